From an optimization exercise on the open Yosys and OpenROAD flow, aimed at small area; shortcuts taken in it are not production practice. RTL that was checked went through simulation tests only; none was proved equivalent to the original. Runs are listed by start time; runs that overlapped did not see each other's results, and the first one shown may already differ from the original design. Some runs may be left out. An edit can pass the tests and still lose a function that they never use. For runs 7 and 10, only the layout was checked, not whether the RTL still works.

`design/flow/constraint.sdc`:
```
create_clock -name core_clock -period 6.0 [get_ports {clk_i}]
set_input_delay 1.2000 -clock core_clock [delete_from_list [all_inputs] [get_ports {clk_i}]]
set_output_delay 1.2000 -clock core_clock [all_outputs]
set_load 0.01 [all_outputs]
```
`design/flow/run.sh`:
```
#!/bin/bash
# synth_recipe.tcl (not shown) runs the flow's synth.tcl, then flattens the netlist and writes it again
# the make line also repeats each setting of config.mk as NAME=value (left out here)
make -C /OpenROAD-flow-scripts/flow DESIGN_CONFIG=/design/flow/config.mk WORK_HOME=/design/flow/orfs CLKGATE_MAP_FILE= SYNTH_SCRIPT=/design/flow/synth_recipe.tcl finish
```
`design/flow/design.v`:
```
package cpu_pkg;
    localparam int DATA_W     = 32;
    localparam int INST_W     = 32;
    localparam int REG_ADDR_W = 5;
    localparam int REG_NUM    = 32;
    localparam int SHAMT_W    = 5;
    localparam int ALU_OP_W   = 4;
    localparam int WB_ADR_W   = 6;
    typedef logic [DATA_W-1:0]     data_t;
    typedef logic [INST_W-1:0]     inst_t;
    typedef logic [REG_ADDR_W-1:0] reg_addr_t;
    typedef logic [SHAMT_W-1:0]    shamt_t;
    typedef logic [ALU_OP_W-1:0]   alu_op_t;
    typedef logic [WB_ADR_W-1:0]   wb_adr_t;
    typedef enum logic {
        WB_IDLE,
        WB_ACK
    } wb_state_e;
    localparam logic [5:0] OP_SPECIAL = 6'b000000;
    localparam logic [5:0] OP_ADDI    = 6'b001000;
    localparam logic [5:0] OP_ADDIU   = 6'b001001;
    localparam logic [5:0] OP_SLTI    = 6'b001010;
    localparam logic [5:0] OP_SLTIU   = 6'b001011;
    localparam logic [5:0] OP_ANDI    = 6'b001100;
    localparam logic [5:0] OP_ORI     = 6'b001101;
    localparam logic [5:0] OP_XORI    = 6'b001110;
    localparam logic [5:0] OP_LUI     = 6'b001111;
    localparam logic [5:0] FN_SLL  = 6'b000000;
    localparam logic [5:0] FN_SRL  = 6'b000010;
    localparam logic [5:0] FN_SRA  = 6'b000011;
    localparam logic [5:0] FN_SLLV = 6'b000100;
    localparam logic [5:0] FN_SRLV = 6'b000110;
    localparam logic [5:0] FN_SRAV = 6'b000111;
    localparam logic [5:0] FN_ADD  = 6'b100000;
    localparam logic [5:0] FN_ADDU = 6'b100001;
    localparam logic [5:0] FN_SUB  = 6'b100010;
    localparam logic [5:0] FN_SUBU = 6'b100011;
    localparam logic [5:0] FN_AND  = 6'b100100;
    localparam logic [5:0] FN_OR   = 6'b100101;
    localparam logic [5:0] FN_XOR  = 6'b100110;
    localparam logic [5:0] FN_NOR  = 6'b100111;
    localparam logic [5:0] FN_SLT  = 6'b101010;
    localparam logic [5:0] FN_SLTU = 6'b101011;
    localparam alu_op_t ALU_NOP  = 4'd0;
    localparam alu_op_t ALU_OR   = 4'd1;
    localparam alu_op_t ALU_AND  = 4'd2;
    localparam alu_op_t ALU_XOR  = 4'd3;
    localparam alu_op_t ALU_NOR  = 4'd4;
    localparam alu_op_t ALU_SLL  = 4'd5;
    localparam alu_op_t ALU_SRL  = 4'd6;
    localparam alu_op_t ALU_SRA  = 4'd7;
    localparam alu_op_t ALU_ADD  = 4'd8;
    localparam alu_op_t ALU_SUB  = 4'd9;
    localparam alu_op_t ALU_SLT  = 4'd10;
    localparam alu_op_t ALU_SLTU = 4'd11;
    localparam data_t ZERO_WORD = '0;
    localparam wb_adr_t INST_ADR    = 6'd0;
    localparam int      REG_ADR_BIT = 5;         
endpackage
`timescale 1ns/100ps
import cpu_pkg::*;
module wb_slave (
    input  logic               clk_i,
    input  logic               rst_n_i,
    input  logic               wb_cyc_i,
    input  logic               wb_stb_i,
    input  logic               wb_we_i,
    input  cpu_pkg::wb_adr_t   wb_adr_i,
    input  cpu_pkg::inst_t     wb_dat_i,
    input  cpu_pkg::data_t     rd_data_i,
    output cpu_pkg::data_t     wb_dat_o,
    output logic               wb_ack_o,
    output logic               inst_valid_o,
    output cpu_pkg::inst_t     inst_o,
    output cpu_pkg::reg_addr_t rd_addr_o
);
    cpu_pkg::wb_state_e state_q;
    cpu_pkg::wb_state_e state_d;
    logic      reg_read;
    always_comb begin
        state_d = state_q;
        case (state_q)
            WB_IDLE: begin
                if (wb_cyc_i && wb_stb_i) begin
                    state_d = WB_ACK;
                end
            end
            default: begin
                state_d = WB_IDLE;   
            end
        endcase
    end
    always_ff @(posedge clk_i) begin
        if (!rst_n_i) begin
            state_q <= WB_IDLE;
        end else begin
            state_q <= state_d;
        end
    end
    assign wb_ack_o = (state_q == WB_ACK) && wb_cyc_i && wb_stb_i;
    assign inst_valid_o = wb_ack_o && wb_we_i && (wb_adr_i == INST_ADR);
    assign inst_o       = wb_dat_i;
    assign reg_read  = wb_ack_o && !wb_we_i && wb_adr_i[REG_ADR_BIT];
    assign rd_addr_o = wb_adr_i[REG_ADDR_W-1:0];
    assign wb_dat_o  = reg_read ? rd_data_i : ZERO_WORD;   
endmodule
`timescale 1ns/100ps
import cpu_pkg::*;
module inst_decoder (
    input  logic               inst_valid_i,
    input  cpu_pkg::inst_t     inst_i,
    input  cpu_pkg::data_t     reg1_data_i,
    input  cpu_pkg::data_t     reg2_data_i,
    input  logic               ex_wreg_i,
    input  cpu_pkg::reg_addr_t ex_wd_i,
    input  cpu_pkg::data_t     ex_wdata_i,
    output cpu_pkg::reg_addr_t reg1_addr_o,
    output cpu_pkg::reg_addr_t reg2_addr_o,
    output cpu_pkg::alu_op_t   aluop_o,
    output cpu_pkg::data_t     reg1_o,
    output cpu_pkg::data_t     reg2_o,
    output cpu_pkg::reg_addr_t wd_o,
    output logic               wreg_o
);
    logic [5:0] op;
    logic [5:0] funct;
    cpu_pkg::reg_addr_t  rs;
    cpu_pkg::reg_addr_t  rt;
    cpu_pkg::reg_addr_t  rd;
    cpu_pkg::shamt_t     sa;
    logic [15:0] imm16;
    cpu_pkg::data_t      imm;
    logic       reg1_read;
    logic       reg2_read;
    assign op    = inst_i[31:26];
    assign rs    = inst_i[25:21];
    assign rt    = inst_i[20:16];
    assign rd    = inst_i[15:11];
    assign sa    = inst_i[10:6];
    assign funct = inst_i[5:0];
    assign imm16 = inst_i[15:0];
    assign reg1_addr_o = rs;
    assign reg2_addr_o = rt;
    function automatic cpu_pkg::data_t pick_operand(input logic rd_en, input cpu_pkg::reg_addr_t addr,
                                           input cpu_pkg::data_t rf_data, input cpu_pkg::data_t imm_val,
                                           input logic fwd_en, input cpu_pkg::reg_addr_t fwd_addr,
                                           input cpu_pkg::data_t fwd_data);
        pick_operand = (rd_en && fwd_en && (fwd_addr == addr)) ? fwd_data :
                       rd_en                                   ? rf_data  : imm_val;
    endfunction
    always_comb begin
        aluop_o   = ALU_NOP;
        wd_o      = rd;
        reg1_read = 1'b0;
        reg2_read = 1'b0;
        imm       = ZERO_WORD;
        case (op)
            OP_SPECIAL: begin
                reg1_read = 1'b1;
                reg2_read = 1'b1;
                case (funct)
                    FN_SLL:          aluop_o = ALU_SLL;
                    FN_SRL:          aluop_o = ALU_SRL;
                    FN_SRA:          aluop_o = ALU_SRA;
                    FN_SLLV:         aluop_o = ALU_SLL;
                    FN_SRLV:         aluop_o = ALU_SRL;
                    FN_SRAV:         aluop_o = ALU_SRA;
                    FN_OR:           aluop_o = ALU_OR;
                    FN_AND:          aluop_o = ALU_AND;
                    FN_XOR:          aluop_o = ALU_XOR;
                    FN_NOR:          aluop_o = ALU_NOR;
                    FN_ADD, FN_ADDU: aluop_o = ALU_ADD;
                    FN_SUB, FN_SUBU: aluop_o = ALU_SUB;
                    FN_SLT:          aluop_o = ALU_SLT;
                    FN_SLTU:         aluop_o = ALU_SLTU;
                    default:         aluop_o = ALU_NOP;
                endcase
                if ((funct == FN_SLL) || (funct == FN_SRL) || (funct == FN_SRA)) begin
                    reg1_read = 1'b0;            
                    imm[SHAMT_W-1:0] = sa;
                    if (rs != '0) begin
                        aluop_o = ALU_NOP;
                    end
                end else if (sa != '0) begin
                    aluop_o = ALU_NOP;
                end
            end
            OP_ORI, OP_ANDI, OP_XORI: begin
                reg1_read = 1'b1;
                wd_o      = rt;
                imm       = {16'h0, imm16};
                aluop_o   = (op == OP_ORI) ? ALU_OR : (op == OP_ANDI) ? ALU_AND : ALU_XOR;
            end
            OP_LUI: begin
                wd_o    = rt;
                imm     = {imm16, 16'h0};    
                aluop_o = ALU_OR;
            end
            OP_ADDI, OP_ADDIU, OP_SLTI, OP_SLTIU: begin
                reg1_read = 1'b1;
                wd_o      = rt;
                imm       = {{16{imm16[15]}}, imm16};
                aluop_o   = (op == OP_SLTI) ? ALU_SLT : (op == OP_SLTIU) ? ALU_SLTU : ALU_ADD;
            end
            default: begin
            end
        endcase
    end
    assign wreg_o = inst_valid_i && (aluop_o != ALU_NOP) && (wd_o != '0);
    assign reg1_o = pick_operand(reg1_read, rs, reg1_data_i, imm, ex_wreg_i, ex_wd_i, ex_wdata_i);
    assign reg2_o = pick_operand(reg2_read, rt, reg2_data_i, imm, ex_wreg_i, ex_wd_i, ex_wdata_i);
endmodule
`timescale 1ns/100ps
import cpu_pkg::*;
module reg_file (
    input  logic               clk_i,
    input  logic               rst_n_i,
    input  logic               we_i,
    input  cpu_pkg::reg_addr_t waddr_i,
    input  cpu_pkg::data_t     wdata_i,
    input  cpu_pkg::reg_addr_t raddr1_i,
    input  cpu_pkg::reg_addr_t raddr2_i,
    input  cpu_pkg::reg_addr_t raddr3_i,
    output cpu_pkg::data_t     rdata1_o,
    output cpu_pkg::data_t     rdata2_o,
    output cpu_pkg::data_t     rdata3_o
);
    cpu_pkg::data_t regs [REG_NUM];
    always_ff @(posedge clk_i) begin
        if (!rst_n_i) begin
            for (int i = 0; i < REG_NUM; i++) begin
                regs[i] <= ZERO_WORD;
            end
        end else if (we_i && (waddr_i != '0)) begin
            regs[waddr_i] <= wdata_i;
        end
    end
    function automatic cpu_pkg::data_t read_reg(input cpu_pkg::reg_addr_t addr);
        read_reg = (addr == '0) ? ZERO_WORD : regs[addr];
    endfunction
    assign rdata1_o = read_reg(raddr1_i);
    assign rdata2_o = read_reg(raddr2_i);
    assign rdata3_o = read_reg(raddr3_i);   
endmodule
`timescale 1ns/100ps
module id_ex_reg (
    input  logic               clk_i,
    input  logic               rst_n_i,
    input  logic               valid_i,
    input  cpu_pkg::alu_op_t   aluop_i,
    input  cpu_pkg::data_t     reg1_i,
    input  cpu_pkg::data_t     reg2_i,
    input  cpu_pkg::reg_addr_t wd_i,
    input  logic               wreg_i,
    output logic               valid_o,
    output cpu_pkg::alu_op_t   aluop_o,
    output cpu_pkg::data_t     reg1_o,
    output cpu_pkg::data_t     reg2_o,
    output cpu_pkg::reg_addr_t wd_o,
    output logic               wreg_o
);
    always_ff @(posedge clk_i) begin
        if (!rst_n_i) begin
            valid_o <= 1'b0;
            wreg_o  <= 1'b0;
        end else begin
            valid_o <= valid_i;
            wreg_o  <= wreg_i;
        end
    end
    always_ff @(posedge clk_i) begin
        aluop_o <= aluop_i;
        reg1_o  <= reg1_i;    
        reg2_o  <= reg2_i;
        wd_o    <= wd_i;
    end
endmodule
`timescale 1ns/100ps
import cpu_pkg::*;
module exec_unit (
    input  logic               valid_i,
    input  cpu_pkg::alu_op_t   aluop_i,
    input  cpu_pkg::data_t     reg1_i,
    input  cpu_pkg::data_t     reg2_i,
    input  cpu_pkg::reg_addr_t wd_i,
    input  logic               wreg_i,
    output logic               ex_wreg_o,
    output cpu_pkg::reg_addr_t ex_wd_o,
    output cpu_pkg::data_t     ex_wdata_o
);
    cpu_pkg::shamt_t shamt;
    cpu_pkg::data_t  result;
    assign shamt = reg1_i[SHAMT_W-1:0];     
    always_comb begin
        case (aluop_i)
            ALU_OR: begin
                result = reg1_i | reg2_i;
            end
            ALU_AND: begin
                result = reg1_i & reg2_i;
            end
            ALU_XOR: begin
                result = reg1_i ^ reg2_i;
            end
            ALU_NOR: begin
                result = ~(reg1_i | reg2_i);
            end
            ALU_SLL: begin
                result = reg2_i << shamt;
            end
            ALU_SRL: begin
                result = reg2_i >> shamt;
            end
            ALU_SRA: begin
                result = 32'($signed(reg2_i) >>> shamt);
            end
            ALU_ADD: begin
                result = reg1_i + reg2_i;      
            end
            ALU_SUB: begin
                result = reg1_i - reg2_i;
            end
            ALU_SLT: begin
                result = 32'($signed(reg1_i) < $signed(reg2_i));
            end
            ALU_SLTU: begin
                result = 32'(reg1_i < reg2_i);
            end
            default: begin
                result = ZERO_WORD;
            end
        endcase
    end
    assign ex_wreg_o  = valid_i && wreg_i;
    assign ex_wd_o    = wd_i;
    assign ex_wdata_o = result;
endmodule
`timescale 1ns/100ps
import cpu_pkg::*;
module mips_core_top (
    input  logic             clk_i,
    input  logic             rst_n_i,
    input  logic             wb_cyc_i,
    input  logic             wb_stb_i,
    input  logic             wb_we_i,
    input  cpu_pkg::wb_adr_t wb_adr_i,
    input  cpu_pkg::data_t   wb_dat_i,
    output cpu_pkg::data_t   wb_dat_o,
    output logic             wb_ack_o
);
    logic      inst_valid;
    cpu_pkg::inst_t     inst;
    cpu_pkg::reg_addr_t bus_rd_addr;
    cpu_pkg::data_t     bus_rd_data;
    cpu_pkg::reg_addr_t reg1_addr;
    cpu_pkg::reg_addr_t reg2_addr;
    cpu_pkg::data_t     reg1_data;
    cpu_pkg::data_t     reg2_data;
    cpu_pkg::alu_op_t   id_aluop;
    cpu_pkg::data_t     id_reg1;
    cpu_pkg::data_t     id_reg2;
    cpu_pkg::reg_addr_t id_wd;
    logic      id_wreg;
    logic      ex_valid;
    cpu_pkg::alu_op_t   ex_aluop;
    cpu_pkg::data_t     ex_reg1;
    cpu_pkg::data_t     ex_reg2;
    cpu_pkg::reg_addr_t ex_wd_in;
    logic      ex_wreg_in;
    logic      ex_wreg;
    cpu_pkg::reg_addr_t ex_wd;
    cpu_pkg::data_t     ex_wdata;
    wb_slave u_wb_slave (
        .clk_i        (clk_i),
        .rst_n_i      (rst_n_i),
        .wb_cyc_i     (wb_cyc_i),
        .wb_stb_i     (wb_stb_i),
        .wb_we_i      (wb_we_i),
        .wb_adr_i     (wb_adr_i),
        .wb_dat_i     (wb_dat_i),
        .rd_data_i    (bus_rd_data),
        .wb_dat_o     (wb_dat_o),
        .wb_ack_o     (wb_ack_o),
        .inst_valid_o (inst_valid),
        .inst_o       (inst),
        .rd_addr_o    (bus_rd_addr)
    );
    inst_decoder u_inst_decoder (
        .inst_valid_i (inst_valid),
        .inst_i       (inst),
        .reg1_data_i  (reg1_data),
        .reg2_data_i  (reg2_data),
        .ex_wreg_i    (ex_wreg),
        .ex_wd_i      (ex_wd),
        .ex_wdata_i   (ex_wdata),
        .reg1_addr_o  (reg1_addr),
        .reg2_addr_o  (reg2_addr),
        .aluop_o      (id_aluop),
        .reg1_o       (id_reg1),
        .reg2_o       (id_reg2),
        .wd_o         (id_wd),
        .wreg_o       (id_wreg)
    );
    reg_file u_reg_file (
        .clk_i    (clk_i),
        .rst_n_i  (rst_n_i),
        .we_i     (ex_wreg),
        .waddr_i  (ex_wd),
        .wdata_i  (ex_wdata),
        .raddr1_i (reg1_addr),
        .raddr2_i (reg2_addr),
        .raddr3_i (bus_rd_addr),
        .rdata1_o (reg1_data),
        .rdata2_o (reg2_data),
        .rdata3_o (bus_rd_data)
    );
    id_ex_reg u_id_ex_reg (
        .clk_i   (clk_i),
        .rst_n_i (rst_n_i),
        .valid_i (inst_valid),
        .aluop_i (id_aluop),
        .reg1_i  (id_reg1),
        .reg2_i  (id_reg2),
        .wd_i    (id_wd),
        .wreg_i  (id_wreg),
        .valid_o (ex_valid),
        .aluop_o (ex_aluop),
        .reg1_o  (ex_reg1),
        .reg2_o  (ex_reg2),
        .wd_o    (ex_wd_in),
        .wreg_o  (ex_wreg_in)
    );
    exec_unit u_exec_unit (
        .valid_i    (ex_valid),
        .aluop_i    (ex_aluop),
        .reg1_i     (ex_reg1),
        .reg2_i     (ex_reg2),
        .wd_i       (ex_wd_in),
        .wreg_i     (ex_wreg_in),
        .ex_wreg_o  (ex_wreg),
        .ex_wd_o    (ex_wd),
        .ex_wdata_o (ex_wdata)
    );
endmodule
```
`design/flow/config.mk`:
```
export PLATFORM = sky130hd
export DESIGN_NAME = mips_core_top
export DESIGN_NICKNAME = mips_core_top
export VERILOG_FILES = /design/flow/design.v
export SDC_FILE = /design/flow/constraint.sdc
export NUM_CORES = 4
export LEC_CHECK = 0
export CAP_MARGIN = 20
export CORE_MARGIN = 2
export CORE_UTILIZATION = 40
export SLEW_MARGIN = 20
```
==> results of run 1 <==
==> synth_stat cells (16+ instances only) <==
cell,n
clkbuf_1,389
mux2i_1,235
a211oi_1,43
nor3_1,41
buf_2,78
nand2b_1,25
ha_1,100
a22oi_1,18
o21ai_0,110
a21oi_1,176
inv_1,97
o221ai_1,48
dfxtp_1,76
nor2b_1,16
buf_1,100
edfxtp_1,1024
nand3_1,36
a221oi_1,71
o211ai_1,30
mux2_2,67
o22ai_1,54
mux4_2,904
nand2_1,210
nor2_1,1215
==> flip-flops by register name (all words and copies together) (netlist names) <==
register and count:
u_id_ex_reg.aluop_o 4, u_id_ex_reg.reg1_o 32, u_id_ex_reg.reg2_o 32, u_id_ex_reg.valid_o 1, u_id_ex_reg.wd_o 5, u_id_ex_reg.wreg_o 1, u_reg_file.regs 1024, u_wb_slave.state_q 1
==> layout make-up <==
class                           count  area share (%)
Clock inverter                     66          0.7807
Sequential cell                  1100           40.60
Tap cell                         2355           3.707
Timing Repair Buffer              314           3.875
Antenna cell                        4         0.01259
Multi-Input combinational cell   3716           46.90
Inverter                          102          0.4816
Clock buffer                      134           3.636
==> critical path: stages <==
cell and delay, ns:
buf_8 0.45, buf_12 0.31, mux4_2 0.35, mux4_2 0.48
mux2i_1 0.60, buf_4 0.25, nor2_1 0.04, clkdlybuf4s50_1 0.51
==> routing by layer <==
metal / GRT usage (%) / up-vias / share of wire (%)
met5: 0 / - / 0.025
met4: 20.24 / 12 / 7.3
met3: 9.556 / 1021 / 14
met2: 49.19 / 4850 / 45
met1: 40.00 / 28190 / 34
li1: - / 21220 / -
==> logic make-up (layout without fill, tap and decap cells) <==
family,after synthesis,in the layout,share of synthesized area (%)
other,1,36,0.005237
AO/OA/AOI/OAI,733,733,7.201
multiplexers,1206,1206,32.77
buffers and inverters,680,616,3.779
adder cells (fa/ha/maj),102,102,1.803
AND/OR/NAND/NOR,1624,1624,9.142
flip-flops,1100,1100,45.07
XOR/XNOR,19,19,0.2324
==> path summary, 6_finish.rpt <==
path,start,end,slack [ns],cells past startpoint
max,wb_adr_i[1],wb_dat_o[18],0.46,8
min,u_wb_slave.state_q,u_wb_slave.state_q,0.42,1
max reg2reg,u_id_ex_reg.reg2_o[0],u_reg_file.regs[20][29],1.06,11
min reg2reg,u_wb_slave.state_q,u_wb_slave.state_q,0.42,1
==> stage by stage <==
| stage | hold slack [ns] | instance area (um2) | util [%] |
|---|---|---|---|
| 2_1_floorplan | 0.3894 | 71720 | - |
| 3_3_place_gp | 0.3982 | 75960 | 42.62 |
| 3_5_place_dp | 0.4102 | 75970 | 42.62 |
| 4_1_cts | 0.4191 | 79480 | 44.59 |
| 5_1_grt | 0.4488 | 79490 | 44.60 |
| 6_report | 0.4183 | 79500 | 44.60 |
==> results by group, run 1 <==
Status
  • Status: finished clean

Synthesis
  • Synthesized area per cell: 13.10 um2
  • Synthesized area: 71610 um2
  • Ys Warns: 5
  • Most used DFF post-synth: edfxtp_1
  • Gate Count Post-Synth: 5465
  • Dominant cell type by area after synthesis: edfxtp_1
  • Synth area leaders: edfxtp_1, mux4_2, nor2_1
  • EDFF count, synth: 1024
  • Top cell type's share of synthesized area: 42.94%
  • Ys async rst share: 0%
  • Yosys reg bits: 1100
  • Sequential share of the synthesized area: 45.07%
  • Post-synthesis cell type count: 83

Clock tree
  • Post-CTS Hold Buffers: 0
  • CTS tree: built
  • Number of post-CTS setup repair buffers: 0
  • CTS sink cnt: 1100
  • Clk latency of the worst-skew pair: 0.75 ns
  • H-tree depth: 3
  • Reg clk slew, reported paths: 0.06 ns
  • Root buf cell: clkbuf_16
  • Longest Clk Path Bufs: 3
  • Post-cts sizing count: 0
  • CTS buffer count: 108

Flow run
  • Max Cap Viol: 0

Global route
  • Initial antenna violation count: 12
  • Grt ovf: 0
  • First-pass GRT wire length: 412500 um
  • Pin count of the biggest net entering global routing: 84
  • Vias in the first global route: 53290
  • All-Layer GR Usage: 32.16%

Timing
  • Final setup margin: 0.4582 ns
  • Fin crit share: 92.36%
  • RSZ-0062 raised after global routing: no
  • Max transition margin: 22.56%
  • Final Critical Period: 5.542 ns
  • Worst Clk Skew: 0.02702 ns
  • Final setup fails: 0
  • Worst-Margin Slew: 1.162 ns
  • Slew Viols, Final: 0
  • Total Neg Setup Slack: 0 ns
  • Final hold violations: 0
  • FMAX: 180.4 MHz

Layout
  • FF/Latch Area: 32280 um2
  • Most common cell after layout, fill and taps aside: nor2_1
  • Multi-input logic area: 37290 um2
  • Post-route insts no fill: 7791
  • Fillers: 15700
  • Nets: 5487
  • Most frequent cells in the layout: nor2_1, edfxtp_1, mux4_2
  • P&R area growth vs syn: 11.02%
  • Layout cell share with drive strength beyond 1: 28.09%

Worst setup path
  • Crit-path max FO: 56
  • CP required: 4.80 ns
  • Critical path class: in -> out
  • Nature of the critical path endpoint: output pin
  • Crit path launch type: input port
  • Critical Path AT: 4.34 ns

Placed design
  • Detailed-placement wirelength estimate: 181600 um
  • I/O Buffers: 75
  • RD Place Congestion: 0.9519
  • Post-placement setup slack: 0.4528 ns
  • Placed Cells: 7587

Die
  • Core Region: 178200 um2
  • IO Count: 76
  • Initial Util: 40.18%
  • Die X: 427.1 um
  • Row count: 155
  • Die Height: 427.1 um
  • Die Area: 182400 um2

Drt
  • DRC: 0
  • Vias per std cell: 7.097
  • DRT Wirelength: 295800 um
  • Avg WL per Cell: 37.96 um
  • Final ANT Viol Nets: 0
  • First-pass DRT Iterations: 6
  • Drt initial violations: 9194
  • Vias: 55300

Worst hold path
  • Hold Path Class: reg -> reg
Power of run 1 is not shown: the default activity estimate is doubtful for this run.
==> run 2: changes to the inputs <==
==> design/flow/design.v (replaced) <==
package cpu_pkg;
    localparam int DATA_W     = 32;
    localparam int INST_W     = 32;
    localparam int REG_ADDR_W = 5;
    localparam int REG_NUM    = 32;
    localparam int SHAMT_W    = 5;
    localparam int ALU_OP_W   = 4;
    localparam int WB_ADR_W   = 6;
    typedef logic [DATA_W-1:0]     data_t;
    typedef logic [INST_W-1:0]     inst_t;
    typedef logic [REG_ADDR_W-1:0] reg_addr_t;
    typedef logic [SHAMT_W-1:0]    shamt_t;
    typedef logic [ALU_OP_W-1:0]   alu_op_t;
    typedef logic [WB_ADR_W-1:0]   wb_adr_t;
    typedef enum logic {
        WB_IDLE,
        WB_ACK
    } wb_state_e;
    localparam logic [5:0] OP_SPECIAL = 6'b000000;
    localparam logic [5:0] OP_ADDI    = 6'b001000;
    localparam logic [5:0] OP_ADDIU   = 6'b001001;
    localparam logic [5:0] OP_SLTI    = 6'b001010;
    localparam logic [5:0] OP_SLTIU   = 6'b001011;
    localparam logic [5:0] OP_ANDI    = 6'b001100;
    localparam logic [5:0] OP_ORI     = 6'b001101;
    localparam logic [5:0] OP_XORI    = 6'b001110;
    localparam logic [5:0] OP_LUI     = 6'b001111;
    localparam logic [5:0] FN_SLL  = 6'b000000;
    localparam logic [5:0] FN_SRL  = 6'b000010;
    localparam logic [5:0] FN_SRA  = 6'b000011;
    localparam logic [5:0] FN_SLLV = 6'b000100;
    localparam logic [5:0] FN_SRLV = 6'b000110;
    localparam logic [5:0] FN_SRAV = 6'b000111;
    localparam logic [5:0] FN_ADD  = 6'b100000;
    localparam logic [5:0] FN_ADDU = 6'b100001;
    localparam logic [5:0] FN_SUB  = 6'b100010;
    localparam logic [5:0] FN_SUBU = 6'b100011;
    localparam logic [5:0] FN_AND  = 6'b100100;
    localparam logic [5:0] FN_OR   = 6'b100101;
    localparam logic [5:0] FN_XOR  = 6'b100110;
    localparam logic [5:0] FN_NOR  = 6'b100111;
    localparam logic [5:0] FN_SLT  = 6'b101010;
    localparam logic [5:0] FN_SLTU = 6'b101011;
    localparam alu_op_t ALU_NOP  = 4'd0;
    localparam alu_op_t ALU_OR   = 4'd1;
    localparam alu_op_t ALU_AND  = 4'd2;
    localparam alu_op_t ALU_XOR  = 4'd3;
    localparam alu_op_t ALU_NOR  = 4'd4;
    localparam alu_op_t ALU_SLL  = 4'd5;
    localparam alu_op_t ALU_SRL  = 4'd6;
    localparam alu_op_t ALU_SRA  = 4'd7;
    localparam alu_op_t ALU_ADD  = 4'd8;
    localparam alu_op_t ALU_SUB  = 4'd9;
    localparam alu_op_t ALU_SLT  = 4'd10;
    localparam alu_op_t ALU_SLTU = 4'd11;
    localparam data_t ZERO_WORD = '0;
    localparam wb_adr_t INST_ADR    = 6'd0;
    localparam int      REG_ADR_BIT = 5;         
endpackage
`timescale 1ns/100ps
module mips_core_top (
    input  logic        clk_i,
    input  logic        rst_n_i,
    input  logic        wb_cyc_i,
    input  logic        wb_stb_i,
    input  logic        wb_we_i,
    input  logic [5:0]  wb_adr_i,
    input  logic [31:0] wb_dat_i,
    output logic [31:0] wb_dat_o,
    output logic        wb_ack_o
);
    logic        ack_q;
    logic [31:1] vld_q;
    logic [31:0] regs [1:31];
    logic stb;
    assign stb      = wb_cyc_i & wb_stb_i;
    assign wb_ack_o = ack_q & stb;
    always_ff @(posedge clk_i) begin
        ack_q <= rst_n_i & stb & ~ack_q;
    end
    logic [5:0]  op;
    logic [5:0]  fn;
    logic [4:0]  rs;
    logic [4:0]  sa;
    assign op = wb_dat_i[31:26];
    assign rs = wb_dat_i[25:21];
    assign sa = wb_dat_i[10:6];
    assign fn = wb_dat_i[5:0];
    logic rtype;
    logic itype;
    logic fix_sh;
    logic var_sh;
    logic arith;
    logic valid;
    assign rtype  = (op == 6'b000000);
    assign itype  = (op[5:3] == 3'b001);
    assign fix_sh = (fn[5:2] == 4'b0000) && (fn[1:0] != 2'b01);
    assign var_sh = (fn[5:2] == 4'b0001) && (fn[1:0] != 2'b01);
    assign arith  = (fn[5:3] == 3'b100) || (fn[5:1] == 5'b10101);
    assign valid  = itype || (rtype && ((fix_sh && (rs == 5'd0)) || ((var_sh || arith) && (sa == 5'd0))));
    logic        exe_q;                         
    logic        rtype_q;
    logic [2:0]  f3_q;                          
    logic [4:0]  rt_q;
    logic [15:0] imm_q;                         
    logic [31:0] a_q;                           
    logic [4:0]  raddr;
    logic        ren;
    logic [31:0] rdata;
    assign raddr = !ack_q ? rt_q : (wb_we_i ? rs : wb_adr_i[4:0]);
    assign ren   = !ack_q | wb_we_i | wb_adr_i[5];     
    always_comb begin
        rdata = '0;
        for (int i = 1; i < 32; i++) begin
            rdata = rdata | ({32{ren && vld_q[i] && (raddr == 5'(i))}} & regs[i]);
        end
    end
    assign wb_dat_o = rdata;
    always_ff @(posedge clk_i) begin
        exe_q   <= rst_n_i && wb_ack_o && wb_we_i && (wb_adr_i == 6'd0) && valid;
        rtype_q <= rtype;
        f3_q    <= rtype ? fn[2:0] : op[2:0];
        rt_q    <= wb_dat_i[20:16];
        imm_q   <= wb_dat_i[15:0];
        a_q     <= rdata;
    end
    logic [4:0]  wd;
    logic        is_shift;
    logic        is_cmp;
    assign wd       = rtype_q ? imm_q[15:11] : rt_q;
    assign is_shift = rtype_q && !imm_q[5];
    assign is_cmp   = rtype_q ? imm_q[3] : 1'b1;
    logic [31:0] x;
    logic [31:0] y;
    assign x = a_q;
    always_comb begin
        if (rtype_q) begin
            y = rdata;
        end else if (!f3_q[2]) begin
            y = {{16{imm_q[15]}}, imm_q};
        end else if (f3_q[1:0] == 2'b11) begin
            y = {imm_q, 16'h0};
        end else begin
            y = {16'h0, imm_q};
        end
    end
    logic        sub;
    logic [32:0] sum;
    logic        lt;
    assign sub = f3_q[1];
    assign sum = {1'b0, x} + {1'b0, sub ? ~y : y} + {32'd0, sub};
    assign lt  = f3_q[0] ? !sum[32] : ((x[31] != y[31]) ? x[31] : sum[31]);
    logic [31:0] logic_res;
    always_comb begin
        case (f3_q[1:0])
            2'b00:   logic_res = x & y;
            2'b01:   logic_res = x | y;
            2'b10:   logic_res = x ^ y;
            default: logic_res = rtype_q ? ~(x | y) : y;
        endcase
    end
    logic [4:0]  shamt;
    logic        sh_left;
    logic [31:0] sh_in;
    logic [31:0] sh_r;
    logic [31:0] sh_res;
    logic        fill;
    assign shamt   = a_q[4:0] | imm_q[10:6];    
    assign sh_left = !imm_q[1];
    assign fill    = imm_q[0] & rdata[31];
    always_comb begin
        for (int i = 0; i < 32; i++) begin
            sh_in[i] = sh_left ? rdata[31-i] : rdata[i];
        end
    end
    assign sh_r = 32'({{32{fill}}, sh_in} >> shamt);
    always_comb begin
        for (int i = 0; i < 32; i++) begin
            sh_res[i] = sh_left ? sh_r[31-i] : sh_r[i];
        end
    end
    logic [31:0] result;
    always_comb begin
        if (is_shift) begin
            result = sh_res;
        end else if (f3_q[2]) begin
            result = logic_res;
        end else if (f3_q[1] && is_cmp) begin
            result = {31'd0, lt};
        end else begin
            result = sum[31:0];
        end
    end
    always_ff @(posedge clk_i) begin
        for (int i = 1; i < 32; i++) begin
            if (exe_q && (wd == 5'(i))) begin
                regs[i] <= result;
            end
        end
    end
    always_ff @(posedge clk_i) begin
        for (int i = 1; i < 32; i++) begin
            vld_q[i] <= rst_n_i && (vld_q[i] || (exe_q && (wd == 5'(i))));
        end
    end
endmodule
==> run 2 against run 1 <==
Global-route usage rose by 2.3 points. Cell area fell by 18%. Non-clock buffer count rose by 726. Clock skew rose by 0.035 ns. Register-to-register slack got worse by 1.6 ns. Synthesized area fell by 32%. Critical path type is now in -> reg. Largest cell class is now flip-flops and latches. First-iteration DRC count fell by 24%. Flip-flop and latch count fell by 18. Final cell count fell by 18%. The layout now fails its checks (negative setup slack).
==> results by group, run 2 <==
Synthesis
  • Post-synthesis cell type count: 97
  • Top cell type's share of synthesized area: 61.37%
  • Synthesized area per cell: 13.13 um2
  • Ys Warns: 2
  • Synthesized area: 48540 um2
  • EDFF count, synth: 992
  • Most used DFF post-synth: edfxtp_1
  • Synth top cells by count: edfxtp_1, inv_1, nor3_1
  • Sequential share of the synthesized area: 65.08%
  • Dominant cell type by area after synthesis: edfxtp_1
  • Yosys reg bits: 1082
  • Dominant cell by count in the synthesized netlist: edfxtp_1
  • Synth area leaders: edfxtp_1, dfxtp_1, nor3_1
  • Gate Count Post-Synth: 3697
  • Ys async rst share: 0%

Worst setup path
  • Critical path class: in -> reg
  • Crit-path max FO: 8
  • Register-to-Register Path Depth: 30
  • Reg2Reg Setup Slack: -0.55 ns
  • CP required: 6.57 ns
  • Slowest-stage cell, CP: nor4_4
  • Crit path launch type: input port
  • Reg-to-Reg Start: ack_q
  • Critical Path AT: 7.28 ns
  • Top cell by count, worst path: buf_12
  • CP peak stage delay: 0.54 ns
  • Nature of the critical path endpoint: register
  • Worst Setup SP: wb_we_i

Timing
  • FMAX: 148.8 MHz
  • Worst Clk Skew: 0.06216 ns
  • RSZ-0062 raised after global routing: yes
  • Final hold violations: 0
  • Slew Viols, Final: 0
  • Max transition margin: 17.64%
  • Final setup margin: -0.7187 ns
  • Final Critical Period: 6.719 ns
  • Final setup fails: 982
  • Total Neg Setup Slack: -381.58 ns
  • Worst-Margin Slew: 1.232 ns
  • Worst hold slack: 0.4888 ns
  • Fin crit share: 112.0%

Clock tree
  • CTS buffer count: 111
  • Longest Clk Path Bufs: 3
  • Reg clk slew, reported paths: 0.06 ns
  • Clk latency of the worst-skew pair: 0.74 ns
  • H-tree depth: 3
  • Root buf cell: clkbuf_16
  • Post-CTS Hold Buffers: 0
  • CTS sink cnt: 1082
  • CTS tree: built

Placed design
  • I/O Buffers: 75
  • RD Place Congestion: 0.9962
  • Detailed-placement wirelength estimate: 149100 um

Die
  • Row count: 127
  • Die X: 352.3 um
  • Initial Util: 40.40%
  • Core Region: 120100 um2
  • Die Height: 352.3 um
  • IO Count: 76
  • Die Area: 124100 um2

Global route
  • Vias in the first global route: 37570
  • Pin count of the biggest net entering global routing: 54
  • Grt ovf: 0
  • Initial antenna violation count: 5
  • All-Layer GR Usage: 34.50%
  • First-pass GRT wire length: 299700 um

Worst hold path
  • Worst hold stages: 1
  • HP Start: vld_q[6]
  • Hold Path Class: reg -> reg

Layout
  • Final Core Density: 54.51%
  • P&R area growth vs syn: 34.92%
  • Largest registers: regs (992), a_q (32), vld_q (31)
  • Top reg by flops: regs
  • Most common cell after layout, fill and taps aside: edfxtp_1
  • Nets: 4802
  • Layout cell share with drive strength beyond 1: 32.84%
  • Fillers: 9861
  • Most frequent cells in the layout: edfxtp_1, buf_4, inv_1
  • Max reg flops: 992

Flow run
  • Max Cap Viol: 0

Drt
  • Vias: 39950
  • Final ANT Viol Nets: 0
  • Drt initial violations: 7004
  • DRC: 0
  • Vias per std cell: 6.266
  • Avg WL per Cell: 34.63 um
  • DRT Wirelength: 220800 um
  • First-pass DRT Iterations: 8

Status
  • SO Faults: negative setup slack
  • Status: failed layout checks
-- run 2: cell families (layout without fill, tap and decap cells) --
| logic type | after synthesis | after routing | share of synthesized area [%] |
|---|---|---|---|
| DFF | 1082 | 1082 | 65.08 |
| other | 0 | 3 | 0 |
| xor gates and xnor gates | 55 | 55 | 0.9925 |
| muxes | 89 | 89 | 2.983 |
| adders and majority gates | 96 | 96 | 2.490 |
| and+or+nand+nor | 933 | 934 | 10.07 |
| buffers and inverters | 640 | 1698 | 5.766 |
| AOI/OAI and AO/OA | 802 | 806 | 12.62 |
-- run 2: stage by stage --
step           worst slack, ns  area (um2)  instances
4_1_cts                -0.6884       64440       6329
6_report               -0.7187       65490       6375
3_3_place_gp            -2.779       58550       6038
2_1_floorplan          -0.4040       49150       3697
5_1_grt                -0.7378       65480       6372
3_5_place_dp            -2.638       58640       6041
-- run 2: per-layer routing --
layer,part of all wire (%),global-route usage (%)
met1,37,46.04
met2,43,50.88
met3,14,9.842
met4,6.5,18.51
met5,0.014,0
-- run 2: final timing paths --
| kind | end |
|---|---|
| hold / removal | vld_q[6] |
| setup reg to reg | regs[2][30] |
| setup / recovery | regs[2][30] |
| hold reg to reg | vld_q[6] |
-- run 2: area by class of cell --
type | count | area, um2 | area share [%]
clock inverters | 79 | 842.1 | 1.286
diodes | 3 | 7.507 | 0.01146
flip-flops and latches | 1082 | 31600 | 48.25
multi-input cells | 1980 | 16570 | 25.30
well taps | 1612 | 2017 | 3.080
inverters | 448 | 1682 | 2.568
repair buffers | 1040 | 9879 | 15.09
clock buffers | 131 | 2895 | 4.421
-- run 2: worst max-delay path: cells and delay by family --
kind,cells,cell delay (ns)
buffers and inverters,8,1.16
adders and majority gates,1,0.42
AOI/OAI and AO/OA,13,2.81
muxes,1,0.20
and+or+nand+nor,5,1.13
xor gates and xnor gates,2,0.31
-- run 2: what timing repair did --
item / in CTS / in global routing
pin swaps: 101 / 65
setup endpoints to repair: 1024 / 1020
resized for setup: 277 / 126
gates cloned: 12 / 4
setup buffers: 66 / 36
Power of run 2 is not shown: the default activity estimate is doubtful for this run.
==> run 3: changes to the inputs <==
--- a/design/flow/design.v
+++ b/design/flow/design.v
@@ -111,8 +111,15 @@
     assign ren   = !ack_q | wb_we_i | wb_adr_i[5];     
-    always_comb begin
-        rdata = '0;
-        for (int i = 1; i < 32; i++) begin
-            rdata = rdata | ({32{ren && vld_q[i] && (raddr == 5'(i))}} & regs[i]);
-        end
-    end
+    logic [31:1]  rsel;
+    logic [991:0] rflat;
+    always_comb begin
+        for (int i = 1; i < 32; i++) begin
+            rsel[i] = ren && vld_q[i] && (raddr == 5'(i));
+            rflat[(i-1)*32 +: 32] = regs[i];
+        end
+    end
+    rf_read u_rf_read (
+        .sel_i  (rsel),
+        .data_i (rflat),
+        .data_o (rdata)
+    );
     assign wb_dat_o = rdata;
@@ -127,36 +134,120 @@
     logic [4:0]  wd;
+    assign wd = rtype_q ? imm_q[15:11] : rt_q;
+    logic [31:0] result;
+    exec_alu u_alu (
+        .rtype_i  (rtype_q),
+        .f3_i     (f3_q),
+        .imm_i    (imm_q),
+        .a_i      (a_q),
+        .b_i      (rdata),
+        .result_o (result)
+    );
+    always_ff @(posedge clk_i) begin
+        for (int i = 1; i < 32; i++) begin
+            if (exe_q && (wd == 5'(i))) begin
+                regs[i] <= result;
+            end
+        end
+    end
+    always_ff @(posedge clk_i) begin
+        for (int i = 1; i < 32; i++) begin
+            vld_q[i] <= rst_n_i && (vld_q[i] || (exe_q && (wd == 5'(i))));
+        end
+    end
+endmodule
+module rf_read (
+    input  logic [31:1]  sel_i,
+    input  logic [991:0] data_i,
+    output logic [31:0]  data_o
+);
+    always_comb begin
+        data_o = '0;
+        for (int i = 1; i < 32; i++) begin
+            data_o = data_o | ({32{sel_i[i]}} & data_i[(i-1)*32 +: 32]);
+        end
+    end
+endmodule
+module exec_alu (
+    input  logic        rtype_i,
+    input  logic [2:0]  f3_i,
+    input  logic [15:0] imm_i,
+    input  logic [31:0] a_i,
+    input  logic [31:0] b_i,
+    output logic [31:0] result_o
+);
     logic        is_shift;
-    logic        is_cmp;
-    assign wd       = rtype_q ? imm_q[15:11] : rt_q;
-    assign is_shift = rtype_q && !imm_q[5];
-    assign is_cmp   = rtype_q ? imm_q[3] : 1'b1;
+    logic        is_slt;
+    logic        arith;
+    logic        sub;
+    assign is_shift = rtype_i && !imm_i[5];
+    assign arith    = !f3_i[2];
+    assign sub      = arith && f3_i[1];
+    assign is_slt   = sub && (rtype_i ? imm_i[3] : 1'b1);
     logic [31:0] x;
     logic [31:0] y;
-    assign x = a_q;
-    always_comb begin
-        if (rtype_q) begin
-            y = rdata;
-        end else if (!f3_q[2]) begin
-            y = {{16{imm_q[15]}}, imm_q};
-        end else if (f3_q[1:0] == 2'b11) begin
-            y = {imm_q, 16'h0};
+    assign x = a_i;
+    always_comb begin
+        if (rtype_i) begin
+            y = b_i;
+        end else if (!f3_i[2]) begin
+            y = {{16{imm_i[15]}}, imm_i};
+        end else if (f3_i[1:0] == 2'b11) begin
+            y = {imm_i, 16'h0};
         end else begin
-            y = {16'h0, imm_q};
-        end
-    end
-    logic        sub;
-    logic [32:0] sum;
-    logic        lt;
-    assign sub = f3_q[1];
-    assign sum = {1'b0, x} + {1'b0, sub ? ~y : y} + {32'd0, sub};
-    assign lt  = f3_q[0] ? !sum[32] : ((x[31] != y[31]) ? x[31] : sum[31]);
-    logic [31:0] logic_res;
-    always_comb begin
-        case (f3_q[1:0])
-            2'b00:   logic_res = x & y;
-            2'b01:   logic_res = x | y;
-            2'b10:   logic_res = x ^ y;
-            default: logic_res = rtype_q ? ~(x | y) : y;
-        endcase
-    end
+            y = {16'h0, imm_i};
+        end
+    end
+    logic [3:0] tt;
+    always_comb begin
+        if (arith) begin
+            tt = sub ? 4'b1001 : 4'b0110;           
+        end else begin
+            case (f3_i[1:0])
+                2'b00:   tt = 4'b1000;              
+                2'b01:   tt = 4'b1110;              
+                2'b10:   tt = 4'b0110;              
+                default: tt = rtype_i ? 4'b0001 : 4'b1010;    
+            endcase
+        end
+    end
+    logic [31:0] f;
+    always_comb begin
+        for (int k = 0; k < 32; k++) begin
+            f[k] = tt[{x[k], y[k]}];
+        end
+    end
+    logic [31:0] yb;
+    logic [31:0] g0;
+    logic [31:0] p0;
+    assign yb = y ^ {32{sub}};
+    assign g0 = x & yb;
+    assign p0 = x ^ yb;
+    logic [31:0] gl [6];
+    logic [31:0] pl [6];
+    always_comb begin
+        gl[0] = g0;
+        pl[0] = p0;
+        for (int l = 0; l < 5; l++) begin
+            for (int k = 0; k < 32; k++) begin
+                if (k & (1 << l)) begin
+                    gl[l+1][k] = gl[l][k] | (pl[l][k] & gl[l][(k | ((1 << l) - 1)) - (1 << l)]);
+                    pl[l+1][k] = pl[l][k] & pl[l][(k | ((1 << l) - 1)) - (1 << l)];
+                end else begin
+                    gl[l+1][k] = gl[l][k];
+                    pl[l+1][k] = pl[l][k];
+                end
+            end
+        end
+    end
+    logic [32:0] c;
+    always_comb begin
+        c[0] = sub;
+        for (int k = 0; k < 32; k++) begin
+            c[k+1] = gl[5][k] | (pl[5][k] & sub);
+        end
+    end
+    logic [31:0] t;
+    assign t = f ^ (c[31:0] & {32{arith}});
+    logic lt;
+    assign lt = f3_i[0] ? !c[32] : ((x[31] != y[31]) ? x[31] : t[31]);
     logic [4:0]  shamt;
@@ -167,8 +258,8 @@
     logic        fill;
-    assign shamt   = a_q[4:0] | imm_q[10:6];    
-    assign sh_left = !imm_q[1];
-    assign fill    = imm_q[0] & rdata[31];
+    assign shamt   = a_i[4:0] | imm_i[10:6];    
+    assign sh_left = !imm_i[1];
+    assign fill    = imm_i[0] & b_i[31];
     always_comb begin
         for (int i = 0; i < 32; i++) begin
-            sh_in[i] = sh_left ? rdata[31-i] : rdata[i];
+            sh_in[i] = sh_left ? b_i[31-i] : b_i[i];
         end
@@ -181,24 +272,9 @@
     end
-    logic [31:0] result;
     always_comb begin
         if (is_shift) begin
-            result = sh_res;
-        end else if (f3_q[2]) begin
-            result = logic_res;
-        end else if (f3_q[1] && is_cmp) begin
-            result = {31'd0, lt};
+            result_o = sh_res;
+        end else if (is_slt) begin
+            result_o = {31'd0, lt};
         end else begin
-            result = sum[31:0];
-        end
-    end
-    always_ff @(posedge clk_i) begin
-        for (int i = 1; i < 32; i++) begin
-            if (exe_q && (wd == 5'(i))) begin
-                regs[i] <= result;
-            end
-        end
-    end
-    always_ff @(posedge clk_i) begin
-        for (int i = 1; i < 32; i++) begin
-            vld_q[i] <= rst_n_i && (vld_q[i] || (exe_q && (wd == 5'(i))));
+            result_o = t;
         end
--- a/design/flow/config.mk
+++ b/design/flow/config.mk
@@ -11 +11,2 @@
 export SLEW_MARGIN = 20
+export SYNTH_HIERARCHICAL = 1
==> run 3 against run 2 <==
The layout still fails its checks (negative setup slack). Routed wire length shrank 22%. Sequential share of layout area grew 6.4 points. Hold slack got worse by 0.025 ns.
==> results by group, run 3 <==
Clock tree
  • Post-CTS Hold Buffers: 0
  • Clk latency of the worst-skew pair: 0.74 ns
  • Root buf cell: clkbuf_16
  • CTS tree: built
  • CTS sink cnt: 1082
  • CTS buffer count: 107
  • Longest Clk Path Bufs: 3
  • H-tree depth: 3
  • Reg clk slew, reported paths: 0.07 ns

Drt
  • Vias: 31700
  • DRC: 0
  • Drt initial violations: 4885
  • Vias per std cell: 6.439
  • DRT Wirelength: 172000 um
  • Avg WL per Cell: 34.94 um
  • First-pass DRT Iterations: 7
  • Final ANT Viol Nets: 0

Timing
  • RSZ-0062 raised after global routing: yes
  • Final setup margin: -0.2320 ns
  • Worst Clk Skew: 0.05177 ns
  • Worst-Margin Slew: 1.160 ns
  • FMAX: 160.5 MHz
  • Worst hold slack: 0.4633 ns
  • Slew Viols, Final: 0
  • Final hold violations: 0
  • Final Critical Period: 6.232 ns
  • Max transition margin: 22.38%
  • Fin crit share: 103.9%
  • Final setup fails: 452

Layout
  • Fillers: 8629
  • Max reg flops: 992
  • Top reg by flops: regs
  • Largest registers: regs (992), a_q (32), vld_q (31)
  • P&R area growth vs syn: 31.32%
  • Nets: 3495
  • FF/Latch Area: 31590 um2
  • Multi-input logic area: 13360 um2
  • Layout cell share with drive strength beyond 1: 33.85%
  • Most frequent cells in the layout: edfxtp_1, buf_4, a22oi_1
  • Most common cell after layout, fill and taps aside: edfxtp_1

Worst setup path
  • Nature of the critical path endpoint: register
  • Crit-path max FO: 8
  • Top cell by count, worst path: buf_4
  • Critical path class: in -> reg
  • Critical Path AT: 6.68 ns
  • Worst Path Buf+Inv: 10
  • Register-to-Register Path Depth: 28
  • Crit path launch type: input port
  • Largest delay share family, worst path: compound AO/OA/AOI/OAI gates
  • Slowest-stage cell, CP: or4_4
  • CP required: 6.45 ns
  • CP peak stage delay: 0.62 ns
  • Crit path depth: 28

Die
  • Core Region: 109000 um2
  • Die Height: 335.6 um
  • Initial Util: 40.35%
  • Row count: 121
  • Die X: 335.6 um
  • IO Count: 76
  • Die Area: 112600 um2

Placed design
  • I/O Buffers: 75
  • Detailed-placement wirelength estimate: 105300 um
  • RD Place Congestion: 0.9812

Synthesis
  • Synthesized area: 43990 um2
  • Gate Count Post-Synth: 2747
  • Synth area leaders: edfxtp_1, a22oi_1, dfxtp_1
  • Synthesized area per cell: 16.01 um2
  • Top cell type's share of synthesized area: 67.72%
  • Sequential share of the synthesized area: 71.82%
  • Synth top cells by count: edfxtp_1, a22oi_1, clkbuf_1
  • Ys async rst share: 0%
  • Yosys reg bits: 1082
  • EDFF count, synth: 992
  • Dominant cell by count in the synthesized netlist: edfxtp_1
  • Post-synthesis cell type count: 78
  • Dominant cell type by area after synthesis: edfxtp_1
  • Ys Warns: 12
  • Most used DFF post-synth: edfxtp_1

Global route
  • Initial antenna violation count: 10
  • Grt ovf: 0
  • First-pass GRT wire length: 237100 um
  • All-Layer GR Usage: 30.09%
  • Vias in the first global route: 31030
  • Pin count of the biggest net entering global routing: 37

Worst hold path
  • Hold Path Class: reg -> reg
  • Worst hold stages: 1

Status
  • Status: failed layout checks
  • SO Faults: negative setup slack

Flow run
  • Max Cap Viol: 0
[run 3: changes by cell type after synthesis, moves of 32 or more]
cell,previous run,this run
ha_1,95,36
clkbuf_1,87,124
nand2_1,178,88
and3_1,8,40
inv_1,443,19
a2111oi_0,88,0
nor3_1,357,18
buf_2,50,13
o21ai_0,93,51
a22oi_1,232,408
or4_1,1,33
[run 3: final timing paths]
path / from / to / slack [ns]
worst min-delay path: vld_q[27] / vld_q[27] / 0.46
worst max-delay path: wb_adr_i[4] / regs[5][19] / -0.23
worst max register to register: ack_q / regs[5][19] / -0.10
worst min register to register: vld_q[27] / vld_q[27] / 0.46
[run 3: area by class of cell]
class	count	share of cell area (%)
Inverter	20	0.1300
Tap cell	1414	3.063
Multi-Input combinational cell	1494	23.12
Timing Repair Buffer	711	12.92
Clock buffer	134	4.884
Antenna cell	2	0.008664
Clock inverter	66	1.176
Sequential cell	1082	54.69
[run 3: per-module statistics from Yosys, one instance, submodules excluded]
module / cells inside / cell area [um2]
mips_core_top: 1282 / 32740
exec_alu: 732 / 5904
rf_read: 733 / 5344
[run 3: kinds of logic after synthesis]
kind of cell             share of synthesized area, %
flip-flops                                      71.82
AO/OA/AOI/OAI                                   13.43
AND/OR/NAND/NOR                                 5.552
buffers and inverters                           1.951
multiplexers                                    5.012
XOR/XNOR                                        1.215
adder cells (fa/ha/maj)                         1.024
[run 3: metal layers]
metal,vias up,track usage [%],share of wire (%),routed length (um)
met1,16260,39.28,37,64070
met4,8,12.67,4.8,8316
met2,2240,47.47,46,78920
met5,-,0,0.033,56
met3,399,8.091,12,20620
li1,12800,-,-,-
[run 3: stage by stage]
step	cell area, um2	utilization [%]	setup TNS [ns]	setup slack [ns]	instances
global route	57770	52.99	-107.66	-0.3995	4923
finish	57770	52.99	-44.14	-0.2320	4923
floorplan	44360	-	-0.8641	-0.01427	2747
global placement	51260	47.03	-1334.06	-1.814	4569
detailed placement	51270	47.04	-1404.19	-1.909	4570
CTS	57360	52.62	-7.886	-0.1173	4901
[run 3: what timing repair did]
item	in CTS	in global routing
setup buffers	105	17
resized for setup	242	73
endpoints found under the hold margin	0	0
endpoints found under the setup margin	1024	836
pin swaps	117	56
cloned	32	4
Power of run 3 is not shown: the default activity estimate is doubtful for this run.
==> run 4: changes to the inputs <==
--- a/design/flow/design.v
+++ b/design/flow/design.v
@@ -100,3 +100,2 @@
     assign valid  = itype || (rtype && ((fix_sh && (rs == 5'd0)) || ((var_sh || arith) && (sa == 5'd0))));
-    logic        exe_q;                         
     logic        rtype_q;
@@ -105,3 +104,10 @@
     logic [15:0] imm_q;                         
+    logic        exe1_q;                        
+    logic        exe2_q;                        
+    logic [31:0] b_q;                           
     logic [31:0] a_q;                           
+    logic [4:0]  wd;
+    logic        fwd;
+    logic [31:0] result;
+    assign wd = rtype_q ? imm_q[15:11] : rt_q;
     logic [4:0]  raddr;
@@ -109,10 +115,13 @@
     logic [31:0] rdata;
-    assign raddr = !ack_q ? rt_q : (wb_we_i ? rs : wb_adr_i[4:0]);
+    assign raddr = ack_q ? (wb_we_i ? rs : wb_adr_i[4:0]) : rt_q;
     assign ren   = !ack_q | wb_we_i | wb_adr_i[5];     
-    logic [31:1]  rsel;
-    logic [991:0] rflat;
-    always_comb begin
+    assign fwd   = exe2_q && (wd != 5'd0) && (raddr == wd);
+    logic [31:0]   rsel;
+    logic [1023:0] rflat;
+    always_comb begin
+        rsel[0] = ren && fwd;
+        rflat[31:0] = result;
         for (int i = 1; i < 32; i++) begin
-            rsel[i] = ren && vld_q[i] && (raddr == 5'(i));
-            rflat[(i-1)*32 +: 32] = regs[i];
+            rsel[i] = ren && !fwd && vld_q[i] && (raddr == 5'(i));
+            rflat[i*32 +: 32] = regs[i];
         end
@@ -126,12 +135,15 @@
     always_ff @(posedge clk_i) begin
-        exe_q   <= rst_n_i && wb_ack_o && wb_we_i && (wb_adr_i == 6'd0) && valid;
-        rtype_q <= rtype;
-        f3_q    <= rtype ? fn[2:0] : op[2:0];
-        rt_q    <= wb_dat_i[20:16];
-        imm_q   <= wb_dat_i[15:0];
-        a_q     <= rdata;
-    end
-    logic [4:0]  wd;
-    assign wd = rtype_q ? imm_q[15:11] : rt_q;
-    logic [31:0] result;
+        if (ack_q) begin
+            rtype_q <= rtype;
+            f3_q    <= rtype ? fn[2:0] : op[2:0];
+            rt_q    <= wb_dat_i[20:16];
+            imm_q   <= wb_dat_i[15:0];
+        end
+    end
+    always_ff @(posedge clk_i) begin
+        exe1_q <= rst_n_i && wb_ack_o && wb_we_i && (wb_adr_i == 6'd0) && valid;
+        exe2_q <= rst_n_i && exe1_q;
+        b_q    <= rdata;
+        a_q    <= b_q;
+    end
     exec_alu u_alu (
@@ -141,3 +153,3 @@
         .a_i      (a_q),
-        .b_i      (rdata),
+        .b_i      (b_q),
         .result_o (result)
@@ -146,3 +158,3 @@
         for (int i = 1; i < 32; i++) begin
-            if (exe_q && (wd == 5'(i))) begin
+            if (exe2_q && (wd == 5'(i))) begin
                 regs[i] <= result;
@@ -153,3 +165,3 @@
         for (int i = 1; i < 32; i++) begin
-            vld_q[i] <= rst_n_i && (vld_q[i] || (exe_q && (wd == 5'(i))));
+            vld_q[i] <= rst_n_i && (vld_q[i] || (exe2_q && (wd == 5'(i))));
         end
@@ -158,5 +170,5 @@
 module rf_read (
-    input  logic [31:1]  sel_i,
-    input  logic [991:0] data_i,
-    output logic [31:0]  data_o
+    input  logic [31:0]   sel_i,
+    input  logic [1023:0] data_i,
+    output logic [31:0]   data_o
 );
@@ -164,4 +176,4 @@
         data_o = '0;
-        for (int i = 1; i < 32; i++) begin
-            data_o = data_o | ({32{sel_i[i]}} & data_i[(i-1)*32 +: 32]);
+        for (int i = 0; i < 32; i++) begin
+            data_o = data_o | ({32{sel_i[i]}} & data_i[i*32 +: 32]);
         end
==> run 4 against run 3 <==
The layout still fails its checks (negative setup slack). Cell area increased by 2.0%. Synthesized cell count up 4.4%. Sequential share of layout area grew 0.47 points. Via count rose by 1.9%. Final cell count is 4.9% higher. Critical path depth fell by 4. Flip-flop and latch count grew 33. Die area up 2.8%. Fmax fell by 5.7%. First-iteration DRC count decreased by 16%. Critical endpoint is now wb_dat_o[31].
==> results by group, run 4 <==
Synthesis
  • Post-synthesis cell type count: 79
  • Sequential share of the synthesized area: 71.83%
  • Synthesized area per cell: 15.78 um2
  • EDFF count, synth: 1017
  • Top cell type's share of synthesized area: 67.50%
  • Ys async rst share: 0%
  • Synth top cells by count: edfxtp_1, a22oi_1, nor2_1
  • Most used DFF post-synth: edfxtp_1
  • Dominant cell by count in the synthesized netlist: edfxtp_1
  • Dominant cell type by area after synthesis: edfxtp_1
  • Ys Warns: 12
  • Yosys reg bits: 1115
  • Gate Count Post-Synth: 2867
  • Synthesized area: 45250 um2
  • Synth area leaders: edfxtp_1, a22oi_1, dfxtp_1

Flow run
  • Max Cap Viol: 0

Global route
  • Vias in the first global route: 31660
  • All-Layer GR Usage: 28.74%
  • Grt ovf: 0
  • First-pass GRT wire length: 236600 um
  • Pin count of the biggest net entering global routing: 34
  • Initial antenna violation count: 4

Die
  • Core Region: 112300 um2
  • IO Count: 76
  • Die Height: 340.3 um
  • Row count: 123
  • Die Area: 115800 um2
  • Initial Util: 40.27%
  • Die X: 340.3 um

Drt
  • Avg WL per Cell: 32.88 um
  • Vias per std cell: 6.255
  • Drt initial violations: 4118
  • Final ANT Viol Nets: 0
  • DRC: 0
  • DRT Wirelength: 169800 um
  • Vias: 32310
  • First-pass DRT Iterations: 5

Clock tree
  • CTS buffer count: 109
  • H-tree depth: 3
  • CTS sink cnt: 1115
  • Reg clk slew, reported paths: 0.06 ns
  • Longest Clk Path Bufs: 3
  • Root buf cell: clkbuf_16
  • CTS tree: built
  • Clk latency of the worst-skew pair: 0.71 ns

Worst setup path
  • CP required: 4.80 ns
  • Nature of the critical path endpoint: output pin
  • Crit path launch type: register
  • Critical path class: reg -> out
  • Critical Path AT: 5.41 ns
  • Crit-path max FO: 4

Layout
  • P&R area growth vs syn: 30.22%
  • Layout cell share with drive strength beyond 1: 34.65%
  • Largest registers: regs (992), a_q (32), b_q (32)
  • Top reg by flops: regs
  • Max reg flops: 992
  • Nets: 3650
  • Most frequent cells in the layout: edfxtp_1, buf_4, a22oi_1
  • Final Core Density: 52.44%
  • Most common cell after layout, fill and taps aside: edfxtp_1
  • Fillers: 9100

Timing
  • Final Critical Period: 6.612 ns
  • Final setup margin: -0.6118 ns
  • Slew Viols, Final: 0
  • Worst Clk Skew: 0.03693 ns
  • Final setup fails: 30
  • Max transition margin: 18.38%
  • RSZ-0062 raised after global routing: yes
  • Final hold violations: 0
  • Fin crit share: 110.2%
  • Worst-Margin Slew: 1.223 ns
  • FMAX: 151.2 MHz

Placed design
  • RD Place Congestion: 0.9922
  • I/O Buffers: 75
  • Detailed-placement wirelength estimate: 104100 um

Status
  • Status: failed layout checks
  • SO Faults: negative setup slack

Worst hold path
  • Hold Path Class: reg -> reg
==> run 4: changes by cell type after synthesis, sizes merged, moves of 25 or more <==
cell	delta
nor2	+27
nand3	-41
buf	+39
clkbuf	-28
nand4	+69
a22o	-32
a221oi	-31
a22oi	+130
and3	-30
a222oi	-32
edfxtp	+25
==> run 4: cell families after synthesis <==
logic type               synth area share (%)
AND/OR/NAND/NOR                         5.885
flip-flops                              71.83
multiplexers                            4.903
adder cells (fa/ha/maj)                0.9955
AO/OA/AOI/OAI                           12.86
XOR/XNOR                                1.374
buffers and inverters                   2.149
==> run 4: final cells by class <==
type | count | area [um2] | share of cell area (%)
clock inverters | 70 | 743.2 | 1.261
multi-input cells | 1571 | 13840 | 23.49
flip-flops and latches | 1115 | 32500 | 55.17
well taps | 1500 | 1877 | 3.185
inverters | 19 | 72.57 | 0.1232
clock buffers | 132 | 2887 | 4.899
repair buffers | 755 | 6985 | 11.86
diodes | 4 | 10.01 | 0.01699
==> run 4: worst paths after layout <==
| path | start | to | slack [ns] | cells past startpoint |
|---|---|---|---|---|
| hold reg to reg | vld_q[11] | vld_q[11] | 0.47 | 1 |
| hold / removal | vld_q[11] | vld_q[11] | 0.47 | 1 |
| setup / recovery | f3_q[0] | wb_dat_o[31] | -0.61 | 24 |
| setup reg to reg | f3_q[1] | b_q[27] | 1.07 | 23 |
==> run 4: routing by layer <==
layer | share of wire (%) | global-route usage (%)
met5 | 0.015 | 0
met1 | 37 | 37.25
met3 | 11 | 6.831
met4 | 5.6 | 14.34
met2 | 46 | 45.38
==> run 4: metrics by stage <==
stage,instance area [um2],setup slack (ns),hold slack (ns),std cells,TNS [ns]
detailed placement,52150,-0.7797,0.4301,4789,-21.65
finish,58920,-0.6118,0.4725,5166,-10.65
global route,58910,-0.8120,0.4752,5162,-15.84
floorplan,45280,0.02499,0.3604,2867,0
global placement,52020,-0.8274,0.4324,4783,-22.66
CTS,58200,-0.5571,0.4652,5131,-9.443
==> run 4: modules after synthesis, one instance, submodules excluded <==
module         times used  cells  flip-flops and latches
mips_core_top           1   1367                    1115
exec_alu                1    732                       0
rf_read                 1    768                       0
==> run 4: worst max-delay path: stages, from the launching register on <==
cell	delay, ns
edfxtp_1	0.43
ha_2	0.24
a21oi_4	0.15
buf_6	0.17
buf_12	0.12
a22oi_2	0.06
xnor2_1	0.15
ha_1	0.32
nand4_1	0.18
nor2_1	0.16
buf_4	0.19
o2111ai_4	0.14
buf_4	0.16
buf_4	0.14
a31oi_4	0.18
buf_4	0.15
and3_4	0.18
o31ai_2	0.06
xnor2_1	0.16
buf_4	0.17
o2bb2ai_4	0.12
a22oi_2	0.20
nand4_1	0.11
or4_4	0.61
buf_6	0.15
==> run 4: repair_timing <==
action,CTS,global route
hold endpoints to repair,0,0
cloned,15,1
hold buffers,0,0
resized for setup,424,82
pin swaps,180,121
endpoints found under the setup margin,32,32
setup buffers,126,40
Power of run 4 is not shown: the default activity estimate is doubtful for this run.
==> run 5: changes to the inputs <==
--- a/design/flow/design.v
+++ b/design/flow/design.v
@@ -106,4 +106,4 @@
     logic        exe2_q;                        
-    logic [31:0] b_q;                           
     logic [31:0] a_q;                           
+    logic [31:0] res_q;                         
     logic [4:0]  wd;
@@ -111,2 +111,3 @@
     logic [31:0] result;
+    logic [31:0] alu_res;
     assign wd = rtype_q ? imm_q[15:11] : rt_q;
@@ -145,4 +146,4 @@
         exe2_q <= rst_n_i && exe1_q;
-        b_q    <= rdata;
-        a_q    <= b_q;
+        a_q    <= rdata;
+        res_q  <= alu_res;
     end
@@ -153,5 +154,6 @@
         .a_i      (a_q),
-        .b_i      (b_q),
-        .result_o (result)
+        .b_i      (rdata),
+        .result_o (alu_res)
     );
+    assign result = res_q;
     always_ff @(posedge clk_i) begin
==> run 5 against run 4 <==
The layout still fails its checks (negative setup slack). Setup slack better by 0.32 ns. Count of clock-buffer cells in the layout unchanged. Clock skew up 0.016 ns. Non-clock buffer count down 22. Global-route usage down 0.84 points. First-iteration DRC count up 19%. Flip-flop and latch count unchanged. Register-to-register slack worse by 1.2 ns. Hold slack worse by 0.023 ns. Critical path depth up 3. Fmax up 5.1%. Critical path type is now in -> reg. Largest cell class unchanged. Highest routed layer unchanged.
==> results by group, run 5 <==
Layout
  • P&R area growth vs syn: 28.56%
  • Top reg by flops: regs
  • Largest registers: regs (992), a_q (32), res_q (32)
  • Nets: 3620
  • Post-route insts no fill: 5134
  • Fillers: 9182
  • Final Core Density: 51.78%
  • Max reg flops: 992
  • Most frequent cells in the layout: edfxtp_1, buf_4, a22oi_1
  • Final instance area: 58170 um2
  • Most common cell after layout, fill and taps aside: edfxtp_1
  • Layout cell share with drive strength beyond 1: 34.53%

Worst hold path
  • Worst Hold Path EP: exe2_q
  • Worst hold stages: 1
  • Hold Path Class: reg -> reg
  • HP Start: exe1_q

Timing
  • Total Neg Setup Slack: -3.830 ns
  • Final hold violations: 0
  • Fin crit share: 104.8%
  • Max transition margin: 25.27%
  • FMAX: 159.0 MHz
  • Worst-Margin Slew: 1.121 ns
  • RSZ-0062 raised after global routing: yes
  • Slew Viols, Final: 0
  • Final setup margin: -0.2899 ns
  • Final Critical Period: 6.290 ns
  • Final setup fails: 33
  • Worst Clk Skew: 0.05282 ns

Worst setup path
  • Register-to-Register Path Depth: 27
  • Slowest-stage cell, CP: or4_4
  • Nature of the critical path endpoint: register
  • Largest delay share family, worst path: simple AND/OR/NAND/NOR gates
  • Critical path class: in -> reg
  • CP peak stage delay: 0.50 ns
  • Reg-to-Reg Start: rtype_q
  • Critical Path AT: 6.86 ns
  • Crit path launch type: input port
  • CP required: 6.57 ns
  • Top cell by count, worst path: buf_12
  • Crit-path max FO: 7
  • Worst Path Buf+Inv: 7
  • R2R Path End: res_q[26]
  • Reg2Reg Setup Slack: -0.16 ns

Synthesis
  • Yosys reg bits: 1115
  • Post-synthesis cell type count: 79
  • Ys async rst share: 0%
  • Ys Warns: 12
  • Synth top cells by count: edfxtp_1, a22oi_1, nor2_1
  • Dominant cell type by area after synthesis: edfxtp_1
  • Gate Count Post-Synth: 2867
  • Dominant cell by count in the synthesized netlist: edfxtp_1
  • Most used DFF post-synth: edfxtp_1
  • Synthesized area: 45250 um2
  • Synthesized area per cell: 15.78 um2
  • Top cell type's share of synthesized area: 67.50%
  • Sequential share of the synthesized area: 71.83%
  • Synth area leaders: edfxtp_1, a22oi_1, dfxtp_1
  • EDFF count, synth: 1017

Status
  • Status: failed layout checks
  • SO Faults: negative setup slack

Placed design
  • Placed cell area: 51870 um2
  • Detailed-placement wirelength estimate: 109800 um
  • I/O Buffers: 75
  • RD Place Congestion: 0.9379
  • Placed Cells: 4798

Clock tree
  • Root buf cell: clkbuf_16
  • CTS sink cnt: 1115
  • Clk latency of the worst-skew pair: 0.71 ns
  • Reg clk slew, reported paths: 0.06 ns
  • Post-CTS Hold Buffers: 0
  • CTS buffer count: 106
  • CTS tree: built
  • Longest Clk Path Bufs: 3
  • H-tree depth: 3

Global route
  • Vias in the first global route: 30750
  • Initial antenna violation count: 11
  • First-pass GRT wire length: 231700 um
  • All-Layer GR Usage: 27.90%
  • Pin count of the biggest net entering global routing: 46
  • Grt ovf: 0

Die
  • Initial Util: 40.27%
  • IO Count: 76
  • Die Height: 340.3 um
  • Die X: 340.3 um
  • Die Area: 115800 um2
  • Row count: 123
  • Core Region: 112300 um2

Drt
  • Vias: 32050
  • Avg WL per Cell: 32.31 um
  • First-pass DRT Iterations: 6
  • DRC: 0
  • DRT Wirelength: 165900 um
  • Final ANT Viol Nets: 0
  • Drt initial violations: 4885
  • Vias per std cell: 6.242

Flow run
  • Max Cap Viol: 0
-- run 5: layout make-up --
| cell class | instances | area [um2] | area share (%) |
|---|---|---|---|
| clock inverters | 67 | 685.7 | 1.179 |
| well taps | 1500 | 1877 | 3.226 |
| clock buffers | 132 | 2834 | 4.872 |
| multi-input cells | 1566 | 13690 | 23.53 |
| repair buffers | 733 | 6507 | 11.19 |
| flip-flops and latches | 1115 | 32500 | 55.88 |
| inverters | 19 | 71.32 | 0.1226 |
| diodes | 2 | 5.005 | 0.008604 |
-- run 5: cell families (layout without fill, tap and decap cells) --
kind of cell / count (synthesis) / in the layout / synth area share [%]
DFF: 1115 / 1115 / 71.83
adders and majority gates: 36 / 36 / 0.9955
xor gates and xnor gates: 71 / 71 / 1.374
buffers and inverters: 193 / 951 / 2.149
muxes: 127 / 127 / 4.903
other: 0 / 2 / 0
and+or+nand+nor: 516 / 523 / 5.885
AOI/OAI and AO/OA: 809 / 809 / 12.86
-- run 5: worst max-delay path by stage --
stage,start,endpoint,slack [ns],depth (start not counted)
2_1_floorplan,wb_we_i,res_q[26],0.0008,26
3_3_place_gp,wb_we_i,res_q[21],-1.97,25
3_5_place_dp,wb_we_i,res_q[21],-1.93,25
4_1_cts,wb_we_i,res_q[26],-0.04,27
5_1_grt,wb_we_i,res_q[26],-0.38,27
6_report,wb_we_i,res_q[26],-0.29,27
-- run 5: through the flow --
stage,hold slack [ns],setup WS [ns]
floorplan,0.4119,0.0008198
global placement,0.4307,-1.965
detailed placement,0.4203,-1.930
CTS,0.4475,-0.04499
global route,0.4820,-0.3758
finish,0.4497,-0.2899
-- run 5: Yosys stat by module, one instance, submodules excluded --
module / area [um2] / times used / flops+latches
mips_core_top: 33960 / 1 / 1115
rf_read: 5381 / 1 / 0
exec_alu: 5904 / 1 / 0
-- run 5: routing by layer --
metal	GRT usage (%)	vias to the layer above	part of all wire [%]
li1	-	13170	-
met1	38.97	16420	39
met2	42.53	2096	45
met3	5.865	349	11
met4	11.54	10	4.6
met5	0	-	0.036
-- run 5: what timing repair did --
item	CTS	global route
resized for setup	241	227
gates cloned	9	3
pin swaps	146	105
setup buffers	80	55
endpoints found under the setup margin	64	64
-- run 5: worst reg2reg max path, cell delays in order (launching register included) --
cell       delay [ns]
edfxtp_1         0.42
buf_12           0.18
mux2i_1          0.19
and2_2           0.20
o211ai_1         0.13
a221oi_2         0.34
and3_4           0.32
buf_12           0.15
buf_16           0.14
buf_4            0.12
buf_12           0.10
nor2_4           0.08
a22oi_2          0.18
nand4_1          0.19
buf_4            0.21
or4_4            0.50
buf_12           0.17
a22oi_2          0.23
xnor2_1          0.12
ha_1             0.34
nand2_2          0.09
a21oi_4          0.21
o2111ai_4        0.20
a31oi_4          0.27
nand4_1          0.22
a21boi_2         0.21
nor4_1           0.08
or4_1            0.50
Power of run 5 is not shown: the default activity estimate is doubtful for this run.
==> run 6: changes to the inputs <==
--- a/design/flow/config.mk
+++ b/design/flow/config.mk
@@ -7,6 +7,8 @@
 export LEC_CHECK = 0
-export CAP_MARGIN = 20
+export CAP_MARGIN = 10
 export CORE_MARGIN = 2
-export CORE_UTILIZATION = 40
-export SLEW_MARGIN = 20
+export CORE_UTILIZATION = 55
+export CTS_BUF_LIST = sky130_fd_sc_hd__clkbuf_8
+export CTS_CLUSTER_SIZE = 30
+export SLEW_MARGIN = 10
 export SYNTH_HIERARCHICAL = 1
==> run 6 against run 5 <==
The layout still fails its checks (negative setup slack). Global-route usage rose by 10 points. Die area fell by 27%. Setup slack improved by 0.092 ns. First-iteration DRC count is 6.3% lower. Register-to-register slack better by 0.02 ns. Largest cell class unchanged. Highest routed layer unchanged.
==> results by group, run 6 <==
Status
  • Status: failed layout checks
  • SO Faults: negative setup slack

Synthesis
  • XOR/XNOR share of the synthesized area: 1.374%
  • Synthesized area: 45250 um2
  • Fraction of the mapped netlist area in adder cells: 0.9955%
  • Synth area leaders: edfxtp_1, a22oi_1, dfxtp_1
  • Mux cell area share after synthesis: 4.903%
  • Main combinational cell family by area after synthesis: compound AO/OA/AOI/OAI gates
  • Dominant cell type by area after synthesis: edfxtp_1
  • Yosys reg bits: 1115
  • Top cell type's share of synthesized area: 67.50%
  • Synthesized-area fraction occupied by ao, oa, aoi and oai cells: 12.86%
  • Ys async rst share: 0%
  • EDFF count, synth: 1017
  • Simple-Gate Fraction of Synth Area: 5.885%
  • Sequential share of the synthesized area: 71.83%
  • Synth top cells by count: edfxtp_1, a22oi_1, nor2_1
  • Gate Count Post-Synth: 2867
  • Synthesized area per cell: 15.78 um2
  • Most used DFF post-synth: edfxtp_1
  • Dominant cell by count in the synthesized netlist: edfxtp_1
  • Post-synthesis cell type count: 79
  • Ys Warns: 12

Layout
  • Largest registers: regs (992), a_q (32), res_q (32)
  • Layout cell share with drive strength beyond 1: 34.31%
  • Nets: 3715
  • Most frequent cells in the layout: edfxtp_1, buf_4, a22oi_1
  • P&R area growth vs syn: 27.18%
  • Most common cell after layout, fill and taps aside: edfxtp_1
  • Top reg by flops: regs
  • Max reg flops: 992

Timing
  • RSZ-0062 raised after global routing: yes
  • Fin crit share: 103.3%
  • Total Neg Setup Slack: -1.125 ns
  • Final setup fails: 12
  • Final setup margin: -0.1980 ns
  • Final hold violations: 0
  • Worst Clk Skew: 0.05143 ns
  • FMAX: 161.3 MHz
  • Worst-Margin Slew: 1.284 ns
  • Slew Viols, Final: 0
  • Final Critical Period: 6.198 ns
  • Max transition margin: 14.26%

Die
  • Die Area: 84580 um2
  • Die Height: 290.8 um
  • Initial Util: 55.37%
  • Row count: 105
  • Die X: 290.8 um
  • IO Count: 76
  • Core Region: 81720 um2

Worst setup path
  • Nature of the critical path endpoint: output pin
  • Reg2Reg Setup Slack: -0.14 ns
  • Critical path class: in -> out
  • Top cell by count, worst path: buf_4
  • CP Cell Sequence: clkdlybuf4s15_2, mux2i_4, a21oi_1, and2b_1, and2_1, nand3_1, nor2_4, buf_6, a22oi_1, nand4_1, or4_4, buf_4, buf_4, dlygate4sd2_1
  • Slowest-stage cell, CP: or4_4
  • Crit path launch type: input port
  • CP peak stage delay: 0.62 ns
  • CP required: 4.80 ns
  • Crit-path max FO: 9
  • Critical Path AT: 5.00 ns

Drt
  • DRT Wirelength: 165500 um
  • First-pass DRT Iterations: 6
  • Drt initial violations: 4576
  • Final ANT Viol Nets: 0
  • DRC: 0
  • Avg WL per Cell: 34.03 um
  • Vias: 32600
  • Vias per std cell: 6.705

Placed design
  • Detailed-placement wirelength estimate: 103600 um
  • RD Place Congestion: 0.9950
  • I/O Buffers: 75

Global route
  • Grt ovf: 0
  • Initial antenna violation count: 9
  • All-Layer GR Usage: 38.37%
  • Vias in the first global route: 31540
  • First-pass GRT wire length: 229100 um
  • Pin count of the biggest net entering global routing: 46

Clock tree
  • CTS tree: built
  • Root buf cell: clkbuf_8
  • Clk latency of the worst-skew pair: 0.86 ns
  • Reg clk slew, reported paths: 0.07 ns
  • Post-CTS Hold Buffers: 0
  • Longest Clk Path Bufs: 3
  • CTS sink cnt: 1115
  • H-tree depth: 4
  • CTS buffer count: 171

Flow run
  • Max Cap Viol: 0

Worst hold path
  • Hold Path Class: reg -> reg
==> run 6: per-layer routing <==
metal	GRT usage, %	part of all wire [%]	vias up
li1	-	-	13440
met1	50.38	37	16460
met2	58.36	45	2223
met3	10.32	12	466
met4	21.65	6.3	8
met5	0	0.024	-
==> run 6: Yosys stat by module, one instance, submodules excluded <==
module / cells / times used / flip-flops and latches
mips_core_top: 1367 / 1 / 1115
rf_read: 768 / 1 / 0
exec_alu: 732 / 1 / 0
==> run 6: final timing paths <==
| path | startpoint | endpoint | cells past startpoint |
|---|---|---|---|
| hold / removal | exe1_q | exe2_q | 1 |
| setup / recovery | wb_dat_i[21] | wb_dat_o[27] | 14 |
| hold reg to reg | exe1_q | exe2_q | 1 |
| setup reg to reg | rtype_q | res_q[26] | 28 |
==> run 6: final cells by class <==
cell class,count,area (um2)
Multi-Input combinational cell,1576,13500
Timing Repair Buffer,753,6900
Fill cell,5541,24170
Antenna cell,9,22.52
Clock inverter,138,704.4
Clock buffer,182,2505
Inverter,19,71.32
Tap cell,1070,1339
Sequential cell,1115,32500
==> run 6: logic make-up (layout without fill, tap and decap cells) <==
group | Yosys count | after routing
AOI/OAI and AO/OA | 809 | 809
xor gates and xnor gates | 71 | 71
adders and majority gates | 36 | 36
buffers and inverters | 193 | 1092
DFF | 1115 | 1115
muxes | 127 | 127
other | 0 | 9
and+or+nand+nor | 516 | 533
==> run 6: stage by stage <==
step | util (%) | std cells | worst slack (ns) | cell area, um2 | hold slack, ns
global placement | 62.72 | 4366 | -1.792 | 51250 | 0.4317
CTS | 69.16 | 4794 | -0.09954 | 56510 | 0.4537
global route | 70.41 | 4857 | -0.3312 | 57530 | 0.4755
finish | 70.42 | 4862 | -0.1980 | 57550 | 0.4558
floorplan | - | 2867 | 0.0008198 | 45330 | 0.4119
detailed placement | 62.72 | 4366 | -1.662 | 51250 | 0.4434
==> run 6: worst max-delay path: cells and delay by family <==
family	cells	cell delay [ns]
and+or+nand+nor	6	1.94
buffers and inverters	5	1.15
muxes	1	0.10
AOI/OAI and AO/OA	2	0.59
==> run 6: what timing repair did <==
action,in CTS,in global routing
setup buffers,93,60
endpoints found under the hold margin,0,0
pin swaps,114,99
gates resized for setup,289,152
endpoints found under the setup margin,64,63
gates cloned,19,8
Power of run 6 is not shown: the default activity estimate is doubtful for this run.
==> run 7: changes to the inputs <==
--- a/design/flow/design.v
+++ b/design/flow/design.v
@@ -106,4 +106,4 @@
     logic        exe2_q;                        
+    logic [31:0] b_q;                           
     logic [31:0] a_q;                           
-    logic [31:0] res_q;                         
     logic [4:0]  wd;
@@ -111,6 +111,16 @@
     logic [31:0] result;
-    logic [31:0] alu_res;
     assign wd = rtype_q ? imm_q[15:11] : rt_q;
+    logic [31:0] immx;
+    always_comb begin
+        if (!f3_q[2]) begin
+            immx = {{16{imm_q[15]}}, imm_q};
+        end else if (f3_q[1:0] == 2'b11) begin
+            immx = {imm_q, 16'h0};
+        end else begin
+            immx = {16'h0, imm_q};
+        end
+    end
     logic [4:0]  raddr;
     logic        ren;
+    logic [31:0] rf_data;
     logic [31:0] rdata;
@@ -118,11 +128,9 @@
     assign ren   = !ack_q | wb_we_i | wb_adr_i[5];     
-    assign fwd   = exe2_q && (wd != 5'd0) && (raddr == wd);
-    logic [31:0]   rsel;
-    logic [1023:0] rflat;
-    always_comb begin
-        rsel[0] = ren && fwd;
-        rflat[31:0] = result;
-        for (int i = 1; i < 32; i++) begin
-            rsel[i] = ren && !fwd && vld_q[i] && (raddr == 5'(i));
-            rflat[i*32 +: 32] = regs[i];
+    assign fwd   = ren && exe2_q && (wd != 5'd0) && (raddr == wd);
+    logic [31:1]  rsel;
+    logic [991:0] rflat;
+    always_comb begin
+        for (int i = 1; i < 32; i++) begin
+            rsel[i] = ren && vld_q[i] && (raddr == 5'(i));
+            rflat[(i-1)*32 +: 32] = regs[i];
         end
@@ -132,4 +140,5 @@
         .data_i (rflat),
-        .data_o (rdata)
+        .data_o (rf_data)
     );
+    assign rdata = fwd ? result : rf_data;
     assign wb_dat_o = rdata;
@@ -146,4 +155,4 @@
         exe2_q <= rst_n_i && exe1_q;
-        a_q    <= rdata;
-        res_q  <= alu_res;
+        b_q    <= (exe1_q && !rtype_q) ? immx : rdata;
+        a_q    <= b_q;
     end
@@ -154,6 +163,5 @@
         .a_i      (a_q),
-        .b_i      (rdata),
-        .result_o (alu_res)
+        .b_i      (b_q),
+        .result_o (result)
     );
-    assign result = res_q;
     always_ff @(posedge clk_i) begin
@@ -172,5 +180,5 @@
 module rf_read (
-    input  logic [31:0]   sel_i,
-    input  logic [1023:0] data_i,
-    output logic [31:0]   data_o
+    input  logic [31:1]  sel_i,
+    input  logic [991:0] data_i,
+    output logic [31:0]  data_o
 );
@@ -178,4 +186,4 @@
         data_o = '0;
-        for (int i = 0; i < 32; i++) begin
-            data_o = data_o | ({32{sel_i[i]}} & data_i[i*32 +: 32]);
+        for (int i = 1; i < 32; i++) begin
+            data_o = data_o | ({32{sel_i[i]}} & data_i[(i-1)*32 +: 32]);
         end
@@ -202,13 +210,3 @@
     assign x = a_i;
-    always_comb begin
-        if (rtype_i) begin
-            y = b_i;
-        end else if (!f3_i[2]) begin
-            y = {{16{imm_i[15]}}, imm_i};
-        end else if (f3_i[1:0] == 2'b11) begin
-            y = {imm_i, 16'h0};
-        end else begin
-            y = {16'h0, imm_i};
-        end
-    end
+    assign y = b_i;
     logic [3:0] tt;
--- a/design/flow/config.mk
+++ b/design/flow/config.mk
@@ -7,8 +7,6 @@
 export LEC_CHECK = 0
-export CAP_MARGIN = 10
+export CAP_MARGIN = 20
 export CORE_MARGIN = 2
 export CORE_UTILIZATION = 55
-export CTS_BUF_LIST = sky130_fd_sc_hd__clkbuf_8
-export CTS_CLUSTER_SIZE = 30
-export SLEW_MARGIN = 10
+export SLEW_MARGIN = 20
 export SYNTH_HIERARCHICAL = 1
==> run 7 against run 6 <==
The layout still fails its checks (negative setup slack). Final cell count fell by 9.4%. First-iteration DRC count fell by 11%. Via count fell by 6.2%.
==> results by group, run 7 <==
Timing
  • Final setup margin: -0.02029 ns
  • FMAX: 166.1 MHz
  • Max transition margin: 21.25%
  • Final hold violations: 0
  • Total Neg Setup Slack: -0.02029 ns
  • Fin crit share: 100.3%
  • Final Critical Period: 6.020 ns
  • RSZ-0062 raised after global routing: yes
  • Worst Clk Skew: 0.04648 ns
  • Final setup fails: 1
  • Worst-Margin Slew: 1.177 ns
  • Slew Viols, Final: 0

Die
  • Core Region: 83560 um2
  • Initial Util: 55.43%
  • Die Area: 86540 um2
  • Row count: 106
  • Die X: 294.2 um
  • Die Height: 294.2 um
  • IO Count: 76

Synthesis
  • Gate Count Post-Synth: 2938
  • Ys async rst share: 0%
  • Yosys reg bits: 1115
  • Synthesized area per cell: 15.76 um2
  • Sequential share of the synthesized area: 70.18%
  • Post-synthesis cell type count: 86
  • Synth area leaders: edfxtp_1, a22oi_1, dfxtp_1
  • Most used DFF post-synth: edfxtp_1
  • EDFF count, synth: 1017
  • Top cell type's share of synthesized area: 65.94%
  • Ys Warns: 12
  • Synth top cells by count: edfxtp_1, a22oi_1, clkbuf_1
  • Dominant cell type by area after synthesis: edfxtp_1
  • Synthesized area: 46310 um2
  • Dominant cell by count in the synthesized netlist: edfxtp_1

Layout
  • P&R area growth vs syn: 17.98%
  • Most common cell after layout, fill and taps aside: edfxtp_1
  • Post-route insts no fill: 4404
  • Final instance area: 54640 um2
  • Nets: 3308
  • Max reg flops: 992
  • Most frequent cells in the layout: edfxtp_1, a22oi_1, buf_4
  • Layout cell share with drive strength beyond 1: 21.75%
  • Largest registers: regs (992), a_q (32), b_q (32)
  • Top reg by flops: regs

Placed design
  • Placed cell area: 50660 um2
  • RD Place Congestion: 0.9501
  • Detailed-placement wirelength estimate: 96520 um
  • Post-placement setup slack: -0.5936 ns
  • Placed Cells: 4178
  • I/O Buffers: 75

Global route
  • Initial antenna violation count: 5
  • All-Layer GR Usage: 34.08%
  • Pin count of the biggest net entering global routing: 37
  • Vias in the first global route: 29400
  • Grt ovf: 0
  • First-pass GRT wire length: 209400 um

Clock tree
  • CTS buffer count: 109
  • CTS tree: built
  • Longest Clk Path Bufs: 3
  • Reg clk slew, reported paths: 0.06 ns
  • Clk latency of the worst-skew pair: 0.71 ns
  • CTS sink cnt: 1115
  • Root buf cell: clkbuf_16
  • H-tree depth: 3

Worst setup path
  • Critical path class: reg -> out
  • Largest delay share family, worst path: buffers and inverters
  • CP required: 4.80 ns
  • CP Cell Sequence: nor2b_4, buf_12, xor2_1, ha_1, a21oi_2, a211oi_4, buf_4, buf_4, nor3_2, o21ai_0, buf_4, a31oi_2, xnor2_2, nor2_1, a221o_1, mux2_4, clkdlybuf4s50_1
  • Nature of the critical path endpoint: output pin
  • CP peak stage delay: 0.48 ns
  • Top cell by count, worst path: buf_4
  • Critical Path AT: 4.82 ns
  • Worst Path Buf+Inv: 5
  • Reg2Reg Setup Slack: 1.55 ns
  • Crit path launch type: register
  • Slowest-stage cell, CP: clkdlybuf4s50_1
  • Crit-path max FO: 7

Drt
  • Avg WL per Cell: 33.74 um
  • Final ANT Viol Nets: 0
  • DRT Wirelength: 148600 um
  • DRC: 0
  • Vias: 30570
  • Drt initial violations: 4064
  • Vias per std cell: 6.942
  • First-pass DRT Iterations: 6

Worst hold path
  • Hold Path Class: reg -> reg

Status
  • Status: failed layout checks
  • SO Faults: negative setup slack

Flow run
  • Max Cap Viol: 0
## run 7: cell types whose count changed after synthesis, sizes merged, moves of 34 or more
cell	previous run	this run
a22oi	538	396
nand4	138	65
a221oi	4	53
nand3	33	80
and3	10	55
xnor2	56	13
mux2	3	40
clkbuf	100	135
xor2	15	49
## run 7: through the flow
stage                     utilization (%)  hold WS, ns
after floorplan                         -       0.3290
after global placement              60.63       0.4383
after detailed placement            60.63       0.4445
after CTS                           64.91       0.4587
after global routing                65.38       0.4678
final                               65.39       0.4601
## run 7: logic make-up after synthesis
group / after synthesis / share of synthesized area, %
AO/OA/AOI/OAI: 803 / 13.44
XOR/XNOR: 62 / 1.172
adder cells (fa/ha/maj): 35 / 0.9456
buffers and inverters: 200 / 2.010
flip-flops: 1115 / 70.18
multiplexers: 175 / 6.081
AND/OR/NAND/NOR: 548 / 6.176
## run 7: modules after synthesis, one instance, submodules excluded
module	cell area, um2	copies in the design	flip-flops and latches	cells
mips_core_top	35520	1	1115	1552
exec_alu	5454	1	0	653
rf_read	5344	1	0	733
## run 7: timing repair
item                                   in CTS  in global routing
setup buffers                               5                 12
hold buffers                                0                  0
pin swaps                                  20                 35
endpoints found under the hold margin       0                  0
cloned                                      0                  3
gates resized for setup                    55                 61
setup endpoints to repair                  32                 28
## run 7: final cells by class
type                    count  area, um2
clock buffers             148       2904
multi-input cells        1623      13680
diodes                      5      12.51
clock inverters            52      447.9
inverters                  16      60.06
flip-flops and latches   1115      32500
well taps                1080       1351
repair buffers            365       3682
fillers                  5939      28920
## run 7: path summary, 6_finish.rpt
| check | cells after the start | startpoint | to |
|---|---|---|---|
| worst max-delay path | 17 | f3_q[2] | wb_dat_o[14] |
| worst min register to register | 1 | vld_q[5] | vld_q[5] |
| worst max register to register | 18 | f3_q[2] | b_q[0] |
| worst min-delay path | 1 | vld_q[5] | vld_q[5] |
## run 7: layer usage
layer	wire [um]	vias to the layer above	GRT usage [%]
li1	-	12770	-
met1	59090	15730	48.04
met2	68710	1787	52.88
met3	14670	288	6.420
met4	6113	2	13.35
met5	13	-	0
Power of run 7 is not shown: the default activity estimate is doubtful for this run.
==> run 8: changes to the inputs <==
--- a/design/flow/design.v
+++ b/design/flow/design.v
@@ -106,4 +106,5 @@
     logic        exe2_q;                        
-    logic [31:0] b_q;                           
-    logic [31:0] a_q;                           
+    logic [31:0] p_q;                           
+    logic [31:0] g_q;                           
+    logic [4:0]  amt_q;                         
     logic [4:0]  wd;
@@ -155,5 +156,18 @@
         exe2_q <= rst_n_i && exe1_q;
-        b_q    <= (exe1_q && !rtype_q) ? immx : rdata;
-        a_q    <= b_q;
-    end
+        p_q    <= exe1_q ? (xm ^ yb) : rdata;
+        g_q    <= xm & yb;
+        amt_q  <= p_q[4:0] | imm_q[10:6];      
+    end
+    logic        is_shift;
+    logic        add_sub;
+    logic        sub;
+    logic [31:0] xm;
+    logic [31:0] y;
+    logic [31:0] yb;
+    assign is_shift = rtype_q && !imm_q[5];
+    assign add_sub  = !f3_q[2] && !is_shift;
+    assign sub      = add_sub && f3_q[1];
+    assign xm       = (is_shift || (!rtype_q && (f3_q == 3'b111))) ? 32'd0 : p_q;
+    assign y        = rtype_q ? rdata : immx;
+    assign yb       = y ^ {32{sub}};
     exec_alu u_alu (
@@ -162,4 +176,5 @@
         .imm_i    (imm_q),
-        .a_i      (a_q),
-        .b_i      (b_q),
+        .amt_i    (amt_q),
+        .p_i      (p_q),
+        .g_i      (g_q),
         .result_o (result)
@@ -195,4 +210,5 @@
     input  logic [15:0] imm_i,
-    input  logic [31:0] a_i,
-    input  logic [31:0] b_i,
+    input  logic [4:0]  amt_i,
+    input  logic [31:0] p_i,
+    input  logic [31:0] g_i,
     output logic [31:0] result_o
@@ -207,31 +223,2 @@
     assign is_slt   = sub && (rtype_i ? imm_i[3] : 1'b1);
-    logic [31:0] x;
-    logic [31:0] y;
-    assign x = a_i;
-    assign y = b_i;
-    logic [3:0] tt;
-    always_comb begin
-        if (arith) begin
-            tt = sub ? 4'b1001 : 4'b0110;           
-        end else begin
-            case (f3_i[1:0])
-                2'b00:   tt = 4'b1000;              
-                2'b01:   tt = 4'b1110;              
-                2'b10:   tt = 4'b0110;              
-                default: tt = rtype_i ? 4'b0001 : 4'b1010;    
-            endcase
-        end
-    end
-    logic [31:0] f;
-    always_comb begin
-        for (int k = 0; k < 32; k++) begin
-            f[k] = tt[{x[k], y[k]}];
-        end
-    end
-    logic [31:0] yb;
-    logic [31:0] g0;
-    logic [31:0] p0;
-    assign yb = y ^ {32{sub}};
-    assign g0 = x & yb;
-    assign p0 = x ^ yb;
     logic [31:0] gl [6];
@@ -239,4 +226,4 @@
     always_comb begin
-        gl[0] = g0;
-        pl[0] = p0;
+        gl[0] = g_i;
+        pl[0] = p_i;
         for (int l = 0; l < 5; l++) begin
@@ -260,7 +247,13 @@
     end
+    logic use_p;
+    logic use_g;
+    logic use_n;
+    assign use_p = arith || (f3_i[1:0] == 2'b01) || (f3_i[1:0] == 2'b10) || ((f3_i[1:0] == 2'b11) && !rtype_i);
+    assign use_g = !arith && !f3_i[1];
+    assign use_n = !arith && (f3_i[1:0] == 2'b11) && rtype_i;
     logic [31:0] t;
-    assign t = f ^ (c[31:0] & {32{arith}});
+    assign t = (({32{use_p}} & p_i) | ({32{use_g}} & g_i) | ({32{use_n}} & ~(p_i | g_i)))
+             ^ (c[31:0] & {32{arith}});
     logic lt;
-    assign lt = f3_i[0] ? !c[32] : ((x[31] != y[31]) ? x[31] : t[31]);
-    logic [4:0]  shamt;
+    assign lt = f3_i[0] ? !c[32] : (p_i[31] ? t[31] : g_i[31]);
     logic        sh_left;
@@ -270,11 +263,10 @@
     logic        fill;
-    assign shamt   = a_i[4:0] | imm_i[10:6];    
     assign sh_left = !imm_i[1];
-    assign fill    = imm_i[0] & b_i[31];
+    assign fill    = imm_i[0] & p_i[31];
     always_comb begin
         for (int i = 0; i < 32; i++) begin
-            sh_in[i] = sh_left ? b_i[31-i] : b_i[i];
-        end
-    end
-    assign sh_r = 32'({{32{fill}}, sh_in} >> shamt);
+            sh_in[i] = sh_left ? p_i[31-i] : p_i[i];
+        end
+    end
+    assign sh_r = 32'({{32{fill}}, sh_in} >> amt_i);
     always_comb begin
--- a/design/flow/config.mk
+++ b/design/flow/config.mk
@@ -10,2 +10,5 @@
 export CORE_UTILIZATION = 55
+export CTS_BUF_LIST = sky130_fd_sc_hd__clkbuf_16
+export CTS_CLUSTER_DIAMETER = 100
+export CTS_CLUSTER_SIZE = 30
 export SLEW_MARGIN = 20
==> run 8 against run 7 <==
The layout still fails its checks (negative setup slack). Flip-flop and latch count is 5 higher. Register-to-register slack worse by 0.29 ns. Routed wire length fell by 2.2%.
==> results by group, run 8 <==
Clock tree
  • Root buf cell: clkbuf_16
  • CTS sink cnt: 1120
  • Post-CTS Hold Buffers: 0
  • H-tree depth: 2
  • CTS tree: built
  • Longest Clk Path Bufs: 3
  • Clk latency of the worst-skew pair: 0.66 ns
  • CTS buffer count: 44
  • Reg clk slew, reported paths: 0.11 ns

Synthesis
  • Synthesized area: 46410 um2
  • Most used DFF post-synth: edfxtp_1
  • Synth top cells by count: edfxtp_1, a22oi_1, clkbuf_1
  • Ys async rst share: 0%
  • EDFF count, synth: 1017
  • Synthesized area per cell: 15.43 um2
  • Post-synthesis cell type count: 83
  • Synth area leaders: edfxtp_1, a22oi_1, dfxtp_1
  • Ys Warns: 12
  • Yosys reg bits: 1120
  • Top cell type's share of synthesized area: 65.81%
  • Gate Count Post-Synth: 3008
  • Dominant cell type by area after synthesis: edfxtp_1
  • Sequential share of the synthesized area: 70.25%
  • Dominant cell by count in the synthesized netlist: edfxtp_1

Layout
  • Top reg by flops: regs
  • Post-route insts no fill: 4316
  • Most common cell after layout, fill and taps aside: edfxtp_1
  • Largest registers: regs (992), g_q (32), p_q (32)
  • Most frequent cells in the layout: edfxtp_1, a22oi_1, buf_4
  • Layout cell share with drive strength beyond 1: 19.76%
  • Max reg flops: 992
  • P&R area growth vs syn: 12.69%
  • Nets: 3285

Timing
  • FMAX: 163.0 MHz
  • Final setup margin: -0.1361 ns
  • Final setup fails: 1
  • RSZ-0062 raised after global routing: yes
  • Final Critical Period: 6.136 ns
  • Fin crit share: 102.3%
  • Final hold violations: 0
  • Max transition margin: 23.02%
  • Slew Viols, Final: 0
  • Worst-Margin Slew: 1.155 ns
  • Worst Clk Skew: 0.05331 ns

Worst setup path
  • Worst Setup SP: wb_we_i
  • Critical path class: in -> out
  • Reg-to-Reg Start: amt_q[0]
  • Nature of the critical path endpoint: output pin
  • Critical Path AT: 4.94 ns
  • Crit-path max FO: 14
  • Crit path launch type: input port
  • CP required: 4.80 ns

Drt
  • DRT Wirelength: 145300 um
  • Drt initial violations: 4211
  • Avg WL per Cell: 33.66 um
  • Vias: 29900
  • DRC: 0
  • First-pass DRT Iterations: 6
  • Final ANT Viol Nets: 0
  • Vias per std cell: 6.928

Flow run
  • Max Cap Viol: 0

Placed design
  • I/O Buffers: 75
  • RD Place Congestion: 0.9464
  • Detailed-placement wirelength estimate: 95140 um
  • Placed Cells: 4225

Global route
  • Top Usage Layer GRT: met2
  • All-Layer GR Usage: 32.90%
  • Pin count of the biggest net entering global routing: 60
  • Grt ovf: 0
  • Routing usage on met3: 3.906%
  • Vias in the first global route: 28200
  • First-pass GRT wire length: 203500 um
  • Met1 usage: 47.25%
  • Initial antenna violation count: 3
  • Met2 GRT Util: 52.73%

Worst hold path
  • Hold Path Class: reg -> reg
  • HP Start: vld_q[12]

Die
  • Initial Util: 55.54%
  • Die Area: 86720 um2
  • Row count: 106
  • Die X: 294.5 um
  • Core Region: 83560 um2
  • IO Count: 76
  • Die Height: 294.5 um

Status
  • SO Faults: negative setup slack
  • Status: failed layout checks
## run 8: path summary, 6_finish.rpt
check	end	slack (ns)	cells after the start
setup / recovery	wb_dat_o[4]	-0.14	13
hold / removal	vld_q[12]	0.47	1
setup reg to reg	p_q[26]	1.26	15
hold reg to reg	vld_q[12]	0.47	1
## run 8: cell families (layout without fill, tap and decap cells)
logic type      count (synthesis)  after routing  synth area share, %
compound gates                825            825                13.61
xor+xnor                       61             61                1.151
fa+ha+maj                      32             32               0.8627
buf+inv                       228            454                2.499
flops                        1120           1120                70.25
mux                           176            176                5.292
other cells                     0              2                    0
simple gates                  566            566                6.333
## run 8: cell type report
cell class,instances,area (um2)
Sequential cell,1120,32610
Fill cell,6154,31260
Multi-Input combinational cell,1660,13370
Timing Repair Buffer,367,3617
Tap cell,1080,1351
Clock buffer,44,1101
Clock inverter,26,182.7
Inverter,17,63.81
Antenna cell,2,5.005
## run 8: what timing repair did
item / in CTS / in global routing
endpoints found under the hold margin: 0 / 0
pin swaps: 14 / 43
setup buffers: 1 / 14
cloned: 0 / 4
resized for setup: 69 / 83
setup endpoints to repair: 32 / 31
## run 8: routing by layer
| metal | wire (um) | vias up | share of wire (%) |
|---|---|---|---|
| met4 | 5490 | 2 | 3.8 |
| met5 | 13 | - | 0.0089 |
| met2 | 68150 | 1491 | 47 |
| met1 | 59590 | 15550 | 41 |
| li1 | - | 12650 | - |
| met3 | 12030 | 207 | 8.3 |
## run 8: critical path, cell delays in order
cell and delay, ns:
clkdlybuf4s50_1 0.47, buf_6 0.18, mux2i_4 0.28, a21o_1 0.25, nor2_4 0.10, and3_4 0.20
buf_12 0.17, buf_12 0.14, a222oi_1 0.78, nand3_1 0.13, or4_1 0.56, mux2_4 0.32
clkbuf_2 0.14
## run 8: metrics by stage
stage          setup TNS (ns)  hold WS [ns]  util (%)  area [um2]  setup slack, ns
2_1_floorplan               0        0.4270         -       46410            1.029
3_3_place_gp           -6.782        0.4385     60.39       50460          -0.4376
3_5_place_dp           -6.965        0.4448     60.40       50460          -0.4331
4_1_cts               -0.7783        0.4702     62.13       51910          -0.1797
5_1_grt               -0.4167        0.4916     62.59       52290          -0.2241
6_report              -0.1361        0.4724     62.59       52300          -0.1361
## run 8: per-module statistics from Yosys (local to each module, per instance)
module         area [um2]  cells inside  copies in the design
rf_read              5344           733                     1
exec_alu             4827           668                     1
mips_core_top       36240          1607                     1
Power of run 8 is not shown: the default activity estimate is doubtful for this run.
==> run 9: changes to the inputs <==
--- a/design/flow/config.mk
+++ b/design/flow/config.mk
@@ -10,5 +10,5 @@
 export CORE_UTILIZATION = 55
-export CTS_BUF_LIST = sky130_fd_sc_hd__clkbuf_16
-export CTS_CLUSTER_DIAMETER = 100
-export CTS_CLUSTER_SIZE = 30
+export CTS_BUF_LIST = sky130_fd_sc_hd__clkbuf_8 sky130_fd_sc_hd__clkbuf_16
+export CTS_CLUSTER_DIAMETER = 80
+export CTS_CLUSTER_SIZE = 20
 export SLEW_MARGIN = 20
==> run 9 against run 8 <==
The layout still fails its checks (negative setup slack). Utilization increased by 0.75 points. First-iteration DRC count shrank 2.6%. Hold slack got worse by 0.0091 ns. Fmax rose by 1.2%.
==> results by group, run 9 <==
Drt
  • DRT Wirelength: 146700 um
  • DRC: 0
  • Vias: 29950
  • First-pass DRT Iterations: 6
  • Final ANT Viol Nets: 0
  • Avg WL per Cell: 33.85 um
  • Drt initial violations: 4101
  • Vias per std cell: 6.909

Layout
  • Max reg flops: 992
  • Largest registers: regs (992), g_q (32), p_q (32)
  • P&R area growth vs syn: 14.04%
  • Most common cell after layout, fill and taps aside: edfxtp_1
  • Ant diodes: 0
  • Final instance area: 52920 um2
  • Final Core Density: 63.34%
  • Multi-input logic area: 13370 um2
  • Fillers: 6085
  • Top reg by flops: regs
  • FF/Latch Area: 32610 um2
  • Nets: 3300
  • Most frequent cells in the layout: edfxtp_1, a22oi_1, buf_4
  • Layout cell share with drive strength beyond 1: 20.22%

Timing
  • Final hold violations: 0
  • Worst Clk Skew: 0.03238 ns
  • Max transition margin: 23.98%
  • RSZ-0062 raised after global routing: yes
  • Final Critical Period: 6.063 ns
  • Final setup margin: -0.06258 ns
  • FMAX: 164.9 MHz
  • Slew Viols, Final: 0
  • Final setup fails: 1
  • Fin crit share: 101.0%
  • Total Neg Setup Slack: -0.06258 ns
  • Worst-Margin Slew: 1.138 ns

Synthesis
  • Sequential share of the synthesized area: 70.25%
  • Dominant cell type by area after synthesis: edfxtp_1
  • Yosys reg bits: 1120
  • Ys Warns: 12
  • Dominant cell by count in the synthesized netlist: edfxtp_1
  • Top cell type's share of synthesized area: 65.81%
  • Gate Count Post-Synth: 3008
  • Synthesized area per cell: 15.43 um2
  • Synth top cells by count: edfxtp_1, a22oi_1, clkbuf_1
  • Most used DFF post-synth: edfxtp_1
  • Ys async rst share: 0%
  • Synth area leaders: edfxtp_1, a22oi_1, dfxtp_1
  • Post-synthesis cell type count: 83
  • EDFF count, synth: 1017
  • Synthesized area: 46410 um2

Worst setup path
  • Nature of the critical path endpoint: output pin
  • Critical Path AT: 4.86 ns
  • Crit path launch type: input port
  • Crit-path max FO: 14
  • Top cell by count, worst path: buf_12
  • CP peak stage delay: 0.76 ns
  • Slowest-stage cell, CP: a222oi_1
  • Largest delay share family, worst path: buffers and inverters
  • CP Cell Sequence: clkdlybuf4s50_1, buf_6, mux2i_4, a21o_1, nor2_4, and3_4, buf_12, buf_12, a222oi_1, nand3_1, or4_1, mux2_4, clkbuf_2
  • Critical path class: in -> out
  • CP required: 4.80 ns
  • Worst Path Buf+Inv: 5

Global route
  • Pin count of the biggest net entering global routing: 60
  • All-Layer GR Usage: 33.23%
  • Grt ovf: 0
  • Initial antenna violation count: 4
  • Vias in the first global route: 28510
  • First-pass GRT wire length: 205200 um

Die
  • Die X: 294.5 um
  • Die Height: 294.5 um
  • Initial Util: 55.54%
  • IO Count: 76
  • Row count: 106
  • Core Region: 83560 um2
  • Die Area: 86720 um2

Clock tree
  • CTS tree: built
  • CTS buffer count: 67
  • CTS sink cnt: 1120
  • Root buf cell: clkbuf_16
  • Longest Clk Path Bufs: 3
  • Reg clk slew, reported paths: 0.07 ns
  • Clk latency of the worst-skew pair: 0.65 ns
  • H-tree depth: 3

Worst hold path
  • Hold Path Class: reg -> reg

Flow run
  • Max Cap Viol: 0

Placed design
  • RD Place Congestion: 0.9464
  • I/O Buffers: 75
  • Placed cell area: 50460 um2
  • Detailed-placement wirelength estimate: 95140 um

Status
  • Status: failed layout checks
  • SO Faults: negative setup slack
run 9: cell types whose count changed in the layout (fill, tap and decap cells not counted), sizes merged:
cell | before | now
clkbuf | 57 | 76
bufinv | 0 | 1
dlygate4sd2 | 8 | 22
diode | 2 | 0
dlymetal6s2s | 6 | 1
buf | 289 | 280
clkdlybuf4s15 | 8 | 7
clkinv | 7 | 9
run 9: per-layer routing:
| metal | up-vias | share of wire (%) | wire [um] | GRT usage, % |
|---|---|---|---|---|
| li1 | 12690 | - | - | - |
| met1 | 15450 | 40 | 58600 | 47.30 |
| met2 | 1584 | 47 | 68920 | 53.07 |
| met3 | 222 | 9.3 | 13640 | 4.487 |
| met4 | 2 | 3.8 | 5577 | 11.59 |
| met5 | - | 0.0075 | 11 | 0 |
run 9: repair_timing:
action                                  CTS  global route
pin swaps                                14            33
setup buffers                             2             4
cloned                                    0             5
gates resized for setup                  76            59
hold buffers                              0             0
endpoints found under the setup margin   32            31
run 9: area by class of cell:
type	count	area share, %
well taps	1080	2.553
clock buffers	70	3.289
clock inverters	29	0.3972
flip-flops and latches	1120	61.62
multi-input cells	1660	25.26
repair buffers	359	6.766
inverters	17	0.1206
run 9: metrics by stage:
stage	worst slack, ns	cells	hold WS, ns
finish	-0.06258	4335	0.4632
detailed placement	-0.4331	4225	0.4448
floorplan	1.029	3008	0.4270
global route	-0.1759	4335	0.4841
global placement	-0.4376	4225	0.4385
CTS	-0.1845	4326	0.4636
run 9: cells by family (layout without fill, tap and decap cells):
group | after synthesis | in the layout | synth area share, %
flops | 1120 | 1120 | 70.25
compound gates | 825 | 825 | 13.61
simple gates | 566 | 566 | 6.333
buf+inv | 228 | 475 | 2.499
mux | 176 | 176 | 5.292
xor+xnor | 61 | 61 | 1.151
fa+ha+maj | 32 | 32 | 0.8627
run 9: path summary, 6_finish.rpt:
path	slack, ns	start	cells past startpoint	to
hold / removal	0.46	vld_q[1]	1	vld_q[1]
setup reg to reg	1.20	amt_q[0]	15	p_q[26]
hold reg to reg	0.46	vld_q[1]	1	vld_q[1]
setup / recovery	-0.06	wb_we_i	13	wb_dat_o[4]
run 9: Yosys stat by module (local to each module, per instance):
| module | cell area (um2) | times used |
|---|---|---|
| mips_core_top | 36240 | 1 |
| rf_read | 5344 | 1 |
| exec_alu | 4827 | 1 |
run 9: worst register-to-register path: cells and delay by family (launching register included):
kind	cells	cell delay, ns
muxes	5	1.72
DFF	1	0.58
and+or+nand+nor	2	0.19
AOI/OAI and AO/OA	3	1.18
buffers and inverters	2	0.42
adders and majority gates	1	0.24
xor gates and xnor gates	2	0.37
Power of run 9 is not shown: the default activity estimate is doubtful for this run.
==> run 10: changes to the inputs <==
--- a/design/flow/design.v
+++ b/design/flow/design.v
@@ -127,3 +127,3 @@
     logic [31:0] rdata;
-    assign raddr = ack_q ? (wb_we_i ? rs : wb_adr_i[4:0]) : rt_q;
+    assign raddr = ack_q ? (wb_adr_i[4:0] | (rs & {5{!wb_adr_i[5]}})) : rt_q;
     assign ren   = !ack_q | wb_we_i | wb_adr_i[5];     
==> run 10 against run 9 <==
Synthesized cell count increased by 3.4%. Clock skew increased by 0.029 ns. Setup slack improved by 0.12 ns. Synthesized area increased by 1.3%. Register-to-register slack about the same. Now clean on timing, DRC and antenna. First-iteration DRC count increased by 6.0%. Utilization decreased by 0.24 points. Routed wire length increased by 2.1%.
==> results by group, run 10 <==
Die
  • Die Height: 296.3 um
  • IO Count: 76
  • Row count: 107
  • Initial Util: 55.37%
  • Die Area: 87810 um2
  • Core Region: 84880 um2
  • Die X: 296.3 um

Timing
  • RSZ-0062 raised after global routing: yes
  • Slew Viols, Final: 0
  • Worst hold slack: 0.4622 ns
  • Final setup margin: 0.05966 ns
  • Fin crit share: 99.01%
  • Final setup fails: 0
  • Max transition margin: 27.25%
  • Worst-Margin Slew: 1.087 ns
  • Final hold violations: 0
  • Final Critical Period: 5.940 ns
  • Worst Clk Skew: 0.06179 ns
  • FMAX: 168.3 MHz

Layout
  • P&R area growth vs syn: 13.96%
  • Post-route insts no fill: 4515
  • Final instance area: 53560 um2
  • Max reg flops: 992
  • Largest registers: regs (992), g_q (32), p_q (32)
  • Nets: 3392
  • Top reg by flops: regs
  • Most frequent cells in the layout: edfxtp_1, a22oi_1, buf_4
  • Most common cell after layout, fill and taps aside: edfxtp_1
  • Layout cell share with drive strength beyond 1: 19.99%

Worst setup path
  • Worst setup path end: wb_dat_o[16]
  • Nature of the critical path endpoint: output pin
  • Critical path class: in -> out
  • Critical Path AT: 4.74 ns
  • R2R Path End: p_q[3]
  • Worst Setup SP: wb_adr_i[4]
  • CP required: 4.80 ns
  • Crit-path max FO: 23
  • Reg2Reg Setup Slack: 1.20 ns
  • Reg-to-Reg Start: amt_q[0]
  • Crit path launch type: input port
  • Register-to-Register Path Depth: 14

Clock tree
  • CTS sink cnt: 1120
  • Reg clk slew, reported paths: 0.08 ns
  • Longest Clk Path Bufs: 3
  • Post-CTS Hold Buffers: 0
  • H-tree depth: 3
  • Clk latency of the worst-skew pair: 0.66 ns
  • CTS tree: built
  • Root buf cell: clkbuf_16
  • CTS buffer count: 67

Drt
  • DRT Wirelength: 149900 um
  • Metal2 WL: 68520 um
  • Avg WL per Cell: 33.20 um
  • Wl on met1: 60450 um
  • Final ANT Viol Nets: 0
  • WL met3: 14350 um
  • DRC: 0
  • Top sig layer: met4
  • Vias per std cell: 6.864
  • Drt initial violations: 4347
  • Vias: 30990
  • First-pass DRT Iterations: 6

Synthesis
  • Synth top cells by count: edfxtp_1, a22oi_1, clkbuf_1
  • Synthesized area: 47000 um2
  • Most used DFF post-synth: edfxtp_1
  • Post-synthesis cell type count: 81
  • Dominant cell by count in the synthesized netlist: edfxtp_1
  • Yosys reg bits: 1120
  • Sequential share of the synthesized area: 69.37%
  • Synthesized area per cell: 15.11 um2
  • Top cell type's share of synthesized area: 64.98%
  • Dominant cell type by area after synthesis: edfxtp_1
  • Gate Count Post-Synth: 3111
  • Synth area leaders: edfxtp_1, a22oi_1, dfxtp_1
  • Ys Warns: 12
  • Ys async rst share: 0%
  • EDFF count, synth: 1017

Placed design
  • I/O Buffers: 75
  • Placed cell area: 51110 um2
  • RD Place Congestion: 0.9688
  • Post-placement setup slack: -0.7007 ns
  • Detailed-placement wirelength estimate: 99550 um
  • Placed Cells: 4390

Global route
  • All-Layer GR Usage: 34.13%
  • First-pass GRT wire length: 213400 um
  • Pin count of the biggest net entering global routing: 81
  • Vias in the first global route: 29660
  • Grt ovf: 0
  • Initial antenna violation count: 3

Worst hold path
  • Hold Path Class: reg -> reg

Flow run
  • Max Cap Viol: 0

Status
  • Status: finished clean
[run 10: cell count changes after synthesis, sizes merged, moves of 10 or more]
cell | previous run | this run
a311oi | 1 | 17
xnor2 | 39 | 28
a221oi | 68 | 58
a41oi | 0 | 14
nand3 | 74 | 90
and2 | 40 | 56
nor2 | 127 | 112
nand2b | 9 | 19
a21oi | 84 | 108
clkbuf | 145 | 159
o2111ai | 0 | 13
a22oi | 399 | 389
nand4b | 1 | 27
[run 10: routing by layer]
layer | up-vias | track usage (%)
met1 | 15920 | 48.91
li1 | 13110 | -
met4 | 0 | 13.37
met2 | 1726 | 53.05
met3 | 229 | 5.178
met5 | - | 0
[run 10: modules after synthesis (local to each module, per instance)]
module | cell area [um2] | flip-flops and latches | cells | times used
exec_alu | 4827 | 0 | 668 | 1
mips_core_top | 36830 | 1120 | 1710 | 1
rf_read | 5344 | 0 | 733 | 1
[run 10: logic make-up (layout without fill, tap and decap cells)]
logic type / count (synthesis) / count (layout) / share of synthesized area, %
DFF: 1120 / 1120 / 69.37
muxes: 167 / 167 / 5.061
and+or+nand+nor: 633 / 633 / 7.252
adders and majority gates: 32 / 32 / 0.8519
other: 0 / 4 / 0
buffers and inverters: 246 / 502 / 2.625
xor gates and xnor gates: 46 / 46 / 0.8573
AOI/OAI and AO/OA: 867 / 867 / 13.98
[run 10: worst min path at each step]
stage | to | cells after the start | slack [ns] | from
after floorplan | amt_q[1] | 1 | 0.43 | p_q[1]
after global placement | vld_q[5] | 1 | 0.44 | vld_q[5]
after CTS | vld_q[23] | 1 | 0.46 | vld_q[23]
after detailed placement | vld_q[23] | 1 | 0.44 | vld_q[23]
final | vld_q[15] | 1 | 0.46 | vld_q[15]
after global routing | vld_q[29] | 1 | 0.48 | vld_q[29]
[run 10: area by class of cell]
class | count | area (um2)
multi-input combinational | 1745 | 13930
tap | 1144 | 1431
antenna | 4 | 10.01
clock inverter | 49 | 315.3
sequential | 1120 | 32610
clock buffer | 70 | 1740
fill | 6293 | 31320
timing repair buffer | 364 | 3452
inverter | 19 | 71.32
[run 10: through the flow]
stage	TNS (ns)	utilization (%)
6_report	0	63.10
5_1_grt	-0.01755	63.09
4_1_cts	0	62.95
3_5_place_dp	-18.15	60.21
3_3_place_gp	-16.85	60.16
2_1_floorplan	0	-
[run 10: timing repair]
| action | in CTS | in global routing |
|---|---|---|
| setup buffers | 2 | 0 |
| gates resized for setup | 95 | 29 |
| pin swaps | 37 | 15 |
| setup endpoints to repair | 32 | 20 |
[run 10: critical path, stage by stage]
cell and delay [ns]:
clkdlybuf4s50_1 0.43, nand2b_4 0.16, o22ai_4 0.21, nand2b_4 0.18, buf_4 0.13, nor3_1 0.10, and3_1 0.24, buf_12 0.17
buf_4 0.17, a22oi_2 0.17, nand4_1 0.30, or4_4 0.65, mux2_4 0.28, dlygate4sd2_1 0.30
Power of run 10 is not shown: the default activity estimate is doubtful for this run.
==> run 11: changes to the inputs <==
--- a/design/flow/design.v
+++ b/design/flow/design.v
@@ -127,3 +127,3 @@
     logic [31:0] rdata;
-    assign raddr = ack_q ? (wb_adr_i[4:0] | (rs & {5{!wb_adr_i[5]}})) : rt_q;
+    assign raddr = ack_q ? (wb_we_i ? rs : wb_adr_i[4:0]) : rt_q;
     assign ren   = !ack_q | wb_we_i | wb_adr_i[5];     
--- a/design/flow/config.mk
+++ b/design/flow/config.mk
@@ -13,2 +13,3 @@
 export CTS_CLUSTER_SIZE = 20
+export SETUP_SLACK_MARGIN = 0.2
 export SLEW_MARGIN = 20
==> run 11 against run 10 <==
Highest routed layer unchanged. Final cell count fell by 3.8%. Non-clock buffer count rose by 2. Synthesized cell count fell by 3.3%. Synthesized area fell by 1.3%. Count of clock-buffer cells in the layout did not move. Critical path depth rose by 2. Flip-flop and latch count did not move. Global-route usage fell by 0.46 points. Critical endpoint is now wb_dat_o[23]. Hold slack improved by 0.00095 ns. Fmax rose by 4.4%.
==> results by group, run 11 <==
Worst setup path
  • Crit-path max FO: 7
  • Nature of the critical path endpoint: output pin
  • CP Cell Sequence: clkbuf_2, buf_6, mux2i_4, buf_6, a21o_1, nand2_2, nor2_4, and3_4, buf_12, buf_12, buf_4, a222oi_1, nand3_1, or4_1, mux2_2, dlygate4sd2_1
  • Crit path launch type: input port
  • Register-to-Register Path Depth: 16
  • Slowest-stage cell, CP: or4_1
  • CP required: 4.80 ns
  • Critical Path AT: 4.49 ns
  • Critical path class: in -> out
  • CP peak stage delay: 0.56 ns

Placed design
  • RD Place Congestion: 0.9464
  • Placed cell area: 50460 um2
  • Detailed-placement wirelength estimate: 95140 um
  • I/O Buffers: 75

Drt
  • Vias: 30000
  • Wl on met1: 59080 um
  • DRT Wirelength: 145900 um
  • Final ANT Viol Nets: 0
  • First-pass DRT Iterations: 6
  • Top sig layer: met4
  • Avg WL per Cell: 33.60 um
  • Metal2 WL: 68430 um
  • WL met3: 13010 um
  • Drt initial violations: 3921
  • DRC: 0
  • Vias per std cell: 6.908

Synthesis
  • Dominant cell by count in the synthesized netlist: edfxtp_1
  • Yosys reg bits: 1120
  • Dominant cell type by area after synthesis: edfxtp_1
  • EDFF count, synth: 1017
  • Ys async rst share: 0%
  • Synthesized area per cell: 15.43 um2
  • Gate Count Post-Synth: 3008
  • Synth area leaders: edfxtp_1, a22oi_1, dfxtp_1
  • Ys Warns: 12
  • Most used DFF post-synth: edfxtp_1
  • Synth top cells by count: edfxtp_1, a22oi_1, clkbuf_1
  • Sequential share of the synthesized area: 70.25%
  • Synthesized area: 46410 um2
  • Post-synthesis cell type count: 83
  • Top cell type's share of synthesized area: 65.81%

Clock tree
  • CTS buffer count: 67
  • Longest Clk Path Bufs: 3
  • H-tree depth: 3
  • Clk latency of the worst-skew pair: 0.65 ns
  • Post-CTS Hold Buffers: 0
  • Reg clk slew, reported paths: 0.08 ns
  • CTS sink cnt: 1120
  • CTS tree: built
  • Root buf cell: clkbuf_16

Status
  • Status: finished clean

Global route
  • Grt ovf: 0
  • Vias in the first global route: 28610
  • First-pass GRT wire length: 207300 um
  • Initial antenna violation count: 1
  • Pin count of the biggest net entering global routing: 60
  • All-Layer GR Usage: 33.67%

Die
  • IO Count: 76
  • Row count: 106
  • Initial Util: 55.54%
  • Die Height: 294.5 um
  • Die Area: 86720 um2
  • Core Region: 83560 um2
  • Die X: 294.5 um

Layout
  • Final instance area: 53060 um2
  • Top reg by flops: regs
  • Most frequent cells in the layout: edfxtp_1, a22oi_1, buf_4
  • Most common cell after layout, fill and taps aside: edfxtp_1
  • Fillers: 6090
  • Nets: 3307
  • FF/Latch Area: 32610 um2
  • Layout cell share with drive strength beyond 1: 20.23%
  • Multi-input logic area: 13350 um2
  • Largest registers: regs (992), g_q (32), p_q (32)
  • Max reg flops: 992
  • P&R area growth vs syn: 14.34%

Timing
  • Worst Clk Skew: 0.03532 ns
  • Final Critical Period: 5.690 ns
  • Total Neg Setup Slack: 0 ns
  • Final hold violations: 0
  • Fin crit share: 94.83%
  • Max transition margin: 24.85%
  • Worst-Margin Slew: 1.127 ns
  • Final setup fails: 0
  • FMAX: 175.7 MHz
  • Slew Viols, Final: 0
  • RSZ-0062 raised after global routing: no

Worst hold path
  • Worst hold stages: 1
  • Hold Path Class: reg -> reg

Flow run
  • Max Cap Viol: 0
==> run 11: cell type report <==
cell class / instances / share of cell area, %
inverters: 17 / 0.1203
flip-flops and latches: 1120 / 61.45
diodes: 1 / 0.004716
clock buffers: 70 / 3.280
clock inverters: 29 / 0.3961
well taps: 1080 / 2.547
multi-input cells: 1660 / 25.16
repair buffers: 366 / 7.034
==> run 11: logic make-up after synthesis <==
kind of cell	synth area share [%]
flops	70.25
compound gates	13.61
fa+ha+maj	0.8627
mux	5.292
simple gates	6.333
xor+xnor	1.151
buf+inv	2.499
==> run 11: worst max-delay path, delay by kind of cell <==
kind,cells,cell delay (ns)
and+or+nand+nor,5,1.14
buffers and inverters,7,1.10
muxes,2,0.53
AOI/OAI and AO/OA,2,0.51
==> run 11: through the flow <==
stage | setup slack, ns | utilization [%] | hold WS, ns | instances
floorplan | 1.029 | - | 0.4270 | 3008
global placement | -0.4376 | 60.39 | 0.4385 | 4225
detailed placement | -0.4331 | 60.40 | 0.4448 | 4225
CTS | 0.2076 | 63.30 | 0.4636 | 4334
global route | 0.1893 | 63.50 | 0.4838 | 4342
finish | 0.3099 | 63.51 | 0.4632 | 4343
==> run 11: worst paths after layout <==
check        startpoint      endpoint  slack, ns
max             wb_we_i  wb_dat_o[23]       0.31
min            vld_q[1]      vld_q[1]       0.46
max reg2reg       ack_q        p_q[4]       1.39
min reg2reg    vld_q[1]      vld_q[1]       0.46
==> run 11: what timing repair did <==
item,CTS,global route
resized for setup,117,23
setup endpoints to repair,32,25
pin swaps,24,9
setup buffers,7,8
cloned,3,0
==> run 11: Yosys stat by module (local to each module, per instance) <==
module	cell area, um2	copies in the design
rf_read	5344	1
exec_alu	4827	1
mips_core_top	36240	1
==> run 11: routing by layer <==
| metal | global-route usage, % | up-vias |
|---|---|---|
| met1 | 48.02 | 15510 |
| met4 | 11.68 | 0 |
| met3 | 4.690 | 219 |
| met5 | 0 | - |
| met2 | 53.55 | 1591 |
| li1 | - | 12680 |
Power of run 11 is not shown: the default activity estimate is doubtful for this run.
==> run 12: changes to the inputs <==
--- a/design/flow/config.mk
+++ b/design/flow/config.mk
@@ -9,6 +9,6 @@
 export CORE_MARGIN = 2
-export CORE_UTILIZATION = 55
+export CORE_UTILIZATION = 65
 export CTS_BUF_LIST = sky130_fd_sc_hd__clkbuf_8 sky130_fd_sc_hd__clkbuf_16
-export CTS_CLUSTER_DIAMETER = 80
-export CTS_CLUSTER_SIZE = 20
+export CTS_CLUSTER_DIAMETER = 90
+export CTS_CLUSTER_SIZE = 25
 export SETUP_SLACK_MARGIN = 0.2
==> run 12 against run 11 <==
Final cell count down 4.1%. Non-clock buffer count down 23. Global-route usage increased by 3.9 points. Critical path depth decreased by 2. Setup slack worse by 0.086 ns. Synthesized cell count did not move. Register-to-register slack got worse by 0.22 ns. Clock skew rose by 0.048 ns. Fmax is 1.5% lower. Routed wire length fell by 4.5%. Flip-flop and latch count stayed put. Critical endpoint unchanged. Largest cell class unchanged.
==> results by group, run 12 <==
Status
  • Status: finished clean

Worst setup path
  • Critical path class: in -> out
  • CP Cell Sequence: clkdlybuf4s50_1, mux2i_4, buf_4, a21o_1, nand2_2, nor2_2, and3_4, buf_4, clkbuf_16, a222oi_1, nand3_1, or4_4, mux2_4, dlygate4sd2_1
  • Top cell by count, worst path: buf_4
  • Slowest-stage cell, CP: or4_4
  • Largest delay share family, worst path: buffers and inverters
  • Critical Path AT: 4.58 ns
  • Crit path launch type: input port
  • Nature of the critical path endpoint: output pin
  • CP required: 4.80 ns
  • Worst Path Buf+Inv: 5
  • Crit-path max FO: 8
  • CP peak stage delay: 0.56 ns

Layout
  • Layout cell share with drive strength beyond 1: 19.60%
  • Most frequent cells in the layout: edfxtp_1, a22oi_1, buf_4
  • Nets: 3269
  • P&R area growth vs syn: 12.27%
  • Final instance area: 52100 um2
  • Max reg flops: 992
  • Top reg by flops: regs
  • Largest registers: regs (992), g_q (32), p_q (32)
  • Most common cell after layout, fill and taps aside: edfxtp_1

Synthesis
  • Gate Count Post-Synth: 3008
  • Post-synthesis cell type count: 83
  • Synthesized area: 46410 um2
  • Synth top cells by count: edfxtp_1, a22oi_1, clkbuf_1
  • Ys async rst share: 0%
  • EDFF count, synth: 1017
  • Sequential share of the synthesized area: 70.25%
  • Yosys reg bits: 1120
  • Dominant cell type by area after synthesis: edfxtp_1
  • Ys Warns: 12
  • Top cell type's share of synthesized area: 65.81%
  • Synthesized area per cell: 15.43 um2
  • Dominant cell by count in the synthesized netlist: edfxtp_1
  • Synth area leaders: edfxtp_1, a22oi_1, dfxtp_1
  • Most used DFF post-synth: edfxtp_1

Clock tree
  • Clk latency of the worst-skew pair: 0.68 ns
  • CTS tree: built
  • CTS sink cnt: 1120
  • Reg clk slew, reported paths: 0.10 ns
  • Longest Clk Path Bufs: 3
  • H-tree depth: 2
  • Root buf cell: clkbuf_16
  • CTS buffer count: 52

Flow run
  • Max Cap Viol: 0

Die
  • Initial Util: 65.93%
  • Die X: 271.2 um
  • Row count: 97
  • Die Height: 271.2 um
  • IO Count: 76
  • Core Region: 70390 um2
  • Die Area: 73550 um2

Placed design
  • Detailed-placement wirelength estimate: 91470 um
  • I/O Buffers: 75
  • Post-placement setup slack: -0.2770 ns
  • Placed cell area: 50100 um2
  • RD Place Congestion: 0.9721

Global route
  • First-pass GRT wire length: 199900 um
  • Pin count of the biggest net entering global routing: 48
  • All-Layer GR Usage: 37.60%
  • Vias in the first global route: 28900
  • Grt ovf: 0
  • Initial antenna violation count: 4

Timing
  • Fin crit share: 96.27%
  • Total Neg Setup Slack: 0 ns
  • Final setup fails: 0
  • Worst hold slack: 0.4719 ns
  • Final hold violations: 0
  • Max transition margin: 26.83%
  • Final Critical Period: 5.776 ns
  • Final setup margin: 0.2239 ns
  • FMAX: 173.1 MHz
  • Worst Clk Skew: 0.08342 ns
  • Slew Viols, Final: 0
  • Worst-Margin Slew: 1.097 ns
  • RSZ-0062 raised after global routing: no

Drt
  • First-pass DRT Iterations: 7
  • DRT Wirelength: 139400 um
  • Vias per std cell: 7.298
  • Drt initial violations: 4766
  • Avg WL per Cell: 33.47 um
  • DRC: 0
  • Vias: 30400
  • Final ANT Viol Nets: 0

Worst hold path
  • Hold Path Class: reg -> reg
run 12: logic make-up (layout without fill, tap and decap cells):
logic type | after synthesis | count (layout) | synth area share, %
XOR/XNOR | 61 | 61 | 1.151
multiplexers | 176 | 176 | 5.292
adder cells (fa/ha/maj) | 32 | 32 | 0.8627
flip-flops | 1120 | 1120 | 70.25
other | 0 | 2 | 0
AND/OR/NAND/NOR | 566 | 566 | 6.333
AO/OA/AOI/OAI | 825 | 825 | 13.61
buffers and inverters | 228 | 444 | 2.499
run 12: area by class of cell:
type	count	area, um2
Tap cell	940	1176
Clock inverter	32	236.5
Multi-Input combinational cell	1660	13380
Timing Repair Buffer	343	3332
Antenna cell	2	5.005
Clock buffer	52	1301
Inverter	17	63.81
Sequential cell	1120	32610
Fill cell	4293	18290
run 12: routing by layer:
| metal | vias up | wire (um) | GRT usage (%) |
|---|---|---|---|
| met4 | 2 | 8018 | 18.29 |
| met1 | 15220 | 51110 | 52.79 |
| met3 | 344 | 16760 | 6.802 |
| met5 | - | 14 | 0 |
| met2 | 2240 | 63530 | 57.77 |
| li1 | 12600 | - | - |
run 12: timing repair:
action	CTS	global route
hold buffers	0	0
cloned	0	1
setup endpoints to repair	32	32
setup buffers	5	3
pin swaps	35	20
resized for setup	104	33
run 12: path summary, 6_finish.rpt:
path                 from            to  slack (ns)  depth (start not counted)
max          wb_dat_i[21]  wb_dat_o[23]        0.22                         14
min reg2reg     vld_q[21]     vld_q[21]        0.47                          1
min             vld_q[21]     vld_q[21]        0.47                          1
max reg2reg      amt_q[0]       p_q[27]        1.17                         13
run 12: Yosys stat by module (local to each module, per instance):
module         copies in the design  flip-flops and latches  area [um2]  cells inside
exec_alu                          1                       0        4827           668
rf_read                           1                       0        5344           733
mips_core_top                     1                    1120       36240          1607
run 12: through the flow:
step                      util (%)  instances
after floorplan                  -       3008
after global placement       71.16       4070
after detailed placement     71.17       4070
after CTS                    73.76       4159
after global routing         74.01       4164
final                        74.02       4166
Power of run 12 is not shown: the default activity estimate is doubtful for this run.
==> run 13: changes to the inputs <==
--- a/design/flow/design.v
+++ b/design/flow/design.v
@@ -72,3 +72,2 @@
     logic        ack_q;
-    logic [31:1] vld_q;
     logic [31:0] regs [1:31];
@@ -134,3 +133,3 @@
         for (int i = 1; i < 32; i++) begin
-            rsel[i] = ren && vld_q[i] && (raddr == 5'(i));
+            rsel[i] = ren && (raddr == 5'(i));
             rflat[(i-1)*32 +: 32] = regs[i];
@@ -156,3 +155,3 @@
         exe2_q <= rst_n_i && exe1_q;
-        p_q    <= exe1_q ? (xm ^ yb) : rdata;
+        p_q    <= xm ^ yb;                     
         g_q    <= xm & yb;
@@ -168,5 +167,5 @@
     assign add_sub  = !f3_q[2] && !is_shift;
-    assign sub      = add_sub && f3_q[1];
-    assign xm       = (is_shift || (!rtype_q && (f3_q == 3'b111))) ? 32'd0 : p_q;
-    assign y        = rtype_q ? rdata : immx;
+    assign sub      = exe1_q && add_sub && f3_q[1];
+    assign xm       = (!exe1_q || is_shift || (!rtype_q && (f3_q == 3'b111))) ? 32'd0 : p_q;
+    assign y        = (rtype_q || !exe1_q) ? rdata : immx;
     assign yb       = y ^ {32{sub}};
@@ -177,2 +176,3 @@
         .amt_i    (amt_q),
+        .zero_i   (!rst_n_i),
         .p_i      (p_q),
@@ -183,10 +183,5 @@
         for (int i = 1; i < 32; i++) begin
-            if (exe2_q && (wd == 5'(i))) begin
+            if (!rst_n_i || (exe2_q && (wd == 5'(i)))) begin
                 regs[i] <= result;
             end
-        end
-    end
-    always_ff @(posedge clk_i) begin
-        for (int i = 1; i < 32; i++) begin
-            vld_q[i] <= rst_n_i && (vld_q[i] || (exe2_q && (wd == 5'(i))));
         end
@@ -211,2 +206,3 @@
     input  logic [4:0]  amt_i,
+    input  logic        zero_i,              
     input  logic [31:0] p_i,
@@ -219,4 +215,4 @@
     logic        sub;
-    assign is_shift = rtype_i && !imm_i[5];
-    assign arith    = !f3_i[2];
+    assign is_shift = !zero_i && rtype_i && !imm_i[5];
+    assign arith    = !zero_i && !f3_i[2];
     assign sub      = arith && f3_i[1];
@@ -250,5 +246,5 @@
     logic use_n;
-    assign use_p = arith || (f3_i[1:0] == 2'b01) || (f3_i[1:0] == 2'b10) || ((f3_i[1:0] == 2'b11) && !rtype_i);
-    assign use_g = !arith && !f3_i[1];
-    assign use_n = !arith && (f3_i[1:0] == 2'b11) && rtype_i;
+    assign use_p = arith || (!zero_i && ((f3_i[1:0] == 2'b01) || (f3_i[1:0] == 2'b10) || ((f3_i[1:0] == 2'b11) && !rtype_i)));
+    assign use_g = !zero_i && f3_i[2] && !f3_i[1];
+    assign use_n = !zero_i && f3_i[2] && (f3_i[1:0] == 2'b11) && rtype_i;
     logic [31:0] t;
==> run 13 against run 12 <==
Highest routed layer unchanged. Critical path depth did not move. Critical path type unchanged. Fmax shrank 1.3%. Via count up 1.0%. Final cell count decreased by 0.84%. Register-to-register slack improved by 0.19 ns. Largest cell class unchanged. Synthesized cell count shrank 4.2%. Still clean. Flip-flop and latch count shrank 31. Utilization up 1.7 points.
==> results by group, run 13 <==
Timing
  • Fin crit share: 97.57%
  • Final setup fails: 0
  • Slew Viols, Final: 0
  • Final Critical Period: 5.854 ns
  • Worst Clk Skew: 0.06315 ns
  • FMAX: 170.8 MHz
  • Max transition margin: 17.96%
  • Final hold violations: 0
  • Worst-Margin Slew: 1.225 ns
  • RSZ-0062 raised after global routing: yes

Layout
  • Largest registers: regs (992), g_q (32), p_q (32)
  • Layout cell share with drive strength beyond 1: 22.54%
  • Most common cell after layout, fill and taps aside: edfxtp_1
  • Fillers: 4039
  • Post-route insts no fill: 4131
  • Nets: 3239
  • Most frequent cells in the layout: edfxtp_1, a22oi_1, buf_4
  • Max reg flops: 992
  • Top reg by flops: regs
  • FF/Latch Area: 31990 um2
  • P&R area growth vs syn: 15.31%
  • Multi-input logic area: 13310 um2
  • Final Core Density: 75.74%
  • Final instance area: 52040 um2

Placed design
  • Detailed-placement wirelength estimate: 89870 um
  • Placed cell area: 49460 um2
  • RD Place Congestion: 0.9796
  • Placed Cells: 3969
  • I/O Buffers: 75

Die
  • Die X: 267.5 um
  • Die Height: 267.5 um
  • IO Count: 76
  • Core Region: 68710 um2
  • Row count: 96
  • Initial Util: 65.68%
  • Die Area: 71550 um2

Worst setup path
  • Reg-to-Reg Start: ack_q
  • Worst setup path end: wb_dat_o[11]
  • Critical Path AT: 4.65 ns
  • CP required: 4.80 ns
  • Nature of the critical path endpoint: output pin
  • Crit path launch type: input port
  • Reg2Reg Setup Slack: 1.36 ns
  • Critical path class: in -> out
  • CP peak stage delay: 0.70 ns
  • CP Cell Sequence: dlygate4sd2_1, buf_12, mux2i_4, a21o_1, a21oi_1, nand2_2, buf_4, nor2_4, a22oi_1, nand4_1, buf_4, or4_4, mux2_4, dlygate4sd2_1
  • Worst Setup SP: wb_we_i
  • Crit-path max FO: 16
  • R2R Path End: p_q[8]
  • Slowest-stage cell, CP: nor2_4
  • Register-to-Register Path Depth: 15

Status
  • Status: finished clean

Synthesis
  • Dominant cell by count in the synthesized netlist: edfxtp_1
  • Top cell type's share of synthesized area: 67.67%
  • Gate Count Post-Synth: 2881
  • Post-synthesis cell type count: 74
  • Synth area leaders: edfxtp_1, a22oi_1, dfxtp_1
  • EDFF count, synth: 1017
  • Synthesized area per cell: 15.66 um2
  • Synth top cells by count: edfxtp_1, a22oi_1, nor2_1
  • Ys async rst share: 0%
  • Yosys reg bits: 1089
  • Most used DFF post-synth: edfxtp_1
  • Ys Warns: 12
  • Sequential share of the synthesized area: 70.87%
  • Synthesized area: 45130 um2
  • Dominant cell type by area after synthesis: edfxtp_1

Clock tree
  • Reg clk slew, reported paths: 0.10 ns
  • Root buf cell: clkbuf_16
  • CTS buffer count: 51
  • Clk latency of the worst-skew pair: 0.66 ns
  • H-tree depth: 2
  • Longest Clk Path Bufs: 3
  • CTS sink cnt: 1089
  • CTS tree: built

Drt
  • Vias: 30720
  • DRT Wirelength: 144000 um
  • Vias per std cell: 7.436
  • Final ANT Viol Nets: 0
  • Drt initial violations: 5163
  • DRC: 0
  • First-pass DRT Iterations: 10
  • Avg WL per Cell: 34.86 um

Global route
  • Pin count of the biggest net entering global routing: 37
  • First-pass GRT wire length: 204900 um
  • Grt ovf: 0
  • All-Layer GR Usage: 40.39%
  • Initial antenna violation count: 9
  • Vias in the first global route: 29200

Flow run
  • Max Cap Viol: 0

Worst hold path
  • Hold Path Class: reg -> reg
-- run 13: cell types whose count changed in the layout (fill, tap and decap cells not counted), sizes merged, moves of 10 or more --
cell / before / now
o21a: 32 / 1
nor2: 127 / 164
dfxtp: 103 / 72
dlygate4sd2: 29 / 41
and3: 44 / 8
nor3: 47 / 14
mux4: 37 / 48
buf: 269 / 340
mux2: 89 / 53
a21oi: 84 / 53
a222oi: 32 / 60
o21ai: 61 / 80
clkdlybuf4s50: 41 / 31
-- run 13: critical path, delay by kind of cell --
| kind | cells | cell delay, ns |
|---|---|---|
| buf+inv | 5 | 1.06 |
| compound gates | 3 | 0.84 |
| mux | 2 | 0.35 |
| simple gates | 4 | 1.17 |
-- run 13: per-layer routing --
metal	GRT usage [%]	vias to the layer above	wire [um]
met4	17.67	6	7596
met2	62.13	2489	65380
met5	0	-	41
met3	10.79	436	19940
met1	54.92	15340	51070
li1	-	12440	-
-- run 13: per-module statistics from Yosys (local to each module, per instance) --
module         copies in the design  area [um2]  cells inside  flops+latches
mips_core_top                     1       34970          1499           1089
exec_alu                          1        4810           649              0
rf_read                           1        5344           733              0
-- run 13: layout make-up --
| class | count | share of cell area [%] |
|---|---|---|
| diodes | 6 | 0.02885 |
| well taps | 931 | 2.239 |
| flip-flops and latches | 1089 | 61.47 |
| inverters | 13 | 0.09377 |
| multi-input cells | 1594 | 25.57 |
| repair buffers | 414 | 7.704 |
| clock buffers | 52 | 2.501 |
| clock inverters | 32 | 0.3943 |
-- run 13: timing repair --
item | in CTS | in global routing
endpoints found under the setup margin | 32 | 32
setup buffers | 52 | 5
gates resized for setup | 115 | 22
cloned | 14 | 0
pin swaps | 46 | 24
hold endpoints to repair | 0 | 0
hold buffers | 0 | 0
-- run 13: per-stage QoR --
stage | hold WS, ns | worst slack (ns) | setup TNS, ns
final | 0.5247 | 0.1456 | 0
after global routing | 0.5504 | 0.1298 | 0
after CTS | 0.5227 | 0.2333 | 0
after floorplan | 0.4270 | 0.2033 | 0
after detailed placement | 0.5089 | -0.5076 | -11.97
after global placement | 0.4900 | -0.4495 | -10.49
-- run 13: worst min-delay path by stage --
stage	startpoint	endpoint	slack (ns)	cells past startpoint
final	exe1_q	exe2_q	0.52	1
after global routing	exe1_q	exe2_q	0.55	1
after CTS	exe1_q	exe2_q	0.52	1
after detailed placement	exe1_q	exe2_q	0.51	1
after global placement	exe1_q	exe2_q	0.49	1
after floorplan	p_q[1]	amt_q[1]	0.43	1
-- run 13: kinds of logic after synthesis --
kind of cell,synth area share [%]
buf+inv,2.118
fa+ha+maj,0.9150
flops,70.87
simple gates,6.105
compound gates,13.96
xor+xnor,1.029
mux,5.005
Power of run 13 is not shown: the default activity estimate is doubtful for this run.
==> run 14: changes to the inputs <==
==> design/flow/flow/run.sh (new file) <==
#!/bin/bash
# The standard layout, with a plain buffer (not a delay cell) on each input and output port.
set -euo pipefail
bash standard.sh "BUFFER_PORTS_ARGS=-buffer_cell sky130_fd_sc_hd__buf_2" finish > orfs_make.log 2>&1
==> design/flow/standard.sh (new file) <==
#!/bin/bash
# synth_recipe.tcl (not shown) runs the flow's synth.tcl, then flattens the netlist and writes it again
# the make line also repeats each setting of config.mk as NAME=value (left out here)
make -C /OpenROAD-flow-scripts/flow DESIGN_CONFIG=/design/flow/config.mk WORK_HOME=/design/flow/orfs CLKGATE_MAP_FILE= SYNTH_SCRIPT=/design/flow/synth_recipe.tcl "${@:-finish}"
--- a/design/flow/config.mk
+++ b/design/flow/config.mk
@@ -9,3 +9,3 @@
 export CORE_MARGIN = 2
-export CORE_UTILIZATION = 65
+export CORE_UTILIZATION = 60
 export CTS_BUF_LIST = sky130_fd_sc_hd__clkbuf_8 sky130_fd_sc_hd__clkbuf_16
removed: design/flow/run.sh
==> run 14 against run 13 <==
Via count shrank 5.5%. Sequential share of layout area grew 3.4 points. Global-route usage shrank 4.5 points. Hold slack gained 0.077 ns.
==> results by group, run 14 <==
Drt
  • Drt initial violations: 4833
  • First-pass DRT Iterations: 9
  • Vias: 29040
  • DRT Wirelength: 140300 um
  • Avg WL per Cell: 35.35 um
  • DRC: 0
  • Final ANT Viol Nets: 0
  • Vias per std cell: 7.317

Layout
  • Ant diodes: 0
  • Layout cell share with drive strength beyond 1: 18.63%
  • Largest registers: regs (992), g_q (32), p_q (32)
  • Nets: 3054
  • P&R area growth vs syn: 9.305%
  • Most frequent cells in the layout: edfxtp_1, a22oi_1, buf_4
  • Most common cell after layout, fill and taps aside: edfxtp_1
  • Max reg flops: 992
  • Top reg by flops: regs

Timing
  • Total Neg Setup Slack: 0 ns
  • Final setup fails: 0
  • Final hold violations: 0
  • Slew Viols, Final: 0
  • FMAX: 174.6 MHz
  • Final Critical Period: 5.726 ns
  • Final setup margin: 0.2742 ns
  • RSZ-0062 raised after global routing: yes
  • Fin crit share: 95.43%
  • Worst-Margin Slew: 1.186 ns
  • Max transition margin: 20.62%
  • Worst Clk Skew: 0.03983 ns

Die
  • Die Height: 278.2 um
  • Core Region: 74450 um2
  • Initial Util: 60.62%
  • Die Area: 77420 um2
  • Row count: 100
  • IO Count: 76
  • Die X: 278.2 um

Synthesis
  • Sequential share of the synthesized area: 70.87%
  • Synthesized area per cell: 15.66 um2
  • EDFF count, synth: 1017
  • Ys Warns: 12
  • Synthesized area: 45130 um2
  • Dominant cell by count in the synthesized netlist: edfxtp_1
  • Synth top cells by count: edfxtp_1, a22oi_1, nor2_1
  • Top cell type's share of synthesized area: 67.67%
  • Most used DFF post-synth: edfxtp_1
  • Gate Count Post-Synth: 2881
  • Synth area leaders: edfxtp_1, a22oi_1, dfxtp_1
  • Ys async rst share: 0%
  • Dominant cell type by area after synthesis: edfxtp_1
  • Yosys reg bits: 1089
  • Post-synthesis cell type count: 74

Worst setup path
  • Slowest-stage cell, CP: or4_1
  • Top cell by count, worst path: buf_2
  • CP peak stage delay: 0.69 ns
  • Critical Path AT: 4.53 ns
  • CP Cell Sequence: buf_2, mux2i_2, a21o_1, nor2_1, nand2_1, nor2_2, buf_4, a222oi_1, nand3_2, or4_1, mux2_4, buf_2
  • Critical path class: in -> out
  • Nature of the critical path endpoint: output pin
  • CP required: 4.80 ns
  • Crit-path max FO: 32
  • Register-to-Register Path Depth: 13
  • Crit path launch type: input port

Worst hold path
  • Worst hold stages: 1
  • Hold Path Class: reg -> reg

Clock tree
  • H-tree depth: 2
  • CTS sink cnt: 1089
  • Root buf cell: clkbuf_16
  • CTS buffer count: 51
  • CTS tree: built
  • Post-CTS Hold Buffers: 0
  • Reg clk slew, reported paths: 0.10 ns
  • Clk latency of the worst-skew pair: 0.66 ns
  • Longest Clk Path Bufs: 3

Global route
  • Pin count of the biggest net entering global routing: 34
  • Grt ovf: 0
  • All-Layer GR Usage: 35.86%
  • Vias in the first global route: 27320
  • First-pass GRT wire length: 198300 um
  • Initial antenna violation count: 6

Placed design
  • RD Place Congestion: 0.9638
  • Detailed-placement wirelength estimate: 92920 um
  • I/O Buffers: 75
  • Post-placement setup slack: 0.03686 ns

Status
  • Status: finished clean

Flow run
  • Max Cap Viol: 0
==> run 14: cell counts after synthesis <==
Identical to the previous run, type by type.
==> run 14: final timing paths <==
kind	start	end	slack, ns
worst min-delay path	exe1_q	exe2_q	0.60
worst max-delay path	wb_we_i	wb_dat_o[11]	0.27
worst max register to register	amt_q[0]	p_q[10]	1.48
worst min register to register	exe1_q	exe2_q	0.60
==> run 14: area by class of cell <==
class                           instances  area [um2]
Clock buffer                           52        1301
Inverter                               13       48.80
Clock inverter                         23       166.4
Multi-Input combinational cell       1580       12830
Timing Repair Buffer                  243        1779
Fill cell                            5153       25120
Sequential cell                      1089       31990
Tap cell                              969        1212
==> run 14: critical path: cells and delay by family <==
kind | cells | cell delay [ns]
AO/OA/AOI/OAI | 2 | 0.63
buffers and inverters | 3 | 0.67
AND/OR/NAND/NOR | 5 | 1.26
multiplexers | 2 | 0.72
==> run 14: cell families after synthesis <==
family          after synthesis  share of synthesized area (%)
buf+inv                     212                          2.118
simple gates                545                          6.105
xor+xnor                     53                          1.029
mux                         147                          5.005
fa+ha+maj                    33                         0.9150
compound gates              802                          13.96
flops                      1089                          70.87
==> run 14: what timing repair did <==
| action | in CTS | in global routing |
|---|---|---|
| setup endpoints to repair | 2 | 17 |
| endpoints found under the hold margin | 0 | 0 |
| resized for setup | 2 | 8 |
| pin swaps | 0 | 0 |
| setup buffers | 0 | 7 |
==> run 14: stage by stage <==
step	hold WS, ns	cells	utilization [%]	instance area [um2]
floorplan	0.4270	2881	-	45130
CTS	0.5913	3962	66.13	49230
finish	0.6020	3969	66.26	49330
global route	0.6042	3969	66.26	49330
detailed placement	0.5766	3887	64.15	47760
global placement	0.5741	3885	64.07	47700
==> run 14: metal layers <==
metal	wire (um)	track usage, %	vias to the layer above
met5	21	0	-
met4	6434	13.86	4
met3	16310	6.380	268
met2	63780	54.92	2014
met1	53760	51.91	14740
li1	-	-	12020
==> run 14: modules after synthesis (local to each module, per instance) <==
| module | cell area (um2) | flops+latches | cells inside |
|---|---|---|---|
| exec_alu | 4810 | 0 | 649 |
| mips_core_top | 34970 | 1089 | 1499 |
| rf_read | 5344 | 0 | 733 |
Power of run 14 is not shown: the default activity estimate is doubtful for this run.
==> run 15: changes to the inputs <==
--- a/design/flow/config.mk
+++ b/design/flow/config.mk
@@ -13,2 +13,3 @@
 export CTS_CLUSTER_SIZE = 25
+export GPL_TIMING_DRIVEN = 0
 export SETUP_SLACK_MARGIN = 0.2
==> run 15 against run 14 <==
Still clean. Critical path depth unchanged. Die area unchanged. Utilization rose by 2.7 points. Synthesized area is the same. Critical path type unchanged. Highest routed layer unchanged.
==> results by group, run 15 <==
Worst hold path
  • HP Start: p_q[1]
  • Worst hold stages: 1
  • Hold Path Class: reg -> reg
  • Worst Hold Path EP: amt_q[1]

Worst setup path
  • Register-to-Register Path Depth: 15
  • Nature of the critical path endpoint: output pin
  • R2R Path End: p_q[15]
  • CP required: 4.80 ns
  • Reg-to-Reg Start: ack_q
  • Crit-path max FO: 10
  • Critical path class: in -> out
  • Reg2Reg Setup Slack: 0.87 ns
  • Crit path launch type: input port
  • Critical Path AT: 4.68 ns

Status
  • Status: finished clean

Synthesis
  • Synth top cells by count: edfxtp_1, a22oi_1, nor2_1
  • Post-synthesis cell type count: 74
  • Most used DFF post-synth: edfxtp_1
  • Dominant cell by count in the synthesized netlist: edfxtp_1
  • Synth area leaders: edfxtp_1, a22oi_1, dfxtp_1
  • Top cell type's share of synthesized area: 67.67%
  • Synthesized area per cell: 15.66 um2
  • EDFF count, synth: 1017
  • Ys async rst share: 0%
  • Gate Count Post-Synth: 2881
  • Sequential share of the synthesized area: 70.87%
  • Ys Warns: 12
  • Synthesized area: 45130 um2
  • Dominant cell type by area after synthesis: edfxtp_1
  • Yosys reg bits: 1089

Timing
  • Worst-Margin Slew: 1.128 ns
  • Slew Viols, Final: 0
  • Fin crit share: 98.03%
  • Final Critical Period: 5.882 ns
  • Max transition margin: 24.79%
  • RSZ-0062 raised after global routing: yes
  • Final hold violations: 0
  • FMAX: 170.0 MHz
  • Total Neg Setup Slack: 0 ns
  • Worst Clk Skew: 0.02708 ns
  • Final setup fails: 0

Clock tree
  • Post-CTS Hold Buffers: 0
  • CTS sink cnt: 1089
  • CTS buffer count: 50
  • Clk latency of the worst-skew pair: 0.66 ns
  • H-tree depth: 2
  • CTS tree: built
  • Root buf cell: clkbuf_16
  • Reg clk slew, reported paths: 0.11 ns
  • Longest Clk Path Bufs: 3

Layout
  • Largest registers: regs (992), g_q (32), p_q (32)
  • Most frequent cells in the layout: edfxtp_1, a22oi_1, nor2_1
  • Most common cell after layout, fill and taps aside: edfxtp_1
  • Top reg by flops: regs
  • P&R area growth vs syn: 13.73%
  • Layout cell share with drive strength beyond 1: 17.63%
  • Max reg flops: 992
  • Nets: 3182

Global route
  • First-pass GRT wire length: 198600 um
  • Initial antenna violation count: 12
  • Vias in the first global route: 28250
  • All-Layer GR Usage: 35.98%
  • Grt ovf: 0
  • Pin count of the biggest net entering global routing: 33

Die
  • Initial Util: 60.62%
  • Core Region: 74450 um2
  • Die X: 278.2 um
  • Row count: 100
  • Die Area: 77420 um2
  • IO Count: 76
  • Die Height: 278.2 um

Drt
  • DRT Wirelength: 140200 um
  • DRC: 0
  • Final ANT Viol Nets: 0
  • Vias per std cell: 7.249
  • Drt initial violations: 4570
  • First-pass DRT Iterations: 7
  • Vias: 29700
  • Avg WL per Cell: 34.22 um

Placed design
  • Detailed-placement wirelength estimate: 100100 um
  • I/O Buffers: 74
  • RD Place Congestion: 1.041

Flow run
  • Max Cap Viol: 0
run 15: cell counts after synthesis:
No cell type changed its count.
run 15: cell type report:
cell class                 count  area (um2)
sequential                  1089       31980
fill                        4854       23120
multi-input combinational   1582       13080
timing repair buffer         172        2611
clock buffer                  52        1301
tap                          969        1212
buffer                       198       955.9
clock inverter                20       130.1
inverter                      13       48.80
antenna                        2       5.005
run 15: worst max path at each step:
stage,startpoint,slack [ns],depth (start not counted),endpoint
final,wb_we_i,0.12,12,wb_dat_o[15]
after global routing,imm_q[1],0.08,13,wb_dat_o[0]
after CTS,amt_q[1],0.17,11,wb_dat_o[8]
after detailed placement,rst_n_i,-1.58,11,wb_dat_o[26]
after global placement,rst_n_i,-3.13,11,wb_dat_o[23]
after floorplan,rst_n_i,0.20,11,wb_dat_o[0]
run 15: stage by stage:
stage | utilization, % | cell area [um2] | worst slack, ns | hold WS (ns) | cells
after floorplan | - | 45130 | 0.2033 | 0.4270 | 2881
after global placement | 62.74 | 46710 | -3.125 | 0.4478 | 3924
after detailed placement | 66.48 | 49490 | -1.580 | 0.4576 | 4009
after CTS | 68.73 | 51170 | 0.1665 | 0.4856 | 4092
after global routing | 68.93 | 51320 | 0.08372 | 0.5329 | 4095
final | 68.94 | 51320 | 0.1180 | 0.4926 | 4097
run 15: timing repair:
| action | in CTS | in global routing |
|---|---|---|
| cloned | 2 | 0 |
| setup buffers | 10 | 2 |
| gates resized for setup | 46 | 66 |
| endpoints found under the setup margin | 59 | 31 |
| pin swaps | 8 | 3 |
run 15: critical path, stage by stage:
cell and delay, ns:
buf_6 0.14, mux2i_4 0.23, a21o_1 0.23, a21oi_1 0.30
nand2_1 0.24, nor2_1 0.56, clkbuf_1 0.69, a22oi_1 0.16
nand4_1 0.26, or4_1 0.21, mux2_2 0.27, buf_2 0.16
run 15: per-module statistics from Yosys, one instance, submodules excluded:
module / cells inside / flops+latches
mips_core_top: 1499 / 1089
rf_read: 733 / 0
exec_alu: 649 / 0
run 15: kinds of logic after synthesis:
logic type                 share of synthesized area (%)
muxes                                              5.005
AOI/OAI and AO/OA                                  13.96
DFF                                                70.87
buffers and inverters                              2.118
and+or+nand+nor                                    6.105
adders and majority gates                         0.9150
xor gates and xnor gates                           1.029
run 15: routing by layer:
layer	global-route usage [%]	wire length [um]
met3	7.094	16380
met2	55.96	64390
met1	50.16	52310
met4	15.36	7094
met5	0	22
Power of run 15 is not shown: the default activity estimate is doubtful for this run.
==> run 16: changes to the inputs <==
--- a/design/flow/config.mk
+++ b/design/flow/config.mk
@@ -7,3 +7,3 @@
 export LEC_CHECK = 0
-export CAP_MARGIN = 20
+export CAP_MARGIN = 10
 export CORE_MARGIN = 2
@@ -13,5 +13,4 @@
 export CTS_CLUSTER_SIZE = 25
-export GPL_TIMING_DRIVEN = 0
-export SETUP_SLACK_MARGIN = 0.2
-export SLEW_MARGIN = 20
+export SETUP_SLACK_MARGIN = 0.05
+export SLEW_MARGIN = 10
 export SYNTH_HIERARCHICAL = 1
==> run 16 against run 15 <==
Still clean on timing, DRC and antenna. Critical path depth is the same. Final cell count is 3.3% lower. Hold slack better by 0.10 ns. Global-route usage about the same. Via count is 1.8% lower. Utilization decreased by 2.9 points.
==> results by group, run 16 <==
Status
  • Status: finished clean

Placed design
  • Post-placement setup slack: 0.03121 ns
  • I/O Buffers: 75
  • Placed Cells: 3885
  • Detailed-placement wirelength estimate: 92710 um
  • RD Place Congestion: 0.9638

Clock tree
  • Reg clk slew, reported paths: 0.10 ns
  • Clk latency of the worst-skew pair: 0.65 ns
  • Post-CTS Hold Buffers: 0
  • CTS buffer count: 51
  • CTS tree: built
  • H-tree depth: 2
  • Root buf cell: clkbuf_16
  • Longest Clk Path Bufs: 3
  • CTS sink cnt: 1089

Layout
  • Top reg by flops: regs
  • Most frequent cells in the layout: edfxtp_1, a22oi_1, buf_4
  • Nets: 3045
  • Largest registers: regs (992), g_q (32), p_q (32)
  • P&R area growth vs syn: 8.978%
  • Most common cell after layout, fill and taps aside: edfxtp_1
  • Final Core Density: 66.06%
  • Post-route insts no fill: 3961
  • Layout cell share with drive strength beyond 1: 18.09%
  • Max reg flops: 992

Drt
  • Avg WL per Cell: 35.43 um
  • DRC: 0
  • Vias: 29180
  • DRT Wirelength: 140300 um
  • Vias per std cell: 7.366
  • Drt initial violations: 4851
  • First-pass DRT Iterations: 9
  • Final ANT Viol Nets: 0

Worst setup path
  • CP required: 4.80 ns
  • Slowest-stage cell, CP: or4_1
  • Critical Path AT: 4.62 ns
  • Nature of the critical path endpoint: output pin
  • Crit path launch type: input port
  • Reg-to-Reg Start: amt_q[0]
  • CP Cell Sequence: buf_2, mux2i_1, a21o_1, nor2_1, nand2_1, nor2_2, buf_4, a222oi_1, nand3_1, or4_1, mux2_4, buf_2
  • R2R Path End: p_q[8]
  • Critical path class: in -> out
  • Worst Setup SP: wb_we_i
  • Worst setup path end: wb_dat_o[11]
  • Reg2Reg Setup Slack: 1.48 ns
  • Crit-path max FO: 32
  • Top cell by count, worst path: buf_2
  • CP peak stage delay: 0.70 ns
  • Register-to-Register Path Depth: 11

Synthesis
  • Synth area leaders: edfxtp_1, a22oi_1, dfxtp_1
  • EDFF count, synth: 1017
  • Top cell type's share of synthesized area: 67.67%
  • Ys async rst share: 0%
  • Synthesized area per cell: 15.66 um2
  • Gate Count Post-Synth: 2881
  • Synth top cells by count: edfxtp_1, a22oi_1, nor2_1
  • Most used DFF post-synth: edfxtp_1
  • Synthesized area: 45130 um2
  • Post-synthesis cell type count: 74
  • Dominant cell by count in the synthesized netlist: edfxtp_1
  • Dominant cell type by area after synthesis: edfxtp_1
  • Yosys reg bits: 1089
  • Ys Warns: 12
  • Sequential share of the synthesized area: 70.87%

Timing
  • Final hold violations: 0
  • FMAX: 171.8 MHz
  • Final setup fails: 0
  • Fin crit share: 97.00%
  • Worst-Margin Slew: 1.266 ns
  • Worst Clk Skew: 0.03627 ns
  • Final Critical Period: 5.820 ns
  • RSZ-0062 raised after global routing: no
  • Total Neg Setup Slack: 0 ns
  • Max transition margin: 15.29%
  • Final setup margin: 0.1798 ns
  • Slew Viols, Final: 0

Die
  • Die Area: 77420 um2
  • Initial Util: 60.62%
  • Die X: 278.2 um
  • Core Region: 74450 um2
  • IO Count: 76
  • Die Height: 278.2 um
  • Row count: 100

Global route
  • All-Layer GR Usage: 35.97%
  • Initial antenna violation count: 5
  • Grt ovf: 0
  • Pin count of the biggest net entering global routing: 34
  • Vias in the first global route: 27390
  • First-pass GRT wire length: 199300 um

Worst hold path
  • Hold Path Class: reg -> reg
  • HP Start: exe1_q

Flow run
  • Max Cap Viol: 0
run 16: changes by cell type in the layout (fill, tap and decap cells not counted), sizes merged:
cell and delta:
buf +14, inv +5, bufbuf -1, or4 -1, clkbuf -149, clkinv -3, o22ai -1
run 16: cell families (layout without fill, tap and decap cells):
| family | after synthesis | count (layout) | share of synthesized area [%] |
|---|---|---|---|
| DFF | 1089 | 1089 | 70.87 |
| AOI/OAI and AO/OA | 802 | 802 | 13.96 |
| and+or+nand+nor | 545 | 545 | 6.105 |
| buffers and inverters | 212 | 321 | 2.118 |
| muxes | 147 | 147 | 5.005 |
| xor gates and xnor gates | 53 | 53 | 1.029 |
| adders and majority gates | 33 | 33 | 0.9150 |
| other | 0 | 2 | 0 |
run 16: per-stage QoR:
stage               hold WS [ns]  cell area (um2)
floorplan                 0.4270            45130
global route              0.5923            49170
global placement          0.5741            47700
CTS                       0.5766            49170
detailed placement        0.5757            47700
finish                    0.5930            49180
run 16: worst max-delay path, delay by kind of cell:
kind            cells  cell delay, ns
simple gates        5            1.31
mux                 2            0.79
buf+inv             3            0.65
compound gates      2            0.60
run 16: cell type report:
| type | count | area [um2] |
|---|---|---|
| antenna | 2 | 5.005 |
| fill | 5113 | 25270 |
| clock buffer | 52 | 1301 |
| tap | 969 | 1212 |
| multi-input combinational | 1580 | 12790 |
| sequential | 1089 | 31990 |
| timing repair buffer | 234 | 1672 |
| clock inverter | 22 | 162.7 |
| inverter | 13 | 48.80 |
run 16: modules after synthesis (local to each module, per instance):
module	copies in the design	cell area [um2]	cells
mips_core_top	1	34970	1499
exec_alu	1	4810	649
rf_read	1	5344	733
run 16: worst min-delay path by stage:
stage / to / cells after the start
finish: exe2_q / 1
floorplan: amt_q[1] / 1
CTS: exe2_q / 1
global route: exe2_q / 1
global placement: exe2_q / 1
detailed placement: exe2_q / 1
run 16: timing repair:
item                       4_1_cts  5_1_grt
resized for setup                1        2
setup endpoints to repair        1        4
pin swaps                        0        0
setup buffers                    0        0
run 16: routing by layer:
metal	vias to the layer above	GRT usage, %	wire (um)
li1	12030	-	-
met1	14890	52.41	54410
met2	2008	55.12	64140
met3	253	6.464	15770
met4	4	12.93	5973
met5	-	0	25
Power of run 16 is not shown: the default activity estimate is doubtful for this run.
==> run 17: changes to the inputs <==
--- a/design/flow/config.mk
+++ b/design/flow/config.mk
@@ -9,3 +9,3 @@
 export CORE_MARGIN = 2
-export CORE_UTILIZATION = 60
+export CORE_UTILIZATION = 65
 export CTS_BUF_LIST = sky130_fd_sc_hd__clkbuf_8 sky130_fd_sc_hd__clkbuf_16
==> run 17 against run 16 <==
Global-route usage rose by 1.2 points. Routed wire length shrank 5.4%. Setup slack worse by 0.049 ns. Critical endpoint is now wb_dat_o[22]. Via count is 1.6% lower. Final cell count is 1.4% lower. Die area shrank 7.6%. Critical path type unchanged. Sequential share of layout area up 0.15 points. Clock skew up 0.0070 ns. Highest routed layer unchanged. Count of clock-buffer cells in the layout decreased by 1. Register-to-register slack improved by 0.14 ns.
==> results by group, run 17 <==
Timing
  • Worst Clk Skew: 0.04331 ns
  • RSZ-0062 raised after global routing: no
  • Worst-Margin Slew: 1.315 ns
  • Total Neg Setup Slack: 0 ns
  • FMAX: 170.4 MHz
  • Final Critical Period: 5.869 ns
  • Final hold violations: 0
  • Slew Viols, Final: 0
  • Final setup fails: 0
  • Max transition margin: 12.14%
  • Fin crit share: 97.81%

Drt
  • DRC: 0
  • Vias: 28730
  • Final ANT Viol Nets: 0
  • First-pass DRT Iterations: 8
  • Vias per std cell: 7.356
  • Avg WL per Cell: 34.01 um
  • Drt initial violations: 4742
  • DRT Wirelength: 132800 um

Clock tree
  • CTS buffer count: 50
  • Longest Clk Path Bufs: 3
  • CTS sink cnt: 1089
  • Clk latency of the worst-skew pair: 0.65 ns
  • Root buf cell: clkbuf_16
  • Reg clk slew, reported paths: 0.09 ns
  • CTS tree: built
  • H-tree depth: 2

Die
  • Die Height: 267.5 um
  • Core Region: 68710 um2
  • Row count: 96
  • Die Area: 71550 um2
  • Initial Util: 65.68%
  • Die X: 267.5 um
  • IO Count: 76

Worst setup path
  • Slowest-stage cell, CP: or4_1
  • Top cell by count, worst path: buf_2
  • Crit path depth: 11
  • Largest delay share family, worst path: simple AND/OR/NAND/NOR gates
  • Nature of the critical path endpoint: output pin
  • CP required: 4.80 ns
  • Reg-to-Reg Start: ack_q
  • Worst Setup SP: wb_we_i
  • Crit path launch type: input port
  • CP peak stage delay: 0.70 ns
  • Critical path class: in -> out
  • Worst Path Buf+Inv: 3
  • Crit-path max FO: 17
  • Register-to-Register Path Depth: 13
  • Critical Path AT: 4.67 ns
  • CP Cell Sequence: buf_2, mux2i_1, a21oi_1, nand2_1, nor2_2, buf_4, a222oi_1, nand3_2, or4_1, mux2_4, buf_2

Synthesis
  • Post-synthesis cell type count: 74
  • Synthesized area per cell: 15.66 um2
  • Top cell type's share of synthesized area: 67.67%
  • Sequential share of the synthesized area: 70.87%
  • Dominant cell type by area after synthesis: edfxtp_1
  • Synthesized area: 45130 um2
  • Ys Warns: 12
  • Dominant cell by count in the synthesized netlist: edfxtp_1
  • Ys async rst share: 0%
  • EDFF count, synth: 1017
  • Synth top cells by count: edfxtp_1, a22oi_1, nor2_1
  • Most used DFF post-synth: edfxtp_1
  • Gate Count Post-Synth: 2881
  • Yosys reg bits: 1089
  • Synth area leaders: edfxtp_1, a22oi_1, dfxtp_1

Layout
  • Top reg by flops: regs
  • P&R area growth vs syn: 8.737%
  • Max reg flops: 992
  • Nets: 3030
  • Layout cell share with drive strength beyond 1: 17.74%
  • Fillers: 4433
  • Most common cell after layout, fill and taps aside: edfxtp_1
  • Final instance area: 49070 um2
  • Post-route insts no fill: 3905
  • Most frequent cells in the layout: edfxtp_1, a22oi_1, buf_4
  • Largest registers: regs (992), g_q (32), p_q (32)

Global route
  • Pin count of the biggest net entering global routing: 35
  • Grt ovf: 0
  • Vias in the first global route: 27250
  • Initial antenna violation count: 11
  • All-Layer GR Usage: 37.12%
  • First-pass GRT wire length: 189600 um

Placed design
  • I/O Buffers: 75
  • Detailed-placement wirelength estimate: 88120 um
  • Placed cell area: 47590 um2
  • Placed Cells: 3827
  • RD Place Congestion: 0.9836

Worst hold path
  • Hold Path Class: reg -> reg
  • HP Start: exe1_q
  • Worst hold stages: 1

Flow run
  • Max Cap Viol: 0

Status
  • Status: finished clean
[run 17: cell count changes in the layout (fill, tap and decap cells not counted), sizes merged]
| cell | previous run | this run |
|---|---|---|
| buf | 234 | 219 |
| inv | 32 | 27 |
| clkbuf | 52 | 51 |
| clkinv | 3 | 4 |
| diode | 2 | 3 |
| nor2 | 150 | 151 |
[run 17: worst paths after layout]
kind                        to  slack (ns)
hold reg to reg         exe2_q        0.52
hold / removal          exe2_q        0.52
setup / recovery  wb_dat_o[22]        0.13
setup reg to reg       p_q[13]        1.62
[run 17: Yosys stat by module (local to each module, per instance)]
module	copies in the design	cells inside	flip-flops and latches	area [um2]
exec_alu	1	649	0	4810
rf_read	1	733	0	5344
mips_core_top	1	1499	1089	34970
[run 17: worst reg2reg max path: stages, from the launching register on]
cell and delay [ns]:
dfxtp_4 0.61, nor2_1 0.13, a21oi_1 0.19, a21oi_1 0.12
nand2_1 0.37, nor2_2 0.27, buf_12 0.26, a22oi_1 0.22
nand4_1 0.23, or4_1 0.65, mux2_4 0.34, a221oi_1 0.38
a221oi_1 0.15, ha_1 0.37
[run 17: layer usage]
metal  global-route usage [%]  vias up  part of all wire (%)
met1                    52.44    14350                    37
met5                        0        -                 0.053
met4                    13.05       12                   4.4
met2                    58.88     2066                    47
met3                    6.758      321                    12
li1                         -    11980                     -
[run 17: cells by family after synthesis]
logic type	share of synthesized area, %
AOI/OAI and AO/OA	13.96
xor gates and xnor gates	1.029
adders and majority gates	0.9150
buffers and inverters	2.118
DFF	70.87
muxes	5.005
and+or+nand+nor	6.105
[run 17: final cells by class]
type	count	area (um2)	area share, %
Multi-Input combinational cell	1581	12880	26.24
Timing Repair Buffer	219	1584	3.228
Antenna cell	3	7.507	0.01530
Sequential cell	1089	31990	65.19
Clock inverter	18	121.4	0.2473
Tap cell	931	1165	2.374
Inverter	13	48.80	0.09944
Clock buffer	51	1276	2.601
[run 17: repair_timing]
action	CTS	global route
endpoints found under the hold margin	0	0
endpoints found under the setup margin	0	5
hold buffers	0	0
setup buffers	0	5
gates resized for setup	0	6
[run 17: through the flow]
step | hold WS, ns | setup slack, ns | utilization (%)
global route | 0.5500 | 0.05099 | 71.41
global placement | 0.4907 | 0.1040 | 69.27
finish | 0.5219 | 0.1312 | 71.42
detailed placement | 0.4936 | 0.1196 | 69.27
floorplan | 0.4270 | 0.2033 | -
CTS | 0.5169 | 0.1259 | 71.30
Power of run 17 is not shown: the default activity estimate is doubtful for this run.
==> run 18: changes to the inputs <==
--- a/design/flow/config.mk
+++ b/design/flow/config.mk
@@ -9,6 +9,6 @@
 export CORE_MARGIN = 2
-export CORE_UTILIZATION = 65
-export CTS_BUF_LIST = sky130_fd_sc_hd__clkbuf_8 sky130_fd_sc_hd__clkbuf_16
-export CTS_CLUSTER_DIAMETER = 90
-export CTS_CLUSTER_SIZE = 25
+export CORE_UTILIZATION = 60
+export CTS_BUF_LIST = sky130_fd_sc_hd__clkbuf_8
+export CTS_CLUSTER_DIAMETER = 70
+export CTS_CLUSTER_SIZE = 16
 export SETUP_SLACK_MARGIN = 0.05
==> run 18 against run 17 <==
Still clean. Non-clock buffer count increased by 15. Fmax barely moved. Via count grew 1.7%. Final cell count increased by 2.5%. Synthesized cell count stayed put. Global-route usage fell by 0.94 points. Hold slack improved by 0.078 ns. Setup slack improved by 0.0030 ns. Critical path type is now reg -> out. Highest routed layer is now met4.
==> results by group, run 18 <==
Synthesis
  • Ys Warns: 12
  • Synth area leaders: edfxtp_1, a22oi_1, dfxtp_1
  • Yosys reg bits: 1089
  • Dominant cell type by area after synthesis: edfxtp_1
  • Ys async rst share: 0%
  • Top cell type's share of synthesized area: 67.67%
  • Dominant cell by count in the synthesized netlist: edfxtp_1
  • Synth top cells by count: edfxtp_1, a22oi_1, nor2_1
  • Most used DFF post-synth: edfxtp_1
  • Synthesized area per cell: 15.66 um2
  • Gate Count Post-Synth: 2881
  • EDFF count, synth: 1017
  • Sequential share of the synthesized area: 70.87%
  • Post-synthesis cell type count: 74
  • Synthesized area: 45130 um2

Placed design
  • I/O Buffers: 75
  • Detailed-placement wirelength estimate: 92710 um
  • RD Place Congestion: 0.9638
  • Placed cell area: 47700 um2

Layout
  • Most frequent cells in the layout: edfxtp_1, a22oi_1, buf_4
  • Top reg by flops: regs
  • Largest registers: regs (992), g_q (32), p_q (32)
  • Fillers: 5119
  • Final Core Density: 65.90%
  • Layout cell share with drive strength beyond 1: 18.93%
  • Max reg flops: 992
  • P&R area growth vs syn: 8.720%
  • Final instance area: 49060 um2
  • Nets: 3073
  • Most common cell after layout, fill and taps aside: edfxtp_1

Global route
  • Pin count of the biggest net entering global routing: 34
  • Vias in the first global route: 27650
  • Initial antenna violation count: 7
  • First-pass GRT wire length: 200100 um
  • Grt ovf: 0
  • All-Layer GR Usage: 36.18%

Timing
  • Final hold violations: 0
  • RSZ-0062 raised after global routing: yes
  • Worst Clk Skew: 0.05648 ns
  • Fin crit share: 97.76%
  • Slew Viols, Final: 0
  • Max transition margin: 17.03%
  • FMAX: 170.5 MHz
  • Final setup fails: 0
  • Total Neg Setup Slack: 0 ns
  • Worst-Margin Slew: 1.240 ns
  • Final Critical Period: 5.866 ns

Drt
  • DRT Wirelength: 140800 um
  • Wl on met1: 54890 um
  • WL met3: 15410 um
  • Final ANT Viol Nets: 0
  • Vias per std cell: 7.298
  • Top sig layer: met4
  • Avg WL per Cell: 35.17 um
  • Vias: 29220
  • Metal2 WL: 64700 um
  • First-pass DRT Iterations: 9
  • DRC: 0
  • Drt initial violations: 4655

Clock tree
  • CTS buffer count: 79
  • Clk latency of the worst-skew pair: 0.75 ns
  • CTS sink cnt: 1089
  • Root buf cell: clkbuf_8
  • Number of post-CTS setup repair buffers: 0
  • CTS tree: built
  • H-tree depth: 3
  • Reg clk slew, reported paths: 0.10 ns
  • Longest Clk Path Bufs: 3

Die
  • Die Area: 77420 um2
  • Core Region: 74450 um2
  • Row count: 100
  • IO Count: 76
  • Die X: 278.2 um
  • Die Height: 278.2 um
  • Initial Util: 60.62%

Worst setup path
  • Crit path launch type: register
  • Nature of the critical path endpoint: output pin
  • Critical Path AT: 4.67 ns
  • CP required: 4.80 ns
  • Critical path class: reg -> out
  • Crit-path max FO: 17
  • Reg2Reg Setup Slack: 1.42 ns

Status
  • Status: finished clean

Worst hold path
  • Hold Path Class: reg -> reg

Flow run
  • Max Cap Viol: 0
[run 18: final cells by class]
class | instances | area [um2] | share of cell area, %
Antenna cell | 3 | 7.507 | 0.01530
Clock buffer | 81 | 1115 | 2.272
Clock inverter | 35 | 230.2 | 0.4692
Inverter | 13 | 48.80 | 0.09946
Multi-Input combinational cell | 1580 | 12790 | 26.07
Sequential cell | 1089 | 31990 | 65.20
Tap cell | 969 | 1212 | 2.471
Timing Repair Buffer | 234 | 1672 | 3.407
[run 18: final timing paths]
| check | start | endpoint | cells after the start |
|---|---|---|---|
| setup / recovery | imm_q[1] | wb_dat_o[30] | 9 |
| setup reg to reg | imm_q[1] | p_q[30] | 11 |
| hold / removal | exe1_q | exe2_q | 1 |
| hold reg to reg | exe1_q | exe2_q | 1 |
[run 18: cell families (layout without fill, tap and decap cells)]
logic type                 count (synthesis)  in the layout  share of synthesized area (%)
xor gates and xnor gates                  53             53                          1.029
other                                      0              3                              0
adders and majority gates                 33             33                         0.9150
and+or+nand+nor                          545            545                          6.105
buffers and inverters                    212            363                          2.118
muxes                                    147            147                          5.005
AOI/OAI and AO/OA                        802            802                          13.96
DFF                                     1089           1089                          70.87
[run 18: through the flow]
stage / worst slack, ns / cells / hold slack, ns
after floorplan: 0.2033 / 2881 / 0.4270
after global placement: 0.1054 / 3885 / 0.5741
after detailed placement: 0.03121 / 3885 / 0.5757
after CTS: 0.1266 / 4001 / 0.5806
after global routing: 0.008684 / 4002 / 0.5925
final: 0.1342 / 4004 / 0.5996
[run 18: what timing repair did]
action | CTS | global route
gates resized for setup | 1 | 2
hold endpoints to repair | 0 | 0
pin swaps | 0 | 0
cloned | 0 | 0
endpoints found under the setup margin | 1 | 7
hold buffers | 0 | 0
[run 18: critical path, stage by stage, from the launching register on]
cell and delay, ns:
edfxtp_1 0.78, buf_4 0.36, mux4_2 0.39, mux4_2 0.53, mux2_2 0.29, o21ai_2 0.20, nor3_1 0.14, or4_1 0.69
mux2_4 0.37, buf_2 0.16
[run 18: routing by layer]
layer / vias up / global-route usage [%]
li1: 12060 / -
met1: 14910 / 52.56
met2: 2003 / 55.48
met3: 249 / 6.414
met4: 0 / 13.47
met5: - / 0
[run 18: modules after synthesis, one instance, submodules excluded]
module	area, um2	flip-flops and latches	cells inside
rf_read	5344	0	733
mips_core_top	34970	1089	1499
exec_alu	4810	0	649
Power of run 18 is not shown: the default activity estimate is doubtful for this run.
==> run 19: changes to the inputs <==
--- a/design/flow/config.mk
+++ b/design/flow/config.mk
@@ -9,3 +9,3 @@
 export CORE_MARGIN = 2
-export CORE_UTILIZATION = 60
+export CORE_UTILIZATION = 65
 export CTS_BUF_LIST = sky130_fd_sc_hd__clkbuf_8
@@ -13,2 +13,3 @@
 export CTS_CLUSTER_SIZE = 16
+export PLACE_DENSITY = 0.75
 export SETUP_SLACK_MARGIN = 0.05
==> run 19 against run 18 <==
Flip-flop and latch count did not move. Hold slack got worse by 0.050 ns. Die area fell by 7.6%. Still clean. Critical path depth rose by 2. Synthesized area did not move. Critical endpoint is now wb_dat_o[23]. Largest cell class unchanged. Setup slack improved by 0.047 ns.
==> results by group, run 19 <==
Global route
  • Initial antenna violation count: 4
  • Grt ovf: 0
  • Pin count of the biggest net entering global routing: 40
  • Vias in the first global route: 27600
  • First-pass GRT wire length: 191800 um
  • All-Layer GR Usage: 37.70%

Die
  • Row count: 96
  • Die Area: 71550 um2
  • Core Region: 68710 um2
  • Die Height: 267.5 um
  • Die X: 267.5 um
  • Initial Util: 65.68%
  • IO Count: 76

Flow run
  • Max Cap Viol: 0

Worst setup path
  • CP peak stage delay: 0.64 ns
  • Crit path launch type: input port
  • Top cell by count, worst path: buf_2
  • Critical Path AT: 4.62 ns
  • CP required: 4.80 ns
  • Critical path class: in -> out
  • Worst Path Buf+Inv: 3
  • Crit-path max FO: 13
  • CP Cell Sequence: buf_2, mux2i_2, a21o_1, nand2_1, nor2_4, buf_4, a221oi_2, nand3_1, or4_1, mux2_4, buf_2
  • Nature of the critical path endpoint: output pin
  • Slowest-stage cell, CP: or4_1
  • Largest delay share family, worst path: simple AND/OR/NAND/NOR gates

Drt
  • Drt initial violations: 4790
  • DRT Wirelength: 134700 um
  • First-pass DRT Iterations: 10
  • DRC: 0
  • Vias per std cell: 7.397
  • Vias: 29190
  • Avg WL per Cell: 34.14 um
  • Final ANT Viol Nets: 0

Layout
  • Final Core Density: 71.34%
  • Top reg by flops: regs
  • Layout cell share with drive strength beyond 1: 18.74%
  • Nets: 3065
  • Post-route insts no fill: 3946
  • P&R area growth vs syn: 8.620%
  • Most frequent cells in the layout: edfxtp_1, a22oi_1, buf_4
  • Most common cell after layout, fill and taps aside: edfxtp_1
  • Largest registers: regs (992), g_q (32), p_q (32)
  • Max reg flops: 992

Worst hold path
  • Hold Path Class: reg -> reg

Placed design
  • Placed Cells: 3833
  • RD Place Congestion: 1.007
  • Detailed-placement wirelength estimate: 87550 um
  • I/O Buffers: 75

Clock tree
  • Root buf cell: clkbuf_8
  • CTS tree: built
  • CTS sink cnt: 1089
  • Longest Clk Path Bufs: 3
  • Clk latency of the worst-skew pair: 0.74 ns
  • CTS buffer count: 80
  • Post-CTS Hold Buffers: 0
  • H-tree depth: 3
  • Reg clk slew, reported paths: 0.09 ns

Synthesis
  • Dominant cell type by area after synthesis: edfxtp_1
  • Ys Warns: 12
  • Most used DFF post-synth: edfxtp_1
  • Top cell type's share of synthesized area: 67.67%
  • Ys async rst share: 0%
  • Post-synthesis cell type count: 74
  • Synthesized area per cell: 15.66 um2
  • Synthesized area: 45130 um2
  • EDFF count, synth: 1017
  • Synth area leaders: edfxtp_1, a22oi_1, dfxtp_1
  • Dominant cell by count in the synthesized netlist: edfxtp_1
  • Gate Count Post-Synth: 2881
  • Sequential share of the synthesized area: 70.87%
  • Synth top cells by count: edfxtp_1, a22oi_1, nor2_1
  • Yosys reg bits: 1089

Status
  • Status: finished clean

Timing
  • Worst hold slack: 0.5495 ns
  • FMAX: 171.9 MHz
  • Total Neg Setup Slack: 0 ns
  • Final hold violations: 0
  • RSZ-0062 raised after global routing: no
  • Final Critical Period: 5.819 ns
  • Worst-Margin Slew: 1.357 ns
  • Worst Clk Skew: 0.06005 ns
  • Fin crit share: 96.98%
  • Final setup fails: 0
  • Slew Viols, Final: 0
  • Max transition margin: 9.457%
run 19: cell counts after synthesis:
Identical to the previous run, type by type.
run 19: worst paths after layout:
check             startpoint      endpoint  slack (ns)  cells past startpoint
setup / recovery     wb_we_i  wb_dat_o[23]        0.18                     11
hold / removal        exe1_q        exe2_q        0.55                      1
setup reg to reg    amt_q[0]       p_q[23]        1.44                     12
hold reg to reg       exe1_q        exe2_q        0.55                      1
run 19: kinds of logic (layout without fill, tap and decap cells):
| family | after synthesis | in the layout | synth area share [%] |
|---|---|---|---|
| XOR/XNOR | 53 | 53 | 1.029 |
| other | 0 | 5 | 0 |
| AO/OA/AOI/OAI | 802 | 802 | 13.96 |
| buffers and inverters | 212 | 340 | 2.118 |
| flip-flops | 1089 | 1089 | 70.87 |
| multiplexers | 147 | 147 | 5.005 |
| adder cells (fa/ha/maj) | 33 | 33 | 0.9150 |
| AND/OR/NAND/NOR | 545 | 546 | 6.105 |
run 19: repair_timing:
item	in CTS	in global routing
gates cloned	0	1
pin swaps	0	1
hold endpoints to repair	0	0
gates resized for setup	1	5
setup endpoints to repair	3	9
setup buffers	0	4
run 19: layout make-up:
class	instances	area (um2)
Timing Repair Buffer	224	1734
Sequential cell	1089	31990
Clock buffer	80	1101
Tap cell	931	1165
Antenna cell	5	12.51
Clock inverter	23	173.9
Fill cell	4346	19690
Inverter	13	48.80
Multi-Input combinational cell	1581	12790
run 19: per-layer routing:
layer	share of wire [%]	up-vias	wire length [um]	global-route usage, %
met5	0	-	0	0
met4	5.5	0	7462	18.03
met3	13	355	16980	7.457
met2	45	2319	61170	57.51
met1	36	14480	49100	52.92
li1	-	12040	-	-
run 19: stage by stage:
stage | worst slack [ns] | area [um2]
floorplan | 0.2033 | 45130
global placement | 0.2858 | 47680
detailed placement | 0.2269 | 47680
CTS | 0.1163 | 48960
global route | 0.06007 | 49010
finish | 0.1814 | 49020
run 19: per-module statistics from Yosys (local to each module, per instance):
module | cells inside | flip-flops and latches | times used
mips_core_top | 1499 | 1089 | 1
rf_read | 733 | 0 | 1
exec_alu | 649 | 0 | 1
Power of run 19 is not shown: the default activity estimate is doubtful for this run.
==> run 20: changes to the inputs <==
--- a/design/flow/config.mk
+++ b/design/flow/config.mk
@@ -7,5 +7,5 @@
 export LEC_CHECK = 0
-export CAP_MARGIN = 10
+export CAP_MARGIN = 5
 export CORE_MARGIN = 2
-export CORE_UTILIZATION = 65
+export CORE_UTILIZATION = 60
 export CTS_BUF_LIST = sky130_fd_sc_hd__clkbuf_8
@@ -13,5 +13,4 @@
 export CTS_CLUSTER_SIZE = 16
-export PLACE_DENSITY = 0.75
 export SETUP_SLACK_MARGIN = 0.05
-export SLEW_MARGIN = 10
+export SLEW_MARGIN = 5
 export SYNTH_HIERARCHICAL = 1
==> run 20 against run 19 <==
First-iteration DRC count down 2.8%. Flip-flop and latch count unchanged. Hold slack better by 0.050 ns. Critical endpoint is now wb_dat_o[30].
==> results by group, run 20 <==
Die
  • Die X: 278.2 um
  • Die Height: 278.2 um
  • Row count: 100
  • Initial Util: 60.62%
  • Die Area: 77420 um2
  • IO Count: 76
  • Core Region: 74450 um2

Drt
  • Final ANT Viol Nets: 0
  • Top sig layer: met4
  • Metal2 WL: 64700 um
  • WL met3: 15410 um
  • Wl on met1: 54890 um
  • Drt initial violations: 4655
  • DRC: 0
  • Vias per std cell: 7.298
  • DRT Wirelength: 140800 um
  • First-pass DRT Iterations: 9
  • Avg WL per Cell: 35.17 um
  • Vias: 29220

Global route
  • Pin count of the biggest net entering global routing: 34
  • All-Layer GR Usage: 36.18%
  • Initial antenna violation count: 7
  • Vias in the first global route: 27650
  • Grt ovf: 0
  • First-pass GRT wire length: 200100 um

Synthesis
  • Synth area leaders: edfxtp_1, a22oi_1, dfxtp_1
  • Dominant cell type by area after synthesis: edfxtp_1
  • Ys async rst share: 0%
  • Synth top cells by count: edfxtp_1, a22oi_1, nor2_1
  • Gate Count Post-Synth: 2881
  • Synthesized area per cell: 15.66 um2
  • EDFF count, synth: 1017
  • Ys Warns: 12
  • Most used DFF post-synth: edfxtp_1
  • Sequential share of the synthesized area: 70.87%
  • Yosys reg bits: 1089
  • Post-synthesis cell type count: 74
  • Dominant cell by count in the synthesized netlist: edfxtp_1
  • Top cell type's share of synthesized area: 67.67%
  • Synthesized area: 45130 um2

Timing
  • Final Critical Period: 5.866 ns
  • RSZ-0062 raised after global routing: yes
  • Worst Clk Skew: 0.05648 ns
  • Final hold violations: 0
  • Max transition margin: 17.03%
  • FMAX: 170.5 MHz
  • Slew Viols, Final: 0
  • Final setup fails: 0
  • Total Neg Setup Slack: 0 ns
  • Worst-Margin Slew: 1.240 ns
  • Fin crit share: 97.76%

Worst setup path
  • CP required: 4.80 ns
  • Register-to-Register Path Depth: 11
  • Worst Setup SP: imm_q[1]
  • Reg-to-Reg Start: imm_q[1]
  • Critical Path AT: 4.67 ns
  • Crit path launch type: register
  • CP Cell Sequence: buf_4, mux4_2, mux4_2, mux2_2, o21ai_2, nor3_1, or4_1, mux2_4, buf_2
  • Reg2Reg Setup Slack: 1.42 ns
  • Worst Path Buf+Inv: 2
  • Crit-path max FO: 17
  • Largest delay share family, worst path: multiplexers
  • Worst setup path end: wb_dat_o[30]
  • Crit path depth: 9
  • CP peak stage delay: 0.78 ns
  • Slowest-stage cell, CP: edfxtp_1
  • Critical path class: reg -> out
  • Nature of the critical path endpoint: output pin
  • R2R Path End: p_q[30]
  • Top cell by count, worst path: mux4_2

Placed design
  • RD Place Congestion: 0.9638
  • I/O Buffers: 75
  • Placed cell area: 47700 um2
  • Detailed-placement wirelength estimate: 92710 um

Clock tree
  • Clk latency of the worst-skew pair: 0.75 ns
  • Longest Clk Path Bufs: 3
  • Reg clk slew, reported paths: 0.10 ns
  • Root buf cell: clkbuf_8
  • CTS buffer count: 79
  • CTS sink cnt: 1089
  • CTS tree: built
  • H-tree depth: 3

Layout
  • Fillers: 5119
  • Top reg by flops: regs
  • Final instance area: 49060 um2
  • Layout cell share with drive strength beyond 1: 18.93%
  • Most frequent cells in the layout: edfxtp_1, a22oi_1, buf_4
  • Largest registers: regs (992), g_q (32), p_q (32)
  • Most common cell after layout, fill and taps aside: edfxtp_1
  • Max reg flops: 992
  • Nets: 3073
  • P&R area growth vs syn: 8.720%

Worst hold path
  • Hold Path Class: reg -> reg
  • Worst hold stages: 1

Status
  • Status: finished clean

Flow run
  • Max Cap Viol: 0
-- run 20: cell counts after synthesis --
Identical to the previous run, type by type.
-- run 20: layout make-up --
class                           count  area [um2]  area share (%)
Clock inverter                     35       230.2          0.4692
Timing Repair Buffer              234        1672           3.407
Sequential cell                  1089       31990           65.20
Multi-Input combinational cell   1580       12790           26.07
Inverter                           13       48.80         0.09946
Clock buffer                       81        1115           2.272
Antenna cell                        3       7.507         0.01530
Tap cell                          969        1212           2.471
-- run 20: how the worst min path moves through the flow --
stage                 start        to  slack [ns]
3_3_place_gp         exe1_q    exe2_q        0.57
4_1_cts        wb_dat_i[18]   rt_q[2]        0.58
5_1_grt        wb_dat_i[20]   rt_q[4]        0.59
2_1_floorplan        p_q[1]  amt_q[1]        0.43
3_5_place_dp         exe1_q    exe2_q        0.58
6_report             exe1_q    exe2_q        0.60
-- run 20: worst reg2reg max path: stages (launching register included) --
cell,delay [ns]
edfxtp_1,0.78
buf_4,0.36
mux4_2,0.40
mux4_2,0.53
mux2_2,0.29
o21ai_2,0.20
nor3_1,0.14
or4_1,0.69
mux2_4,0.37
a221oi_2,0.28
xnor2_1,0.10
ha_1,0.31
-- run 20: cell families (layout without fill, tap and decap cells) --
family / after synthesis / count (layout) / synth area share [%]
compound gates: 802 / 802 / 13.96
flops: 1089 / 1089 / 70.87
mux: 147 / 147 / 5.005
xor+xnor: 53 / 53 / 1.029
buf+inv: 212 / 363 / 2.118
simple gates: 545 / 545 / 6.105
other cells: 0 / 3 / 0
fa+ha+maj: 33 / 33 / 0.9150
-- run 20: layer usage --
| metal | vias to the layer above | GRT usage (%) |
|---|---|---|
| met5 | - | 0 |
| met1 | 14910 | 52.56 |
| met2 | 2003 | 55.48 |
| met3 | 249 | 6.414 |
| li1 | 12060 | - |
| met4 | 0 | 13.47 |
-- run 20: stage by stage --
stage	instances	setup slack (ns)	util [%]	hold slack, ns
after CTS	4001	0.1266	65.89	0.5806
after global placement	3885	0.1054	64.07	0.5741
after global routing	4002	0.008684	65.90	0.5925
after detailed placement	3885	0.03121	64.07	0.5757
final	4004	0.1342	65.90	0.5996
after floorplan	2881	0.2033	-	0.4270
-- run 20: per-module statistics from Yosys, one instance, submodules excluded --
module	cells	cell area (um2)	flops+latches	times used
mips_core_top	1499	34970	1089	1
rf_read	733	5344	0	1
exec_alu	649	4810	0	1
-- run 20: what timing repair did --
item / CTS / global route
endpoints found under the setup margin: 1 / 7
setup buffers: 0 / 0
resized for setup: 1 / 2
gates cloned: 0 / 0
hold buffers: 0 / 0
Power of run 20 is not shown: the default activity estimate is doubtful for this run.
==> run 21: changes to the inputs <==
--- a/design/flow/config.mk
+++ b/design/flow/config.mk
@@ -7,3 +7,3 @@
 export LEC_CHECK = 0
-export CAP_MARGIN = 5
+export CAP_MARGIN = 10
 export CORE_MARGIN = 2
@@ -13,4 +13,5 @@
 export CTS_CLUSTER_SIZE = 16
+export GPL_ROUTABILITY_DRIVEN = 0
 export SETUP_SLACK_MARGIN = 0.05
-export SLEW_MARGIN = 5
+export SLEW_MARGIN = 10
 export SYNTH_HIERARCHICAL = 1
==> run 21 against run 20 <==
Synthesized area unchanged. Routed wire length down 1.3%. Count of clock-buffer cells in the layout down 1. Synthesized cell count unchanged. Utilization down 0.13 points. Flip-flop and latch count unchanged. First-iteration DRC count up 1.4%. Via count up 0.52%. Non-clock buffer count down 8. Cell area down 0.20%.
==> results by group, run 21 <==
Clock tree
  • Post-CTS Hold Buffers: 0
  • CTS buffer count: 79
  • Clk latency of the worst-skew pair: 0.75 ns
  • CTS tree: built
  • Reg clk slew, reported paths: 0.10 ns
  • H-tree depth: 3
  • Number of post-CTS setup repair buffers: 0
  • Root buf cell: clkbuf_8
  • CTS sink cnt: 1089
  • Longest Clk Path Bufs: 3
  • Post-cts sizing count: 0

Drt
  • Vias per std cell: 7.349
  • DRT Wirelength: 138900 um
  • First-pass DRT Iterations: 9
  • Final ANT Viol Nets: 0
  • Avg WL per Cell: 34.76 um
  • Drt initial violations: 4720
  • DRC: 0
  • Vias: 29370

Worst setup path
  • CP peak stage delay: 0.63 ns
  • R2R Path End: p_q[7]
  • Critical path class: in -> out
  • CP required: 4.80 ns
  • Slowest-stage cell, CP: or4_1
  • Largest delay share family, worst path: simple AND/OR/NAND/NOR gates
  • Crit path launch type: input port
  • Crit-path max FO: 19
  • Worst Path Buf+Inv: 3
  • Reg-to-Reg Start: amt_q[0]
  • Top cell by count, worst path: buf_2
  • Register-to-Register Path Depth: 11
  • Critical Path AT: 4.57 ns
  • Reg2Reg Setup Slack: 1.52 ns
  • CP Cell Sequence: buf_2, mux2i_1, a21oi_1, nand2_1, nor2_2, buf_4, a22o_1, a221oi_2, nand3_1, or4_1, mux2_4, buf_2
  • Nature of the critical path endpoint: output pin

Die
  • IO Count: 76
  • Initial Util: 60.62%
  • Die X: 278.2 um
  • Die Area: 77420 um2
  • Row count: 100
  • Die Height: 278.2 um
  • Core Region: 74450 um2

Synthesis
  • EDFF count, synth: 1017
  • Dominant cell by count in the synthesized netlist: edfxtp_1
  • Dominant cell type by area after synthesis: edfxtp_1
  • Top cell type's share of synthesized area: 67.67%
  • Sequential share of the synthesized area: 70.87%
  • Gate Count Post-Synth: 2881
  • Ys async rst share: 0%
  • Post-synthesis cell type count: 74
  • Synthesized area: 45130 um2
  • Yosys reg bits: 1089
  • Synth top cells by count: edfxtp_1, a22oi_1, nor2_1
  • Ys Warns: 12
  • Synthesized area per cell: 15.66 um2
  • Synth area leaders: edfxtp_1, a22oi_1, dfxtp_1
  • Most used DFF post-synth: edfxtp_1

Layout
  • Max reg flops: 992
  • Fillers: 5190
  • Largest registers: regs (992), g_q (32), p_q (32)
  • P&R area growth vs syn: 8.506%
  • Layout cell share with drive strength beyond 1: 18.64%
  • Most common cell after layout, fill and taps aside: edfxtp_1
  • Nets: 3065
  • Top reg by flops: regs
  • Most frequent cells in the layout: edfxtp_1, a22oi_1, buf_4

Placed design
  • I/O Buffers: 75
  • Detailed-placement wirelength estimate: 89970 um

Timing
  • Final hold violations: 0
  • Worst-Margin Slew: 1.243 ns
  • Final Critical Period: 5.769 ns
  • Slew Viols, Final: 0
  • RSZ-0062 raised after global routing: no
  • Final setup fails: 0
  • Worst Clk Skew: 0.04683 ns
  • FMAX: 173.4 MHz
  • Total Neg Setup Slack: 0 ns
  • Max transition margin: 16.80%
  • Fin crit share: 96.14%

Worst hold path
  • Hold Path Class: in -> reg
  • Worst hold stages: 1
  • Worst Hold Path EP: rt_q[1]
  • HP Start: wb_dat_i[17]

Global route
  • Met2 GRT Util: 54.77%
  • Top Usage Layer GRT: met2
  • Vias in the first global route: 27800
  • Grt ovf: 0
  • Pin count of the biggest net entering global routing: 47
  • All-Layer GR Usage: 35.61%
  • Routing usage on met3: 5.902%
  • First-pass GRT wire length: 197900 um
  • Initial antenna violation count: 4
  • Met1 usage: 52.09%

Flow run
  • Max Cap Viol: 0

Status
  • Status: finished clean
[run 21: cell counts after synthesis]
Identical to the previous run, type by type.
[run 21: per-module statistics from Yosys, one instance, submodules excluded]
module	area, um2	copies in the design	cells
mips_core_top	34970	1	1499
rf_read	5344	1	733
exec_alu	4810	1	649
[run 21: cell type report]
cell class | count | area, um2 | area share, %
antenna | 2 | 5.005 | 0.01022
clock buffer | 80 | 1101 | 2.249
clock inverter | 38 | 244.0 | 0.4983
inverter | 13 | 48.80 | 0.09966
multi-input combinational | 1580 | 12780 | 26.11
sequential | 1089 | 31980 | 65.32
tap | 969 | 1212 | 2.476
timing repair buffer | 226 | 1587 | 3.240
[run 21: worst max-delay path by stage]
| stage | start | end | depth (start not counted) |
|---|---|---|---|
| 4_1_cts | amt_q[0] | wb_dat_o[7] | 9 |
| 6_report | wb_we_i | wb_dat_o[6] | 12 |
| 3_3_place_gp | wb_we_i | wb_dat_o[6] | 12 |
| 5_1_grt | imm_q[1] | wb_dat_o[7] | 9 |
| 3_5_place_dp | wb_we_i | wb_dat_o[6] | 12 |
| 2_1_floorplan | rst_n_i | wb_dat_o[0] | 11 |
[run 21: through the flow]
| step | instance area [um2] | util, % | hold slack [ns] | setup slack (ns) | std cells |
|---|---|---|---|---|---|
| after floorplan | 45130 | - | 0.4270 | 0.2033 | 2881 |
| after global placement | 47620 | 63.96 | 0.5972 | 0.3199 | 3877 |
| after detailed placement | 47620 | 63.96 | 0.6010 | 0.2569 | 3877 |
| after CTS | 48960 | 65.77 | 0.5874 | 0.2492 | 3995 |
| after global routing | 48970 | 65.77 | 0.6063 | 0.05481 | 3997 |
| final | 48970 | 65.77 | 0.6106 | 0.2315 | 3997 |
[run 21: layer usage]
| layer | vias up | routed length [um] |
|---|---|---|
| met5 | - | 0 |
| met1 | 14930 | 53790 |
| met4 | 0 | 5415 |
| li1 | 12040 | - |
| met3 | 288 | 15870 |
| met2 | 2115 | 63840 |
[run 21: cells by family after synthesis]
kind of cell,Yosys count,synth area share [%]
fa+ha+maj,33,0.9150
flops,1089,70.87
mux,147,5.005
compound gates,802,13.96
xor+xnor,53,1.029
simple gates,545,6.105
buf+inv,212,2.118
[run 21: worst reg2reg max path, cell delays in order, from the launching register on]
cell      delay [ns]
dfxtp_2         0.56
buf_4           0.30
mux4_1          0.65
mux2_2          0.30
o21ai_0         0.37
a211oi_1        0.15
a21o_1          0.20
a21o_1          0.58
mux2_4          0.55
a221oi_1        0.27
a221oi_1        0.09
ha_1            0.37
Power of run 21 is not shown: the default activity estimate is doubtful for this run.
==> run 22: changes to the inputs <==
--- a/design/flow/design.v
+++ b/design/flow/design.v
@@ -219,16 +219,17 @@
     assign is_slt   = sub && (rtype_i ? imm_i[3] : 1'b1);
-    logic [31:0] gl [6];
-    logic [31:0] pl [6];
-    always_comb begin
-        gl[0] = g_i;
-        pl[0] = p_i;
+    logic [31:0] gp;
+    logic [31:0] pp;
+    always_comb begin
+        gp = g_i;
+        pp = p_i;
         for (int l = 0; l < 5; l++) begin
-            for (int k = 0; k < 32; k++) begin
-                if (k & (1 << l)) begin
-                    gl[l+1][k] = gl[l][k] | (pl[l][k] & gl[l][(k | ((1 << l) - 1)) - (1 << l)]);
-                    pl[l+1][k] = pl[l][k] & pl[l][(k | ((1 << l) - 1)) - (1 << l)];
-                end else begin
-                    gl[l+1][k] = gl[l][k];
-                    pl[l+1][k] = pl[l][k];
-                end
+            for (int k = (2 << l) - 1; k < 32; k += (2 << l)) begin
+                gp[k] = gp[k] | (pp[k] & gp[k - (1 << l)]);
+                pp[k] = pp[k] & pp[k - (1 << l)];
+            end
+        end
+        for (int l = 3; l >= 0; l--) begin
+            for (int k = (3 << l) - 1; k < 32; k += (2 << l)) begin
+                gp[k] = gp[k] | (pp[k] & gp[k - (1 << l)]);
+                pp[k] = pp[k] & pp[k - (1 << l)];
             end
@@ -240,3 +241,3 @@
         for (int k = 0; k < 32; k++) begin
-            c[k+1] = gl[5][k] | (pl[5][k] & sub);
+            c[k+1] = gp[k] | (pp[k] & sub);
         end
==> run 22 against run 21 <==
Still clean on timing, DRC and antenna. Hold slack worse by 0.079 ns. Via count is 3.3% lower. Non-clock buffer count is 4 higher. Register-to-register slack worse by 0.02 ns. Sequential share of layout area is 0.12 points higher. Cell area is 0.17% lower. Clock skew is 0.0072 ns higher. First-iteration DRC count is 9.8% lower. Global-route usage is 0.69 points lower. Routed wire length is 3.3% lower. Critical path depth is 1 higher.
==> results by group, run 22 <==
Worst hold path
  • HP Start: exe1_q
  • Hold Path Class: reg -> reg
  • Worst hold stages: 1
  • Worst Hold Path EP: exe2_q

Worst setup path
  • Critical Path AT: 4.61 ns
  • R2R Path End: p_q[3]
  • Largest delay share family, worst path: simple AND/OR/NAND/NOR gates
  • Reg2Reg Setup Slack: 1.50 ns
  • Worst Path Buf+Inv: 4
  • Critical path class: in -> out
  • CP peak stage delay: 0.72 ns
  • Slowest-stage cell, CP: or4_1
  • CP required: 4.80 ns
  • CP Cell Sequence: buf_2, mux2i_1, a21o_1, nor2_1, nand2_1, buf_4, nor2_2, buf_4, a222oi_1, nand3_1, or4_1, mux2_4, buf_2
  • Nature of the critical path endpoint: output pin
  • Crit-path max FO: 19
  • Register-to-Register Path Depth: 14
  • Crit path launch type: input port
  • Reg-to-Reg Start: imm_q[1]

Clock tree
  • Post-CTS Hold Buffers: 0
  • CTS buffer count: 79
  • Clk latency of the worst-skew pair: 0.75 ns
  • Reg clk slew, reported paths: 0.10 ns
  • Longest Clk Path Bufs: 3
  • H-tree depth: 3
  • CTS sink cnt: 1089
  • CTS tree: built
  • Number of post-CTS setup repair buffers: 0
  • Root buf cell: clkbuf_8

Drt
  • DRC: 0
  • Avg WL per Cell: 33.89 um
  • Vias per std cell: 7.166
  • Final ANT Viol Nets: 0
  • DRT Wirelength: 134300 um
  • Drt initial violations: 4256
  • Vias: 28410
  • First-pass DRT Iterations: 8

Layout
  • Max reg flops: 992
  • Most frequent cells in the layout: edfxtp_1, a22oi_1, buf_4
  • Top reg by flops: regs
  • Nets: 3052
  • Largest registers: regs (992), g_q (32), p_q (32)
  • Post-route insts no fill: 3964
  • Most common cell after layout, fill and taps aside: edfxtp_1
  • P&R area growth vs syn: 9.013%
  • Layout cell share with drive strength beyond 1: 19.04%
  • Final instance area: 48880 um2
  • Fillers: 5258

Die
  • Die Height: 277.4 um
  • Die Area: 76930 um2
  • Die X: 277.4 um
  • Core Region: 74200 um2
  • Initial Util: 60.43%
  • IO Count: 76
  • Row count: 100

Timing
  • Fin crit share: 96.78%
  • Final Critical Period: 5.807 ns
  • FMAX: 172.2 MHz
  • Max transition margin: 11.94%
  • Total Neg Setup Slack: 0 ns
  • Final setup fails: 0
  • Worst Clk Skew: 0.05402 ns
  • Slew Viols, Final: 0
  • Worst-Margin Slew: 1.315 ns
  • Final hold violations: 0
  • Worst hold slack: 0.5312 ns
  • RSZ-0062 raised after global routing: no

Synthesis
  • Most used DFF post-synth: edfxtp_1
  • Gate Count Post-Synth: 2852
  • Dominant cell type by area after synthesis: edfxtp_1
  • Ys async rst share: 0%
  • EDFF count, synth: 1017
  • Ys Warns: 10
  • Synth area leaders: edfxtp_1, a22oi_1, dfxtp_1
  • Sequential share of the synthesized area: 71.32%
  • Synth top cells by count: edfxtp_1, a22oi_1, nor2_1
  • Dominant cell by count in the synthesized netlist: edfxtp_1
  • Top cell type's share of synthesized area: 68.11%
  • Yosys reg bits: 1089
  • Synthesized area per cell: 15.72 um2
  • Synthesized area: 44840 um2
  • Post-synthesis cell type count: 75

Flow run
  • Max Cap Viol: 0

Global route
  • Pin count of the biggest net entering global routing: 34
  • Grt ovf: 0
  • All-Layer GR Usage: 34.91%
  • Initial antenna violation count: 9
  • First-pass GRT wire length: 193400 um
  • Vias in the first global route: 27120

Placed design
  • I/O Buffers: 75
  • Detailed-placement wirelength estimate: 87530 um
  • Placed Cells: 3864
  • Placed cell area: 47560 um2

Status
  • Status: finished clean
==> run 22: cell types whose count changed in the layout (fill, tap and decap cells not counted), moves of 7 or more <==
cell / delta
nor2b_1: -7
nand2_1: -10
nand3_1: -7
o211ai_1: +8
a21oi_1: +8
nor2_4: +26
nor2_2: -26
o21ai_0: +14
inv_1: -17
==> run 22: area by class of cell <==
cell class	instances	area, um2	share of cell area [%]
clock buffer	80	1101	2.253
antenna	1	2.502	0.005119
inverter	15	56.30	0.1152
clock inverter	19	191.4	0.3916
sequential	1089	31990	65.44
tap	969	1212	2.480
timing repair buffer	230	1667	3.410
multi-input combinational	1561	12660	25.90
==> run 22: modules after synthesis, one instance, submodules excluded <==
module	area [um2]	cells	times used	flops+latches
exec_alu	4522	620	1	0
mips_core_top	34970	1499	1	1089
rf_read	5344	733	1	0
==> run 22: repair_timing <==
action                                  4_1_cts  5_1_grt
gates resized for setup                       1        7
gates cloned                                  0        0
endpoints found under the setup margin        1        5
pin swaps                                     0        0
==> run 22: how the worst max path moves through the flow <==
stage / startpoint / end / cells after the start
floorplan: rst_n_i / wb_dat_o[17] / 11
global placement: wb_we_i / wb_dat_o[8] / 12
detailed placement: wb_we_i / wb_dat_o[27] / 12
CTS: wb_we_i / wb_dat_o[8] / 12
global route: wb_we_i / wb_dat_o[27] / 13
finish: wb_we_i / wb_dat_o[9] / 13
==> run 22: cell families after synthesis <==
logic type / after synthesis / synth area share, %
muxes: 139 / 4.668
adders and majority gates: 33 / 0.9208
buffers and inverters: 202 / 2.084
and+or+nand+nor: 517 / 5.829
xor gates and xnor gates: 53 / 1.035
AOI/OAI and AO/OA: 819 / 14.14
DFF: 1089 / 71.32
==> run 22: stage by stage <==
step / worst slack [ns] / util, %
CTS: 0.08681 / 65.84
finish: 0.1932 / 65.88
global placement: 0.1053 / 64.10
global route: 0.06758 / 65.88
detailed placement: 0.05146 / 64.10
floorplan: 0.08027 / -
==> run 22: layer usage <==
metal	vias up	share of wire, %	global-route usage (%)
met4	10	3.6	11.57
li1	11940	-	-
met3	250	10	6.106
met1	14520	40	49.99
met5	-	0.048	0
met2	1682	47	54.96
Power of run 22 is not shown: the default activity estimate is doubtful for this run.

-- re-timing with driven ports --
The flow's constraints put no driver on any port. The routed layouts listed below were extracted and timed again, unchanged, in two steps. Step 1, drivers: a clkbuf_16 drives clk_i and a buf_2 each remaining input, both assumed. Step 2, shift: input delay + t, output delay - t, t = (earliest + latest rising clock arrival at the registers) / 2. This alone moves slack from input paths to output paths. Slacks: no drivers / after step 1 / after step 2; pairs: no drivers / after step 1.
| run | t (ns) | setup slack, ns | hold slack, ns | latest minus earliest clock arrival (ns) | pins driven straight from the clock port |
|---|---|---|---|---|---|
| run 1 | 0.800 | 0.458 / 0.393 / 0.393 | 0.418 / 0.418 / 0.418 | 0.030 / 0.031 | 1 |
| run 2 | 0.779 | -0.719 / -0.700 / -1.479 | 0.489 / 0.489 / 0.489 | 0.062 / 0.062 | 1 |
| run 3 | 0.788 | -0.232 / -0.234 / -1.022 | 0.463 / 0.463 / 0.463 | 0.052 / 0.051 | 1 |
| run 4 | 0.772 | -0.612 / -0.687 / -0.297 | 0.472 / 0.472 / 0.472 | 0.038 / 0.038 | 1 |
| run 5 | 0.748 | -0.290 / -0.298 / -1.047 | 0.450 / 0.450 / 0.450 | 0.056 / 0.057 | 1 |
| run 6 | 0.899 | -0.198 / -0.256 / -1.067 | 0.456 / 0.456 / 0.456 | 0.060 / 0.060 | 1 |
| run 7 | 0.756 | -0.020 / -0.090 / 0.023 | 0.460 / 0.460 / 0.460 | 0.048 / 0.048 | 1 |
| run 8 | 0.702 | -0.136 / -0.159 / -0.159 | 0.472 / 0.472 / 0.472 | 0.054 / 0.053 | 1 |
| run 9 | 0.707 | -0.063 / -0.085 / -0.085 | 0.463 / 0.463 / 0.463 | 0.034 / 0.034 | 1 |
| run 10 | 0.704 | 0.060 / 0.034 / 0.034 | 0.462 / 0.462 / 0.462 | 0.062 / 0.062 | 1 |
| run 11 | 0.711 | 0.310 / 0.288 / 0.288 | 0.463 / 0.463 / 0.463 | 0.035 / 0.036 | 1 |
| run 12 | 0.704 | 0.224 / 0.198 / 0.198 | 0.472 / 0.472 / 0.472 | 0.084 / 0.084 | 1 |
| run 13 | 0.701 | 0.146 / 0.121 / 0.121 | 0.525 / 0.525 / 0.525 | 0.063 / 0.063 | 1 |
| run 14 | 0.708 | 0.274 / 0.248 / 0.248 | 0.602 / 0.602 / 0.602 | 0.040 / 0.039 | 1 |
| run 15 | 0.714 | 0.118 / 0.060 / 0.081 | 0.493 / 0.493 / 0.493 | 0.027 / 0.028 | 1 |
| run 16 | 0.708 | 0.180 / 0.152 / 0.152 | 0.593 / 0.593 / 0.593 | 0.037 / 0.036 | 1 |
| run 17 | 0.698 | 0.131 / 0.015 / 0.015 | 0.522 / 0.522 / 0.522 | 0.044 / 0.043 | 1 |
| run 18 | 0.790 | 0.134 / 0.065 / 0.154 | 0.600 / 0.572 / 0.600 | 0.057 / 0.057 | 1 |
| run 19 | 0.770 | 0.181 / 0.145 / 0.160 | 0.549 / 0.549 / 0.549 | 0.067 / 0.068 | 1 |
| run 20 | 0.790 | 0.134 / 0.065 / 0.154 | 0.600 / 0.572 / 0.600 | 0.057 / 0.057 | 1 |
| run 21 | 0.793 | 0.231 / 0.202 / 0.211 | 0.611 / 0.570 / 0.623 | 0.048 / 0.047 | 1 |
| run 22 | 0.788 | 0.193 / 0.068 / 0.068 | 0.531 / 0.531 / 0.531 | 0.054 / 0.054 | 1 |
For run 6, which loses most, drivers alone change the setup slack by -0.058 ns; drivers and shift together by -0.869 ns.
